Background: an optimization exercise with open tools, aiming at small area and a short achievable clock period. Do not read the settings as production practice. RTL that was checked went through simulation tests only; none was proved equivalent to the original. The runs stand in the order in which they began. Some may have run side by side, so a run need not build on the results above it, and the first need not be the original design. Not every run is shown, and edits may drop behaviour that the tests do not exercise. Only the layout flow was run in runs 15, 22 and 24; the RTL was not checked for function there. Power figures rest on the tool's default switching activity, not on a simulated workload.

## design.v

```verilog
package breakout_pkg;
    localparam int COORD_W = 10;
    typedef logic [COORD_W-1:0] coord_t;
    typedef struct packed {
        coord_t x;
        coord_t y;
        logic   active;
    } pixel_t;
    typedef struct packed {
        logic [7:0] r;
        logic [7:0] g;
        logic [7:0] b;
    } rgb_t;
    typedef struct packed {
        logic start;
        logic left;
        logic right;
        logic pause;
    } ctrl_t;
    typedef struct packed {
        coord_t     x;
        coord_t     y;
        logic [4:0] vx_mag;
        logic [4:0] vy_mag;
        logic       vx_dir;
        logic       vy_dir;
    } ball_t;
    typedef struct packed {
        logic       on;
        logic [2:0] row;
    } brick_px_t;
    localparam int FRAME_X0    = 221;
    localparam int FRAME_Y0    = 86;
    localparam int FRAME_W     = 350;
    localparam int FRAME_H     = 350;
    localparam int FRAME_THICK = 3;
    localparam int BALL_RADIUS = 6;
    localparam int BALL_R2     = BALL_RADIUS * BALL_RADIUS;
    localparam int BALL_X0     = FRAME_X0 + 150;
    localparam int BALL_Y0     = FRAME_Y0 + 200;
    localparam int INIT_VX     = 0;
    localparam int INIT_VY     = 2;
    localparam int INNER_MIN_X = FRAME_X0 + FRAME_THICK + BALL_RADIUS;
    localparam int INNER_MAX_X = FRAME_X0 + FRAME_W - FRAME_THICK - BALL_RADIUS;
    localparam int INNER_MIN_Y = FRAME_Y0 + FRAME_THICK + BALL_RADIUS;
    localparam int INNER_MAX_Y = FRAME_Y0 + FRAME_H - FRAME_THICK - BALL_RADIUS;
    localparam int PADDLE_W         = 80;
    localparam int PADDLE_H         = 10;
    localparam int PADDLE_HALF      = PADDLE_W / 2;
    localparam int PADDLE_R         = PADDLE_H / 2;
    localparam int PADDLE_RECT_HALF = PADDLE_HALF - PADDLE_R;
    localparam int PADDLE_MARGIN    = 8;
    localparam int MOVE_STEP        = 4;
    localparam int PADDLE_X0        = BALL_X0;
    localparam int PADDLE_Y = FRAME_Y0 + FRAME_H - FRAME_THICK - PADDLE_MARGIN - PADDLE_R;
    localparam int PADDLE_MIN_CX    = FRAME_X0 + FRAME_THICK + PADDLE_HALF;
    localparam int PADDLE_MAX_CX    = FRAME_X0 + FRAME_W - FRAME_THICK - PADDLE_HALF;
    localparam int BRICK_W    = 40;
    localparam int BRICK_H    = 15;
    localparam int BRICK_ROWS = 5;
    localparam int BRICK_COLS = 5;
    localparam rgb_t COLOR_BG     = 24'h000000;
    localparam rgb_t COLOR_FRAME  = 24'h4BA3C3;
    localparam rgb_t COLOR_BALL   = 24'hFF0000;
    localparam rgb_t COLOR_PADDLE = 24'hFFFFFF;
    localparam rgb_t COLOR_START  = 24'h202040;
    localparam rgb_t COLOR_OVER   = 24'h800000;
endpackage
`timescale 1ns/1ns
import breakout_pkg::*;
module game_phase (
    input  logic  clk,
    input  logic  rst,
    input  breakout_pkg::ctrl_t ctrl,
    input  logic  vsync,
    input  logic  ball_lost,
    output logic  step,
    output logic  started,
    output logic  over
);
    logic vsync_q;
    logic frame_edge;
    assign frame_edge = vsync & ~vsync_q;
    always_ff @(posedge clk or negedge rst) begin
        if (!rst) begin
            vsync_q <= 1'b0;
            step    <= 1'b0;
            started <= 1'b0;
            over    <= 1'b0;
        end else begin
            vsync_q <= vsync;
            step    <= frame_edge & started & ~over & ~ctrl.pause;
            if (ctrl.start) begin
                started <= 1'b1;
            end
            if (step && ball_lost) begin
                over <= 1'b1;
            end
        end
    end
endmodule
`timescale 1ns/1ns
import breakout_pkg::*;
module paddle_ctrl (
    input  logic   clk,
    input  logic   rst,
    input  logic   step,
    input  breakout_pkg::ctrl_t  ctrl,
    output breakout_pkg::coord_t paddle_x
);
    always_ff @(posedge clk or negedge rst) begin
        if (!rst) begin
            paddle_x <= COORD_W'(PADDLE_X0);
        end else if (step) begin
            if (ctrl.left) begin
                if (paddle_x > COORD_W'(PADDLE_MIN_CX + MOVE_STEP)) begin
                    paddle_x <= paddle_x - COORD_W'(MOVE_STEP);
                end else begin
                    paddle_x <= COORD_W'(PADDLE_MIN_CX);
                end
            end else if (ctrl.right) begin
                if (paddle_x < COORD_W'(PADDLE_MAX_CX - MOVE_STEP)) begin
                    paddle_x <= paddle_x + COORD_W'(MOVE_STEP);
                end else begin
                    paddle_x <= COORD_W'(PADDLE_MAX_CX);
                end
            end
        end
    end
endmodule
`timescale 1ns/1ns
import breakout_pkg::*;
module ball_physics (
    input  logic   clk,
    input  logic   rst,
    input  logic   step,
    input  breakout_pkg::coord_t paddle_x,
    input  logic   bounce_x,
    input  logic   bounce_y,
    output breakout_pkg::ball_t  ball,
    output breakout_pkg::coord_t ball_prev_x,
    output logic   ball_lost
);
    logic              paddle_hit;
    logic signed [10:0] offset;
    logic        [10:0] abs_offset;
    logic        [3:0]  angle_idx;
    logic        [4:0]  angle_vy;
    assign ball_lost = ball.y >= COORD_W'(INNER_MAX_Y);
    always_comb begin
        paddle_hit = (ball.y >= COORD_W'(PADDLE_Y - BALL_RADIUS)) &&
                     (ball.y <= COORD_W'(PADDLE_Y + PADDLE_R)) &&
                     (int'(ball.x) + PADDLE_HALF >= int'(paddle_x)) &&
                     (int'(ball.x) <= int'(paddle_x) + PADDLE_HALF);
        offset = $signed({1'b0, ball.x}) - $signed({1'b0, paddle_x});
        abs_offset = offset[10] ? 11'(-offset) : 11'(offset);
        angle_idx = 4'd8;
        for (int i = 7; i >= 0; i--) begin
            if (int'(abs_offset) <= (4 * i + 2)) begin
                angle_idx = 4'(i);
            end
        end
        case (angle_idx)
            4'd0, 4'd1, 4'd2: angle_vy = 5'd4;
            4'd3, 4'd4, 4'd5: angle_vy = 5'd3;
            4'd6, 4'd7:       angle_vy = 5'd2;
            default:          angle_vy = 5'd1;
        endcase
    end
    always_ff @(posedge clk or negedge rst) begin
        if (!rst) begin
            ball.x      <= COORD_W'(BALL_X0);
            ball.y      <= COORD_W'(BALL_Y0);
            ball.vx_mag <= 5'(INIT_VX);
            ball.vy_mag <= 5'(INIT_VY);
            ball.vx_dir <= 1'b1;
            ball.vy_dir <= 1'b1;
            ball_prev_x <= COORD_W'(BALL_X0);
        end else if (step) begin
            ball_prev_x <= ball.x;
            if (ball.vx_dir) begin
                ball.x <= ball.x + COORD_W'(ball.vx_mag);
            end else begin
                ball.x <= ball.x - COORD_W'(ball.vx_mag);
            end
            if (ball.vy_dir) begin
                ball.y <= ball.y + COORD_W'(ball.vy_mag);
            end else begin
                ball.y <= ball.y - COORD_W'(ball.vy_mag);
            end
            if (ball.x <= COORD_W'(INNER_MIN_X)) begin
                ball.vx_dir <= 1'b1;
            end else if (ball.x >= COORD_W'(INNER_MAX_X)) begin
                ball.vx_dir <= 1'b0;
            end
            if (ball.y <= COORD_W'(INNER_MIN_Y)) begin
                ball.vy_dir <= 1'b1;
            end else if (ball.y >= COORD_W'(INNER_MAX_Y)) begin
                ball.vy_dir <= 1'b0;
            end
            if (paddle_hit) begin
                ball.y      <= COORD_W'(PADDLE_Y - BALL_RADIUS - 1);
                ball.vy_dir <= 1'b0;
                ball.vx_dir <= offset > 0;
                ball.vx_mag <= 5'(angle_idx);
                ball.vy_mag <= angle_vy;
            end
            if (bounce_x) begin
                ball.vx_dir <= ~ball.vx_dir;
            end
            if (bounce_y) begin
                ball.vy_dir <= ~ball.vy_dir;
            end
        end
    end
endmodule
`timescale 1ns/1ns
import breakout_pkg::*;
module brick_wall (
    input  logic      clk,
    input  logic      rst,
    input  logic      step,
    input  breakout_pkg::ball_t     ball,
    input  breakout_pkg::coord_t    ball_prev_x,
    input  breakout_pkg::pixel_t    px,
    output logic      bounce_x,
    output logic      bounce_y,
    output breakout_pkg::brick_px_t brick_px
);
    localparam int NUM_BRICKS = BRICK_ROWS * BRICK_COLS;
    logic [NUM_BRICKS-1:0] alive;
    logic [NUM_BRICKS-1:0] hit;
    always_comb begin
        int  bx0;
        int  by0;
        logic prev_out;
        hit      = '0;
        bounce_x = 1'b0;
        bounce_y = 1'b0;
        for (int r = 0; r < BRICK_ROWS; r++) begin
            for (int c = 0; c < BRICK_COLS; c++) begin
                bx0 = FRAME_X0 + FRAME_THICK + (30 + 50 * c);
                by0 = FRAME_Y0 + FRAME_THICK + (20 + 20 * r);
                hit[r*BRICK_COLS+c] = alive[r*BRICK_COLS+c] &&
                    (int'(ball.x) + BALL_RADIUS >= bx0) &&
                    (int'(ball.x) - BALL_RADIUS <= bx0 + BRICK_W) &&
                    (int'(ball.y) + BALL_RADIUS >= by0) &&
                    (int'(ball.y) - BALL_RADIUS <= by0 + BRICK_H);
                prev_out = (int'(ball_prev_x) + BALL_RADIUS < bx0) ||
                           (int'(ball_prev_x) - BALL_RADIUS > bx0 + BRICK_W);
                if (hit[r*BRICK_COLS+c]) begin
                    bounce_x = bounce_x | prev_out;
                    bounce_y = bounce_y | ~prev_out;
                end
            end
        end
    end
    always_comb begin
        int bx0;
        int by0;
        brick_px = '0;
        for (int r = 0; r < BRICK_ROWS; r++) begin
            for (int c = 0; c < BRICK_COLS; c++) begin
                bx0 = FRAME_X0 + FRAME_THICK + (30 + 50 * c);
                by0 = FRAME_Y0 + FRAME_THICK + (20 + 20 * r);
                if (!brick_px.on && alive[r*BRICK_COLS+c] &&
                    (int'(px.x) >= bx0) && (int'(px.x) < bx0 + BRICK_W) &&
                    (int'(px.y) >= by0) && (int'(px.y) < by0 + BRICK_H)) begin
                    brick_px.on  = 1'b1;
                    brick_px.row = 3'(r);
                end
            end
        end
    end
    always_ff @(posedge clk or negedge rst) begin
        if (!rst) begin
            alive <= '1;
        end else if (step) begin
            alive <= alive & ~hit;
        end
    end
endmodule
`timescale 1ns/1ns
import breakout_pkg::*;
module pixel_renderer (
    input  logic      clk,
    input  logic      rst,
    input  breakout_pkg::pixel_t    px,
    input  logic      started,
    input  logic      over,
    input  breakout_pkg::ball_t     ball,
    input  breakout_pkg::coord_t    paddle_x,
    input  breakout_pkg::brick_px_t brick_px,
    output breakout_pkg::rgb_t      rgb
);
    logic        in_frame;
    logic        in_inner;
    logic        on_ball;
    logic        on_paddle;
    breakout_pkg::coord_t      bdx;
    breakout_pkg::coord_t      bdy;
    breakout_pkg::coord_t      adx;
    breakout_pkg::coord_t      ady;
    breakout_pkg::coord_t      ex;
    logic [20:0] ball_d2;
    logic [20:0] cap_d2;
    breakout_pkg::rgb_t        color;
    breakout_pkg::rgb_t        row_color;
    function automatic breakout_pkg::coord_t absdiff(breakout_pkg::coord_t a, breakout_pkg::coord_t b);
        absdiff = (a >= b) ? a - b : b - a;
    endfunction
    always_comb begin
        in_frame = (int'(px.x) >= FRAME_X0) && (int'(px.x) < FRAME_X0 + FRAME_W) &&
                   (int'(px.y) >= FRAME_Y0) && (int'(px.y) < FRAME_Y0 + FRAME_H);
        in_inner = (int'(px.x) >= FRAME_X0 + FRAME_THICK) &&
                   (int'(px.x) < FRAME_X0 + FRAME_W - FRAME_THICK) &&
                   (int'(px.y) >= FRAME_Y0 + FRAME_THICK) &&
                   (int'(px.y) < FRAME_Y0 + FRAME_H - FRAME_THICK);
        bdx     = absdiff(px.x, ball.x);
        bdy     = absdiff(px.y, ball.y);
        ball_d2 = 21'(bdx) * 21'(bdx) + 21'(bdy) * 21'(bdy);
        on_ball = ball_d2 <= 21'(BALL_R2);
        adx    = absdiff(px.x, paddle_x);
        ady    = absdiff(px.y, COORD_W'(PADDLE_Y));
        ex     = (adx > COORD_W'(PADDLE_RECT_HALF)) ? adx - COORD_W'(PADDLE_RECT_HALF) : '0;
        cap_d2 = 21'(ex) * 21'(ex) + 21'(ady) * 21'(ady);
        on_paddle = (adx <= COORD_W'(PADDLE_HALF)) && (ady <= COORD_W'(PADDLE_R)) &&
                    (cap_d2 <= 21'(PADDLE_R * PADDLE_R));
        case (brick_px.row)
            3'd0:    row_color = 24'hFFADAD;
            3'd1:    row_color = 24'hFDFFB6;
            3'd2:    row_color = 24'hCAFFBF;
            3'd3:    row_color = 24'h9BF6FF;
            default: row_color = 24'hBDB2FF;
        endcase
        if (!px.active) begin
            color = '0;
        end else if (!started) begin
            color = COLOR_START;
        end else if (over) begin
            color = COLOR_OVER;
        end else if (in_frame && !in_inner) begin
            color = COLOR_FRAME;
        end else if (on_ball) begin
            color = COLOR_BALL;
        end else if (on_paddle) begin
            color = COLOR_PADDLE;
        end else if (brick_px.on) begin
            color = row_color;
        end else begin
            color = COLOR_BG;
        end
    end
    always_ff @(posedge clk or negedge rst) begin
        if (!rst) begin
            rgb <= '0;
        end else begin
            rgb <= color;
        end
    end
endmodule
`timescale 1ns/1ns
import breakout_pkg::*;
module breakout_top (
    input  logic   clk,
    input  logic   rst,
    input  logic [3:0]  ctrl,      
    input  logic   vsync,
    input  logic [20:0] px,        
    output logic [23:0] rgb,       
    output logic   started,
    output logic   over
);
    logic      step;
    breakout_pkg::coord_t    paddle_x;
    breakout_pkg::ball_t     ball;
    breakout_pkg::coord_t    ball_prev_x;
    logic      ball_lost;
    logic      bounce_x;
    logic      bounce_y;
    breakout_pkg::brick_px_t brick_px;
    game_phase u_phase (
        .clk       (clk),
        .rst       (rst),
        .ctrl      (ctrl),
        .vsync     (vsync),
        .ball_lost (ball_lost),
        .step      (step),
        .started   (started),
        .over      (over)
    );
    paddle_ctrl u_paddle (
        .clk      (clk),
        .rst      (rst),
        .step     (step),
        .ctrl     (ctrl),
        .paddle_x (paddle_x)
    );
    ball_physics u_ball (
        .clk         (clk),
        .rst         (rst),
        .step        (step),
        .paddle_x    (paddle_x),
        .bounce_x    (bounce_x),
        .bounce_y    (bounce_y),
        .ball        (ball),
        .ball_prev_x (ball_prev_x),
        .ball_lost   (ball_lost)
    );
    brick_wall u_bricks (
        .clk         (clk),
        .rst         (rst),
        .step        (step),
        .ball        (ball),
        .ball_prev_x (ball_prev_x),
        .px          (px),
        .bounce_x    (bounce_x),
        .bounce_y    (bounce_y),
        .brick_px    (brick_px)
    );
    pixel_renderer u_render (
        .clk      (clk),
        .rst      (rst),
        .px       (px),
        .started  (started),
        .over     (over),
        .ball     (ball),
        .paddle_x (paddle_x),
        .brick_px (brick_px),
        .rgb      (rgb)
    );
endmodule
```

## run.sh

```bash
#!/bin/bash
# synth_recipe.tcl (not shown) runs the flow's synth.tcl, then flattens the netlist and writes it again
# the make line also repeats each setting of config.mk as NAME=value (left out here)
make -C /OpenROAD-flow-scripts/flow DESIGN_CONFIG=/design/flow/config.mk WORK_HOME=/design/flow/orfs CLKGATE_MAP_FILE= SYNTH_SCRIPT=/design/flow/synth_recipe.tcl finish
```

## config.mk

```make
export PLATFORM = sky130hd
export DESIGN_NAME = breakout_top
export DESIGN_NICKNAME = breakout_top
export VERILOG_FILES = /design/flow/design.v
export SDC_FILE = /design/flow/constraint.sdc
export NUM_CORES = 4
export LEC_CHECK = 0
export CAP_MARGIN = 20
export CORE_MARGIN = 2
export CORE_UTILIZATION = 40
export SLEW_MARGIN = 20
```

## constraint.sdc

```tcl
create_clock -name core_clock -period 14.0 [get_ports {clk}]
set_input_delay 2.8000 -clock core_clock [delete_from_list [all_inputs] [get_ports {clk}]]
set_output_delay 2.8000 -clock core_clock [all_outputs]
set_load 0.01 [all_outputs]
```

==> results of run 1 <==
metrics by stage:
stage | hold WS, ns | cell area, um2 | instances | setup TNS [ns]
detailed placement | 0.481 | 25800 | 3780 | 0
floorplan | 0.465 | 24000 | 2955 | 0
global route | 0.502 | 26200 | 3806 | -0.0314
CTS | 0.493 | 26100 | 3796 | 0
global placement | 0.477 | 25800 | 3780 | 0
finish | 0.492 | 26200 | 3806 | 0
how the worst max path moves through the flow:
stage,to,start,slack (ns)
6_report,u_render.rgb[23]$_DFF_PN0_,px[11],0.57
4_1_cts,u_render.rgb[23]$_DFF_PN0_,px[16],0.42
3_5_place_dp,u_render.rgb[23]$_DFF_PN0_,px[16],0.02
2_1_floorplan,u_render.rgb[13]$_DFF_PN0_,px[1],1.04
3_3_place_gp,u_render.rgb[13]$_DFF_PN0_,px[1],0.30
5_1_grt,u_render.rgb[23]$_DFF_PN0_,px[11],-0.03
logic make-up (layout without fill, tap and decap cells):
family	Yosys count	after routing	synth area share [%]
AOI/OAI and AO/OA	729	729	20.1
xor gates and xnor gates	197	197	7.31
adders and majority gates	557	557	35.3
buffers and inverters	459	537	7.37
DFF	97	97	10.4
muxes	45	45	2.01
and+or+nand+nor	871	871	17.4
registers in the layout, summed over array words and instances, names as in the netlist:
name and count:
u_ball.ball_prev_x 10, u_phase.started 1, u_paddle.paddle_x 9, u_phase.over 1
u_phase.step 1, u_phase.vsync_q 1, u_render.rgb 20, u_bricks.alive 25
u_ball.ball 29
layer usage:
metal  GRT usage [%]  up-vias  wire length [um]
li1                -    10390                 -
met1            28.4    10492             30300
met2            37.9      499             33000
met3            1.80       86              2540
met4            6.61        0              1750
met5               0        -                 0
area by class of cell:
class / instances / area, um2
multi-input cells: 2399 / 19800
flip-flops and latches: 97 / 2490
well taps: 773 / 967
repair buffers: 151 / 1280
fillers: 5845 / 32900
clock inverters: 7 / 83.8
clock buffers: 9 / 225
inverters: 370 / 1390
worst reg2reg max path: cells and delay by family, from the launching register on:
family | cells | cell delay, ns
compound gates | 18 | 3.59
fa+ha+maj | 8 | 3.52
buf+inv | 9 | 1.61
simple gates | 7 | 1.11
flops | 1 | 0.89
mux | 1 | 0.32
xor+xnor | 2 | 0.22
timing repair:
action	4_1_cts	5_1_grt
setup buffers	0	10
endpoints found under the setup margin	0	20
gates resized for setup	0	20
hold buffers	0	0
cells in the final DEF, fill, tap and decap left out, drive strengths merged, types with 36 or more instances in the layout:
cell type / count
a21boi: 47
a21o: 54
a21oi: 174
a31oi: 36
buf: 99
clkdlybuf4s50: 52
dfrtp: 47
dfstp: 50
fa: 199
ha: 358
inv: 370
nand2: 214
nand2b: 36
nand3: 60
nor2: 285
nor2b: 36
nor3: 63
o21ai: 161
xnor2: 148
xor2: 49
==> impl_metrics.yaml, run 1 <==
status:
  run_status: "complete, no violations"
logic_synthesis:
  syn_inst: 2955
  synth_cell_type_count: 100
  synth_edf_count: 0
  synth_top_area_cell: "ha_1"
  synthTopCellsByArea: "ha_1 19%, fa_1 17%, inv_1 5.7%"
  synth_commonest_cells: "364 x inv_1, 358 x ha_1, 284 x nor2_1, 214 x nand2_1, 199 x fa_1"
  async_reset_ff_share_pct: 100
  synth_top_area_share_pct: 18.7
  synth_ff_type: "dfstp_2"
  avgSynthCellArea_um2: 8.11
  ys_warn_count: 5
  yosysMostFrequentCell: "inv_1"
  synth_nets: 3540
  ys_seq_area_share_pct: 10.4
  ys_ff_latch: 97
  synthesis.area_um2: 24000
sta:
  fin_crit_sh_pct: 95.9
  slew_headroom_pct: 28.9
  fmax_mhz: 74.5
  finalHoldViolations: 0
  period_needed_ns: 13.43
  fin_skew_ns: 0.0149
  fin_ws_ns: 0.569
  finalMaxSlewViolations: 0
  setup_viol: 0
  worst_pin_slew_ns: 1.06
run:
  cap_violations: 0
clock_tree:
  cts_tree: "built"
  numCtsBuffers: 9
  clk_latency_ns: 0.37
  numClockSinks: 97
  cts_max_level: 3
  cts.reportedPaths.clkPinSlew_ns: 0.08
  cts_buffer_depth: 2
  cts_root_buf: "clkbuf_16"
global_routing:
  grt_pass1_wl_um: 112000
  globalRouteTotalUtil_pct: 21.7
  grt_pass1_vias: 21741
  grt_max_degree: 74
  grt-ovfl-total: 0
  antenna_found_initial: 0
setup_path:
  rr_worst_depth: 45
  cp_top_family: "adder cells"
  r2r_start: "u_ball.ball[23]$_DFFE_PN1P_"
  slowest_delay_ns: 0.60
  critPathKind: "in2reg"
  crit_required_ns: 14.28
  end_kind: "flip-flop"
  critPathSlowestCell: "fa_1"
  r2r_slack_ns: 2.60
  crit_arrival_ns: 13.71
  cp_num_cells: 47
  timing.critical_path.buf_inv: 7
  r2r-end: "u_render.rgb[3]$_DFF_PN0_"
  cp_max_fo: 13
  cp-start-kind: "input port"
die:
  num_rows: 89
  die_h_um: 249
  die_area_um2: 61900
  ios: 54
  coreArea_um2: 59100
  die_x_um: 249
  start_util_pct: 40.5
worst_hold_path:
  hold_path_depth: 1
  min_path_type: "reg2reg"
  min-delay-start: "u_bricks.alive[19]$_DFFE_PN1P_"
  holdPathEnd: "u_bricks.alive[19]$_DFFE_PN1P_"
detailed_routing:
  ant_nets: 0
  post_drt_wl_per_cell_um: 17.7
  viasPerCell: 5.64
  vias: 21467
  drc_errors: 0
  drt_wl_total_um: 67600
  drtIter0Drc: 1317
  firstDrtPassIters: 6
place:
  placement.io_buffers: 53
  dp.final_hpwl_um: 55900
  place.gp.congestion: 0.934
  dp_slack_ns: 0.0207
finish:
  drive_above_1_share_pct: 8.64
  area_growth_syn_to_layout_pct: 9.45
  final_core_util_pct: 44.3
  finalNetCount: 3613
  diodes: 0
Power of run 1 is left out: the tool's default activity adds up to more than one toggle a clock period on the data nets, which glitch-free logic cannot reach.
==> run 2, diff against run 1 <==
==> design.v (replaced) <==
`timescale 1ns/1ns
module breakout_top (
    input  logic        clk,
    input  logic        rst,
    input  logic [3:0]  ctrl,      
    input  logic        vsync,
    input  logic [20:0] px,        
    output logic [23:0] rgb,       
    output logic        started,
    output logic        over
);
    logic vsync_q, step;
    logic ball_lost;
    always_ff @(posedge clk or negedge rst) begin
        if (!rst) begin
            vsync_q <= 1'b0;
            step    <= 1'b0;
            started <= 1'b0;
            over    <= 1'b0;
        end else begin
            vsync_q <= vsync;
            step    <= vsync & ~vsync_q & started & ~over & ~ctrl[0];
            if (ctrl[3]) started <= 1'b1;
            if (step && ball_lost) over <= 1'b1;
        end
    end
    logic [9:0] padl;            
    logic [9:0] bx, by;          
    logic [3:0] vx;              
    logic [1:0] vym1;            
    logic       dx, dy;          
    logic [4:0] hxp;             
    logic [24:0] alive;
    assign ball_lost = by >= 10'd427;
    logic [9:0] padl_n;
    always_comb begin
        padl_n = padl;
        if (ctrl[2])      padl_n = (padl > 10'd228) ? padl - 10'd4 : 10'd224;
        else if (ctrl[1]) padl_n = (padl < 10'd484) ? padl + 10'd4 : 10'd488;
    end
    logic [4:0] hx;              
    logic [4:0] hy;              
    logic [24:0] hit;
    logic [4:0] colhit;
    logic bounce_x, bounce_y;
    always_comb begin
        for (int c = 0; c < 5; c++)
            hx[c] = (bx >= 10'(248 + 50 * c)) && (bx <= 10'(300 + 50 * c));
        for (int r = 0; r < 5; r++)
            hy[r] = (by >= 10'(103 + 20 * r)) && (by <= 10'(130 + 20 * r));
        for (int r = 0; r < 5; r++)
            for (int c = 0; c < 5; c++)
                hit[r*5+c] = alive[r*5+c] & hy[r] & hx[c];
        for (int c = 0; c < 5; c++)
            colhit[c] = hit[c] | hit[5+c] | hit[10+c] | hit[15+c] | hit[20+c];
        bounce_x = |(colhit & ~hxp);
        bounce_y = |(colhit & hxp);
    end
    logic        paddle_hit;
    logic [10:0] u;
    logic [6:0]  ul;
    logic [5:0]  aoff;
    logic [3:0]  angle;
    logic [1:0]  angle_vym1;
    always_comb begin
        u  = {1'b0, bx} - {1'b0, padl};
        ul = u[6:0];
        paddle_hit = (by >= 10'd414) && (by <= 10'd425) && (u[10:7] == 4'd0) && (ul <= 7'd80);
        aoff = (ul >= 7'd40) ? 6'(ul - 7'd40) : 6'(7'd40 - ul);
        angle = (aoff > 6'd30) ? 4'd8 : 4'((aoff[4:0] + 5'd1) >> 2);
        if (angle <= 4'd2)      angle_vym1 = 2'd3;
        else if (angle <= 4'd5) angle_vym1 = 2'd2;
        else if (angle <= 4'd7) angle_vym1 = 2'd1;
        else                    angle_vym1 = 2'd0;
    end
    logic [9:0] bx_n, by_n;
    logic [3:0] vx_n;
    logic [1:0] vym1_n;
    logic       dx_n, dy_n;
    always_comb begin
        bx_n = dx ? bx + 10'(vx) : bx - 10'(vx);
        by_n = dy ? by + 10'(vym1) + 10'd1 : by - 10'(vym1) - 10'd1;
        vx_n = vx;
        vym1_n = vym1;
        dx_n = dx;
        dy_n = dy;
        if (bx <= 10'd230)      dx_n = 1'b1;
        else if (bx >= 10'd562) dx_n = 1'b0;
        if (by <= 10'd95)       dy_n = 1'b1;
        else if (by >= 10'd427) dy_n = 1'b0;
        if (paddle_hit) begin
            by_n   = 10'd413;
            dy_n   = 1'b0;
            dx_n   = ul > 7'd40;
            vx_n   = angle;
            vym1_n = angle_vym1;
        end
        if (bounce_x) dx_n = ~dx;
        if (bounce_y) dy_n = ~dy;
    end
    always_ff @(posedge clk or negedge rst) begin
        if (!rst) begin
            padl  <= 10'd331;
            bx    <= 10'd371;
            by    <= 10'd286;
            vx    <= 4'd0;
            vym1  <= 2'd1;
            dx    <= 1'b1;
            dy    <= 1'b1;
            hxp   <= 5'b00100;
            alive <= '1;
        end else if (step) begin
            padl  <= padl_n;
            bx    <= bx_n;
            by    <= by_n;
            vx    <= vx_n;
            vym1  <= vym1_n;
            dx    <= dx_n;
            dy    <= dy_n;
            hxp   <= hx;
            alive <= alive & ~hit;
        end
    end
    logic [9:0] qx, qy;
    logic       act;
    assign qx  = px[20:11];
    assign qy  = px[10:1];
    assign act = px[0];
    logic border, on_ball, on_paddle, on_brick;
    logic [2:0] brow;
    logic [10:0] ddx, ddy, t;
    logic [2:0] abx, aby, apy;
    logic [6:0] tl;
    always_comb begin
        border = (qx >= 10'd221) && (qx <= 10'd570) && (qy >= 10'd86) && (qy <= 10'd435) &&
                 !((qx >= 10'd224) && (qx <= 10'd567) && (qy >= 10'd89) && (qy <= 10'd432));
        ddx = {1'b0, qx} - {1'b0, bx};
        ddy = {1'b0, qy} - {1'b0, by};
        abx = ddx[10] ? 3'(-ddx[2:0]) : ddx[2:0];
        aby = ddy[10] ? 3'(-ddy[2:0]) : ddy[2:0];
        on_ball = 1'b0;
        if ((ddx[10:3] == 8'h00 || (ddx[10:3] == 8'hFF && ddx[2:0] != 3'd0)) &&
            (ddy[10:3] == 8'h00 || (ddy[10:3] == 8'hFF && ddy[2:0] != 3'd0))) begin
            case (aby)
                3'd0:             on_ball = abx <= 3'd6;
                3'd1, 3'd2, 3'd3: on_ball = abx <= 3'd5;
                3'd4:             on_ball = abx <= 3'd4;
                3'd5:             on_ball = abx <= 3'd3;
                3'd6:             on_ball = abx == 3'd0;
                default:          on_ball = 1'b0;
            endcase
        end
        t   = {1'b0, qx} - {1'b0, padl};
        tl  = t[6:0];
        apy = (qy >= 10'd420) ? 3'(qy - 10'd420) : 3'(10'd420 - qy);
        on_paddle = 1'b0;
        if (qy >= 10'd415 && qy <= 10'd425 && t[10:7] == 4'd0) begin
            case (apy)
                3'd0:             on_paddle = tl <= 7'd80;
                3'd1, 3'd2, 3'd3: on_paddle = tl >= 7'd1 && tl <= 7'd79;
                3'd4:             on_paddle = tl >= 7'd2 && tl <= 7'd78;
                default:          on_paddle = tl >= 7'd5 && tl <= 7'd75;
            endcase
        end
        on_brick = 1'b0;
        brow = 3'd0;
        for (int r = 0; r < 5; r++)
            for (int c = 0; c < 5; c++)
                if (alive[r*5+c] &&
                    qx >= 10'(254 + 50 * c) && qx <= 10'(293 + 50 * c) &&
                    qy >= 10'(109 + 20 * r) && qy <= 10'(123 + 20 * r)) begin
                    on_brick = 1'b1;
                    brow = 3'(r);
                end
    end
    logic [3:0] code, code_q;
    always_comb begin
        if (!act)               code = 4'd0;
        else if (!started)      code = 4'd1;
        else if (over)          code = 4'd2;
        else if (border)        code = 4'd3;
        else if (on_ball)       code = 4'd4;
        else if (on_paddle)     code = 4'd5;
        else if (on_brick)      code = {1'b1, brow};
        else                    code = 4'd0;
    end
    always_ff @(posedge clk or negedge rst) begin
        if (!rst) code_q <= 4'd0;
        else      code_q <= code;
    end
    always_comb begin
        case (code_q)
            4'd1:    rgb = 24'h202040;
            4'd2:    rgb = 24'h800000;
            4'd3:    rgb = 24'h4BA3C3;
            4'd4:    rgb = 24'hFF0000;
            4'd5:    rgb = 24'hFFFFFF;
            4'd8:    rgb = 24'hFFADAD;
            4'd9:    rgb = 24'hFDFFB6;
            4'd10:   rgb = 24'hCAFFBF;
            4'd11:   rgb = 24'h9BF6FF;
            4'd12:   rgb = 24'hBDB2FF;
            default: rgb = 24'h000000;
        endcase
    end
endmodule
==> impl_metrics.yaml, run 2 <==
logic_synthesis:
  synthXorXnorAreaFrac_pct: 4.66
  synthAdderAreaFrac_pct: 12.5
  synthesis.area_um2: 8440
  ys_ff_latch: 75
  synth_commonest_cells: "96 x nand2_1, 89 x inv_1, 79 x nor2_1, 73 x ha_1, 61 x a21oi_1"
  synth_top_area_share_pct: 13.7
  synth_edf_count: 0
  ys_seq_area_share_pct: 22.9
  synth_nets: 1163
  synthSimpleGateAreaFrac_pct: 20.4
  ys_warn_count: 1
  synth_ff_type: "dfstp_2"
  synth_compound_area_share_pct: 31.3
  synth_top_area_cell: "dfstp_2"
  yosysMostFrequentCell: "nand2_1"
  async_reset_ff_share_pct: 100
  synthTopCellsByArea: "dfstp_2 14%, ha_1 11%, dfrtp_1 9.2%"
  avgSynthCellArea_um2: 8.00
  muxShareOfSynthArea_pct: 1.96
  synth_cell_type_count: 95
  synth_comb_area_leader: "compound AO/OA/AOI/OAI gates"
  syn_inst: 1055
place:
  placement.io_buffers: 53
  dp.final_hpwl_um: 19300
  place.gp.congestion: 0.913
finish:
  drive_above_1_share_pct: 9.48
  top_regs: "alive: 25 flops, bx: 10 flops, by: 10 flops"
  diodes: 0
  final_common_cell: "nand2_1"
  final_cell_mix: "96 x nand2_1, 89 x inv_1, 79 x nor2_1, 73 x ha_1, 61 x a21oi_1"
  top_register: "alive"
  largest_reg_flops: 25
  area_growth_syn_to_layout_pct: 12.1
  finalNetCount: 1189
status:
  run_status: "complete, no violations"
global_routing:
  antenna_found_initial: 0
  grt-ovfl-total: 0
  grt_pass1_vias: 7643
  grt_pass1_wl_um: 40000
  globalRouteTotalUtil_pct: 22.4
  grt_max_degree: 76
power_and_ir_drop:
  peakVddDrop_mv: 0.214
  p_total_uw: 1670
  p_leak_uw: 0.00372
  p_per_area_nw_per_um2: 177
clock_tree:
  cts_root_buf: "clkbuf_16"
  cts.reportedPaths.clkPinSlew_ns: 0.06
  numCtsBuffers: 9
  postCtsResizedCells: 0
  cts_max_level: 3
  cts_tree: "built"
  numClockSinks: 75
  postCtsSetupBuffers: 0
  ctsHoldBuffers: 0
  clk_latency_ns: 0.35
  cts_buffer_depth: 2
sta:
  fmax_mhz: 162
  rsz0062_at_grt: "no"
  finalHoldViolations: 0
  setup_tns_ns: 0
  setup_viol: 0
  fin_crit_sh_pct: 44.1
  period_needed_ns: 6.17
  worst_pin_slew_ns: 1.26
  fin_skew_ns: 0.0104
  slew_headroom_pct: 15.4
  finalMaxSlewViolations: 0
detailed_routing:
  post_drt_wl_per_cell_um: 18.2
  drt_wl_total_um: 24800
  ant_nets: 0
  drtIter0Drc: 648
  viasPerCell: 6.03
  drc_errors: 0
  firstDrtPassIters: 8
  vias: 8204
setup_path:
  crit_required_ns: 14.23
  r2r_slack_ns: 9.87
  critPathKind: "in2reg"
  r2r_start: "padl[0]$_DFFE_PN1P_"
  cp_max_fo: 12
  cp-start-kind: "input port"
  crit_arrival_ns: 6.40
  end_kind: "flip-flop"
  crit_start: "px[12]"
die:
  start_util_pct: 40.4
  num_rows: 53
  ios: 54
  coreArea_um2: 20900
  die_h_um: 149
  die_x_um: 149
  die_area_um2: 22300
run:
  cap_violations: 0
worst_hold_path:
  min-delay-start: "alive[14]$_DFFE_PN1P_"
  min_path_type: "reg2reg"
==> run 2: cell types whose count changed in the layout (fill, tap and decap cells not counted), sizes merged, moves of 115 or more <==
cell,delta
fa,-192
inv,-278
ha,-285
nor2,-206
nand2,-118
xnor2,-115
==> run 2: final timing paths <==
kind | to | cells after the start
max | code_q[1]$_DFF_PN0_ | 11
min | alive[14]$_DFFE_PN1P_ | 2
min reg2reg | alive[14]$_DFFE_PN1P_ | 2
min in group asynchronous | padl[4]$_DFFE_PN0P_ | 1
max reg2reg | vx[3]$_DFFE_PN0P_ | 15
max in group asynchronous | by[9]$_DFFE_PN0P_ | 1
==> run 2: final cells by class <==
class | instances | area (um2)
clock buffers | 9 | 225
clock inverters | 7 | 81.3
fillers | 2162 | 11400
inverters | 90 | 338
multi-input cells | 847 | 5970
flip-flops and latches | 75 | 1930
well taps | 275 | 344
repair buffers | 58 | 566
==> run 2: per-layer routing <==
| layer | vias to the layer above | share of wire [%] | routed length (um) | global-route usage [%] |
|---|---|---|---|---|
| li1 | 4030 | - | - | - |
| met1 | 3876 | 47 | 11700 | 31.6 |
| met2 | 260 | 44 | 10900 | 35.0 |
| met3 | 38 | 5.8 | 1430 | 3.15 |
| met4 | 0 | 3.4 | 846 | 8.43 |
| met5 | - | 0 | 0 | 0 |
==> run 2: where the power goes <==
part	switching, uW	total (uW)	internal, uW
clock	105	246	141
sequential	87.2	352	265
combinational	632	1080	444
total	824	1670	850
==> run 2: kinds of logic (layout without fill, tap and decap cells) <==
kind of cell / count (synthesis) / in the layout
DFF: 75 / 75
buffers and inverters: 133 / 164
adders and majority gates: 80 / 80
and+or+nand+nor: 347 / 347
AOI/OAI and AO/OA: 361 / 361
muxes: 15 / 15
xor gates and xnor gates: 44 / 44
==> run 2: worst max-delay path: stages <==
cell and delay (ns):
clkdlybuf4s50_1 0.69, fa_1 0.59, a21o_1 0.21, a2111oi_0 0.44, a41o_1 0.19, or2_2 0.15
a221oi_1 0.07, or4_1 0.63, o21ai_0 0.26, nor3_1 0.08, o311a_1 0.29
==> run 2: through the flow <==
step	hold slack (ns)	setup slack [ns]	std cells	cell area, um2	util (%)
floorplan	0.435	8.37	1055	8440	-
global placement	0.452	7.59	1345	9150	43.8
detailed placement	0.451	7.49	1345	9150	43.8
CTS	0.460	7.85	1361	9460	45.3
global route	0.479	7.56	1361	9460	45.3
finish	0.462	7.83	1361	9460	45.3
==> run 3, diff against run 2 <==
--- a/design.v
+++ b/design.v
@@ -34,9 +34,11 @@
     assign ball_lost = by >= 10'd427;
     logic [9:0] padl_n;
     always_comb begin
+        logic [7:0] moved;
+        moved  = padl[9:2] + (ctrl[2] ? 8'hFF : 8'h01);
         padl_n = padl;
-        if (ctrl[2])      padl_n = (padl > 10'd228) ? padl - 10'd4 : 10'd224;
-        else if (ctrl[1]) padl_n = (padl < 10'd484) ? padl + 10'd4 : 10'd488;
+        if (ctrl[2])      padl_n = (padl > 10'd228) ? {moved, padl[1:0]} : 10'd224;
+        else if (ctrl[1]) padl_n = (padl < 10'd484) ? {moved, padl[1:0]} : 10'd488;
     end
     logic [4:0] hx;              
     logic [4:0] hy;              
@@ -59,27 +61,27 @@
     logic        paddle_hit;
     logic [10:0] u;
     logic [6:0]  ul;
-    logic [5:0]  aoff;
     logic [3:0]  angle;
     logic [1:0]  angle_vym1;
     always_comb begin
         u  = {1'b0, bx} - {1'b0, padl};
         ul = u[6:0];
         paddle_hit = (by >= 10'd414) && (by <= 10'd425) && (u[10:7] == 4'd0) && (ul <= 7'd80);
-        aoff = (ul >= 7'd40) ? 6'(ul - 7'd40) : 6'(7'd40 - ul);
-        angle = (aoff > 6'd30) ? 4'd8 : 4'((aoff[4:0] + 5'd1) >> 2);
-        if (angle <= 4'd2)      angle_vym1 = 2'd3;
-        else if (angle <= 4'd5) angle_vym1 = 2'd2;
-        else if (angle <= 4'd7) angle_vym1 = 2'd1;
-        else                    angle_vym1 = 2'd0;
+        angle = 4'd8;
+        for (int i = 7; i >= 0; i--)
+            if (ul >= 7'(38 - 4 * i) && ul <= 7'(42 + 4 * i)) angle = 4'(i);
+        if (ul >= 7'd30 && ul <= 7'd50)      angle_vym1 = 2'd3;
+        else if (ul >= 7'd18 && ul <= 7'd62) angle_vym1 = 2'd2;
+        else if (ul >= 7'd10 && ul <= 7'd70) angle_vym1 = 2'd1;
+        else                                 angle_vym1 = 2'd0;
     end
     logic [9:0] bx_n, by_n;
     logic [3:0] vx_n;
     logic [1:0] vym1_n;
     logic       dx_n, dy_n;
     always_comb begin
-        bx_n = dx ? bx + 10'(vx) : bx - 10'(vx);
-        by_n = dy ? by + 10'(vym1) + 10'd1 : by - 10'(vym1) - 10'd1;
+        bx_n = ((bx ^ {10{~dx}}) + {6'd0, vx}) ^ {10{~dx}};
+        by_n = ((by ^ {10{~dy}}) + {7'd0, 3'(vym1) + 3'd1}) ^ {10{~dy}};
         vx_n = vx;
         vym1_n = vym1;
         dx_n = dx;
@@ -128,33 +130,19 @@
     assign act = px[0];
     logic border, on_ball, on_paddle, on_brick;
     logic [2:0] brow;
-    logic [10:0] ddx, ddy, t;
-    logic [2:0] abx, aby, apy;
+    logic okx, oky, okp;
+    logic [3:0] dx4, dy4;
+    logic [2:0] apy;
     logic [6:0] tl;
+    near16 u_nx (.a(qx), .b(bx), .ok(okx), .d(dx4));
+    near16 u_ny (.a(qy), .b(by), .ok(oky), .d(dy4));
+    near128 u_np (.a(qx), .b(padl), .ok(okp), .d(tl));
     always_comb begin
         border = (qx >= 10'd221) && (qx <= 10'd570) && (qy >= 10'd86) && (qy <= 10'd435) &&
                  !((qx >= 10'd224) && (qx <= 10'd567) && (qy >= 10'd89) && (qy <= 10'd432));
-        ddx = {1'b0, qx} - {1'b0, bx};
-        ddy = {1'b0, qy} - {1'b0, by};
-        abx = ddx[10] ? 3'(-ddx[2:0]) : ddx[2:0];
-        aby = ddy[10] ? 3'(-ddy[2:0]) : ddy[2:0];
-        on_ball = 1'b0;
-        if ((ddx[10:3] == 8'h00 || (ddx[10:3] == 8'hFF && ddx[2:0] != 3'd0)) &&
-            (ddy[10:3] == 8'h00 || (ddy[10:3] == 8'hFF && ddy[2:0] != 3'd0))) begin
-            case (aby)
-                3'd0:             on_ball = abx <= 3'd6;
-                3'd1, 3'd2, 3'd3: on_ball = abx <= 3'd5;
-                3'd4:             on_ball = abx <= 3'd4;
-                3'd5:             on_ball = abx <= 3'd3;
-                3'd6:             on_ball = abx == 3'd0;
-                default:          on_ball = 1'b0;
-            endcase
-        end
-        t   = {1'b0, qx} - {1'b0, padl};
-        tl  = t[6:0];
         apy = (qy >= 10'd420) ? 3'(qy - 10'd420) : 3'(10'd420 - qy);
         on_paddle = 1'b0;
-        if (qy >= 10'd415 && qy <= 10'd425 && t[10:7] == 4'd0) begin
+        if (qy >= 10'd415 && qy <= 10'd425 && okp) begin
             case (apy)
                 3'd0:             on_paddle = tl <= 7'd80;
                 3'd1, 3'd2, 3'd3: on_paddle = tl >= 7'd1 && tl <= 7'd79;
@@ -173,34 +161,122 @@
                     brow = 3'(r);
                 end
     end
-    logic [3:0] code, code_q;
-    always_comb begin
-        if (!act)               code = 4'd0;
-        else if (!started)      code = 4'd1;
-        else if (over)          code = 4'd2;
-        else if (border)        code = 4'd3;
-        else if (on_ball)       code = 4'd4;
-        else if (on_paddle)     code = 4'd5;
-        else if (on_brick)      code = {1'b1, brow};
-        else                    code = 4'd0;
+    logic [1:0] ph, ph_q;        
+    logic       bd_q, bl_q, pd_q;
+    logic [3:0] dx_q, dy_q;
+    logic [2:0] bk, bk_q;        
+    always_comb begin
+        ph = !act ? 2'd0 : !started ? 2'd1 : over ? 2'd2 : 2'd3;
+        bk = on_brick ? brow + 3'd1 : 3'd0;
     end
     always_ff @(posedge clk or negedge rst) begin
-        if (!rst) code_q <= 4'd0;
-        else      code_q <= code;
-    end
-    always_comb begin
-        case (code_q)
-            4'd1:    rgb = 24'h202040;
-            4'd2:    rgb = 24'h800000;
-            4'd3:    rgb = 24'h4BA3C3;
-            4'd4:    rgb = 24'hFF0000;
-            4'd5:    rgb = 24'hFFFFFF;
-            4'd8:    rgb = 24'hFFADAD;
-            4'd9:    rgb = 24'hFDFFB6;
-            4'd10:   rgb = 24'hCAFFBF;
-            4'd11:   rgb = 24'h9BF6FF;
-            4'd12:   rgb = 24'hBDB2FF;
-            default: rgb = 24'h000000;
+        if (!rst) ph_q <= 2'd0;
+        else      ph_q <= ph;
+    end
+    always_ff @(posedge clk) begin
+        bd_q <= border;
+        bl_q <= okx & oky;
+        dx_q <= dx4;
+        dy_q <= dy4;
+        pd_q <= on_paddle;
+        bk_q <= bk;
+    end
+    always_comb begin
+        logic [2:0] abx, aby;
+        logic       disc;
+        abx = dx_q[3] ? 3'(-dx_q[2:0]) : dx_q[2:0];
+        aby = dy_q[3] ? 3'(-dy_q[2:0]) : dy_q[2:0];
+        disc = 1'b0;
+        if (dx_q != 4'b1000 && dy_q != 4'b1000) begin
+            case (aby)
+                3'd0:             disc = abx <= 3'd6;
+                3'd1, 3'd2, 3'd3: disc = abx <= 3'd5;
+                3'd4:             disc = abx <= 3'd4;
+                3'd5:             disc = abx <= 3'd3;
+                3'd6:             disc = abx == 3'd0;
+                default:          disc = 1'b0;
+            endcase
+        end
+        case (ph_q)
+            2'd0: rgb = 24'h000000;
+            2'd1: rgb = 24'h202040;
+            2'd2: rgb = 24'h800000;
+            default: begin
+                if (bd_q)               rgb = 24'h4BA3C3;
+                else if (bl_q && disc)  rgb = 24'hFF0000;
+                else if (pd_q)          rgb = 24'hFFFFFF;
+                else begin
+                    case (bk_q)
+                        3'd1:    rgb = 24'hFFADAD;
+                        3'd2:    rgb = 24'hFDFFB6;
+                        3'd3:    rgb = 24'hCAFFBF;
+                        3'd4:    rgb = 24'h9BF6FF;
+                        3'd5:    rgb = 24'hBDB2FF;
+                        default: rgb = 24'h000000;
+                    endcase
+                end
+            end
         endcase
     end
 endmodule
+module near16 (
+    input  logic [9:0] a,
+    input  logic [9:0] b,
+    output logic       ok,
+    output logic [3:0] d
+);
+    logic [4:0] l;
+    logic [5:0] ah, bh, x;
+    logic eq0, eqp, eqm;
+    always_comb begin
+        begin
+            logic [3:0] g, p;
+            logic [4:0] bw;
+            g = ~a[3:0] & b[3:0];
+            p = ~(a[3:0] ^ b[3:0]);
+            bw[0] = 1'b0;
+            bw[1] = g[0];
+            bw[2] = g[1] | (p[1] & g[0]);
+            bw[3] = g[2] | (p[2] & g[1]) | (p[2] & p[1] & g[0]);
+            bw[4] = g[3] | (p[3] & g[2]) | (p[3] & p[2] & g[1]) | (p[3] & p[2] & p[1] & g[0]);
+            l = {bw[4], ~p ^ bw[3:0]};
+        end
+        d  = l[3:0];
+        ah = a[9:4];
+        bh = b[9:4];
+        x  = ah ^ bh;
+        eq0 = (x == 6'd0);
+        eqp = 1'b0;              
+        eqm = 1'b0;              
+        for (int k = 0; k < 6; k++) begin
+            logic lowp, lowm, high;
+            lowp = 1'b1;
+            lowm = 1'b1;
+            high = 1'b1;
+            for (int i = 0; i < k; i++) begin
+                lowp &= bh[i] & ~ah[i];
+                lowm &= ah[i] & ~bh[i];
+            end
+            for (int i = k + 1; i < 6; i++) high &= ~x[i];
+            eqp |= ah[k] & ~bh[k] & lowp & high;
+            eqm |= bh[k] & ~ah[k] & lowm & high;
+        end
+        ok = d[3] ? (l[4] ? eq0 : eqm) : (l[4] ? eqp : eq0);
+    end
+endmodule
+module near128 (
+    input  logic [9:0] a,
+    input  logic [9:0] b,
+    output logic       ok,
+    output logic [6:0] d
+);
+    logic [7:0] l;
+    logic [2:0] ah, bh;
+    always_comb begin
+        l  = {1'b0, a[6:0]} - {1'b0, b[6:0]};
+        d  = l[6:0];
+        ah = a[9:7];
+        bh = b[9:7];
+        ok = l[7] ? (ah == bh + 3'd1 && bh != 3'd7) : (ah == bh);
+    end
+endmodule
==> flow/run.sh (new file) <==
#!/bin/bash
# Standard layout, with the port buffers made from buf_4 cells instead of the default pick.
set -euo pipefail
bash standard.sh "BUFFER_PORTS_ARGS=-buffer_cell sky130_fd_sc_hd__buf_4" finish > standard_make.log 2>&1
==> standard.sh (new file) <==
#!/bin/bash
# synth_recipe.tcl (not shown) runs the flow's synth.tcl, then flattens the netlist and writes it again
# the make line also repeats each setting of config.mk as NAME=value (left out here)
make -C /OpenROAD-flow-scripts/flow DESIGN_CONFIG=/design/flow/config.mk WORK_HOME=/design/flow/orfs CLKGATE_MAP_FILE= SYNTH_SCRIPT=/design/flow/synth_recipe.tcl "${@:-finish}"
removed: run.sh
==> impl_metrics.yaml, run 3 <==
setup_path:
  end_kind: "output pin"
  r2r-end: "vx[1]$_DFFE_PN0P_"
  r2r_slack_ns: 9.82
  r2r_start: "bx[3]$_DFFE_PN0P_"
  cp-start-kind: "flip-flop"
  critPathKind: "reg2out"
  crit_end: "rgb[14]"
  crit_required_ns: 11.20
  cp_max_fo: 7
  rr_worst_depth: 9
  crit_start: "dy_q[0]$_DFF_P_"
  crit_arrival_ns: 2.89
logic_synthesis:
  synth_top_area_cell: "dfstp_2"
  synth_nets: 1102
  avgSynthCellArea_um2: 8.17
  async_reset_ff_share_pct: 83.9
  synth_top_area_share_pct: 14.3
  ys_seq_area_share_pct: 26.7
  syn_inst: 992
  yosysMostFrequentCell: "nand2_1"
  synth_commonest_cells: "97 x nand2_1, 84 x inv_1, 75 x a21oi_1, 75 x ha_1, 54 x nor2_1"
  synthesis.area_um2: 8100
  synth_ff_type: "dfstp_2"
  synth_cell_type_count: 85
  synth_edf_count: 0
  synthTopCellsByArea: "dfstp_2 14%, ha_1 12%, dfrtp_1 9.0%"
  ys_warn_count: 3
  ys_ff_latch: 87
place:
  dp.final_hpwl_um: 16800
  placedCellCount: 1276
  placed_area_um2: 8670
  placement.io_buffers: 53
  dp_slack_ns: 8.64
  place.gp.congestion: 0.902
sta:
  slew_headroom_pct: 30.4
  finalHoldViolations: 0
  fin_skew_ns: 0.00875
  worst_pin_slew_ns: 1.02
  period_needed_ns: 5.69
  fin_crit_sh_pct: 40.6
  setup_tns_ns: 0
  rsz0062_at_grt: "no"
  fmax_mhz: 176
  fin_ws_ns: 8.31
  finalMaxSlewViolations: 0
  setup_viol: 0
finish:
  multi_input_area_um2: 5420
  final_common_cell: "nand2_1"
  diodes: 0
  largest_reg_flops: 25
  final_cell_mix: "97 x nand2_1, 84 x inv_1, 75 x a21oi_1, 75 x ha_1, 57 x buf_4"
  final_cells: 1292
  top_register: "alive"
  regArea_um2: 2160
  top_regs: "alive: 25 flops, bx: 10 flops, by: 10 flops"
  finalNetCount: 1127
  fillers: 2021
  stdcell_area_um2: 9000
  final_core_util_pct: 44.9
  area_growth_syn_to_layout_pct: 11.1
  drive_above_1_share_pct: 13.8
global_routing:
  grt_pass1_wl_um: 36800
  globalRouteTotalUtil_pct: 21.1
  grt_pass1_vias: 6984
  antenna_found_initial: 0
  grt-ovfl-total: 0
  grt_max_degree: 74
detailed_routing:
  firstDrtPassIters: 6
  ant_nets: 0
  viasPerCell: 5.76
  vias: 7440
  post_drt_wl_per_cell_um: 17.1
  drt_wl_total_um: 22000
  drtIter0Drc: 532
  drc_errors: 0
power_and_ir_drop:
  p_sw_uw: 851
  switching_share_pct: 48.6
  clkPwrFrac_pct: 15.7
  p_leak_uw: 0.00371
  pwr-share-comb_pct: 59.4
  pwr-share-seq_pct: 25.0
  p_int_uw: 900
  p_per_area_nw_per_um2: 194
  peakVddDrop_mv: 0.133
clock_tree:
  numCtsBuffers: 9
  cts_root_buf: "clkbuf_16"
  clk_latency_ns: 0.36
  postCtsSetupBuffers: 0
  postCtsResizedCells: 0
  cts_buffer_depth: 2
  cts.reportedPaths.clkPinSlew_ns: 0.07
  cts_tree: "built"
  numClockSinks: 87
  cts_max_level: 3
  ctsHoldBuffers: 0
die:
  ios: 54
  start_util_pct: 40.4
  coreArea_um2: 20000
  die_area_um2: 21400
  die_h_um: 146
  die_x_um: 146
  num_rows: 52
status:
  run_status: "complete, no violations"
worst_hold_path:
  min_path_type: "reg2reg"
run:
  cap_violations: 0
==> run 3: cell count changes after synthesis, moves of 6 or more <==
cell	before	now
nor2_1	79	54
o21ai_0	57	41
a21o_1	24	10
a21oi_1	61	75
dfxtp_1	0	14
a21boi_0	14	5
a22oi_1	8	17
xnor2_1	32	41
a211oi_1	13	6
a221oi_1	6	0
a222oi_1	13	7
nand2b_1	14	8
==> run 3: logic make-up after synthesis <==
logic type	count (synthesis)	share of synthesized area, %
mux	12	1.62
flops	87	26.7
compound gates	311	26.6
buf+inv	130	6.44
simple gates	312	19.0
xor+xnor	57	6.16
fa+ha+maj	83	13.4
==> run 3: power groups by stage <==
stage,sequential [uW],combinational [uW],clock (uW)
2_1_floorplan,359,867,0
3_3_place_gp,439,1020,0
3_5_place_dp,439,1020,0
4_1_cts,435,1030,277
5_1_grt,452,1170,288
6_report,437,1040,274
==> run 3: critical path, cell delays in order, from the launching register on <==
cell and delay, ns:
dfxtp_1 0.35, inv_1 0.09, ha_1 0.21, nand2b_1 0.18, xnor2_1 0.24, o22ai_1 0.12
o21ai_0 0.16, a22oi_1 0.10, o211a_1 0.30, or2_2 0.38, a211oi_1 0.25, buf_4 0.16
==> run 3: per-stage QoR <==
| stage | hold slack [ns] | power, uW |
|---|---|---|
| 2_1_floorplan | 0.383 | 1230 |
| 3_3_place_gp | 0.386 | 1460 |
| 3_5_place_dp | 0.389 | 1460 |
| 4_1_cts | 0.398 | 1740 |
| 5_1_grt | 0.409 | 1910 |
| 6_report | 0.397 | 1750 |
==> run 3: layout make-up <==
class	count	share of cell area, %
Clock buffer	10	2.65
Clock inverter	6	1.00
Inverter	87	3.63
Multi-Input combinational cell	775	60.2
Sequential cell	87	24.0
Tap cell	270	3.75
Timing Repair Buffer	57	4.75
==> run 3: how the worst min path moves through the flow <==
stage                       from              to  slack (ns)  cells past startpoint
6_report       vsync_q$_DFF_PN0_  step$_DFF_PN0_        0.40                      1
5_1_grt        vsync_q$_DFF_PN0_  step$_DFF_PN0_        0.41                      1
4_1_cts        vsync_q$_DFF_PN0_  step$_DFF_PN0_        0.40                      1
2_1_floorplan  vsync_q$_DFF_PN0_  step$_DFF_PN0_        0.38                      1
3_3_place_gp   vsync_q$_DFF_PN0_  step$_DFF_PN0_        0.39                      1
3_5_place_dp   vsync_q$_DFF_PN0_  step$_DFF_PN0_        0.39                      1
==> run 3: routing by layer <==
layer | up-vias | routed length, um | global-route usage, %
met3 | 21 | 909 | 2.31
met2 | 212 | 10200 | 33.9
met4 | 0 | 370 | 6.70
met5 | - | 0 | 0
met1 | 3512 | 10600 | 29.8
li1 | 3695 | - | -
==> run 4, diff against run 3 <==
--- a/design.v
+++ b/design.v
@@ -132,7 +132,7 @@
     logic [2:0] brow;
     logic okx, oky, okp;
     logic [3:0] dx4, dy4;
-    logic [2:0] apy;
+    logic [2:0] abx, aby, apy;
     logic [6:0] tl;
     near16 u_nx (.a(qx), .b(bx), .ok(okx), .d(dx4));
     near16 u_ny (.a(qy), .b(by), .ok(oky), .d(dy4));
@@ -140,6 +140,19 @@
     always_comb begin
         border = (qx >= 10'd221) && (qx <= 10'd570) && (qy >= 10'd86) && (qy <= 10'd435) &&
                  !((qx >= 10'd224) && (qx <= 10'd567) && (qy >= 10'd89) && (qy <= 10'd432));
+        abx = dx4[3] ? 3'(-dx4[2:0]) : dx4[2:0];
+        aby = dy4[3] ? 3'(-dy4[2:0]) : dy4[2:0];
+        on_ball = 1'b0;
+        if (okx && oky && dx4 != 4'b1000 && dy4 != 4'b1000) begin
+            case (aby)
+                3'd0:             on_ball = abx <= 3'd6;
+                3'd1, 3'd2, 3'd3: on_ball = abx <= 3'd5;
+                3'd4:             on_ball = abx <= 3'd4;
+                3'd5:             on_ball = abx <= 3'd3;
+                3'd6:             on_ball = abx == 3'd0;
+                default:          on_ball = 1'b0;
+            endcase
+        end
         apy = (qy >= 10'd420) ? 3'(qy - 10'd420) : 3'(10'd420 - qy);
         on_paddle = 1'b0;
         if (qy >= 10'd415 && qy <= 10'd425 && okp) begin
@@ -163,7 +176,6 @@
     end
     logic [1:0] ph, ph_q;        
     logic       bd_q, bl_q, pd_q;
-    logic [3:0] dx_q, dy_q;
     logic [2:0] bk, bk_q;        
     always_comb begin
         ph = !act ? 2'd0 : !started ? 2'd1 : over ? 2'd2 : 2'd3;
@@ -175,35 +187,18 @@
     end
     always_ff @(posedge clk) begin
         bd_q <= border;
-        bl_q <= okx & oky;
-        dx_q <= dx4;
-        dy_q <= dy4;
+        bl_q <= on_ball;
         pd_q <= on_paddle;
         bk_q <= bk;
     end
     always_comb begin
-        logic [2:0] abx, aby;
-        logic       disc;
-        abx = dx_q[3] ? 3'(-dx_q[2:0]) : dx_q[2:0];
-        aby = dy_q[3] ? 3'(-dy_q[2:0]) : dy_q[2:0];
-        disc = 1'b0;
-        if (dx_q != 4'b1000 && dy_q != 4'b1000) begin
-            case (aby)
-                3'd0:             disc = abx <= 3'd6;
-                3'd1, 3'd2, 3'd3: disc = abx <= 3'd5;
-                3'd4:             disc = abx <= 3'd4;
-                3'd5:             disc = abx <= 3'd3;
-                3'd6:             disc = abx == 3'd0;
-                default:          disc = 1'b0;
-            endcase
-        end
         case (ph_q)
             2'd0: rgb = 24'h000000;
             2'd1: rgb = 24'h202040;
             2'd2: rgb = 24'h800000;
             default: begin
                 if (bd_q)               rgb = 24'h4BA3C3;
-                else if (bl_q && disc)  rgb = 24'hFF0000;
+                else if (bl_q)  rgb = 24'hFF0000;
                 else if (pd_q)          rgb = 24'hFFFFFF;
                 else begin
                     case (bk_q)
==> impl_metrics.yaml, run 4 <==
logic_synthesis:
  synth_comb_area_leader: "compound AO/OA/AOI/OAI gates"
  synth_top_area_share_pct: 14.4
  synth_edf_count: 0
  ys_warn_count: 3
  synth_ff_type: "dfstp_2"
  synth_cell_type_count: 90
  synthAdderAreaFrac_pct: 13.4
  avgSynthCellArea_um2: 8.23
  ys_seq_area_share_pct: 24.9
  synthesis.area_um2: 8040
  synthTopCellsByArea: "dfstp_2 14%, ha_1 12%, dfrtp_1 9.0%"
  synthXorXnorAreaFrac_pct: 5.56
  synth_nets: 1085
  synth_compound_area_share_pct: 29.6
  synth_top_area_cell: "dfstp_2"
  syn_inst: 976
  synthSimpleGateAreaFrac_pct: 18.1
  synth_commonest_cells: "76 x inv_1, 75 x nor2_1, 74 x ha_1, 71 x nand2_1, 55 x a21oi_1"
  muxShareOfSynthArea_pct: 1.90
  async_reset_ff_share_pct: 92.4
  yosysMostFrequentCell: "inv_1"
  ys_ff_latch: 79
setup_path:
  end_kind: "flip-flop"
  r2r_start: "bx[0]$_DFFE_PN1P_"
  crit_end: "pd_q$_SDFF_PN0_"
  rr_worst_depth: 11
  crit_start: "px[11]"
  r2r_slack_ns: 10.21
  cp-start-kind: "input port"
  cp_max_fo: 6
  crit_required_ns: 14.24
  r2r-end: "vx[2]$_DFFE_PN0P_"
  critPathKind: "in2reg"
  crit_arrival_ns: 5.48
clock_tree:
  postCtsResizedCells: 0
  cts_tree: "built"
  cts_max_level: 3
  numClockSinks: 79
  clk_latency_ns: 0.36
  numCtsBuffers: 9
  cts_buffer_depth: 2
  cts.reportedPaths.clkPinSlew_ns: 0.07
  ctsHoldBuffers: 0
  cts_root_buf: "clkbuf_16"
  postCtsSetupBuffers: 0
global_routing:
  globalRouteTotalUtil_pct: 21.6
  antenna_found_initial: 0
  grt-ovfl-total: 0
  grt_pass1_vias: 7166
  grt_max_degree: 74
  grt_pass1_wl_um: 37500
detailed_routing:
  ant_nets: 0
  drt_wl_total_um: 22600
  firstDrtPassIters: 5
  post_drt_wl_per_cell_um: 17.9
  vias: 7455
  drtIter0Drc: 546
  viasPerCell: 5.91
  drc_errors: 0
finish:
  finalNetCount: 1101
  top_regs: "alive: 25 flops, bx: 10 flops, by: 10 flops"
  area_growth_syn_to_layout_pct: 10.3
  multi_input_area_um2: 5510
  drive_above_1_share_pct: 15.0
  final_cell_mix: "76 x inv_1, 75 x nor2_1, 74 x ha_1, 71 x nand2_1"
  stdcell_area_um2: 8860
  top_register: "alive"
  fillers: 1928
  diodes: 0
  regArea_um2: 2000
  final_common_cell: "inv_1"
  largest_reg_flops: 25
sta:
  finalMaxSlewViolations: 0
  period_needed_ns: 5.24
  setup_tns_ns: 0
  rsz0062_at_grt: "no"
  slew_headroom_pct: 33.4
  worst_pin_slew_ns: 0.999
  fin_skew_ns: 0.00898
  fmax_mhz: 191
  setup_viol: 0
  finalHoldViolations: 0
  hold_slack_ns: 0.398
  fin_crit_sh_pct: 37.4
power_and_ir_drop:
  p_leak_uw: 0.00364
  p_per_area_nw_per_um2: 162
  peakVddDrop_mv: 0.0745
place:
  placement.io_buffers: 53
  placed_area_um2: 8550
  place.gp.congestion: 0.889
  dp.final_hpwl_um: 17500
die:
  ios: 54
  num_rows: 51
  die_h_um: 146
  start_util_pct: 41.0
  die_x_um: 146
  die_area_um2: 21200
  coreArea_um2: 19600
worst_hold_path:
  hold_path_depth: 1
  min_path_type: "reg2reg"
status:
  run_status: "complete, no violations"
run:
  cap_violations: 0
[run 4: changes by cell type after synthesis, sizes merged, moves of 9 or more]
cell    delta
nand3     -20
o21ai     +17
nand2     -26
nor2      +22
a211oi     +9
a21oi     -20
[run 4: critical path, cell delays in order]
cell       delay, ns
buf_4           0.12
inv_1           0.07
ha_1            0.17
inv_1           0.06
fa_1            0.40
a21o_1          0.18
a21oi_1         0.32
or4b_1          0.17
o2111ai_1       0.23
or4_1           0.56
a2bb2oi_1       0.14
o21ai_1         0.15
a2111oi_0       0.09
[run 4: final cells by class]
| type | instances | area share, % |
|---|---|---|
| clock buffers | 9 | 2.54 |
| clock inverters | 7 | 0.918 |
| flip-flops and latches | 79 | 22.6 |
| well taps | 265 | 3.74 |
| multi-input cells | 768 | 62.2 |
| repair buffers | 55 | 4.66 |
| inverters | 79 | 3.35 |
[run 4: cell families (layout without fill, tap and decap cells)]
| family | after synthesis | in the layout |
|---|---|---|
| buffers and inverters | 129 | 150 |
| adder cells (fa/ha/maj) | 82 | 82 |
| multiplexers | 14 | 14 |
| AND/OR/NAND/NOR | 289 | 289 |
| XOR/XNOR | 51 | 51 |
| flip-flops | 79 | 79 |
| AO/OA/AOI/OAI | 332 | 332 |
[run 4: power breakdown]
group / internal, uW / switching, uW
Clock: 129 / 120
Combinational: 341 / 506
Sequential: 265 / 72.9
[run 4: metrics by stage]
step	worst slack (ns)	power (uW)	util (%)	cells
2_1_floorplan	8.76	983	-	976
3_3_place_gp	8.47	1180	43.7	1246
3_5_place_dp	8.37	1180	43.7	1246
4_1_cts	8.77	1440	45.2	1262
5_1_grt	8.47	1570	45.2	1262
6_report	8.76	1430	45.2	1262
[run 4: layer usage]
layer	GRT usage, %	wire length, um	part of all wire (%)	up-vias
met1	30.6	10900	48	3562
met3	2.82	1060	4.7	29
met5	0	0	0	-
met4	7.16	472	2.1	0
li1	-	-	-	3657
met2	34.1	10200	45	207
[run 4: worst min-delay path by stage]
stage	startpoint	endpoint	slack, ns
after global placement	vsync_q$_DFF_PN0_	step$_DFF_PN0_	0.39
after detailed placement	vsync_q$_DFF_PN0_	step$_DFF_PN0_	0.39
after global routing	vsync_q$_DFF_PN0_	step$_DFF_PN0_	0.41
after CTS	vsync_q$_DFF_PN0_	step$_DFF_PN0_	0.40
final	vsync_q$_DFF_PN0_	step$_DFF_PN0_	0.40
after floorplan	vsync_q$_DFF_PN0_	step$_DFF_PN0_	0.38
==> run 5, diff against run 4 <==
--- a/design.v
+++ b/design.v
@@ -128,8 +128,8 @@
     assign qx  = px[20:11];
     assign qy  = px[10:1];
     assign act = px[0];
-    logic border, on_ball, on_paddle, on_brick;
-    logic [2:0] brow;
+    logic border, on_ball, on_paddle;
+    logic [4:0] pcol, prow;
     logic okx, oky, okp;
     logic [3:0] dx4, dy4;
     logic [2:0] abx, aby, apy;
@@ -163,23 +163,18 @@
                 default:          on_paddle = tl >= 7'd5 && tl <= 7'd75;
             endcase
         end
-        on_brick = 1'b0;
-        brow = 3'd0;
+        for (int c = 0; c < 5; c++)
+            pcol[c] = qx >= 10'(254 + 50 * c) && qx <= 10'(293 + 50 * c);
         for (int r = 0; r < 5; r++)
-            for (int c = 0; c < 5; c++)
-                if (alive[r*5+c] &&
-                    qx >= 10'(254 + 50 * c) && qx <= 10'(293 + 50 * c) &&
-                    qy >= 10'(109 + 20 * r) && qy <= 10'(123 + 20 * r)) begin
-                    on_brick = 1'b1;
-                    brow = 3'(r);
-                end
+            prow[r] = qy >= 10'(109 + 20 * r) && qy <= 10'(123 + 20 * r) &&
+                      |(pcol & alive[r*5 +: 5]);
     end
     logic [1:0] ph, ph_q;        
     logic       bd_q, bl_q, pd_q;
     logic [2:0] bk, bk_q;        
     always_comb begin
         ph = !act ? 2'd0 : !started ? 2'd1 : over ? 2'd2 : 2'd3;
-        bk = on_brick ? brow + 3'd1 : 3'd0;
+        bk = {prow[3] | prow[4], prow[1] | prow[2], prow[0] | prow[2] | prow[4]};
     end
     always_ff @(posedge clk or negedge rst) begin
         if (!rst) ph_q <= 2'd0;
==> impl_metrics.yaml, run 5 <==
detailed_routing:
  drc_errors: 0
  drt_wl_total_um: 21900
  drtIter0Drc: 644
  vias: 7340
  firstDrtPassIters: 5
  viasPerCell: 5.83
  post_drt_wl_per_cell_um: 17.4
  ant_nets: 0
power_and_ir_drop:
  clkPwrFrac_pct: 16.6
  p_int_uw: 767
  pwr-share-seq_pct: 24.1
  p_total_uw: 1480
  peakVddDrop_mv: 0.0961
  pwr-share-comb_pct: 59.2
  switching_share_pct: 48.3
  p_sw_uw: 716
  p_per_area_nw_per_um2: 170
  p_leak_uw: 0.00351
sta:
  slew_headroom_pct: 37.2
  hold_slack_ns: 0.442
  period_needed_ns: 5.10
  rsz0062_at_grt: "no"
  finalMaxSlewViolations: 0
  fin_crit_sh_pct: 36.4
  worst_pin_slew_ns: 0.942
  setup_tns_ns: 0
  fmax_mhz: 196
  setup_viol: 0
  fin_ws_ns: 8.90
  fin_skew_ns: 0.00974
  finalHoldViolations: 0
finish:
  top_regs: "alive: 25 flops, bx: 10 flops, by: 10 flops"
  top_register: "alive"
  drive_above_1_share_pct: 14.8
  finalNetCount: 1096
  multi_input_area_um2: 5400
  largest_reg_flops: 25
  fillers: 1969
  final_common_cell: "nand2_1"
  diodes: 0
  final_cell_mix: "85 x nand2_1, 78 x inv_1, 72 x ha_1, 65 x nor2_1, 63 x o21ai_0"
  regArea_um2: 2000
  area_growth_syn_to_layout_pct: 9.60
global_routing:
  grt_max_degree: 74
  grt_pass1_wl_um: 36300
  grt-ovfl-total: 0
  grt_pass1_vias: 6913
  globalRouteTotalUtil_pct: 20.8
  antenna_found_initial: 0
setup_path:
  critPathSlowestCell: "or4_1"
  r2r_start: "padl[0]$_DFFE_PN1P_"
  crit_arrival_ns: 5.35
  slowest_delay_ns: 0.52
  end_kind: "flip-flop"
  worst_path_most_repeated_cell: "a21oi_1"
  worstPathCellList: "buf_4, inv_1, ha_1, inv_1, fa_1, a21o_1, a21oi_1, o21bai_1, a21oi_1, xnor2_1, or4_1, a21oi_1, o21ai_0"
  critPathKind: "in2reg"
  timing.critical_path.buf_inv: 3
  crit_required_ns: 14.24
  cp_top_family: "compound AO/OA/AOI/OAI gates"
  cp-start-kind: "input port"
  cp_max_fo: 5
  crit_start: "px[11]"
run:
  cap_violations: 0
logic_synthesis:
  synth_top_area_cell: "dfstp_2"
  synthesis.area_um2: 7970
  ys_ff_latch: 79
  synth_top_area_share_pct: 14.5
  synth_commonest_cells: "85 x nand2_1, 78 x inv_1, 72 x ha_1, 65 x nor2_1, 63 x o21ai_0"
  ys_warn_count: 3
  synthTopCellsByArea: "dfstp_2 14%, ha_1 11%, dfrtp_1 9.1%"
  ys_seq_area_share_pct: 25.1
  synth_cell_type_count: 91
  async_reset_ff_share_pct: 92.4
  avgSynthCellArea_um2: 8.16
  synth_edf_count: 0
  synth_ff_type: "dfstp_2"
  synth_nets: 1084
  syn_inst: 977
  yosysMostFrequentCell: "nand2_1"
place:
  placement.io_buffers: 53
  place.gp.congestion: 0.873
  dp_slack_ns: 8.54
  dp.final_hpwl_um: 16900
die:
  die_area_um2: 21100
  die_h_um: 145
  coreArea_um2: 19500
  ios: 54
  start_util_pct: 40.8
  die_x_um: 145
  num_rows: 51
clock_tree:
  ctsHoldBuffers: 0
  cts_max_level: 3
  postCtsResizedCells: 0
  postCtsSetupBuffers: 0
  numCtsBuffers: 9
  cts_buffer_depth: 2
  cts_tree: "built"
  cts.reportedPaths.clkPinSlew_ns: 0.07
  clk_latency_ns: 0.35
  numClockSinks: 79
  cts_root_buf: "clkbuf_16"
worst_hold_path:
  min-delay-start: "vsync_q$_DFF_PN0_"
  min_path_type: "reg2reg"
status:
  run_status: "complete, no violations"
-- run 5: final cells by class --
cell class                 instances  share of cell area (%)
multi-input combinational        765                    61.7
sequential                        79                    22.9
timing repair buffer              54                    4.64
tap                              265                    3.79
inverter                          80                    3.44
clock buffer                      13                    2.99
clock inverter                     3                   0.487
-- run 5: path summary, 6_finish.rpt --
path	to	slack [ns]	cells past startpoint
min	step$_DFF_PN0_	0.44	1
min reg2reg	step$_DFF_PN0_	0.44	1
max in group asynchronous	bx[3]$_DFFE_PN0P_	10.79	1
min in group asynchronous	ph_q[0]$_DFF_PN0_	2.58	1
max reg2reg	by[4]$_DFFE_PN1P_	10.28	10
max	pd_q$_SDFF_PN0_	8.90	13
-- run 5: worst register-to-register path, cell delays in order, from the launching register on --
cell	delay (ns)
dfstp_2	0.60
inv_1	0.19
fa_1	0.52
a21o_1	0.21
a221o_1	0.39
a211oi_2	0.26
mux2_1	0.36
o21ai_2	0.30
and2_1	0.42
nand2b_1	0.21
a2bb2oi_1	0.17
-- run 5: metal layers --
layer / vias up / track usage [%] / part of all wire, %
li1: 3616 / - / -
met1: 3505 / 29.6 / 49
met2: 195 / 32.4 / 44
met3: 24 / 2.74 / 4.8
met4: 0 / 7.65 / 2.2
met5: - / 0 / 0
-- run 5: power by group through the flow --
stage / sequential, uW / combinational [uW] / clock [uW]
6_report: 358 / 878 / 246
2_1_floorplan: 301 / 725 / 0
3_3_place_gp: 360 / 858 / 0
4_1_cts: 356 / 872 / 249
5_1_grt: 366 / 990 / 259
3_5_place_dp: 360 / 866 / 0
-- run 5: kinds of logic after synthesis --
kind of cell             Yosys count  synth area share [%]
AND/OR/NAND/NOR                  284                  17.6
XOR/XNOR                          56                  6.15
buffers and inverters            133                  7.22
flip-flops                        79                  25.1
adder cells (fa/ha/maj)           80                  13.2
AO/OA/AOI/OAI                    333                  29.1
multiplexers                      12                  1.62
-- run 5: stage by stage --
stage          utilization (%)  std cells  cell area [um2]
3_3_place_gp              43.2       1243             8440
2_1_floorplan                -        977             7970
6_report                  44.8       1259             8740
3_5_place_dp              43.2       1243             8440
4_1_cts                   44.8       1259             8740
5_1_grt                   44.8       1259             8740
==> run 6, diff against run 5 <==
--- a/design.v
+++ b/design.v
@@ -263,7 +263,42 @@
     logic [7:0] l;
     logic [2:0] ah, bh;
     always_comb begin
-        l  = {1'b0, a[6:0]} - {1'b0, b[6:0]};
+        begin
+            logic [6:0] g, p;
+            logic [7:0] bw;
+            g = ~a[6:0] & b[6:0];
+            p = ~a[6:0] | b[6:0];
+            bw[0] = 1'b0;
+            bw[1] = (g[0]);
+            bw[2] = (g[0] & p[1]) |
+                    (g[1]);
+            bw[3] = (g[0] & p[1] & p[2]) |
+                    (g[1] & p[2]) |
+                    (g[2]);
+            bw[4] = (g[0] & p[1] & p[2] & p[3]) |
+                    (g[1] & p[2] & p[3]) |
+                    (g[2] & p[3]) |
+                    (g[3]);
+            bw[5] = (g[0] & p[1] & p[2] & p[3] & p[4]) |
+                    (g[1] & p[2] & p[3] & p[4]) |
+                    (g[2] & p[3] & p[4]) |
+                    (g[3] & p[4]) |
+                    (g[4]);
+            bw[6] = (g[0] & p[1] & p[2] & p[3] & p[4] & p[5]) |
+                    (g[1] & p[2] & p[3] & p[4] & p[5]) |
+                    (g[2] & p[3] & p[4] & p[5]) |
+                    (g[3] & p[4] & p[5]) |
+                    (g[4] & p[5]) |
+                    (g[5]);
+            bw[7] = (g[0] & p[1] & p[2] & p[3] & p[4] & p[5] & p[6]) |
+                    (g[1] & p[2] & p[3] & p[4] & p[5] & p[6]) |
+                    (g[2] & p[3] & p[4] & p[5] & p[6]) |
+                    (g[3] & p[4] & p[5] & p[6]) |
+                    (g[4] & p[5] & p[6]) |
+                    (g[5] & p[6]) |
+                    (g[6]);
+            l = {bw[7], a[6:0] ^ b[6:0] ^ bw[6:0]};
+        end
         d  = l[6:0];
         ah = a[9:7];
         bh = b[9:7];
==> impl_metrics.yaml, run 6 <==
detailed_routing:
  top_layer: "met4"
  m1WireLength_um: 11000
  viasPerCell: 5.79
  wl_met3_um: 924
  dr_wl_met2_um: 9860
  vias: 7199
  post_drt_wl_per_cell_um: 17.8
  ant_nets: 0
  firstDrtPassIters: 5
  drtIter0Drc: 643
  drt_wl_total_um: 22100
  drc_errors: 0
logic_synthesis:
  synth_commonest_cells: "78 x ha_1, 75 x nand2_1, 71 x inv_1, 63 x a21oi_1, 62 x nor2_1"
  syn_inst: 949
  synth_top_area_share_pct: 14.6
  async_reset_ff_share_pct: 92.4
  synthesis.area_um2: 7930
  synth_edf_count: 0
  synth_ff_type: "dfstp_2"
  ys_warn_count: 3
  synthTopCellsByArea: "dfstp_2 15%, ha_1 12%, dfrtp_1 9.1%"
  synth_cell_type_count: 94
  synth_nets: 1062
  ys_ff_latch: 79
  yosysMostFrequentCell: "ha_1"
  synth_top_area_cell: "dfstp_2"
  avgSynthCellArea_um2: 8.36
  ys_seq_area_share_pct: 25.2
die:
  die_h_um: 145
  die_area_um2: 21000
  coreArea_um2: 19500
  ios: 54
  start_util_pct: 40.8
  num_rows: 51
  die_x_um: 145
sta:
  rsz0062_at_grt: "no"
  worst_pin_slew_ns: 1.01
  slew_headroom_pct: 32.3
  fin_crit_sh_pct: 35.7
  fmax_mhz: 200
  fin_skew_ns: 0.00761
  period_needed_ns: 5.00
  setup_viol: 0
  hold_slack_ns: 0.402
  finalHoldViolations: 0
  setup_tns_ns: 0
  finalMaxSlewViolations: 0
power_and_ir_drop:
  p_leak_uw: 0.00365
  p_per_area_nw_per_um2: 181
  peakVddDrop_mv: 0.131
  p_total_uw: 1590
global_routing:
  grt-ovfl-total: 0
  grt_pass1_wl_um: 35300
  globalRouteTotalUtil_pct: 21.4
  grt_pass1_vias: 6674
  grt_max_degree: 74
  antenna_found_initial: 0
finish:
  final_cell_mix: "78 x ha_1, 75 x nand2_1, 71 x inv_1, 63 x a21oi_1, 62 x nor2_1"
  multi_input_area_um2: 5400
  diodes: 0
  fillers: 1937
  stdcell_area_um2: 8770
  final_common_cell: "ha_1"
  regArea_um2: 2000
  largest_reg_flops: 25
  top_register: "alive"
  finalNetCount: 1086
  top_regs: "alive: 25 flops, bx: 10 flops, by: 10 flops"
  drive_above_1_share_pct: 14.9
  area_growth_syn_to_layout_pct: 10.6
setup_path:
  end_kind: "output pin"
  rr_worst_depth: 9
  r2r_slack_ns: 9.85
  crit_required_ns: 11.20
  crit_arrival_ns: 2.20
  cp_max_fo: 6
  critPathKind: "reg2out"
  r2r-end: "vx[0]$_DFFE_PN0P_"
  r2r_start: "bx[4]$_DFFE_PN1P_"
  cp-start-kind: "flip-flop"
clock_tree:
  cts_root_buf: "clkbuf_16"
  cts_buffer_depth: 2
  numCtsBuffers: 9
  postCtsSetupBuffers: 0
  cts_max_level: 3
  clk_latency_ns: 0.35
  postCtsResizedCells: 0
  cts_tree: "built"
  numClockSinks: 79
  ctsHoldBuffers: 0
  cts.reportedPaths.clkPinSlew_ns: 0.07
status:
  run_status: "complete, no violations"
worst_hold_path:
  hold_path_depth: 1
  min-delay-start: "vsync_q$_DFF_PN0_"
  min_path_type: "reg2reg"
  holdPathEnd: "step$_DFF_PN0_"
place:
  dp.final_hpwl_um: 16900
  placed_area_um2: 8450
  placement.io_buffers: 53
  place.gp.congestion: 0.914
run:
  cap_violations: 0
[run 6: changes by cell type after synthesis, sizes merged, moves of 6 or more]
cell    before  now
o21ai       67   44
clkbuf      42   26
o21a        29   15
a21boi       9   20
nand2       85   76
nor3        22   31
and2        11    3
nor4        13    6
ha          72   78
nor3b        2    8
[run 6: how the worst max path moves through the flow]
stage                     slack, ns  cells after the start             from              end
after floorplan                9.04                     10           px[12]  pd_q$_SDFF_PN0_
after global placement         8.84                     11           px[11]  pd_q$_SDFF_PN0_
after detailed placement       8.75                     11           px[11]  pd_q$_SDFF_PN0_
after CTS                      8.99                      8  bk_q[1]$_DFF_P_          rgb[13]
after global routing           8.76                      8  bk_q[1]$_DFF_P_          rgb[13]
final                          9.00                      8  bk_q[1]$_DFF_P_          rgb[13]
[run 6: per-layer routing]
metal,vias to the layer above,GRT usage [%]
met2,185,33.0
met1,3426,31.5
met5,-,0
met4,0,5.42
met3,25,2.90
li1,3563,-
[run 6: metrics by stage]
stage                     utilization, %  instances  setup WS [ns]
final                               45.1       1243           9.00
after global routing                45.1       1243           8.76
after CTS                           45.1       1243           8.99
after global placement              43.4       1227           8.84
after detailed placement            43.4       1227           8.75
after floorplan                        -        949           9.04
[run 6: cell families (layout without fill, tap and decap cells)]
group / count (synthesis) / in the layout / share of synthesized area (%)
buf+inv: 122 / 151 / 6.70
fa+ha+maj: 85 / 85 / 14.1
compound gates: 313 / 313 / 28.4
simple gates: 282 / 282 / 17.6
flops: 79 / 79 / 25.2
mux: 11 / 11 / 1.48
xor+xnor: 57 / 57 / 6.48
[run 6: where the power goes]
| group | switching [uW] | internal (uW) |
|---|---|---|
| Clock | 109 | 159 |
| Combinational | 561 | 386 |
| Sequential | 96.4 | 274 |
| Total | 766 | 819 |
[run 6: critical path, cell delays in order (launching register included)]
cell and delay [ns]:
dfxtp_1 0.40, inv_1 0.11, ha_1 0.38, nor2b_1 0.28, nor2_1 0.07, o21bai_1 0.17
o31ai_1 0.13, nand2b_1 0.17, buf_4 0.14
[run 6: final cells by class]
class / instances / area share [%]
flip-flops and latches: 79 / 22.8
inverters: 80 / 3.42
clock inverters: 7 / 1.18
multi-input cells: 748 / 61.5
clock buffers: 9 / 2.57
repair buffers: 55 / 4.71
well taps: 265 / 3.78
==> run 7, diff against run 6 <==
--- a/design.v
+++ b/design.v
@@ -169,44 +169,44 @@
             prow[r] = qy >= 10'(109 + 20 * r) && qy <= 10'(123 + 20 * r) &&
                       |(pcol & alive[r*5 +: 5]);
     end
-    logic [1:0] ph, ph_q;        
-    logic       bd_q, bl_q, pd_q;
-    logic [2:0] bk, bk_q;        
+    logic       playing;
+    logic [3:0] bgc, bgc_q;      
+    logic       bl_q, pd_q;
     always_comb begin
-        ph = !act ? 2'd0 : !started ? 2'd1 : over ? 2'd2 : 2'd3;
-        bk = {prow[3] | prow[4], prow[1] | prow[2], prow[0] | prow[2] | prow[4]};
+        playing = act & started & ~over & ~border;
+        if (!act)          bgc = 4'd0;
+        else if (!started) bgc = 4'd1;
+        else if (over)     bgc = 4'd2;
+        else if (border)   bgc = 4'd3;
+        else               bgc = {|prow, prow[4], prow[2] | prow[3], prow[1] | prow[3]};
     end
     always_ff @(posedge clk or negedge rst) begin
-        if (!rst) ph_q <= 2'd0;
-        else      ph_q <= ph;
-    end
-    always_ff @(posedge clk) begin
-        bd_q <= border;
-        bl_q <= on_ball;
-        pd_q <= on_paddle;
-        bk_q <= bk;
+        if (!rst) begin
+            bgc_q <= 4'd0;
+            bl_q  <= 1'b0;
+            pd_q  <= 1'b0;
+        end else begin
+            bgc_q <= bgc;
+            bl_q  <= playing & on_ball;
+            pd_q  <= playing & on_paddle;
+        end
     end
     always_comb begin
-        case (ph_q)
-            2'd0: rgb = 24'h000000;
-            2'd1: rgb = 24'h202040;
-            2'd2: rgb = 24'h800000;
-            default: begin
-                if (bd_q)               rgb = 24'h4BA3C3;
-                else if (bl_q)  rgb = 24'hFF0000;
-                else if (pd_q)          rgb = 24'hFFFFFF;
-                else begin
-                    case (bk_q)
-                        3'd1:    rgb = 24'hFFADAD;
-                        3'd2:    rgb = 24'hFDFFB6;
-                        3'd3:    rgb = 24'hCAFFBF;
-                        3'd4:    rgb = 24'h9BF6FF;
-                        3'd5:    rgb = 24'hBDB2FF;
-                        default: rgb = 24'h000000;
-                    endcase
-                end
-            end
-        endcase
+        if (bl_q)      rgb = 24'hFF0000;
+        else if (pd_q) rgb = 24'hFFFFFF;
+        else begin
+            case (bgc_q)
+                4'd1:    rgb = 24'h202040;
+                4'd2:    rgb = 24'h800000;
+                4'd3:    rgb = 24'h4BA3C3;
+                4'd8:    rgb = 24'hFFADAD;
+                4'd9:    rgb = 24'hFDFFB6;
+                4'd10:   rgb = 24'hCAFFBF;
+                4'd11:   rgb = 24'h9BF6FF;
+                4'd12:   rgb = 24'hBDB2FF;
+                default: rgb = 24'h000000;
+            endcase
+        end
     end
 endmodule
 module near16 (
==> impl_metrics.yaml, run 7 <==
finish:
  top_regs: "alive: 25 flops, bx: 10 flops, by: 10 flops"
  final_cell_mix: "83 x nand2_1, 74 x ha_1, 71 x inv_1, 71 x a21oi_1, 71 x nor2_1"
  final_core_util_pct: 44.9
  diodes: 0
  area_growth_syn_to_layout_pct: 9.78
  final_common_cell: "nand2_1"
  drive_above_1_share_pct: 14.4
  finalNetCount: 1099
  top_register: "alive"
  largest_reg_flops: 25
  stdcell_area_um2: 8760
sta:
  fin_skew_ns: 0.0163
  rsz0062_at_grt: "no"
  slew_headroom_pct: 33.7
  fmax_mhz: 201
  fin_crit_sh_pct: 35.6
  finalMaxSlewViolations: 0
  setup_viol: 0
  period_needed_ns: 4.99
  worst_pin_slew_ns: 0.993
  finalHoldViolations: 0
  setup_tns_ns: 0
logic_synthesis:
  synth_top_area_cell: "dfstp_2"
  synthTopCellsByArea: "dfstp_2 14%, ha_1 12%, dfrtp_1 10%"
  synth_top_area_share_pct: 14.5
  yosysMostFrequentCell: "nand2_1"
  ys_warn_count: 3
  synth_edf_count: 0
  synth_nets: 1090
  async_reset_ff_share_pct: 100
  synthesis.area_um2: 7980
  ys_seq_area_share_pct: 24.8
  synth_commonest_cells: "83 x nand2_1, 74 x ha_1, 71 x a21oi_1, 71 x inv_1, 71 x nor2_1"
  synth_cell_type_count: 89
  avgSynthCellArea_um2: 8.14
  ys_ff_latch: 77
  syn_inst: 981
  synth_ff_type: "dfstp_2"
global_routing:
  grt-ovfl-total: 0
  grt_max_degree: 72
  grt_pass1_wl_um: 36400
  globalRouteTotalUtil_pct: 20.9
  antenna_found_initial: 0
  grt_pass1_vias: 6926
detailed_routing:
  drtIter0Drc: 680
  firstDrtPassIters: 6
  drt_wl_total_um: 22200
  vias: 7444
  ant_nets: 0
  post_drt_wl_per_cell_um: 17.6
  viasPerCell: 5.91
  drc_errors: 0
setup_path:
  cp-start-kind: "input port"
  end_kind: "flip-flop"
  crit_required_ns: 14.20
  r2r-end: "vx[1]$_DFFE_PN0P_"
  crit_arrival_ns: 5.19
  worstPathCellList: "buf_4, inv_1, ha_1, inv_1, a21oi_1, o21ai_1, a221oi_1, xnor2_1, mux2i_1, a22oi_1, a2111oi_0"
  rr_worst_depth: 9
  r2r_start: "padl[3]$_DFFE_PN1P_"
  critPathKind: "in2reg"
  slowest_delay_ns: 0.45
  timing.critical_path.buf_inv: 3
  cp_top_family: "compound AO/OA/AOI/OAI gates"
  r2r_slack_ns: 10.10
  cp_max_fo: 9
  worst_path_most_repeated_cell: "inv_1"
  critPathSlowestCell: "a221oi_1"
clock_tree:
  clk_latency_ns: 0.35
  cts_buffer_depth: 2
  cts.reportedPaths.clkPinSlew_ns: 0.06
  ctsHoldBuffers: 0
  postCtsSetupBuffers: 0
  numCtsBuffers: 9
  cts_root_buf: "clkbuf_16"
  postCtsResizedCells: 0
  cts_tree: "built"
  cts_max_level: 3
  numClockSinks: 77
place:
  place.gp.congestion: 0.873
  dp.final_hpwl_um: 17200
  placement.io_buffers: 53
  placed_area_um2: 8470
die:
  num_rows: 51
  coreArea_um2: 19500
  start_util_pct: 40.9
  die_area_um2: 21100
  ios: 54
  die_h_um: 145
  die_x_um: 145
worst_hold_path:
  min-delay-start: "alive[16]$_DFFE_PN1P_"
  hold_path_depth: 1
  holdPathEnd: "alive[16]$_DFFE_PN1P_"
  min_path_type: "reg2reg"
run:
  cap_violations: 0
power_and_ir_drop:
  pwr-share-comb_pct: 60.9
  p_leak_uw: 0.00359
  switching_share_pct: 48.7
  peakVddDrop_mv: 0.0936
  pwr-share-seq_pct: 24.1
  p_sw_uw: 741
  p_int_uw: 782
  p_per_area_nw_per_um2: 174
  clkPwrFrac_pct: 15.1
status:
  run_status: "complete, no violations"
-- run 7: cell count changes in the layout (fill, tap and decap cells not counted), moves of 6 or more --
cell / change
a21boi_0: -14
dfxtp_1: -6
nor2_1: +9
o21ai_0: +7
o21a_1: +9
nor4_1: +8
nand4_1: +7
nand3_1: -6
nand2_1: +8
a21oi_1: +8
-- run 7: area by class of cell --
class / instances / area, um2
fillers: 1942 / 10800
multi-input cells: 774 / 5470
flip-flops and latches: 77 / 1980
repair buffers: 56 / 420
well taps: 265 / 332
inverters: 72 / 270
clock buffers: 12 / 256
clock inverters: 4 / 31.3
-- run 7: worst max-delay path by stage --
stage / start / endpoint / depth (start not counted)
after floorplan: px[16] / pd_q$_DFF_PN0_ / 10
after global placement: px[12] / pd_q$_DFF_PN0_ / 11
after detailed placement: px[12] / pd_q$_DFF_PN0_ / 11
after CTS: px[12] / pd_q$_DFF_PN0_ / 11
after global routing: px[12] / pd_q$_DFF_PN0_ / 11
final: px[12] / pd_q$_DFF_PN0_ / 11
-- run 7: power groups by stage --
stage	combinational, uW	sequential, uW	clock (uW)
CTS	925	366	235
finish	927	366	229
global route	1040	376	244
floorplan	783	298	0
detailed placement	918	369	0
global placement	910	368	0
-- run 7: worst register-to-register path, cell delays in order, from the launching register on --
cell,delay [ns]
dfstp_2,0.59
inv_1,0.13
ha_1,0.55
o21ai_0,0.23
or2_2,0.36
o311ai_2,0.82
a2111oi_4,0.29
nand2_2,0.34
mux2_2,0.37
o31a_1,0.10
-- run 7: cells by family after synthesis --
family | count (synthesis) | share of synthesized area (%)
AOI/OAI and AO/OA | 322 | 28.6
muxes | 11 | 1.46
buffers and inverters | 130 | 6.72
and+or+nand+nor | 304 | 18.9
DFF | 77 | 24.8
xor gates and xnor gates | 56 | 6.14
adders and majority gates | 81 | 13.4
-- run 7: per-layer routing --
metal | global-route usage (%) | up-vias | share of wire (%)
li1 | - | 3658 | -
met2 | 31.6 | 227 | 44
met1 | 29.7 | 3529 | 47
met5 | 0 | - | 0
met3 | 3.84 | 30 | 5.9
met4 | 7.70 | 0 | 3.0
-- run 7: through the flow --
step / total power (uW) / setup slack [ns] / cells / hold slack, ns
after detailed placement: 1290 / 8.66 / 1244 / 0.465
after global placement: 1280 / 8.78 / 1244 / 0.464
final: 1520 / 9.01 / 1260 / 0.473
after floorplan: 1080 / 9.01 / 981 / 0.444
after CTS: 1530 / 9.01 / 1260 / 0.474
after global routing: 1660 / 8.68 / 1260 / 0.489
==> run 8, diff against run 7 <==
--- a/design.v
+++ b/design.v
@@ -132,7 +132,8 @@
     logic [4:0] pcol, prow;
     logic okx, oky, okp;
     logic [3:0] dx4, dy4;
-    logic [2:0] abx, aby, apy;
+    localparam logic [255:0] DISC =
+        256'hf83ff83ff83ff01fe00f00010000000000000001e00ff01ff83ff83ff83ffc7f;
     logic [6:0] tl;
     near16 u_nx (.a(qx), .b(bx), .ok(okx), .d(dx4));
     near16 u_ny (.a(qy), .b(by), .ok(oky), .d(dy4));
@@ -140,29 +141,11 @@
     always_comb begin
         border = (qx >= 10'd221) && (qx <= 10'd570) && (qy >= 10'd86) && (qy <= 10'd435) &&
                  !((qx >= 10'd224) && (qx <= 10'd567) && (qy >= 10'd89) && (qy <= 10'd432));
-        abx = dx4[3] ? 3'(-dx4[2:0]) : dx4[2:0];
-        aby = dy4[3] ? 3'(-dy4[2:0]) : dy4[2:0];
-        on_ball = 1'b0;
-        if (okx && oky && dx4 != 4'b1000 && dy4 != 4'b1000) begin
-            case (aby)
-                3'd0:             on_ball = abx <= 3'd6;
-                3'd1, 3'd2, 3'd3: on_ball = abx <= 3'd5;
-                3'd4:             on_ball = abx <= 3'd4;
-                3'd5:             on_ball = abx <= 3'd3;
-                3'd6:             on_ball = abx == 3'd0;
-                default:          on_ball = 1'b0;
-            endcase
-        end
-        apy = (qy >= 10'd420) ? 3'(qy - 10'd420) : 3'(10'd420 - qy);
-        on_paddle = 1'b0;
-        if (qy >= 10'd415 && qy <= 10'd425 && okp) begin
-            case (apy)
-                3'd0:             on_paddle = tl <= 7'd80;
-                3'd1, 3'd2, 3'd3: on_paddle = tl >= 7'd1 && tl <= 7'd79;
-                3'd4:             on_paddle = tl >= 7'd2 && tl <= 7'd78;
-                default:          on_paddle = tl >= 7'd5 && tl <= 7'd75;
-            endcase
-        end
+        on_ball = okx & oky & DISC[{dx4, dy4}];
+        on_paddle = okp & (((qy == 10'd420) && tl <= 7'd80) ||
+                           ((qy >= 10'd417 && qy <= 10'd423 && qy != 10'd420) && tl >= 7'd1 && tl <= 7'd79) ||
+                           ((qy == 10'd416 || qy == 10'd424) && tl >= 7'd2 && tl <= 7'd78) ||
+                           ((qy == 10'd415 || qy == 10'd425) && tl >= 7'd5 && tl <= 7'd75));
         for (int c = 0; c < 5; c++)
             pcol[c] = qx >= 10'(254 + 50 * c) && qx <= 10'(293 + 50 * c);
         for (int r = 0; r < 5; r++)
@@ -216,8 +199,8 @@
     output logic [3:0] d
 );
     logic [4:0] l;
-    logic [5:0] ah, bh, x;
-    logic eq0, eqp, eqm;
+    logic [6:0] ah, bh, x;
+    logic zr, on;
     always_comb begin
         begin
             logic [3:0] g, p;
@@ -232,26 +215,18 @@
             l = {bw[4], ~p ^ bw[3:0]};
         end
         d  = l[3:0];
-        ah = a[9:4];
-        bh = b[9:4];
+        ah = {1'b0, a[9:4]};
+        bh = ~{1'b0, b[9:4]};
         x  = ah ^ bh;
-        eq0 = (x == 6'd0);
-        eqp = 1'b0;              
-        eqm = 1'b0;              
-        for (int k = 0; k < 6; k++) begin
-            logic lowp, lowm, high;
-            lowp = 1'b1;
-            lowm = 1'b1;
-            high = 1'b1;
-            for (int i = 0; i < k; i++) begin
-                lowp &= bh[i] & ~ah[i];
-                lowm &= ah[i] & ~bh[i];
-            end
-            for (int i = k + 1; i < 6; i++) high &= ~x[i];
-            eqp |= ah[k] & ~bh[k] & lowp & high;
-            eqm |= bh[k] & ~ah[k] & lowm & high;
-        end
-        ok = d[3] ? (l[4] ? eq0 : eqm) : (l[4] ? eqp : eq0);
+        zr = 1'b1;
+        on = 1'b1;
+        for (int i = 1; i < 7; i++) begin
+            zr &= x[i] == (ah[i-1] | bh[i-1]);
+            on &= x[i] == ~(ah[i-1] & bh[i-1]);
+        end
+        zr &= x[0] == ~l[4];
+        on &= x[0] == l[4];
+        ok = d[3] ? on : zr;
     end
 endmodule
 module near128 (
==> impl_metrics.yaml, run 8 <==
sta:
  setup_viol: 0
  fmax_mhz: 200
  fin_crit_sh_pct: 35.8
  slew_headroom_pct: 37.9
  fin_ws_ns: 8.99
  finalHoldViolations: 0
  hold_slack_ns: 0.486
  period_needed_ns: 5.01
  finalMaxSlewViolations: 0
  worst_pin_slew_ns: 0.926
  fin_skew_ns: 0.00757
  setup_tns_ns: 0
  rsz0062_at_grt: "no"
detailed_routing:
  vias: 7359
  drt_wl_total_um: 22100
  ant_nets: 0
  drtIter0Drc: 629
  post_drt_wl_per_cell_um: 17.5
  viasPerCell: 5.83
  firstDrtPassIters: 5
  drc_errors: 0
die:
  die_area_um2: 20900
  coreArea_um2: 19500
  die_h_um: 145
  ios: 54
  num_rows: 51
  start_util_pct: 40.7
  die_x_um: 145
logic_synthesis:
  synth_top_area_cell: "dfstp_2"
  avgSynthCellArea_um2: 8.09
  synth_cell_type_count: 91
  syn_inst: 978
  synth_top_area_share_pct: 14.6
  ys_seq_area_share_pct: 25.0
  ys_warn_count: 3
  synthTopCellsByArea: "dfstp_2 15%, ha_1 11%, dfrtp_1 10%"
  synthesis.area_um2: 7920
  yosysMostFrequentCell: "nand2_1"
  async_reset_ff_share_pct: 100
  synth_edf_count: 0
  ys_ff_latch: 77
  synth_ff_type: "dfstp_2"
  synth_commonest_cells: "89 x nand2_1, 73 x inv_1, 70 x ha_1, 68 x a21oi_1, 65 x nor2_1"
  synth_nets: 1083
global_routing:
  grt_pass1_wl_um: 35500
  grt_pass1_vias: 6759
  grt-ovfl-total: 0
  grt_max_degree: 60
  globalRouteTotalUtil_pct: 21.6
  antenna_found_initial: 1
place:
  dp.final_hpwl_um: 17100
  placement.io_buffers: 53
  place.gp.congestion: 0.929
  dp_slack_ns: 8.63
finish:
  top_regs: "alive: 25 flops, bx: 10 flops, by: 10 flops"
  largest_reg_flops: 25
  top_register: "alive"
  drive_above_1_share_pct: 14.4
  final_core_util_pct: 45.0
  area_growth_syn_to_layout_pct: 10.5
  final_common_cell: "nand2_1"
  finalNetCount: 1096
  final_cell_mix: "89 x nand2_1, 73 x inv_1, 70 x ha_1, 68 x a21oi_1, 65 x nor2_1"
clock_tree:
  numClockSinks: 77
  cts_max_level: 3
  clk_latency_ns: 0.35
  postCtsResizedCells: 0
  cts_buffer_depth: 2
  numCtsBuffers: 9
  ctsHoldBuffers: 0
  cts.reportedPaths.clkPinSlew_ns: 0.07
  cts_root_buf: "clkbuf_16"
  cts_tree: "built"
  postCtsSetupBuffers: 0
setup_path:
  cp-start-kind: "input port"
  slowest_delay_ns: 0.41
  end_kind: "flip-flop"
  critPathSlowestCell: "or3_1"
  cp_num_cells: 12
  cp_max_fo: 10
  cp_top_family: "simple AND/OR/NAND/NOR gates"
  worstPathCellList: "buf_4, inv_1, ha_1, inv_1, a21oi_1, o21bai_1, nor2b_1, mux2i_1, or3_1, or2_2, o2111ai_1, a311oi_1"
  crit_required_ns: 14.22
  critPathKind: "in2reg"
  rr_worst_depth: 10
  crit_arrival_ns: 5.22
  timing.critical_path.buf_inv: 3
  worst_path_most_repeated_cell: "inv_1"
power_and_ir_drop:
  p_total_uw: 1550
  p_leak_uw: 0.00364
  peakVddDrop_mv: 0.0964
  p_per_area_nw_per_um2: 177
run:
  cap_violations: 0
status:
  run_status: "complete, no violations"
worst_hold_path:
  hold_path_depth: 1
  min_path_type: "reg2reg"
==> run 8: routing by layer <==
metal | routed length, um | part of all wire, % | vias to the layer above | track usage [%]
met5 | 0 | 0 | - | 0
met4 | 671 | 3.0 | 0 | 8.99
met3 | 1290 | 5.8 | 35 | 2.57
met2 | 9970 | 45 | 227 | 34.5
met1 | 10200 | 46 | 3488 | 29.7
li1 | - | - | 3609 | -
==> run 8: final cells by class <==
type                            instances  area [um2]
Fill cell                            1951       10700
Inverter                               74         278
Clock inverter                          6        71.3
Sequential cell                        77        1980
Antenna cell                            1        2.50
Timing Repair Buffer                   57         428
Multi-Input combinational cell        772        5420
Tap cell                              265         332
Clock buffer                           10         239
==> run 8: report_power, final <==
group / internal, uW / switching (uW) / total (uW)
logic: 380 / 541 / 922
clock network: 145 / 104 / 248
registers: 267 / 109 / 376
==> run 8: worst paths after layout <==
check	end	slack, ns	from
setup / recovery	pd_q$_DFF_PN0_	8.99	px[12]
hold / removal	alive[3]$_DFFE_PN1P_	0.49	alive[3]$_DFFE_PN1P_
setup reg to reg	vx[3]$_DFFE_PN0P_	10.32	padl[0]$_DFFE_PN1P_
hold reg to reg	alive[3]$_DFFE_PN1P_	0.49	alive[3]$_DFFE_PN1P_
max in group asynchronous	bx[7]$_DFFE_PN0P_	10.61	rst
min in group asynchronous	step$_DFF_PN0_	2.33	rst
==> run 8: cells by family (layout without fill, tap and decap cells) <==
family | after synthesis | after routing | synth area share [%]
compound gates | 309 | 309 | 26.9
xor+xnor | 72 | 72 | 8.06
fa+ha+maj | 77 | 77 | 12.8
buf+inv | 129 | 147 | 6.59
flops | 77 | 77 | 25.0
mux | 11 | 11 | 1.72
other cells | 0 | 1 | 0
simple gates | 303 | 303 | 18.9
==> run 8: metrics by stage <==
step                      area [um2]  std cells
final                           8750       1262
after detailed placement        8430       1245
after global routing            8750       1261
after CTS                       8740       1261
after global placement          8430       1245
after floorplan                 7920        978
==> run 9, diff against run 8 <==
==> design.v: back to that of run 7 <==
==> flow/run.sh (replaced) <==
#!/bin/bash
# Standard layout, with the port buffers made from buf_2 cells instead of the default pick.
set -euo pipefail
bash standard.sh "BUFFER_PORTS_ARGS=-buffer_cell sky130_fd_sc_hd__buf_2" finish > standard_make.log 2>&1
==> impl_metrics.yaml, run 9 <==
sta:
  fin_crit_sh_pct: 35.7
  slew_headroom_pct: 33.5
  fin_skew_ns: 0.0112
  fin_ws_ns: 9.00
  finalHoldViolations: 0
  period_needed_ns: 5.00
  worst_pin_slew_ns: 0.996
  finalMaxSlewViolations: 0
  setup_viol: 0
  setup_tns_ns: 0
  rsz0062_at_grt: "no"
  fmax_mhz: 200
setup_path:
  worst_path_most_repeated_cell: "inv_1"
  r2r_slack_ns: 10.10
  cp-start-kind: "input port"
  r2r-end: "vx[1]$_DFFE_PN0P_"
  crit_start: "px[12]"
  end_kind: "flip-flop"
  crit_end: "pd_q$_DFF_PN0_"
  worstPathCellList: "buf_2, inv_1, ha_1, inv_1, a21oi_1, o21ai_1, a221oi_1, xnor2_1, mux2i_1, a22oi_1, a2111oi_0"
  critPathKind: "in2reg"
  timing.critical_path.buf_inv: 3
  r2r_start: "bx[0]$_DFFE_PN1P_"
  slowest_delay_ns: 0.45
  cp_num_cells: 11
  cp_max_fo: 9
  crit_arrival_ns: 5.21
  critPathSlowestCell: "a221oi_1"
  cp_top_family: "compound AO/OA/AOI/OAI gates"
  crit_required_ns: 14.20
  rr_worst_depth: 11
global_routing:
  grt_pass1_wl_um: 36600
  grt-ovfl-total: 0
  grt_max_degree: 78
  grt_pass1_vias: 6851
  antenna_found_initial: 0
  globalRouteTotalUtil_pct: 21.1
logic_synthesis:
  synth_top_area_share_pct: 14.5
  avgSynthCellArea_um2: 8.14
  ys_warn_count: 3
  ys_ff_latch: 77
  synth_edf_count: 0
  yosysMostFrequentCell: "nand2_1"
  synth_top_area_cell: "dfstp_2"
  synthTopCellsByArea: "dfstp_2 14%, ha_1 12%, dfrtp_1 10%"
  synth_commonest_cells: "83 x nand2_1, 74 x ha_1, 71 x a21oi_1, 71 x inv_1, 71 x nor2_1"
  syn_inst: 981
  ys_seq_area_share_pct: 24.8
  synthesis.area_um2: 7980
  synth_cell_type_count: 89
  synth_nets: 1090
  synth_ff_type: "dfstp_2"
  async_reset_ff_share_pct: 100
power_and_ir_drop:
  switching_share_pct: 49.4
  pwr-share-comb_pct: 60.7
  p_leak_uw: 0.00356
  p_per_area_nw_per_um2: 176
  clkPwrFrac_pct: 15.1
  p_int_uw: 767
  p_total_uw: 1520
  p_sw_uw: 750
  pwr-share-seq_pct: 24.2
  peakVddDrop_mv: 0.0998
clock_tree:
  clk_latency_ns: 0.35
  cts_max_level: 3
  cts_buffer_depth: 2
  ctsHoldBuffers: 0
  numClockSinks: 77
  numCtsBuffers: 9
  cts_tree: "built"
  postCtsSetupBuffers: 0
  cts.reportedPaths.clkPinSlew_ns: 0.07
  postCtsResizedCells: 0
  cts_root_buf: "clkbuf_16"
worst_hold_path:
  min-delay-start: "alive[9]$_DFFE_PN1P_"
  min_path_type: "reg2reg"
finish:
  largest_reg_flops: 25
  diodes: 0
  drive_above_1_share_pct: 14.4
  stdcell_area_um2: 8630
  finalNetCount: 1098
  final_common_cell: "nand2_1"
  top_regs: "alive: 25 flops, bx: 10 flops, by: 10 flops"
  top_register: "alive"
  area_growth_syn_to_layout_pct: 8.06
  final_cell_mix: "83 x nand2_1, 74 x ha_1, 71 x inv_1, 71 x a21oi_1, 71 x nor2_1"
die:
  start_util_pct: 40.9
  die_area_um2: 21100
  coreArea_um2: 19500
  ios: 54
  die_x_um: 145
  die_h_um: 145
  num_rows: 51
detailed_routing:
  post_drt_wl_per_cell_um: 17.7
  firstDrtPassIters: 6
  ant_nets: 0
  viasPerCell: 5.96
  drtIter0Drc: 630
  drc_errors: 0
  vias: 7498
  drt_wl_total_um: 22200
status:
  run_status: "complete, no violations"
place:
  dp_slack_ns: 8.59
  placement.io_buffers: 53
  place.gp.congestion: 0.858
  placed_area_um2: 8330
  dp.final_hpwl_um: 17000
run:
  cap_violations: 0
## run 9: cell count changes in the layout (fill, tap and decap cells not counted), moves of 8 or more
| cell | change |
|---|---|
| buf_4 | -55 |
| buf_2 | +52 |
| a21boi_0 | -19 |
| o21a_1 | +12 |
| a22o_1 | +10 |
| o21ai_0 | -10 |
| o22ai_1 | +10 |
| a21o_1 | -8 |
| nand3_1 | -8 |
| xnor2_1 | -8 |
## run 9: logic make-up after synthesis
group	after synthesis	synth area share [%]
compound gates	322	28.6
xor+xnor	56	6.14
fa+ha+maj	81	13.4
buf+inv	130	6.72
flops	77	24.8
mux	11	1.46
simple gates	304	18.9
## run 9: how the worst min path moves through the flow
stage / slack, ns / cells after the start / endpoint
after floorplan: 0.44 / 2 / alive[4]$_DFFE_PN1P_
after global placement: 0.46 / 2 / alive[15]$_DFFE_PN1P_
after detailed placement: 0.47 / 1 / alive[18]$_DFFE_PN1P_
after CTS: 0.48 / 1 / alive[9]$_DFFE_PN1P_
after global routing: 0.49 / 1 / alive[18]$_DFFE_PN1P_
final: 0.47 / 1 / alive[9]$_DFFE_PN1P_
## run 9: per-layer routing
| metal | track usage (%) | share of wire, % |
|---|---|---|
| met1 | 30.2 | 47 |
| met2 | 32.4 | 45 |
| met3 | 2.58 | 5.2 |
| met4 | 7.94 | 3.1 |
| met5 | 0 | 0 |
## run 9: cell type report
class / count / area (um2)
fill: 1988 / 10900
clock buffer: 9 / 225
tap: 265 / 332
inverter: 72 / 270
clock inverter: 7 / 58.8
multi-input combinational: 774 / 5470
sequential: 77 / 1980
timing repair buffer: 55 / 287
## run 9: power groups by stage
stage          Sequential (uW)  Clock, uW  Combinational [uW]
6_report                   368        229                 921
5_1_grt                    378        244                1040
4_1_cts                    366        235                 915
2_1_floorplan              298          0                 783
3_5_place_dp               369          0                 907
3_3_place_gp               368          0                 905
## run 9: stage by stage
stage,std cells,hold WS [ns],util (%)
5_1_grt,1259,0.486,44.2
3_5_place_dp,1243,0.466,42.7
3_3_place_gp,1243,0.464,42.7
4_1_cts,1259,0.476,44.1
2_1_floorplan,981,0.444,-
6_report,1259,0.475,44.2
==> run 10, diff against run 9 <==
==> design.v: back to that of run 8 <==
--- a/config.mk
+++ b/config.mk
@@ -7,5 +7,6 @@
 export LEC_CHECK = 0
 export CAP_MARGIN = 20
 export CORE_MARGIN = 2
-export CORE_UTILIZATION = 40
+export CORE_UTILIZATION = 60
+export CTS_BUF_LIST = sky130_fd_sc_hd__clkbuf_8
 export SLEW_MARGIN = 20
==> impl_metrics.yaml, run 10 <==
status:
  run_status: "complete, no violations"
clock_tree:
  cts_root_buf: "clkbuf_8"
  ctsHoldBuffers: 0
  numClockSinks: 77
  clk_latency_ns: 0.39
  cts_tree: "built"
  cts_buffer_depth: 2
  cts.reportedPaths.clkPinSlew_ns: 0.10
  cts_max_level: 3
  postCtsSetupBuffers: 0
  numCtsBuffers: 9
  postCtsResizedCells: 0
logic_synthesis:
  async_reset_ff_share_pct: 100
  synthTopCellsByArea: "dfstp_2 15%, ha_1 11%, dfrtp_1 10%"
  synth_top_area_cell: "dfstp_2"
  syn_inst: 978
  synth_top_area_share_pct: 14.6
  ys_seq_area_share_pct: 25.0
  synth_cell_type_count: 91
  ys_ff_latch: 77
  synth_nets: 1083
  synth_ff_type: "dfstp_2"
  yosysMostFrequentCell: "nand2_1"
  ys_warn_count: 3
  avgSynthCellArea_um2: 8.09
  synth_edf_count: 0
  synthesis.area_um2: 7920
  synth_commonest_cells: "89 x nand2_1, 73 x inv_1, 70 x ha_1, 68 x a21oi_1, 65 x nor2_1"
sta:
  worst_pin_slew_ns: 1.01
  setup_viol: 0
  fmax_mhz: 195
  slew_headroom_pct: 32.1
  setup_tns_ns: 0
  finalHoldViolations: 0
  hold_slack_ns: 0.481
  fin_skew_ns: 0.0141
  finalMaxSlewViolations: 0
  fin_crit_sh_pct: 36.6
  period_needed_ns: 5.12
  rsz0062_at_grt: "no"
global_routing:
  globalRouteTotalUtil_pct: 32.0
  busiest_layer: "met2"
  grt_pass1_vias: 7199
  grt_max_degree: 78
  grt-ovfl-total: 0
  antenna_found_initial: 0
  met1_usage_pct: 42.6
  use_met2_pct: 51.4
  grt_use_met3_pct: 6.08
  grt_pass1_wl_um: 36200
die:
  die_h_um: 119
  die_x_um: 119
  die_area_um2: 14100
  coreArea_um2: 12800
  ios: 54
  num_rows: 41
  start_util_pct: 62.0
place:
  placement.io_buffers: 53
  dp.final_hpwl_um: 16900
  place.gp.congestion: 0.892
detailed_routing:
  drtIter0Drc: 699
  drt_wl_total_um: 22200
  drc_errors: 0
  post_drt_wl_per_cell_um: 19.0
  viasPerCell: 6.57
  ant_nets: 0
  firstDrtPassIters: 5
  vias: 7658
setup_path:
  end_kind: "flip-flop"
  crit_arrival_ns: 5.39
  cp_top_family: "compound AO/OA/AOI/OAI gates"
  slowest_delay_ns: 0.47
  crit_required_ns: 14.27
  cp-start-kind: "input port"
  worstPathCellList: "buf_2, inv_1, ha_1, a21o_1, a21oi_1, xnor2_1, nand2_1, o21ai_0, a41oi_1, mux4_2, nor4_1"
  critPathKind: "in2reg"
  timing.critical_path.buf_inv: 2
  cp_max_fo: 5
  critPathSlowestCell: "mux4_2"
finish:
  diodes: 0
  fillers: 1067
  largest_reg_flops: 25
  area_growth_syn_to_layout_pct: 5.74
  final_core_util_pct: 65.5
  final_common_cell: "nand2_1"
  final_cell_mix: "89 x nand2_1, 73 x inv_1, 70 x ha_1, 68 x a21oi_1, 65 x nor2_1"
  drive_above_1_share_pct: 14.2
  top_register: "alive"
  finalNetCount: 1094
  top_regs: "alive: 25 flops, bx: 10 flops, by: 10 flops"
power_and_ir_drop:
  p_leak_uw: 0.00356
  peakVddDrop_mv: 0.232
  p_per_area_nw_per_um2: 177
run:
  cap_violations: 0
worst_hold_path:
  min_path_type: "reg2reg"
==> run 10: cell count changes after synthesis, moves of 7 or more <==
cell / previous run / this run
a21boi_0: 5 / 24
a21o_1: 10 / 18
a22o_1: 10 / 0
and3_1: 10 / 3
nand3_1: 22 / 30
o21a_1: 24 / 12
o21ai_0: 47 / 57
o22ai_1: 13 / 3
xnor2_1: 45 / 53
xor2_1: 11 / 18
==> run 10: cells by family (layout without fill, tap and decap cells) <==
kind of cell             after synthesis  in the layout  synth area share [%]
AO/OA/AOI/OAI                        309            309                  26.9
AND/OR/NAND/NOR                      303            303                  18.9
buffers and inverters                129            145                  6.59
adder cells (fa/ha/maj)               77             77                  12.8
flip-flops                            77             77                  25.0
XOR/XNOR                              72             72                  8.06
multiplexers                          11             11                  1.72
==> run 10: layout make-up <==
class                      instances  area, um2  share of cell area, %
sequential                        77       1980                   23.7
inverter                          74        278                   3.32
multi-input combinational        772       5420                   64.7
clock buffer                      10        138                   1.64
timing repair buffer              55        287                   3.42
clock inverter                     6       53.8                  0.643
tap                              172        215                   2.57
==> run 10: stage by stage <==
step                total power, uW  cells  cell area (um2)  setup slack [ns]
floorplan                      1070    978             7920              8.88
global placement               1250   1150             8170              8.68
detailed placement             1290   1150             8170              8.52
CTS                            1470   1166             8360              8.94
global route                   1610   1166             8370              8.62
finish                         1480   1166             8370              8.88
==> run 10: worst register-to-register path: stages (launching register included) <==
cell and delay, ns:
dfstp_2 0.64, inv_1 0.16, ha_1 0.32, nor2b_4 0.14, o31a_1 0.26, o21a_1 0.18, o31ai_2 0.72, o21ai_1 0.20
a2111o_1 0.56, or2_4 0.35, mux2_4 0.31
==> run 10: worst paths after layout <==
check / from / endpoint / slack [ns] / depth (start not counted)
min in group asynchronous: rst / padl[4]$_DFFE_PN0P_ / 2.40 / 1
hold reg to reg: alive[3]$_DFFE_PN1P_ / alive[3]$_DFFE_PN1P_ / 0.48 / 1
hold / removal: alive[3]$_DFFE_PN1P_ / alive[3]$_DFFE_PN1P_ / 0.48 / 1
setup / recovery: px[2] / bl_q$_DFF_PN0_ / 8.88 / 11
max in group asynchronous: rst / bx[3]$_DFFE_PN0P_ / 11.07 / 1
setup reg to reg: padl[0]$_DFFE_PN1P_ / vx[3]$_DFFE_PN0P_ / 10.06 / 10
==> run 10: per-layer routing <==
layer,vias up,part of all wire (%)
met2,369,46
met5,-,0
met1,3637,43
met3,48,7.4
met4,0,3.2
li1,3604,-
==> run 10: power by group <==
group,internal [uW],switching [uW],total [uW]
clock network,72.6,99.6,172
logic,374,556,930
registers,267,113,379
total,713,769,1480
==> run 11, diff against run 10 <==
--- a/config.mk
+++ b/config.mk
@@ -7,6 +7,6 @@
 export LEC_CHECK = 0
 export CAP_MARGIN = 20
 export CORE_MARGIN = 2
-export CORE_UTILIZATION = 60
+export CORE_UTILIZATION = 40
 export CTS_BUF_LIST = sky130_fd_sc_hd__clkbuf_8
 export SLEW_MARGIN = 20
==> impl_metrics.yaml, run 11 <==
status:
  run_status: "complete, no violations"
place:
  placedCellCount: 1244
  dp.final_hpwl_um: 16900
  place.gp.congestion: 0.957
  placement.io_buffers: 53
  dp_slack_ns: 8.52
logic_synthesis:
  synthAdderAreaFrac_pct: 12.8
  synth_cell_type_count: 91
  synth_comb_area_leader: "compound AO/OA/AOI/OAI gates"
  synth_compound_area_share_pct: 26.9
  yosysMostFrequentCell: "nand2_1"
  synth_nets: 1083
  synth_top_area_share_pct: 14.6
  synthXorXnorAreaFrac_pct: 8.06
  ys_warn_count: 3
  syn_inst: 978
  ys_ff_latch: 77
  synthSimpleGateAreaFrac_pct: 18.9
  synth_commonest_cells: "89 x nand2_1, 73 x inv_1, 70 x ha_1, 68 x a21oi_1, 65 x nor2_1"
  synth_edf_count: 0
  ys_seq_area_share_pct: 25.0
  synthesis.area_um2: 7920
  avgSynthCellArea_um2: 8.09
  async_reset_ff_share_pct: 100
  muxShareOfSynthArea_pct: 1.72
  synth_ff_type: "dfstp_2"
  synth_top_area_cell: "dfstp_2"
  synthTopCellsByArea: "dfstp_2 15%, ha_1 11%, dfrtp_1 10%"
clock_tree:
  cts_max_level: 3
  numClockSinks: 77
  ctsHoldBuffers: 0
  cts.reportedPaths.clkPinSlew_ns: 0.09
  numCtsBuffers: 9
  cts_tree: "built"
  cts_root_buf: "clkbuf_8"
  clk_latency_ns: 0.39
  cts_buffer_depth: 2
  postCtsResizedCells: 0
  postCtsSetupBuffers: 0
setup_path:
  r2r-end: "vx[3]$_DFFE_PN0P_"
  crit_end: "pd_q$_DFF_PN0_"
  crit_arrival_ns: 5.35
  r2r_slack_ns: 9.90
  cp_max_fo: 10
  r2r_start: "padl[0]$_DFFE_PN1P_"
  crit_start: "px[12]"
  end_kind: "flip-flop"
  rr_worst_depth: 10
  critPathKind: "in2reg"
  crit_required_ns: 14.25
  cp-start-kind: "input port"
detailed_routing:
  drt_wl_total_um: 22100
  firstDrtPassIters: 8
  vias: 7280
  drc_errors: 0
  drtIter0Drc: 573
  post_drt_wl_per_cell_um: 17.6
  ant_nets: 0
  viasPerCell: 5.77
finish:
  final_common_cell: "nand2_1"
  largest_reg_flops: 25
  drive_above_1_share_pct: 14.3
  finalNetCount: 1095
  top_register: "alive"
  final_core_util_pct: 43.8
  final_cells: 1261
  fillers: 1945
  area_growth_syn_to_layout_pct: 7.74
  final_cell_mix: "89 x nand2_1, 73 x inv_1, 70 x ha_1, 68 x a21oi_1, 65 x nor2_1"
  top_regs: "alive: 25 flops, bx: 10 flops, by: 10 flops"
global_routing:
  antenna_found_initial: 1
  grt_pass1_wl_um: 34900
  globalRouteTotalUtil_pct: 21.3
  grt_max_degree: 71
  grt-ovfl-total: 0
  grt_pass1_vias: 6513
run:
  cap_violations: 0
sta:
  hold_slack_ns: 0.480
  rsz0062_at_grt: "no"
  setup_tns_ns: 0
  setup_viol: 0
  slew_headroom_pct: 34.6
  period_needed_ns: 5.10
  finalHoldViolations: 0
  fmax_mhz: 196
  worst_pin_slew_ns: 0.974
  fin_ws_ns: 8.90
  fin_crit_sh_pct: 36.4
  finalMaxSlewViolations: 0
  fin_skew_ns: 0.0237
die:
  die_x_um: 145
  num_rows: 51
  die_h_um: 145
  coreArea_um2: 19500
  start_util_pct: 40.7
  die_area_um2: 20900
  ios: 54
worst_hold_path:
  min_path_type: "reg2reg"
power_and_ir_drop:
  p_leak_uw: 0.00357
  p_per_area_nw_per_um2: 175
  peakVddDrop_mv: 0.0786
## run 11: cell counts after synthesis
Identical to the previous run, type by type.
## run 11: logic make-up after synthesis
group                      after synthesis
muxes                                   11
and+or+nand+nor                        303
DFF                                     77
buffers and inverters                  129
AOI/OAI and AO/OA                      309
adders and majority gates               77
xor gates and xnor gates                72
## run 11: layout make-up
cell class | instances | area, um2 | share of cell area, %
Sequential cell | 77 | 1980 | 23.2
Antenna cell | 1 | 2.50 | 0.0293
Multi-Input combinational cell | 772 | 5420 | 63.5
Inverter | 74 | 278 | 3.26
Clock inverter | 7 | 104 | 1.22
Clock buffer | 9 | 124 | 1.45
Tap cell | 265 | 332 | 3.89
Timing Repair Buffer | 56 | 290 | 3.40
## run 11: critical path, cell delays in order
cell       delay [ns]
buf_2            0.20
inv_1            0.12
ha_1             0.21
inv_1            0.05
a21oi_1          0.06
o21bai_1         0.32
nor2b_1          0.39
mux2i_1          0.12
or3_1            0.41
or2_2            0.31
o2111ai_1        0.23
a311oi_1         0.13
## run 11: power breakdown
part	switching (uW)	total [uW]	internal, uW
Sequential	108	374	266
Combinational	539	913	374
Clock	102	205	103
## run 11: routing by layer
layer | track usage [%] | up-vias | share of wire (%)
li1 | - | 3588 | -
met1 | 29.6 | 3415 | 47
met2 | 34.3 | 244 | 45
met3 | 2.44 | 33 | 5.3
met4 | 7.61 | 0 | 2.4
met5 | 0 | - | 0
## run 11: how the worst min path moves through the flow
stage                         startpoint                    to  slack (ns)  cells past startpoint
detailed placement  alive[3]$_DFFE_PN1P_  alive[3]$_DFFE_PN1P_        0.47                      1
finish              alive[3]$_DFFE_PN1P_  alive[3]$_DFFE_PN1P_        0.48                      1
floorplan           alive[3]$_DFFE_PN1P_  alive[3]$_DFFE_PN1P_        0.45                      1
global route        alive[3]$_DFFE_PN1P_  alive[3]$_DFFE_PN1P_        0.49                      1
global placement    alive[3]$_DFFE_PN1P_  alive[3]$_DFFE_PN1P_        0.47                      1
CTS                 alive[3]$_DFFE_PN1P_  alive[3]$_DFFE_PN1P_        0.48                      1
## run 11: stage by stage
stage / cell area, um2 / total power, uW
after CTS: 8520 / 1490
final: 8530 / 1490
after global routing: 8530 / 1620
after global placement: 8290 / 1280
after detailed placement: 8290 / 1280
after floorplan: 7920 / 1070
==> run 12, diff against run 11 <==
==> flow/run.sh (replaced) <==
#!/bin/bash
# Standard layout, with buf_2 port buffers and timing repair aiming for 9.8 ns of setup slack.
set -euo pipefail
bash standard.sh "BUFFER_PORTS_ARGS=-buffer_cell sky130_fd_sc_hd__buf_2" SETUP_SLACK_MARGIN=9.8 finish > standard_make.log 2>&1
--- a/config.mk
+++ b/config.mk
@@ -7,6 +7,6 @@
 export LEC_CHECK = 0
 export CAP_MARGIN = 20
 export CORE_MARGIN = 2
-export CORE_UTILIZATION = 40
+export CORE_UTILIZATION = 60
 export CTS_BUF_LIST = sky130_fd_sc_hd__clkbuf_8
 export SLEW_MARGIN = 20
==> impl_metrics.yaml, run 12 <==
logic_synthesis:
  synth_cell_type_count: 91
  synthXorXnorAreaFrac_pct: 8.06
  synth_ff_type: "dfstp_2"
  synth_comb_area_leader: "compound AO/OA/AOI/OAI gates"
  synth_edf_count: 0
  ys_seq_area_share_pct: 25.0
  muxShareOfSynthArea_pct: 1.72
  ys_ff_latch: 77
  avgSynthCellArea_um2: 8.09
  synth_top_area_share_pct: 14.6
  async_reset_ff_share_pct: 100
  synth_nets: 1083
  synthTopCellsByArea: "dfstp_2 15%, ha_1 11%, dfrtp_1 10%"
  ys_warn_count: 3
  synthesis.area_um2: 7920
  synth_compound_area_share_pct: 26.9
  syn_inst: 978
  synth_commonest_cells: "89 x nand2_1, 73 x inv_1, 70 x ha_1, 68 x a21oi_1, 65 x nor2_1"
  synthSimpleGateAreaFrac_pct: 18.9
  yosysMostFrequentCell: "nand2_1"
  synthAdderAreaFrac_pct: 12.8
  synth_top_area_cell: "dfstp_2"
global_routing:
  grt_max_degree: 78
  antenna_found_initial: 1
  grt-ovfl-total: 0
  globalRouteTotalUtil_pct: 32.6
  grt_pass1_wl_um: 37000
  grt_pass1_vias: 7329
finish:
  area_growth_syn_to_layout_pct: 16.8
  drive_above_1_share_pct: 25.2
  final_core_util_pct: 72.4
  stdcell_area_um2: 9250
  top_regs: "alive: 25 flops, bx: 10 flops, by: 10 flops"
  top_register: "alive"
  final_cell_mix: "85 x nand2_1, 61 x inv_1, 60 x nor2_1, 58 x ha_1, 57 x a21oi_1"
  finalNetCount: 1127
  final_common_cell: "nand2_1"
  largest_reg_flops: 25
power_and_ir_drop:
  p_per_area_nw_per_um2: 176
  peakVddDrop_mv: 0.182
  p_leak_uw: 0.00382
detailed_routing:
  vias: 7817
  post_drt_wl_per_cell_um: 19.3
  viasPerCell: 6.51
  drtIter0Drc: 879
  drt_wl_total_um: 23200
  firstDrtPassIters: 6
  ant_nets: 0
  drc_errors: 0
place:
  placed_area_um2: 8410
  placement.io_buffers: 53
  dp_slack_ns: 8.87
  place.gp.congestion: 0.897
  dp.final_hpwl_um: 16800
sta:
  fin_crit_sh_pct: 32.7
  fmax_mhz: 218
  worst_pin_slew_ns: 1.02
  fin_skew_ns: 0.0134
  fin_ws_ns: 9.42
  finalMaxSlewViolations: 0
  setup_viol: 0
  period_needed_ns: 4.58
  slew_headroom_pct: 31.6
  rsz0062_at_grt: "yes"
  finalHoldViolations: 0
  setup_tns_ns: 0
die:
  die_x_um: 119
  ios: 54
  coreArea_um2: 12800
  die_h_um: 119
  die_area_um2: 14100
  start_util_pct: 62.0
  num_rows: 41
clock_tree:
  cts_buffer_depth: 2
  numClockSinks: 77
  clk_latency_ns: 0.39
  numCtsBuffers: 9
  cts.reportedPaths.clkPinSlew_ns: 0.09
  cts_root_buf: "clkbuf_8"
  cts_max_level: 3
  cts_tree: "built"
setup_path:
  end_kind: "flip-flop"
  cp_max_fo: 10
  critPathKind: "in2reg"
  crit_arrival_ns: 4.83
  crit_required_ns: 14.25
  cp-start-kind: "input port"
status:
  run_status: "complete, no violations"
run:
  cap_violations: 0
worst_hold_path:
  min_path_type: "reg2reg"
## run 12: cell counts after synthesis
No cell type changed its count.
## run 12: power breakdown
part,internal [uW],leakage (uW),switching (uW),total [uW]
clock network,86.6,0.000108,97.3,184
registers,267,0.000879,111,378
logic,459,0.00283,611,1070
total,812,0.00382,819,1630
## run 12: metrics by stage
step,hold slack [ns],total power [uW],std cells
2_1_floorplan,0.447,1120,978
3_3_place_gp,0.459,1280,1150
3_5_place_dp,0.461,1320,1150
4_1_cts,0.474,1550,1188
5_1_grt,0.488,1760,1199
6_report,0.473,1630,1200
## run 12: cell type report
class	count	area [um2]
Timing Repair Buffer	88	617
Tap cell	172	215
Clock inverter	7	87.6
Fill cell	1006	3530
Inverter	74	289
Clock buffer	9	124
Sequential cell	77	1990
Multi-Input combinational cell	772	5920
Antenna cell	1	2.50
## run 12: routing by layer
| metal | wire, um | track usage (%) | vias up | share of wire, % |
|---|---|---|---|---|
| met4 | 837 | 12.9 | 0 | 3.6 |
| li1 | - | - | 3650 | - |
| met3 | 1560 | 6.13 | 59 | 6.7 |
| met1 | 10100 | 44.6 | 3767 | 44 |
| met2 | 10600 | 50.9 | 341 | 46 |
| met5 | 0 | 0 | - | 0 |
## run 12: timing repair
item                       4_1_cts  5_1_grt
setup buffers                   22       11
resized for setup               53       44
setup endpoints to repair       33       33
hold buffers                     0        0
pin swaps                       33       26
## run 12: kinds of logic after synthesis
kind of cell,count (synthesis)
AOI/OAI and AO/OA,309
xor gates and xnor gates,72
DFF,77
and+or+nand+nor,303
adders and majority gates,77
buffers and inverters,129
muxes,11
## run 12: worst max-delay path: stages
cell       delay [ns]
buf_6            0.13
inv_2            0.07
ha_1             0.19
inv_1            0.07
a21oi_2          0.08
o21bai_4         0.20
nor2b_4          0.24
mux2i_1          0.10
or3_4            0.39
or2_4            0.25
o2111ai_2        0.19
a311oi_2         0.11
## run 12: worst paths after layout
kind / startpoint / endpoint / slack [ns] / depth (start not counted)
worst max-delay path: px[12] / pd_q$_DFF_PN0_ / 9.42 / 12
worst min-delay path: alive[1]$_DFFE_PN1P_ / alive[1]$_DFFE_PN1P_ / 0.47 / 1
worst max register to register: padl[0]$_DFFE_PN1P_ / vym1[1]$_DFFE_PN0P_ / 9.98 / 10
worst min register to register: alive[1]$_DFFE_PN1P_ / alive[1]$_DFFE_PN1P_ / 0.47 / 1
max in group asynchronous: rst / bl_q$_DFF_PN0_ / 10.76 / 1
min in group asynchronous: rst / padl[4]$_DFFE_PN0P_ / 2.55 / 1
==> run 13, diff against run 12 <==
==> flow/run.sh (replaced) <==
#!/bin/bash
# Standard layout, with buf_2 port buffers and timing repair aiming for 10.5 ns of setup slack.
set -euo pipefail
bash standard.sh "BUFFER_PORTS_ARGS=-buffer_cell sky130_fd_sc_hd__buf_2" SETUP_SLACK_MARGIN=10.5 finish > standard_make.log 2>&1
==> impl_metrics.yaml, run 13 <==
logic_synthesis:
  yosysMostFrequentCell: "nand2_1"
  synth_compound_area_share_pct: 26.9
  ys_ff_latch: 77
  synth_comb_area_leader: "compound AO/OA/AOI/OAI gates"
  synth_ff_type: "dfstp_2"
  synth_edf_count: 0
  synth_nets: 1083
  syn_inst: 978
  synthXorXnorAreaFrac_pct: 8.06
  synth_top_area_cell: "dfstp_2"
  synth_commonest_cells: "89 x nand2_1, 73 x inv_1, 70 x ha_1, 68 x a21oi_1, 65 x nor2_1"
  synthTopCellsByArea: "dfstp_2 15%, ha_1 11%, dfrtp_1 10%"
  synthAdderAreaFrac_pct: 12.8
  ys_seq_area_share_pct: 25.0
  async_reset_ff_share_pct: 100
  synth_top_area_share_pct: 14.6
  muxShareOfSynthArea_pct: 1.72
  avgSynthCellArea_um2: 8.09
  synthSimpleGateAreaFrac_pct: 18.9
  ys_warn_count: 3
  synth_cell_type_count: 91
  synthesis.area_um2: 7920
setup_path:
  crit_required_ns: 14.27
  critPathSlowestCell: "mux4_2"
  cp-start-kind: "input port"
  end_kind: "flip-flop"
  slowest_delay_ns: 0.48
  crit_arrival_ns: 4.95
  cp_max_fo: 5
  critPathKind: "in2reg"
  worstPathCellList: "buf_2, inv_1, ha_2, fa_2, xor2_2, nand2_1, o21ai_1, a41oi_1, mux4_2, nor4_2"
global_routing:
  use_met2_pct: 56.9
  grt_pass1_wl_um: 39600
  busiest_layer: "met2"
  grt-ovfl-total: 0
  grt_max_degree: 78
  globalRouteTotalUtil_pct: 34.7
  grt_pass1_vias: 7813
  grt_use_met3_pct: 6.23
  antenna_found_initial: 0
  met1_usage_pct: 45.1
die:
  coreArea_um2: 12800
  die_h_um: 119
  num_rows: 41
  ios: 54
  die_x_um: 119
  start_util_pct: 62.0
  die_area_um2: 14100
finish:
  final_core_util_pct: 76.9
  drive_above_1_share_pct: 31.6
  final_common_cell: "nand2_1"
  top_register: "alive"
  largest_reg_flops: 25
  diodes: 0
  area_growth_syn_to_layout_pct: 24.1
  top_regs: "alive: 25 flops, bx: 10 flops, by: 10 flops"
  fillers: 879
  finalNetCount: 1158
  final_cell_mix: "85 x nand2_1, 61 x buf_4, 57 x inv_1, 54 x a21oi_1, 53 x ha_1"
power_and_ir_drop:
  p_int_uw: 874
  p_leak_uw: 0.00403
  p_sw_uw: 889
  clkPwrFrac_pct: 10.6
  pwr-share-comb_pct: 67.8
  peakVddDrop_mv: 0.308
  p_per_area_nw_per_um2: 179
  pwr-share-seq_pct: 21.6
  switching_share_pct: 50.4
sta:
  fin_skew_ns: 0.0210
  finalMaxSlewViolations: 0
  worst_pin_slew_ns: 0.864
  slew_headroom_pct: 42.4
  setup_viol: 0
  fmax_mhz: 214
  period_needed_ns: 4.68
  setup_tns_ns: 0
  rsz0062_at_grt: "yes"
  fin_crit_sh_pct: 33.4
  finalHoldViolations: 0
place:
  place.gp.congestion: 0.913
  placement.io_buffers: 53
  dp.final_hpwl_um: 17100
clock_tree:
  cts_max_level: 3
  cts.reportedPaths.clkPinSlew_ns: 0.08
  cts_buffer_depth: 2
  cts_tree: "built"
  ctsHoldBuffers: 0
  numCtsBuffers: 9
  clk_latency_ns: 0.39
  cts_root_buf: "clkbuf_8"
  numClockSinks: 77
run:
  cap_violations: 0
detailed_routing:
  viasPerCell: 6.60
  ant_nets: 0
  post_drt_wl_per_cell_um: 20.3
  vias: 8115
  drt_wl_total_um: 25000
  drtIter0Drc: 684
  firstDrtPassIters: 6
  drc_errors: 0
worst_hold_path:
  min_path_type: "reg2reg"
status:
  run_status: "complete, no violations"
==> run 13: cell types whose count changed in the layout (fill, tap and decap cells not counted), sizes merged <==
cell and delta:
clkinvlp +2, clkbuf -3, diode -1, or2 +1, buf +33, clkinv -2
==> run 13: path summary, 6_finish.rpt <==
check	from	endpoint	slack, ns	cells past startpoint
worst max-delay path	px[1]	bl_q$_DFF_PN0_	9.32	10
worst min-delay path	alive[4]$_DFFE_PN1P_	alive[4]$_DFFE_PN1P_	0.48	1
worst max register to register	bx[0]$_DFFE_PN1P_	vx[3]$_DFFE_PN0P_	10.54	12
worst min register to register	alive[4]$_DFFE_PN1P_	alive[4]$_DFFE_PN1P_	0.48	1
max in group asynchronous	rst	bl_q$_DFF_PN0_	10.99	1
min in group asynchronous	rst	padl[7]$_DFFE_PN0P_	2.44	1
==> run 13: critical path: cells and delay by family <==
family	cells	cell delay (ns)
AND/OR/NAND/NOR	2	0.34
AO/OA/AOI/OAI	2	0.26
adder cells (fa/ha/maj)	2	0.55
XOR/XNOR	1	0.33
buffers and inverters	2	0.19
multiplexers	1	0.48
==> run 13: logic make-up after synthesis <==
logic type,after synthesis
AOI/OAI and AO/OA,309
xor gates and xnor gates,72
adders and majority gates,77
buffers and inverters,129
DFF,77
muxes,11
and+or+nand+nor,303
==> run 13: layer usage <==
layer	part of all wire, %	wire, um
met5	0	0
met4	4.5	1110
met1	41	10200
met2	47	11900
met3	7.1	1770
==> run 13: repair_timing <==
item	4_1_cts	5_1_grt
setup buffers	44	19
gates cloned	0	1
resized for setup	95	40
setup endpoints to repair	54	50
pin swaps	43	43
==> run 13: final cells by class <==
cell class / instances / area [um2] / area share, %
Inverter: 74 / 308 / 3.13
Multi-Input combinational cell: 773 / 6180 / 62.9
Tap cell: 172 / 215 / 2.19
Sequential cell: 77 / 2010 / 20.4
Timing Repair Buffer: 118 / 906 / 9.22
Clock buffer: 9 / 124 / 1.26
Clock inverter: 7 / 86.3 / 0.879
==> run 13: power by group through the flow <==
stage	Clock [uW]	Sequential [uW]	Combinational, uW
after floorplan	0	305	825
after global placement	0	377	910
after detailed placement	0	381	962
after CTS	189	374	1090
after global routing	199	387	1300
final	187	381	1190
==> run 13: metrics by stage <==
step	hold WS, ns	power (uW)	cells	setup slack [ns]	area, um2
CTS	0.476	1650	1210	9.39	9490
floorplan	0.447	1130	978	9.31	8440
detailed placement	0.463	1340	1150	8.87	8570
global placement	0.460	1290	1150	8.96	8570
global route	0.493	1880	1230	9.20	9820
finish	0.479	1760	1230	9.32	9820
==> run 14, diff against run 13 <==
==> flow/run.sh (replaced) <==
#!/bin/bash
# Standard layout, with buf_2 port buffers and timing repair aiming for 9.4 ns of setup slack.
set -euo pipefail
bash standard.sh "BUFFER_PORTS_ARGS=-buffer_cell sky130_fd_sc_hd__buf_2" SETUP_SLACK_MARGIN=9.4 finish > standard_make.log 2>&1
==> impl_metrics.yaml, run 14 <==
place:
  place.gp.congestion: 0.895
  placed_area_um2: 8280
  placement.io_buffers: 53
  dp.final_hpwl_um: 17000
  dp_slack_ns: 8.82
sta:
  period_needed_ns: 4.67
  finalHoldViolations: 0
  fin_ws_ns: 9.33
  setup_viol: 0
  worst_pin_slew_ns: 0.960
  fin_skew_ns: 0.0137
  finalMaxSlewViolations: 0
  hold_slack_ns: 0.479
  fmax_mhz: 214
  rsz0062_at_grt: "yes"
  setup_tns_ns: 0
  fin_crit_sh_pct: 33.3
  slew_headroom_pct: 35.6
logic_synthesis:
  synth_nets: 1083
  syn_inst: 978
  avgSynthCellArea_um2: 8.09
  ys_seq_area_share_pct: 25.0
  synth_top_area_cell: "dfstp_2"
  ys_warn_count: 3
  yosysMostFrequentCell: "nand2_1"
  ys_ff_latch: 77
  synth_cell_type_count: 91
  synth_top_area_share_pct: 14.6
  synthesis.area_um2: 7920
  synth_commonest_cells: "89 x nand2_1, 73 x inv_1, 70 x ha_1, 68 x a21oi_1, 65 x nor2_1"
  synthTopCellsByArea: "dfstp_2 15%, ha_1 11%, dfrtp_1 10%"
  synth_edf_count: 0
  synth_ff_type: "dfstp_2"
  async_reset_ff_share_pct: 100
setup_path:
  crit_end: "bl_q$_DFF_PN0_"
  rr_worst_depth: 10
  cp-start-kind: "input port"
  crit_start: "px[2]"
  cp_max_fo: 4
  crit_arrival_ns: 4.96
  crit_required_ns: 14.29
  r2r-end: "vx[3]$_DFFE_PN0P_"
  critPathKind: "in2reg"
  r2r_start: "padl[0]$_DFFE_PN1P_"
  r2r_slack_ns: 9.93
  end_kind: "flip-flop"
die:
  die_area_um2: 14100
  coreArea_um2: 12800
  start_util_pct: 62.0
  num_rows: 41
  die_x_um: 119
  die_h_um: 119
  ios: 54
detailed_routing:
  viasPerCell: 6.47
  vias: 7656
  firstDrtPassIters: 5
  post_drt_wl_per_cell_um: 19.3
  drt_wl_total_um: 22800
  top_layer: "met4"
  m1WireLength_um: 9910
  ant_nets: 0
  drtIter0Drc: 699
  wl_met3_um: 1720
  drc_errors: 0
  dr_wl_met2_um: 10400
finish:
  final_cell_mix: "87 x nand2_1, 66 x inv_1, 62 x a21oi_1, 62 x ha_1, 61 x nor2_1"
  top_regs: "alive: 25 flops, bx: 10 flops, by: 10 flops"
  fillers: 1047
  final_core_util_pct: 69.1
  drive_above_1_share_pct: 20.3
  finalNetCount: 1109
  multi_input_area_um2: 5720
  area_growth_syn_to_layout_pct: 11.5
  top_register: "alive"
  regArea_um2: 1990
  largest_reg_flops: 25
  stdcell_area_um2: 8820
  final_common_cell: "nand2_1"
clock_tree:
  cts_tree: "built"
  numCtsBuffers: 9
  numClockSinks: 77
  cts_root_buf: "clkbuf_8"
  ctsHoldBuffers: 0
  cts_max_level: 3
  cts_buffer_depth: 2
  cts.reportedPaths.clkPinSlew_ns: 0.09
  clk_latency_ns: 0.38
power_and_ir_drop:
  p_leak_uw: 0.00366
  peakVddDrop_mv: 0.249
  p_per_area_nw_per_um2: 178
global_routing:
  grt_pass1_vias: 7221
  grt_pass1_wl_um: 36300
  grt_max_degree: 78
  antenna_found_initial: 2
  globalRouteTotalUtil_pct: 32.0
  grt-ovfl-total: 0
worst_hold_path:
  min_path_type: "reg2reg"
status:
  run_status: "complete, no violations"
run:
  cap_violations: 0
[run 14: cell type report]
cell class / instances / area share [%]
well taps: 172 / 2.44
inverters: 74 / 3.23
flip-flops and latches: 77 / 22.5
repair buffers: 70 / 4.93
diodes: 2 / 0.0567
clock buffers: 9 / 1.40
clock inverters: 7 / 0.581
multi-input cells: 772 / 64.8
[run 14: routing by layer]
metal,global-route usage (%),vias up
met5,0,-
met4,13.2,0
met3,7.28,51
met2,50.8,358
met1,42.0,3630
li1,-,3617
[run 14: cell families (layout without fill, tap and decap cells)]
group | count (synthesis) | after routing | synth area share [%]
DFF | 77 | 77 | 25.0
and+or+nand+nor | 303 | 303 | 18.9
buffers and inverters | 129 | 160 | 6.59
other | 0 | 2 | 0
adders and majority gates | 77 | 77 | 12.8
muxes | 11 | 11 | 1.72
AOI/OAI and AO/OA | 309 | 309 | 26.9
xor gates and xnor gates | 72 | 72 | 8.06
[run 14: power by group]
part / switching, uW / internal, uW
combinational: 604 / 429
clock: 92.8 / 64.9
sequential: 114 / 267
[run 14: through the flow]
stage | total power, uW | std cells
final | 1570 | 1183
after global routing | 1690 | 1182
after CTS | 1510 | 1175
after detailed placement | 1320 | 1150
after global placement | 1280 | 1150
after floorplan | 1110 | 978
[run 14: repair_timing]
action / CTS / global route
pin swaps: 11 / 15
resized for setup: 20 / 36
setup buffers: 9 / 5
setup endpoints to repair: 15 / 23
[run 14: how the worst min path moves through the flow]
stage	startpoint	end	slack, ns	cells after the start
floorplan	alive[3]$_DFFE_PN1P_	alive[3]$_DFFE_PN1P_	0.45	1
global placement	alive[3]$_DFFE_PN1P_	alive[3]$_DFFE_PN1P_	0.46	1
detailed placement	alive[4]$_DFFE_PN1P_	alive[4]$_DFFE_PN1P_	0.47	1
CTS	alive[4]$_DFFE_PN1P_	alive[4]$_DFFE_PN1P_	0.48	1
global route	alive[1]$_DFFE_PN1P_	alive[1]$_DFFE_PN1P_	0.49	1
finish	alive[3]$_DFFE_PN1P_	alive[3]$_DFFE_PN1P_	0.48	1
[run 14: worst max-delay path, cell delays in order]
cell and delay (ns):
buf_4 0.11, clkinvlp_4 0.13, ha_4 0.23, a21o_1 0.20
a21oi_4 0.24, buf_4 0.16, buf_4 0.11, nand3_1 0.08
o21ai_0 0.10, a32oi_1 0.09, nor4_1 0.28, a31oi_1 0.13
nor4_2 0.30
==> run 15, diff against run 14 <==
--- a/design.v
+++ b/design.v
@@ -24,13 +24,18 @@
             if (step && ball_lost) over <= 1'b1;
         end
     end
+    logic [8:0] padl_r, by_r;
     logic [9:0] padl;            
     logic [9:0] bx, by;          
+    logic [24:0] dead;           
+    assign padl = {1'b0, padl_r};
+    assign by   = {1'b0, by_r};
     logic [3:0] vx;              
     logic [1:0] vym1;            
     logic       dx, dy;          
     logic [4:0] hxp;             
     logic [24:0] alive;
+    assign alive = ~dead;
     assign ball_lost = by >= 10'd427;
     logic [9:0] padl_n;
     always_comb begin
@@ -102,25 +107,25 @@
     end
     always_ff @(posedge clk or negedge rst) begin
         if (!rst) begin
-            padl  <= 10'd331;
+            padl_r <= 9'd331;
             bx    <= 10'd371;
-            by    <= 10'd286;
+            by_r   <= 9'd286;
             vx    <= 4'd0;
             vym1  <= 2'd1;
             dx    <= 1'b1;
             dy    <= 1'b1;
             hxp   <= 5'b00100;
-            alive <= '1;
+            dead  <= '0;
         end else if (step) begin
-            padl  <= padl_n;
+            padl_r <= padl_n[8:0];
             bx    <= bx_n;
-            by    <= by_n;
+            by_r   <= by_n[8:0];
             vx    <= vx_n;
             vym1  <= vym1_n;
             dx    <= dx_n;
             dy    <= dy_n;
             hxp   <= hx;
-            alive <= alive & ~hit;
+            dead  <= dead | hit;
         end
     end
     logic [9:0] qx, qy;
==> impl_metrics.yaml, run 15 <==
detailed_routing:
  drt_wl_total_um: 23400
  drc_errors: 0
  ant_nets: 0
  drtIter0Drc: 816
  firstDrtPassIters: 5
  post_drt_wl_per_cell_um: 19.6
  viasPerCell: 6.55
  vias: 7796
place:
  dp_slack_ns: 8.75
  placed_area_um2: 8350
  dp.final_hpwl_um: 17300
  placement.io_buffers: 53
  placedCellCount: 1151
  place.gp.congestion: 1.04
logic_synthesis:
  synth_top_area_share_pct: 17.5
  yosysMostFrequentCell: "inv_1"
  synth_ff_type: "dfrtp_1"
  avgSynthCellArea_um2: 8.25
  synth_cell_type_count: 99
  synth_commonest_cells: "89 x inv_1, 72 x nand2_1, 66 x ha_1, 65 x nor2_1, 63 x o21ai_0"
  synth_edf_count: 0
  ys_warn_count: 3
  ys_seq_area_share_pct: 23.7
  synthTopCellsByArea: "dfrtp_1 17%, ha_1 10%, dfstp_2 6.2%"
  synth_top_area_cell: "dfrtp_1"
  ys_ff_latch: 75
  synthesis.area_um2: 8030
  synth_nets: 1074
  async_reset_ff_share_pct: 100
  syn_inst: 973
setup_path:
  slowest_delay_ns: 0.42
  end_kind: "flip-flop"
  worstPathCellList: "buf_12, ha_4, nand2b_4, a221oi_4, o41ai_4, xnor2_2, buf_4, nand2_4, o21bai_1, a2111o_1, a2111oi_2"
  cp_max_fo: 7
  critPathKind: "in2reg"
  timing.critical_path.buf_inv: 2
  critPathSlowestCell: "a2111o_1"
  cp_top_family: "compound AO/OA/AOI/OAI gates"
  cp-start-kind: "input port"
  r2r-end: "vym1[0]$_DFFE_PN1P_"
  crit_required_ns: 14.24
  r2r_start: "padl_r[0]$_DFFE_PN1P_"
  rr_worst_depth: 9
  crit_arrival_ns: 4.98
  r2r_slack_ns: 9.66
clock_tree:
  cts_buffer_depth: 2
  numCtsBuffers: 9
  clk_latency_ns: 0.36
  numClockSinks: 75
  cts_root_buf: "clkbuf_8"
  ctsHoldBuffers: 0
  cts_tree: "built"
  cts.reportedPaths.clkPinSlew_ns: 0.08
  cts_max_level: 3
finish:
  regArea_um2: 1910
  final_core_util_pct: 68.6
  area_growth_syn_to_layout_pct: 12.4
  diodes: 0
  fillers: 1095
  multi_input_area_um2: 5830
  stdcell_area_um2: 9020
  finalNetCount: 1111
  final_cell_mix: "82 x inv_1, 70 x nand2_1, 63 x nor2_1, 60 x o21ai_0, 56 x ha_1"
  final_common_cell: "inv_1"
  largest_reg_flops: 25
  top_register: "dead"
  final_cells: 1191
  top_regs: "dead: 25 flops, bx: 10 flops, by_r: 9 flops"
  drive_above_1_share_pct: 20.9
worst_hold_path:
  min-delay-start: "vx[3]$_DFFE_PN0P_"
  holdPathEnd: "vx[3]$_DFFE_PN0P_"
  min_path_type: "reg2reg"
  hold_path_depth: 2
sta:
  finalMaxSlewViolations: 0
  fmax_mhz: 211
  finalHoldViolations: 0
  setup_viol: 0
  fin_crit_sh_pct: 33.8
  fin_skew_ns: 0.0139
  setup_tns_ns: 0
  fin_ws_ns: 9.27
  slew_headroom_pct: 28.5
  period_needed_ns: 4.73
  worst_pin_slew_ns: 1.06
  rsz0062_at_grt: "yes"
die:
  ios: 54
  die_x_um: 120
  die_h_um: 120
  coreArea_um2: 13100
  die_area_um2: 14300
  start_util_pct: 61.1
  num_rows: 42
power_and_ir_drop:
  p_int_uw: 789
  peakVddDrop_mv: 0.222
  clkPwrFrac_pct: 10.8
  pwr-share-comb_pct: 67.8
  pwr-share-seq_pct: 21.5
  p_per_area_nw_per_um2: 177
  p_leak_uw: 0.00372
  p_sw_uw: 805
  switching_share_pct: 50.5
global_routing:
  grt_max_degree: 76
  globalRouteTotalUtil_pct: 32.7
  grt_pass1_wl_um: 37600
  grt_pass1_vias: 7266
  antenna_found_initial: 0
  grt-ovfl-total: 0
status:
  run_status: "complete, no violations"
run:
  cap_violations: 0
[run 15: cell types whose count changed after synthesis, sizes merged, moves of 11 or more]
cell / delta
a2111oi: +11
a21boi: -24
a21oi: -12
buf: +12
clkbuf: -14
dfrtp: +23
dfstp: -25
inv: +17
nand2: -16
o21ai: +11
o21bai: +15
[run 15: logic make-up (layout without fill, tap and decap cells)]
group | count (synthesis) | count (layout) | share of synthesized area, %
buffers and inverters | 144 | 186 | 7.94
DFF | 75 | 75 | 23.7
and+or+nand+nor | 292 | 292 | 18.8
AOI/OAI and AO/OA | 309 | 309 | 28.7
muxes | 6 | 6 | 0.795
adders and majority gates | 73 | 73 | 12.0
xor gates and xnor gates | 74 | 74 | 8.08
[run 15: worst register-to-register path: stages, from the launching register on]
cell and delay, ns:
dfstp_2 0.67, inv_1 0.22, fa_1 0.53, a21oi_1 0.25
o2111ai_1 0.25, xnor2_1 0.89, o211a_1 0.59, nand2_2 0.31
a211oi_1 0.47, a21oi_1 0.09
[run 15: what timing repair did]
item                                    CTS  global route
pin swaps                                17             9
endpoints found under the setup margin   14            16
resized for setup                        48            29
setup buffers                            18             6
[run 15: layout make-up]
type	count	share of cell area [%]
Clock buffer	9	1.37
Inverter	91	3.98
Tap cell	176	2.44
Clock inverter	7	0.763
Timing Repair Buffer	79	5.65
Multi-Input combinational cell	754	64.7
Sequential cell	75	21.1
[run 15: worst max path at each step]
stage / start / endpoint / slack [ns] / depth (start not counted)
3_5_place_dp: px[12] / pd_q$_DFF_PN0_ / 8.75 / 10
5_1_grt: px[16] / pd_q$_DFF_PN0_ / 9.20 / 10
4_1_cts: px[15] / pd_q$_DFF_PN0_ / 9.38 / 10
6_report: px[12] / pd_q$_DFF_PN0_ / 9.27 / 11
2_1_floorplan: px[13] / pd_q$_DFF_PN0_ / 9.13 / 11
3_3_place_gp: px[12] / pd_q$_DFF_PN0_ / 8.85 / 10
[run 15: routing by layer]
layer / routed length [um] / track usage (%)
met1: 10300 / 45.6
met4: 629 / 10.7
met5: 0 / 0
met2: 10700 / 51.9
met3: 1670 / 5.51
[run 15: power groups by stage]
stage	Combinational, uW	Sequential, uW	Clock, uW
after floorplan	796	282	0
after global placement	892	341	0
after detailed placement	919	342	0
after CTS	1010	339	175
after global routing	1180	348	182
final	1080	342	172
[run 15: metrics by stage]
step / power [uW] / hold slack, ns
2_1_floorplan: 1080 / 0.449
3_3_place_gp: 1230 / 0.482
3_5_place_dp: 1260 / 0.488
4_1_cts: 1520 / 0.505
5_1_grt: 1710 / 0.527
6_report: 1590 / 0.500
==> run 16, diff against run 15 <==
--- a/design.v
+++ b/design.v
@@ -24,18 +24,13 @@
             if (step && ball_lost) over <= 1'b1;
         end
     end
-    logic [8:0] padl_r, by_r;
     logic [9:0] padl;            
     logic [9:0] bx, by;          
-    logic [24:0] dead;           
-    assign padl = {1'b0, padl_r};
-    assign by   = {1'b0, by_r};
     logic [3:0] vx;              
     logic [1:0] vym1;            
     logic       dx, dy;          
     logic [4:0] hxp;             
     logic [24:0] alive;
-    assign alive = ~dead;
     assign ball_lost = by >= 10'd427;
     logic [9:0] padl_n;
     always_comb begin
@@ -107,25 +102,25 @@
     end
     always_ff @(posedge clk or negedge rst) begin
         if (!rst) begin
-            padl_r <= 9'd331;
+            padl  <= 10'd331;
             bx    <= 10'd371;
-            by_r   <= 9'd286;
+            by    <= 10'd286;
             vx    <= 4'd0;
             vym1  <= 2'd1;
             dx    <= 1'b1;
             dy    <= 1'b1;
             hxp   <= 5'b00100;
-            dead  <= '0;
+            alive <= '1;
         end else if (step) begin
-            padl_r <= padl_n[8:0];
+            padl  <= padl_n;
             bx    <= bx_n;
-            by_r   <= by_n[8:0];
+            by    <= by_n;
             vx    <= vx_n;
             vym1  <= vym1_n;
             dx    <= dx_n;
             dy    <= dy_n;
             hxp   <= hx;
-            dead  <= dead | hit;
+            alive <= alive & ~hit;
         end
     end
     logic [9:0] qx, qy;
==> flow/run.sh (replaced) <==
#!/bin/bash
# Standard layout, with buf_2 port buffers and timing repair aiming for 9.6 ns of setup slack.
set -euo pipefail
bash standard.sh "BUFFER_PORTS_ARGS=-buffer_cell sky130_fd_sc_hd__buf_2" SETUP_SLACK_MARGIN=9.6 finish > standard_make.log 2>&1
==> impl_metrics.yaml, run 16 <==
setup_path:
  crit_required_ns: 14.29
  cp_max_fo: 5
  end_kind: "flip-flop"
  critPathKind: "in2reg"
  worstPathCellList: "buf_8, clkinvlp_4, buf_4, fa_2, buf_4, nor4bb_4, a211oi_1, mux4_2, nor4_1"
  critPathSlowestCell: "fa_2"
  cp-start-kind: "input port"
  r2r_slack_ns: 9.87
  crit_arrival_ns: 4.87
  worst_path_most_repeated_cell: "buf_4"
  slowest_delay_ns: 0.52
  timing.critical_path.buf_inv: 4
  cp_top_family: "adder cells"
finish:
  final_common_cell: "nand2_1"
  finalNetCount: 1124
  largest_reg_flops: 25
  diodes: 0
  area_growth_syn_to_layout_pct: 15.9
  top_register: "alive"
  fillers: 958
  drive_above_1_share_pct: 24.5
  final_cell_mix: "85 x nand2_1, 62 x nor2_1, 60 x inv_1, 59 x a21oi_1, 56 x ha_1"
  top_regs: "alive: 25 flops, bx: 10 flops, by: 10 flops"
clock_tree:
  cts_buffer_depth: 2
  cts_tree: "built"
  cts.reportedPaths.clkPinSlew_ns: 0.09
  cts_max_level: 3
  ctsHoldBuffers: 0
  clk_latency_ns: 0.40
  cts_root_buf: "clkbuf_8"
  numCtsBuffers: 9
  numClockSinks: 77
power_and_ir_drop:
  p_int_uw: 810
  pwr-share-comb_pct: 66.6
  p_per_area_nw_per_um2: 182
  peakVddDrop_mv: 0.210
  p_leak_uw: 0.00377
  p_sw_uw: 858
  pwr-share-seq_pct: 23.1
  clkPwrFrac_pct: 10.4
  p_total_uw: 1670
  switching_share_pct: 51.4
logic_synthesis:
  synth_ff_type: "dfstp_2"
  synth_top_area_cell: "dfstp_2"
  avgSynthCellArea_um2: 8.09
  ys_ff_latch: 77
  synthTopCellsByArea: "dfstp_2 15%, ha_1 11%, dfrtp_1 10%"
  synth_nets: 1083
  ys_seq_area_share_pct: 25.0
  syn_inst: 978
  yosysMostFrequentCell: "nand2_1"
  synth_edf_count: 0
  synthesis.area_um2: 7920
  ys_warn_count: 3
  synth_cell_type_count: 91
  synth_commonest_cells: "89 x nand2_1, 73 x inv_1, 70 x ha_1, 68 x a21oi_1, 65 x nor2_1"
  async_reset_ff_share_pct: 100
  synth_top_area_share_pct: 14.6
global_routing:
  grt-ovfl-total: 0
  grt_max_degree: 78
  grt_pass1_vias: 7356
  grt_pass1_wl_um: 37800
  globalRouteTotalUtil_pct: 33.2
  antenna_found_initial: 0
sta:
  setup_viol: 0
  period_needed_ns: 4.58
  finalHoldViolations: 0
  hold_slack_ns: 0.478
  worst_pin_slew_ns: 1.01
  slew_headroom_pct: 32.2
  finalMaxSlewViolations: 0
  fin_ws_ns: 9.42
  rsz0062_at_grt: "yes"
  fin_crit_sh_pct: 32.7
  fmax_mhz: 218
  setup_tns_ns: 0
  fin_skew_ns: 0.0220
detailed_routing:
  wl_met3_um: 1670
  drt_wl_total_um: 24100
  vias: 7885
  drtIter0Drc: 785
  m1WireLength_um: 10000
  ant_nets: 0
  firstDrtPassIters: 6
  post_drt_wl_per_cell_um: 20.1
  viasPerCell: 6.59
  top_layer: "met4"
  dr_wl_met2_um: 11600
  drc_errors: 0
die:
  die_x_um: 119
  die_area_um2: 14100
  start_util_pct: 62.0
  ios: 54
  coreArea_um2: 12800
  die_h_um: 119
  num_rows: 41
place:
  dp.final_hpwl_um: 17400
  placement.io_buffers: 53
  place.gp.congestion: 0.925
  dp_slack_ns: 8.85
run:
  cap_violations: 0
status:
  run_status: "complete, no violations"
worst_hold_path:
  min_path_type: "reg2reg"
[run 16: path summary, 6_finish.rpt]
check / startpoint / endpoint / depth (start not counted)
setup / recovery: px[2] / bl_q$_DFF_PN0_ / 9
hold / removal: alive[4]$_DFFE_PN1P_ / alive[4]$_DFFE_PN1P_ / 1
setup reg to reg: padl[0]$_DFFE_PN1P_ / vx[3]$_DFFE_PN0P_ / 10
hold reg to reg: alive[4]$_DFFE_PN1P_ / alive[4]$_DFFE_PN1P_ / 1
max in group asynchronous: rst / bgc_q[2]$_DFF_PN0_ / 1
min in group asynchronous: rst / started$_DFFE_PN0P_ / 1
[run 16: cells by family after synthesis]
logic type / share of synthesized area, %
buffers and inverters: 6.59
AOI/OAI and AO/OA: 26.9
xor gates and xnor gates: 8.06
and+or+nand+nor: 18.9
DFF: 25.0
adders and majority gates: 12.8
muxes: 1.72
[run 16: metal layers]
metal	vias up	GRT usage [%]
met5	-	0
met3	70	6.66
met4	0	12.4
met2	347	55.2
li1	3652	-
met1	3816	42.6
[run 16: final cells by class]
type,count,area [um2],share of cell area [%]
Multi-Input combinational cell,772,5910,64.4
Sequential cell,77,1990,21.7
Timing Repair Buffer,85,581,6.33
Inverter,74,294,3.20
Tap cell,172,215,2.35
Clock buffer,9,124,1.35
Clock inverter,7,63.8,0.695
[run 16: power groups by stage]
stage	clock, uW	sequential (uW)	combinational, uW
2_1_floorplan	0	303	812
3_3_place_gp	0	375	903
3_5_place_dp	0	380	950
4_1_cts	174	377	1020
5_1_grt	182	391	1210
6_report	173	384	1110
[run 16: timing repair]
item / in CTS / in global routing
pin swaps: 24 / 35
setup endpoints to repair: 22 / 25
resized for setup: 61 / 46
setup buffers: 13 / 17
[run 16: through the flow]
stage          util [%]  instance area [um2]  std cells
5_1_grt            71.8                 9180       1196
4_1_cts            69.2                 8840       1179
2_1_floorplan         -                 8120        978
6_report           71.8                 9180       1196
3_5_place_dp       65.2                 8330       1150
3_3_place_gp       65.2                 8330       1150
==> run 17, diff against run 16 <==
==> flow/run.sh (replaced) <==
#!/bin/bash
# Standard layout, with buf_2 port buffers and timing repair aiming for 9.4 ns of setup slack.
set -euo pipefail
bash standard.sh "BUFFER_PORTS_ARGS=-buffer_cell sky130_fd_sc_hd__buf_2" SETUP_SLACK_MARGIN=9.4 finish > standard_make.log 2>&1
--- a/config.mk
+++ b/config.mk
@@ -7,6 +7,6 @@
 export LEC_CHECK = 0
 export CAP_MARGIN = 20
 export CORE_MARGIN = 2
-export CORE_UTILIZATION = 60
+export CORE_UTILIZATION = 75
 export CTS_BUF_LIST = sky130_fd_sc_hd__clkbuf_8
 export SLEW_MARGIN = 20
==> impl_metrics.yaml, run 17 <==
setup_path:
  cp_max_fo: 11
  r2r_slack_ns: 9.95
  r2r-end: "vx[3]$_DFFE_PN0P_"
  r2r_start: "padl[0]$_DFFE_PN1P_"
  crit_end: "pd_q$_DFF_PN0_"
  end_kind: "flip-flop"
  critPathKind: "in2reg"
  crit_arrival_ns: 4.99
  crit_start: "px[15]"
  crit_required_ns: 14.24
  cp-start-kind: "input port"
  rr_worst_depth: 10
clock_tree:
  cts_tree: "built"
  clk_latency_ns: 0.37
  cts_buffer_depth: 2
  cts_max_level: 3
  cts.reportedPaths.clkPinSlew_ns: 0.10
  numClockSinks: 77
  ctsHoldBuffers: 0
  cts_root_buf: "clkbuf_8"
  numCtsBuffers: 9
finish:
  drive_above_1_share_pct: 21.1
  fillers: 611
  area_growth_syn_to_layout_pct: 11.2
  regArea_um2: 1990
  diodes: 0
  final_core_util_pct: 85.7
  final_cell_mix: "88 x nand2_1, 67 x inv_1, 62 x ha_1, 61 x nor2_1, 59 x a21oi_1"
  top_register: "alive"
  finalNetCount: 1106
  multi_input_area_um2: 5790
  top_regs: "alive: 25 flops, bx: 10 flops, by: 10 flops"
  largest_reg_flops: 25
  final_common_cell: "nand2_1"
  stdcell_area_um2: 8810
logic_synthesis:
  ys_ff_latch: 77
  ys_seq_area_share_pct: 25.0
  ys_warn_count: 3
  synth_top_area_cell: "dfstp_2"
  synth_nets: 1083
  synth_ff_type: "dfstp_2"
  syn_inst: 978
  synthTopCellsByArea: "dfstp_2 15%, ha_1 11%, dfrtp_1 10%"
  synth_edf_count: 0
  synthesis.area_um2: 7920
  synth_commonest_cells: "89 x nand2_1, 73 x inv_1, 70 x ha_1, 68 x a21oi_1, 65 x nor2_1"
  avgSynthCellArea_um2: 8.09
  synth_top_area_share_pct: 14.6
  async_reset_ff_share_pct: 100
  yosysMostFrequentCell: "nand2_1"
  synth_cell_type_count: 91
sta:
  fmax_mhz: 211
  fin_crit_sh_pct: 33.9
  slew_headroom_pct: 33.3
  finalMaxSlewViolations: 0
  setup_tns_ns: 0
  rsz0062_at_grt: "yes"
  fin_skew_ns: 0.0146
  setup_viol: 0
  hold_slack_ns: 0.478
  finalHoldViolations: 0
  period_needed_ns: 4.75
  worst_pin_slew_ns: 1.00
global_routing:
  grt_pass1_wl_um: 37000
  grt-ovfl-total: 0
  grt_max_degree: 78
  globalRouteTotalUtil_pct: 40.7
  grt_pass1_vias: 7641
  antenna_found_initial: 0
die:
  die_area_um2: 11400
  num_rows: 37
  die_h_um: 107
  ios: 54
  start_util_pct: 77.0
  coreArea_um2: 10300
  die_x_um: 107
detailed_routing:
  viasPerCell: 7.25
  ant_nets: 0
  vias: 8283
  drt_wl_total_um: 24700
  post_drt_wl_per_cell_um: 21.6
  drtIter0Drc: 1322
  firstDrtPassIters: 9
  drc_errors: 0
power_and_ir_drop:
  p_leak_uw: 0.00366
  p_per_area_nw_per_um2: 185
  peakVddDrop_mv: 0.235
run:
  cap_violations: 0
place:
  placement.io_buffers: 53
  placed_area_um2: 8240
  dp.final_hpwl_um: 17000
  place.gp.congestion: 1.01
worst_hold_path:
  min_path_type: "reg2reg"
status:
  run_status: "complete, no violations"
==> run 17: cell families after synthesis <==
kind of cell,synth area share (%)
buffers and inverters,6.59
flip-flops,25.0
adder cells (fa/ha/maj),12.8
multiplexers,1.72
AND/OR/NAND/NOR,18.9
AO/OA/AOI/OAI,26.9
XOR/XNOR,8.06
==> run 17: report_power, final <==
| part | internal [uW] | switching (uW) |
|---|---|---|
| combinational | 434 | 646 |
| clock | 67.2 | 97.7 |
| sequential | 267 | 116 |
| total | 768 | 859 |
==> run 17: worst min-delay path by stage <==
stage | startpoint | cells past startpoint | to
final | alive[3]$_DFFE_PN1P_ | 1 | alive[3]$_DFFE_PN1P_
after global routing | alive[4]$_DFFE_PN1P_ | 1 | alive[4]$_DFFE_PN1P_
after CTS | alive[3]$_DFFE_PN1P_ | 1 | alive[3]$_DFFE_PN1P_
after detailed placement | alive[3]$_DFFE_PN1P_ | 1 | alive[3]$_DFFE_PN1P_
after global placement | alive[3]$_DFFE_PN1P_ | 1 | alive[3]$_DFFE_PN1P_
after floorplan | alive[3]$_DFFE_PN1P_ | 1 | alive[3]$_DFFE_PN1P_
==> run 17: timing repair <==
action / in CTS / in global routing
endpoints found under the setup margin: 15 / 17
setup buffers: 7 / 6
resized for setup: 24 / 44
cloned: 0 / 0
hold endpoints to repair: 0 / 0
pin swaps: 12 / 16
==> run 17: critical path, cell delays in order <==
cell      delay (ns)
buf_2           0.24
inv_2           0.11
ha_1            0.49
nor4b_1         0.32
nand2_1         0.12
o41ai_1         0.07
or3_1           0.20
nand2_1         0.10
o311ai_1        0.38
a311oi_2        0.15
==> run 17: layer usage <==
layer | vias to the layer above | track usage [%] | share of wire, %
met5 | - | 0 | 0
met4 | 0 | 19.8 | 5.4
met3 | 148 | 5.41 | 11
met2 | 654 | 65.6 | 46
met1 | 3858 | 54.3 | 38
li1 | 3623 | - | -
==> run 17: metrics by stage <==
step	instances	setup WS [ns]	power (uW)
CTS	1136	9.37	1520
floorplan	978	9.31	1110
global route	1142	9.17	1730
global placement	1113	8.96	1260
finish	1142	9.25	1630
detailed placement	1113	8.80	1320
==> run 17: final cells by class <==
class                           count  share of cell area, %
Clock buffer                        9                   1.41
Clock inverter                      7                  0.668
Inverter                           74                   3.20
Multi-Input combinational cell    772                   65.7
Sequential cell                    77                   22.6
Tap cell                          136                   1.93
Timing Repair Buffer               67                   4.52
==> run 18, diff against run 17 <==
==> flow/run.sh (replaced) <==
#!/bin/bash
# Standard layout, with buf_2 port buffers and timing repair aiming for 9.0 ns of setup slack.
set -euo pipefail
bash standard.sh "BUFFER_PORTS_ARGS=-buffer_cell sky130_fd_sc_hd__buf_2" SETUP_SLACK_MARGIN=9.0 finish > standard_make.log 2>&1
--- a/config.mk
+++ b/config.mk
@@ -7,6 +7,6 @@
 export LEC_CHECK = 0
 export CAP_MARGIN = 20
 export CORE_MARGIN = 2
-export CORE_UTILIZATION = 75
+export CORE_UTILIZATION = 60
 export CTS_BUF_LIST = sky130_fd_sc_hd__clkbuf_8
 export SLEW_MARGIN = 20
==> impl_metrics.yaml, run 18 <==
logic_synthesis:
  synthesis.area_um2: 7920
  ys_warn_count: 3
  synthTopCellsByArea: "dfstp_2 15%, ha_1 11%, dfrtp_1 10%"
  ys_seq_area_share_pct: 25.0
  async_reset_ff_share_pct: 100
  synth_top_area_cell: "dfstp_2"
  synth_commonest_cells: "89 x nand2_1, 73 x inv_1, 70 x ha_1, 68 x a21oi_1, 65 x nor2_1"
  synth_top_area_share_pct: 14.6
  synth_edf_count: 0
  syn_inst: 978
  synth_cell_type_count: 91
  synth_nets: 1083
  synth_ff_type: "dfstp_2"
  avgSynthCellArea_um2: 8.09
  yosysMostFrequentCell: "nand2_1"
  ys_ff_latch: 77
die:
  start_util_pct: 62.0
  num_rows: 41
  die_x_um: 119
  die_area_um2: 14100
  ios: 54
  die_h_um: 119
  coreArea_um2: 12800
clock_tree:
  cts_tree: "built"
  cts_max_level: 3
  ctsHoldBuffers: 0
  cts.reportedPaths.clkPinSlew_ns: 0.09
  cts_buffer_depth: 2
  clk_latency_ns: 0.37
  cts_root_buf: "clkbuf_8"
  numClockSinks: 77
  numCtsBuffers: 9
power_and_ir_drop:
  clkPwrFrac_pct: 11.1
  p_per_area_nw_per_um2: 178
  peakVddDrop_mv: 0.246
  pwr-share-seq_pct: 25.5
  p_int_uw: 720
  p_sw_uw: 781
  switching_share_pct: 52.0
  p_leak_uw: 0.00359
  pwr-share-comb_pct: 63.4
status:
  run_status: "complete, no violations"
setup_path:
  end_kind: "flip-flop"
  crit_required_ns: 14.30
  rr_worst_depth: 9
  cp_max_fo: 11
  crit_arrival_ns: 5.18
  cp-start-kind: "input port"
  critPathKind: "in2reg"
finish:
  finalNetCount: 1097
  diodes: 0
  fillers: 1108
  final_common_cell: "nand2_1"
  largest_reg_flops: 25
  final_cell_mix: "89 x nand2_1, 73 x inv_1, 70 x ha_1, 67 x a21oi_1, 65 x nor2_1"
  drive_above_1_share_pct: 14.8
  top_regs: "alive: 25 flops, bx: 10 flops, by: 10 flops"
  area_growth_syn_to_layout_pct: 6.61
  multi_input_area_um2: 5450
  regArea_um2: 1980
  top_register: "alive"
detailed_routing:
  firstDrtPassIters: 7
  drc_errors: 0
  viasPerCell: 6.48
  post_drt_wl_per_cell_um: 18.8
  drt_wl_total_um: 22000
  drtIter0Drc: 665
  vias: 7572
  ant_nets: 0
sta:
  period_needed_ns: 4.88
  hold_slack_ns: 0.490
  finalHoldViolations: 0
  slew_headroom_pct: 31.9
  finalMaxSlewViolations: 0
  fin_crit_sh_pct: 34.9
  fmax_mhz: 205
  worst_pin_slew_ns: 1.02
  setup_tns_ns: 0
  rsz0062_at_grt: "yes"
  setup_viol: 0
  fin_skew_ns: 0.00922
place:
  place.gp.congestion: 0.902
  dp.final_hpwl_um: 16800
  placement.io_buffers: 53
global_routing:
  grt-ovfl-total: 0
  grt_max_degree: 78
  antenna_found_initial: 0
  grt_pass1_wl_um: 36000
  grt_pass1_vias: 7197
  globalRouteTotalUtil_pct: 31.3
worst_hold_path:
  hold_path_depth: 1
  min_path_type: "reg2reg"
run:
  cap_violations: 0
-- run 18: cell counts after synthesis --
Identical to the previous run, type by type.
-- run 18: routing by layer --
| layer | vias up | GRT usage (%) | wire (um) |
|---|---|---|---|
| met5 | - | 0 | 0 |
| met4 | 0 | 12.2 | 583 |
| met3 | 36 | 4.17 | 1460 |
| met2 | 307 | 49.8 | 10100 |
| met1 | 3634 | 43.3 | 9870 |
| li1 | 3595 | - | - |
-- run 18: path summary, 6_finish.rpt --
path	start	end	slack [ns]
max	px[16]	bgc_q[0]$_DFF_PN0_	9.12
min	alive[4]$_DFFE_PN1P_	alive[4]$_DFFE_PN1P_	0.49
max reg2reg	bx[2]$_DFFE_PN0P_	vx[3]$_DFFE_PN0P_	9.96
min reg2reg	alive[4]$_DFFE_PN1P_	alive[4]$_DFFE_PN1P_	0.49
max in group asynchronous	rst	alive[5]$_DFFE_PN1P_	11.01
min in group asynchronous	rst	padl[4]$_DFFE_PN0P_	2.35
-- run 18: cells by family after synthesis --
| logic type | after synthesis | share of synthesized area, % |
|---|---|---|
| muxes | 11 | 1.72 |
| AOI/OAI and AO/OA | 309 | 26.9 |
| and+or+nand+nor | 303 | 18.9 |
| xor gates and xnor gates | 72 | 8.06 |
| adders and majority gates | 77 | 12.8 |
| buffers and inverters | 129 | 6.59 |
| DFF | 77 | 25.0 |
-- run 18: worst max-delay path, stage by stage --
cell	delay [ns]
buf_2	0.17
inv_1	0.20
nor4_1	0.09
a2111oi_1	0.91
a222oi_1	0.30
a311o_1	0.42
a21o_1	0.16
a21boi_1	0.13
-- run 18: cell type report --
type | instances | share of cell area (%)
multi-input combinational | 772 | 64.6
tap | 172 | 2.55
clock buffer | 9 | 1.47
timing repair buffer | 58 | 3.88
clock inverter | 7 | 0.756
inverter | 74 | 3.29
sequential | 77 | 23.5
-- run 18: power groups by stage --
stage | clock network [uW] | logic [uW] | registers (uW)
after floorplan | 0 | 777 | 301
after global placement | 0 | 884 | 376
after detailed placement | 0 | 921 | 381
after CTS | 169 | 925 | 377
after global routing | 179 | 1060 | 388
final | 167 | 952 | 382
-- run 18: stage by stage --
step                      util (%)  cell area (um2)  instances  setup WS, ns  power, uW
after global placement        64.1             8180       1150          8.78       1260
after CTS                     65.5             8370       1166          9.07       1470
after floorplan                  -             7930        978          8.99       1080
after detailed placement      64.1             8180       1150          8.68       1300
final                         66.1             8440       1169          9.12       1500
after global routing          66.1             8440       1169          8.96       1630
-- run 18: repair_timing --
| item | 4_1_cts | 5_1_grt |
|---|---|---|
| setup endpoints to repair | 0 | 2 |
| resized for setup | 0 | 5 |
| setup buffers | 0 | 2 |
==> run 19, diff against run 18 <==
==> flow/run.sh (replaced) <==
#!/bin/bash
# Standard layout, with buf_2 port buffers and timing repair aiming for 9.2 ns of setup slack.
set -euo pipefail
bash standard.sh "BUFFER_PORTS_ARGS=-buffer_cell sky130_fd_sc_hd__buf_2" SETUP_SLACK_MARGIN=9.2 finish > standard_make.log 2>&1
==> impl_metrics.yaml, run 19 <==
clock_tree:
  cts.reportedPaths.clkPinSlew_ns: 0.09
  clk_latency_ns: 0.39
  cts_root_buf: "clkbuf_8"
  numCtsBuffers: 9
  ctsHoldBuffers: 0
  cts_max_level: 3
  cts_buffer_depth: 2
  numClockSinks: 77
  cts_tree: "built"
setup_path:
  timing.critical_path.buf_inv: 2
  worstPathCellList: "or2_2, ha_1, inv_1, a21oi_1, o21ai_0, buf_2"
  slowest_delay_ns: 0.45
  crit_required_ns: 11.20
  cp_top_family: "flip-flops"
  critPathSlowestCell: "dfrtp_2"
  end_kind: "output pin"
  critPathKind: "reg2out"
  cp_max_fo: 5
  cp-start-kind: "flip-flop"
  r2r_start: "padl[0]$_DFFE_PN1P_"
  crit_start: "bgc_q[0]$_DFF_PN0_"
  crit_arrival_ns: 1.92
logic_synthesis:
  synth_compound_area_share_pct: 26.9
  yosysMostFrequentCell: "nand2_1"
  synth_comb_area_leader: "compound AO/OA/AOI/OAI gates"
  synthXorXnorAreaFrac_pct: 8.06
  synthAdderAreaFrac_pct: 12.8
  synth_top_area_cell: "dfstp_2"
  synth_commonest_cells: "89 x nand2_1, 73 x inv_1, 70 x ha_1, 68 x a21oi_1, 65 x nor2_1"
  avgSynthCellArea_um2: 8.09
  synth_ff_type: "dfstp_2"
  ys_ff_latch: 77
  syn_inst: 978
  ys_seq_area_share_pct: 25.0
  synthesis.area_um2: 7920
  synthTopCellsByArea: "dfstp_2 15%, ha_1 11%, dfrtp_1 10%"
  synth_top_area_share_pct: 14.6
  ys_warn_count: 3
  muxShareOfSynthArea_pct: 1.72
  synth_nets: 1083
  synth_edf_count: 0
  synth_cell_type_count: 91
  async_reset_ff_share_pct: 100
  synthSimpleGateAreaFrac_pct: 18.9
sta:
  period_needed_ns: 4.72
  fin_skew_ns: 0.0195
  finalMaxSlewViolations: 0
  fmax_mhz: 212
  finalHoldViolations: 0
  slew_headroom_pct: 37.4
  setup_tns_ns: 0
  hold_slack_ns: 0.485
  setup_viol: 0
  rsz0062_at_grt: "yes"
  fin_crit_sh_pct: 33.7
  worst_pin_slew_ns: 0.933
power_and_ir_drop:
  switching_share_pct: 50.7
  p_leak_uw: 0.00362
  pwr-share-comb_pct: 63.4
  p_per_area_nw_per_um2: 180
  pwr-share-seq_pct: 24.6
  p_int_uw: 758
  clkPwrFrac_pct: 12.0
  peakVddDrop_mv: 0.173
  p_sw_uw: 779
status:
  run_status: "complete, no violations"
finish:
  largest_reg_flops: 25
  top_regs: "alive: 25 flops, bx: 10 flops, by: 10 flops"
  final_cell_mix: "88 x nand2_1, 72 x inv_1, 67 x ha_1, 65 x a21oi_1, 63 x nor2_1"
  finalNetCount: 1101
  diodes: 0
  top_register: "alive"
  stdcell_area_um2: 8560
  area_growth_syn_to_layout_pct: 8.12
  final_common_cell: "nand2_1"
  drive_above_1_share_pct: 16.9
global_routing:
  grt_pass1_vias: 7140
  grt_max_degree: 78
  antenna_found_initial: 0
  grt-ovfl-total: 0
  grt_pass1_wl_um: 36400
  globalRouteTotalUtil_pct: 31.8
detailed_routing:
  wl_met3_um: 1310
  m1WireLength_um: 9880
  vias: 7621
  drtIter0Drc: 883
  drt_wl_total_um: 22500
  firstDrtPassIters: 9
  viasPerCell: 6.50
  top_layer: "met4"
  drc_errors: 0
  ant_nets: 0
  post_drt_wl_per_cell_um: 19.1
  dr_wl_met2_um: 10700
place:
  dp.final_hpwl_um: 17100
  place.gp.congestion: 0.913
  placement.io_buffers: 53
  placed_area_um2: 8240
die:
  die_area_um2: 14100
  coreArea_um2: 12800
  start_util_pct: 62.0
  die_x_um: 119
  ios: 54
  die_h_um: 119
  num_rows: 41
worst_hold_path:
  min_path_type: "reg2reg"
  min-delay-start: "alive[4]$_DFFE_PN1P_"
run:
  cap_violations: 0
run 19: what timing repair did:
item	CTS	global route
setup buffers	1	6
pin swaps	1	4
endpoints found under the hold margin	0	0
endpoints found under the setup margin	5	9
resized for setup	3	14
run 19: final cells by class:
| type | instances | area, um2 |
|---|---|---|
| repair buffers | 62 | 342 |
| fillers | 1039 | 4210 |
| flip-flops and latches | 77 | 1980 |
| multi-input cells | 772 | 5530 |
| inverters | 74 | 278 |
| clock inverters | 6 | 70.1 |
| well taps | 172 | 215 |
| clock buffers | 10 | 138 |
run 19: kinds of logic (layout without fill, tap and decap cells):
logic type | after synthesis | in the layout
mux | 11 | 11
fa+ha+maj | 77 | 77
buf+inv | 129 | 152
flops | 77 | 77
simple gates | 303 | 303
compound gates | 309 | 309
xor+xnor | 72 | 72
run 19: final timing paths:
kind	end	slack (ns)	cells past startpoint
setup / recovery	rgb[1]	9.28	6
hold / removal	alive[4]$_DFFE_PN1P_	0.49	1
setup reg to reg	vx[3]$_DFFE_PN0P_	9.97	10
hold reg to reg	alive[4]$_DFFE_PN1P_	0.49	1
max in group asynchronous	padl[4]$_DFFE_PN0P_	11.06	1
min in group asynchronous	pd_q$_DFF_PN0_	2.43	1
run 19: power by group through the flow:
stage	Clock, uW	Sequential, uW	Combinational, uW
after floorplan	0	302	795
after global placement	0	373	896
after detailed placement	0	378	931
after CTS	184	374	940
after global routing	195	387	1080
final	184	378	975
run 19: routing by layer:
metal	GRT usage, %	up-vias
met5	0	-
li1	-	3598
met4	10.6	0
met3	4.41	43
met2	52.5	325
met1	42.9	3655
run 19: per-stage QoR:
step / std cells / utilization [%] / setup WS [ns] / total power [uW]
floorplan: 978 / - / 9.19 / 1100
global placement: 1150 / 64.5 / 8.88 / 1270
detailed placement: 1150 / 64.5 / 8.70 / 1310
CTS: 1167 / 66.2 / 9.21 / 1500
global route: 1173 / 67.0 / 9.14 / 1660
finish: 1173 / 67.0 / 9.28 / 1540
==> run 20, diff against run 19 <==
--- a/config.mk
+++ b/config.mk
@@ -9,4 +9,5 @@
 export CORE_MARGIN = 2
 export CORE_UTILIZATION = 60
 export CTS_BUF_LIST = sky130_fd_sc_hd__clkbuf_8
+export GPL_TIMING_DRIVEN = 1
 export SLEW_MARGIN = 20
==> impl_metrics.yaml, run 20 <==
clock_tree:
  cts_tree: "built"
  numCtsBuffers: 9
  cts_buffer_depth: 2
  clk_latency_ns: 0.39
  cts_root_buf: "clkbuf_8"
  cts_max_level: 3
  numClockSinks: 77
  cts.reportedPaths.clkPinSlew_ns: 0.09
detailed_routing:
  post_drt_wl_per_cell_um: 19.1
  ant_nets: 0
  viasPerCell: 6.50
  wl_met3_um: 1310
  drc_errors: 0
  drtIter0Drc: 883
  m1WireLength_um: 9880
  vias: 7621
  top_layer: "met4"
  dr_wl_met2_um: 10700
  firstDrtPassIters: 9
  drt_wl_total_um: 22500
logic_synthesis:
  async_reset_ff_share_pct: 100
  ys_seq_area_share_pct: 25.0
  synthTopCellsByArea: "dfstp_2 15%, ha_1 11%, dfrtp_1 10%"
  ys_warn_count: 3
  avgSynthCellArea_um2: 8.09
  synth_ff_type: "dfstp_2"
  synth_commonest_cells: "89 x nand2_1, 73 x inv_1, 70 x ha_1, 68 x a21oi_1, 65 x nor2_1"
  synth_nets: 1083
  synthesis.area_um2: 7920
  synth_top_area_share_pct: 14.6
  synth_edf_count: 0
  yosysMostFrequentCell: "nand2_1"
  ys_ff_latch: 77
  synth_top_area_cell: "dfstp_2"
  syn_inst: 978
  synth_cell_type_count: 91
sta:
  fin_crit_sh_pct: 33.7
  setup_tns_ns: 0
  hold_slack_ns: 0.485
  fin_skew_ns: 0.0195
  finalMaxSlewViolations: 0
  slew_headroom_pct: 37.4
  rsz0062_at_grt: "yes"
  setup_viol: 0
  worst_pin_slew_ns: 0.933
  finalHoldViolations: 0
  period_needed_ns: 4.72
  fmax_mhz: 212
finish:
  top_regs: "alive: 25 flops, bx: 10 flops, by: 10 flops"
  final_core_util_pct: 67.0
  top_register: "alive"
  largest_reg_flops: 25
  finalNetCount: 1101
  final_cell_mix: "88 x nand2_1, 72 x inv_1, 67 x ha_1, 65 x a21oi_1, 63 x nor2_1"
  final_common_cell: "nand2_1"
  drive_above_1_share_pct: 16.9
  diodes: 0
  fillers: 1039
  area_growth_syn_to_layout_pct: 8.12
setup_path:
  slowest_delay_ns: 0.45
  critPathSlowestCell: "dfrtp_2"
  end_kind: "output pin"
  timing.critical_path.buf_inv: 2
  crit_required_ns: 11.20
  cp_max_fo: 5
  rr_worst_depth: 10
  cp-start-kind: "flip-flop"
  cp_top_family: "flip-flops"
  crit_arrival_ns: 1.92
  r2r_slack_ns: 9.97
  r2r-end: "vx[3]$_DFFE_PN0P_"
  worstPathCellList: "or2_2, ha_1, inv_1, a21oi_1, o21ai_0, buf_2"
  critPathKind: "reg2out"
  r2r_start: "padl[0]$_DFFE_PN1P_"
global_routing:
  grt-ovfl-total: 0
  grt_pass1_vias: 7140
  globalRouteTotalUtil_pct: 31.8
  grt_pass1_wl_um: 36400
  grt_max_degree: 78
  antenna_found_initial: 0
status:
  run_status: "complete, no violations"
place:
  placement.io_buffers: 53
  place.gp.congestion: 0.913
  dp.final_hpwl_um: 17100
die:
  start_util_pct: 62.0
  ios: 54
  die_h_um: 119
  coreArea_um2: 12800
  die_area_um2: 14100
  die_x_um: 119
  num_rows: 41
worst_hold_path:
  min_path_type: "reg2reg"
  hold_path_depth: 1
  min-delay-start: "alive[4]$_DFFE_PN1P_"
  holdPathEnd: "alive[4]$_DFFE_PN1P_"
run:
  cap_violations: 0
power_and_ir_drop:
  peakVddDrop_mv: 0.173
  p_total_uw: 1540
  p_leak_uw: 0.00362
  p_per_area_nw_per_um2: 180
==> run 20: cell counts after synthesis <==
No cell type changed its count.
==> run 20: stage by stage <==
step / setup WS, ns / std cells / area [um2]
finish: 9.28 / 1173 / 8560
global route: 9.14 / 1173 / 8560
CTS: 9.21 / 1167 / 8460
detailed placement: 8.70 / 1150 / 8240
global placement: 8.88 / 1150 / 8240
floorplan: 9.19 / 978 / 7990
==> run 20: cell families after synthesis <==
logic type               Yosys count  share of synthesized area (%)
XOR/XNOR                          72                           8.06
buffers and inverters            129                           6.59
adder cells (fa/ha/maj)           77                           12.8
AND/OR/NAND/NOR                  303                           18.9
flip-flops                        77                           25.0
multiplexers                      11                           1.72
AO/OA/AOI/OAI                    309                           26.9
==> run 20: per-layer routing <==
layer  GRT usage (%)  vias to the layer above
li1                -                     3598
met1            42.9                     3655
met2            52.5                      325
met3            4.41                       43
met4            10.6                        0
met5               0                        -
==> run 20: worst reg2reg max path, stage by stage (launching register included) <==
cell,delay (ns)
dfstp_2,0.66
inv_1,0.20
ha_1,0.33
nor2b_4,0.14
o31a_1,0.26
o21a_1,0.18
o31ai_2,0.71
o21ai_1,0.23
a2111o_1,0.55
or2_4,0.34
mux2_4,0.31
==> run 20: worst max path at each step <==
stage                       startpoint                 end  slack (ns)  depth (start not counted)
global route                    px[11]      pd_q$_DFF_PN0_        9.14                         12
finish              bgc_q[0]$_DFF_PN0_              rgb[1]        9.28                          6
global placement                px[12]      pd_q$_DFF_PN0_        8.88                         12
floorplan                       px[15]      pd_q$_DFF_PN0_        9.19                         11
detailed placement              px[16]  bgc_q[0]$_DFF_PN0_        8.70                          8
CTS                 bgc_q[1]$_DFF_PN0_             rgb[13]        9.21                          7
==> run 20: timing repair <==
action	CTS	global route
pin swaps	1	4
resized for setup	3	14
gates cloned	0	0
setup endpoints to repair	5	9
hold buffers	0	0
setup buffers	1	6
==> run 20: where the power goes <==
| group | switching, uW | internal (uW) |
|---|---|---|
| combinational | 573 | 402 |
| sequential | 112 | 267 |
| clock | 94.9 | 89.1 |
==> run 20: cell type report <==
class / count / area [um2] / area share, %
tap: 172 / 215 / 2.51
multi-input combinational: 772 / 5530 / 64.6
timing repair buffer: 62 / 342 / 3.99
inverter: 74 / 278 / 3.25
sequential: 77 / 1980 / 23.2
clock inverter: 6 / 70.1 / 0.819
clock buffer: 10 / 138 / 1.61
==> run 21, diff against run 20 <==
==> flow/run.sh (replaced) <==
#!/bin/bash
# Standard layout, with buf_2 port buffers and timing repair aiming for 9.3 ns of setup slack.
set -euo pipefail
bash standard.sh "BUFFER_PORTS_ARGS=-buffer_cell sky130_fd_sc_hd__buf_2" SETUP_SLACK_MARGIN=9.3 finish > standard_make.log 2>&1
--- a/config.mk
+++ b/config.mk
@@ -9,5 +9,4 @@
 export CORE_MARGIN = 2
 export CORE_UTILIZATION = 60
 export CTS_BUF_LIST = sky130_fd_sc_hd__clkbuf_8
-export GPL_TIMING_DRIVEN = 1
 export SLEW_MARGIN = 20
==> impl_metrics.yaml, run 21 <==
power_and_ir_drop:
  switching_share_pct: 50.4
  p_sw_uw: 797
  pwr-share-comb_pct: 63.1
  p_leak_uw: 0.00365
  pwr-share-seq_pct: 24.0
  peakVddDrop_mv: 0.205
  p_per_area_nw_per_um2: 182
  p_int_uw: 784
  clkPwrFrac_pct: 12.9
setup_path:
  r2r-end: "vx[3]$_DFFE_PN0P_"
  cp_max_fo: 11
  crit_required_ns: 14.27
  rr_worst_depth: 10
  end_kind: "flip-flop"
  r2r_slack_ns: 9.95
  critPathKind: "in2reg"
  cp-start-kind: "input port"
  crit_arrival_ns: 4.96
  r2r_start: "padl[0]$_DFFE_PN1P_"
clock_tree:
  numClockSinks: 77
  ctsHoldBuffers: 0
  clk_latency_ns: 0.39
  cts_max_level: 3
  cts.reportedPaths.clkPinSlew_ns: 0.10
  numCtsBuffers: 9
  cts_root_buf: "clkbuf_8"
  cts_tree: "built"
  cts_buffer_depth: 2
sta:
  setup_tns_ns: 0
  worst_pin_slew_ns: 0.948
  finalHoldViolations: 0
  rsz0062_at_grt: "yes"
  finalMaxSlewViolations: 0
  fin_crit_sh_pct: 33.5
  fin_skew_ns: 0.0177
  setup_viol: 0
  fmax_mhz: 213
  slew_headroom_pct: 36.4
  fin_ws_ns: 9.31
  period_needed_ns: 4.69
die:
  coreArea_um2: 12800
  num_rows: 41
  ios: 54
  die_h_um: 119
  die_x_um: 119
  die_area_um2: 14100
  start_util_pct: 62.0
detailed_routing:
  firstDrtPassIters: 5
  ant_nets: 0
  vias: 7668
  drt_wl_total_um: 22600
  viasPerCell: 6.52
  drtIter0Drc: 752
  drc_errors: 0
  post_drt_wl_per_cell_um: 19.2
finish:
  area_growth_syn_to_layout_pct: 9.88
  drive_above_1_share_pct: 18.0
  top_register: "alive"
  finalNetCount: 1104
  final_cell_mix: "89 x nand2_1, 70 x inv_1, 64 x a21oi_1, 64 x ha_1, 62 x nor2_1"
  top_regs: "alive: 25 flops, bx: 10 flops, by: 10 flops"
  final_common_cell: "nand2_1"
  diodes: 0
  largest_reg_flops: 25
logic_synthesis:
  synth_commonest_cells: "89 x nand2_1, 73 x inv_1, 70 x ha_1, 68 x a21oi_1, 65 x nor2_1"
  syn_inst: 978
  synthTopCellsByArea: "dfstp_2 15%, ha_1 11%, dfrtp_1 10%"
  synth_ff_type: "dfstp_2"
  synth_nets: 1083
  ys_seq_area_share_pct: 25.0
  synthSimpleGateAreaFrac_pct: 18.9
  synth_top_area_cell: "dfstp_2"
  ys_ff_latch: 77
  synth_comb_area_leader: "compound AO/OA/AOI/OAI gates"
  synth_compound_area_share_pct: 26.9
  ys_warn_count: 3
  synth_edf_count: 0
  avgSynthCellArea_um2: 8.09
  async_reset_ff_share_pct: 100
  muxShareOfSynthArea_pct: 1.72
  yosysMostFrequentCell: "nand2_1"
  synthesis.area_um2: 7920
  synth_cell_type_count: 91
  synth_top_area_share_pct: 14.6
  synthAdderAreaFrac_pct: 12.8
  synthXorXnorAreaFrac_pct: 8.06
place:
  placement.io_buffers: 53
  dp_slack_ns: 8.79
  dp.final_hpwl_um: 17000
  place.gp.congestion: 0.907
status:
  run_status: "complete, no violations"
global_routing:
  grt-ovfl-total: 0
  grt_pass1_wl_um: 36300
  grt_pass1_vias: 7170
  grt_max_degree: 78
  globalRouteTotalUtil_pct: 32.0
  antenna_found_initial: 1
run:
  cap_violations: 0
worst_hold_path:
  min-delay-start: "alive[1]$_DFFE_PN1P_"
  min_path_type: "reg2reg"
  holdPathEnd: "alive[1]$_DFFE_PN1P_"
  hold_path_depth: 1
[run 21: cell counts after synthesis]
No cell type changed its count.
[run 21: per-stage QoR]
step	util, %	std cells	cell area [um2]	hold slack [ns]	total power, uW
floorplan	-	978	8040	0.447	1100
global placement	64.7	1150	8270	0.465	1270
detailed placement	64.7	1150	8270	0.467	1320
CTS	67.0	1173	8560	0.481	1530
global route	68.1	1176	8700	0.486	1700
finish	68.1	1176	8700	0.480	1580
[run 21: final cells by class]
class / count / area (um2)
multi-input cells: 772 / 5600
repair buffers: 65 / 387
flip-flops and latches: 77 / 1990
fillers: 1061 / 4080
clock inverters: 7 / 105
well taps: 172 / 215
inverters: 74 / 282
clock buffers: 9 / 124
[run 21: critical path, cell delays in order]
cell	delay, ns
buf_2	0.23
inv_1	0.23
ha_4	0.36
nor2_1	0.05
o211ai_1	0.09
o41ai_1	0.10
or3_1	0.42
or2_2	0.31
o2111ai_1	0.24
a311oi_1	0.12
[run 21: cell families (layout without fill, tap and decap cells)]
group | after synthesis | in the layout
buffers and inverters | 129 | 155
multiplexers | 11 | 11
XOR/XNOR | 72 | 72
adder cells (fa/ha/maj) | 77 | 77
AND/OR/NAND/NOR | 303 | 303
flip-flops | 77 | 77
AO/OA/AOI/OAI | 309 | 309
[run 21: worst max path at each step]
stage,from,to,slack [ns],depth (start not counted)
2_1_floorplan,px[15],pd_q$_DFF_PN0_,9.22,11
3_3_place_gp,px[7],bl_q$_DFF_PN0_,8.85,8
3_5_place_dp,px[11],pd_q$_DFF_PN0_,8.79,11
4_1_cts,bgc_q[1]$_DFF_PN0_,rgb[13],9.26,7
5_1_grt,px[11],pd_q$_DFF_PN0_,9.23,13
6_report,px[16],pd_q$_DFF_PN0_,9.31,10
[run 21: power groups by stage]
stage	clock network (uW)	logic, uW	registers, uW
4_1_cts	205	956	375
6_report	203	998	380
3_5_place_dp	0	938	380
5_1_grt	212	1100	388
2_1_floorplan	0	801	303
3_3_place_gp	0	899	376
[run 21: repair_timing]
| item | in CTS | in global routing |
|---|---|---|
| cloned | 0 | 0 |
| resized for setup | 3 | 22 |
| setup endpoints to repair | 14 | 14 |
| setup buffers | 7 | 2 |
| pin swaps | 3 | 11 |
[run 21: metal layers]
layer	routed length, um	up-vias	track usage, %
li1	-	3596	-
met1	10100	3676	44.3
met2	10500	355	51.5
met3	1550	41	5.03
met4	490	0	9.90
met5	0	-	0
==> run 22, diff against run 21 <==
--- a/design.v
+++ b/design.v
@@ -24,8 +24,11 @@
             if (step && ball_lost) over <= 1'b1;
         end
     end
+    logic [8:0] padl_r, by_r;
     logic [9:0] padl;            
     logic [9:0] bx, by;          
+    assign padl = {1'b0, padl_r};
+    assign by   = {1'b0, by_r};
     logic [3:0] vx;              
     logic [1:0] vym1;            
     logic       dx, dy;          
@@ -102,9 +105,9 @@
     end
     always_ff @(posedge clk or negedge rst) begin
         if (!rst) begin
-            padl  <= 10'd331;
+            padl_r <= 9'd331;
             bx    <= 10'd371;
-            by    <= 10'd286;
+            by_r   <= 9'd286;
             vx    <= 4'd0;
             vym1  <= 2'd1;
             dx    <= 1'b1;
@@ -112,9 +115,9 @@
             hxp   <= 5'b00100;
             alive <= '1;
         end else if (step) begin
-            padl  <= padl_n;
+            padl_r <= padl_n[8:0];
             bx    <= bx_n;
-            by    <= by_n;
+            by_r   <= by_n[8:0];
             vx    <= vx_n;
             vym1  <= vym1_n;
             dx    <= dx_n;
==> flow/run.sh (replaced) <==
#!/bin/bash
# Standard layout, with buf_2 port buffers and timing repair aiming for 9.2 ns of setup slack.
set -euo pipefail
bash standard.sh "BUFFER_PORTS_ARGS=-buffer_cell sky130_fd_sc_hd__buf_2" SETUP_SLACK_MARGIN=9.2 finish > standard_make.log 2>&1
==> impl_metrics.yaml, run 22 <==
clock_tree:
  clk_latency_ns: 0.37
  cts_tree: "built"
  cts.reportedPaths.clkPinSlew_ns: 0.10
  numCtsBuffers: 9
  cts_max_level: 3
  ctsHoldBuffers: 0
  cts_root_buf: "clkbuf_8"
  cts_buffer_depth: 2
  numClockSinks: 75
sta:
  worst_pin_slew_ns: 0.992
  finalHoldViolations: 0
  fin_skew_ns: 0.0145
  finalMaxSlewViolations: 0
  fmax_mhz: 213
  rsz0062_at_grt: "yes"
  setup_tns_ns: 0
  period_needed_ns: 4.69
  slew_headroom_pct: 33.9
  setup_viol: 0
  fin_crit_sh_pct: 33.5
place:
  placement.io_buffers: 53
  place.gp.congestion: 0.964
  dp.final_hpwl_um: 16600
  placed_area_um2: 8030
power_and_ir_drop:
  p_per_area_nw_per_um2: 173
  peakVddDrop_mv: 0.192
  p_leak_uw: 0.00356
logic_synthesis:
  synthXorXnorAreaFrac_pct: 8.09
  synthAdderAreaFrac_pct: 12.6
  synth_edf_count: 0
  synth_nets: 1032
  synth_ff_type: "dfstp_2"
  ys_seq_area_share_pct: 25.2
  synth_compound_area_share_pct: 27.2
  ys_ff_latch: 75
  muxShareOfSynthArea_pct: 1.79
  synthTopCellsByArea: "dfstp_2 15%, ha_1 11%, dfrtp_1 10%"
  synth_top_area_cell: "dfstp_2"
  ys_warn_count: 3
  async_reset_ff_share_pct: 100
  synthSimpleGateAreaFrac_pct: 18.7
  synth_comb_area_leader: "compound AO/OA/AOI/OAI gates"
  yosysMostFrequentCell: "inv_1"
  synth_cell_type_count: 81
  synthesis.area_um2: 7670
  synth_top_area_share_pct: 15.1
  avgSynthCellArea_um2: 8.24
  syn_inst: 931
  synth_commonest_cells: "77 x inv_1, 66 x ha_1, 65 x nand2_1, 65 x nor2_1, 55 x a21oi_1"
finish:
  top_regs: "alive: 25 flops, bx: 10 flops, by_r: 9 flops"
  finalNetCount: 1055
  largest_reg_flops: 25
  final_cell_mix: "74 x inv_1, 65 x nand2_1, 63 x nor2_1, 63 x ha_1, 53 x a21oi_1"
  stdcell_area_um2: 8330
  top_register: "alive"
  area_growth_syn_to_layout_pct: 8.56
  drive_above_1_share_pct: 18.0
  fillers: 1111
  final_common_cell: "inv_1"
  diodes: 0
global_routing:
  grt_pass1_wl_um: 34700
  grt_pass1_vias: 6886
  grt_max_degree: 76
  globalRouteTotalUtil_pct: 32.3
  antenna_found_initial: 0
  grt-ovfl-total: 0
detailed_routing:
  post_drt_wl_per_cell_um: 19.3
  drtIter0Drc: 626
  drt_wl_total_um: 21800
  vias: 7250
  viasPerCell: 6.41
  drc_errors: 0
  firstDrtPassIters: 6
  ant_nets: 0
setup_path:
  critPathSlowestCell: "dfrtp_2"
  critPathKind: "reg2out"
  end_kind: "output pin"
  crit_start: "bgc_q[1]$_DFF_PN0_"
  cp_max_fo: 9
  crit_arrival_ns: 1.89
  rr_worst_depth: 11
  crit_required_ns: 11.20
  r2r_slack_ns: 10.07
  r2r_start: "padl_r[0]$_DFFE_PN1P_"
  r2r-end: "vx[0]$_DFFE_PN0P_"
  cp-start-kind: "flip-flop"
  slowest_delay_ns: 0.46
  worstPathCellList: "or2_2, ha_1, nor2b_1, o21bai_1, o31ai_1, buf_2"
die:
  coreArea_um2: 12600
  die_area_um2: 13700
  num_rows: 41
  die_h_um: 117
  die_x_um: 117
  start_util_pct: 61.1
  ios: 54
status:
  run_status: "complete, no violations"
worst_hold_path:
  min-delay-start: "alive[16]$_DFFE_PN1P_"
  hold_path_depth: 2
  min_path_type: "reg2reg"
  holdPathEnd: "alive[16]$_DFFE_PN1P_"
run:
  cap_violations: 0
run 22: changes by cell type after synthesis, moves of 6 or more:
cell	change
a21oi_1	-13
a211o_1	+8
nand2_1	-24
or2_2	+6
nor2b_1	+7
xnor2_1	-6
o21ai_0	-8
nand3_1	-8
run 22: metal layers:
metal / wire (um) / part of all wire [%] / track usage (%) / up-vias
met5: 0 / 0 / 0 / -
met4: 559 / 2.6 / 11.4 / 0
met3: 1170 / 5.4 / 4.43 / 39
met2: 10200 / 47 / 53.4 / 265
met1: 9860 / 45 / 43.6 / 3494
li1: - / - / - / 3452
run 22: through the flow:
step,hold WS (ns),std cells,power [uW],utilization [%],worst slack [ns]
after global routing,0.496,1131,1570,66.3,9.18
final,0.482,1131,1440,66.3,9.31
after CTS,0.482,1127,1410,65.3,9.23
after floorplan,0.443,931,1030,-,9.17
after detailed placement,0.466,1111,1240,63.9,8.85
after global placement,0.461,1111,1210,63.9,8.95
run 22: cell type report:
type,instances,area [um2],share of cell area [%]
Clock inverter,7,57.6,0.691
Clock buffer,9,124,1.49
Tap cell,172,215,2.58
Timing Repair Buffer,59,327,3.92
Multi-Input combinational cell,731,5380,64.5
Sequential cell,75,1930,23.2
Inverter,78,299,3.59
run 22: power breakdown:
| group | leakage [uW] | internal, uW | switching [uW] | total (uW) |
|---|---|---|---|---|
| clock | 0.0000886 | 67.1 | 96.6 | 164 |
| combinational | 0.00261 | 376 | 558 | 934 |
| sequential | 0.000860 | 256 | 90.8 | 347 |
| total | 0.00356 | 699 | 746 | 1440 |
run 22: how the worst max path moves through the flow:
stage / endpoint / slack [ns] / cells after the start
floorplan: bl_q$_DFF_PN0_ / 9.17 / 10
global placement: bl_q$_DFF_PN0_ / 8.95 / 11
detailed placement: pd_q$_DFF_PN0_ / 8.85 / 11
CTS: rgb[1] / 9.23 / 6
global route: bgc_q[0]$_DFF_PN0_ / 9.18 / 9
finish: rgb[13] / 9.31 / 6
run 22: cell families after synthesis:
family | after synthesis
muxes | 13
adders and majority gates | 73
and+or+nand+nor | 282
buffers and inverters | 125
xor gates and xnor gates | 70
AOI/OAI and AO/OA | 293
DFF | 75
run 22: what timing repair did:
item	in CTS	in global routing
setup buffers	0	4
gates resized for setup	0	23
endpoints found under the setup margin	0	10
run 22: critical path, delay by kind of cell (launching register included):
kind	cells	cell delay, ns
buffers and inverters	1	0.16
and+or+nand+nor	2	0.51
adders and majority gates	1	0.19
AOI/OAI and AO/OA	2	0.20
DFF	1	0.46
==> run 23, diff against run 22 <==
--- a/design.v
+++ b/design.v
@@ -24,16 +24,15 @@
             if (step && ball_lost) over <= 1'b1;
         end
     end
-    logic [8:0] padl_r, by_r;
     logic [9:0] padl;            
     logic [9:0] bx, by;          
-    assign padl = {1'b0, padl_r};
-    assign by   = {1'b0, by_r};
     logic [3:0] vx;              
     logic [1:0] vym1;            
     logic       dx, dy;          
     logic [4:0] hxp;             
+    logic [24:0] dead;           
     logic [24:0] alive;
+    assign alive = ~dead;
     assign ball_lost = by >= 10'd427;
     logic [9:0] padl_n;
     always_comb begin
@@ -105,25 +104,25 @@
     end
     always_ff @(posedge clk or negedge rst) begin
         if (!rst) begin
-            padl_r <= 9'd331;
+            padl  <= 10'd331;
             bx    <= 10'd371;
-            by_r   <= 9'd286;
+            by    <= 10'd286;
             vx    <= 4'd0;
             vym1  <= 2'd1;
             dx    <= 1'b1;
             dy    <= 1'b1;
             hxp   <= 5'b00100;
-            alive <= '1;
+            dead  <= '0;
         end else if (step) begin
-            padl_r <= padl_n[8:0];
+            padl  <= padl_n;
             bx    <= bx_n;
-            by_r   <= by_n[8:0];
+            by    <= by_n;
             vx    <= vx_n;
             vym1  <= vym1_n;
             dx    <= dx_n;
             dy    <= dy_n;
             hxp   <= hx;
-            alive <= alive & ~hit;
+            dead  <= dead | hit;
         end
     end
     logic [9:0] qx, qy;
==> impl_metrics.yaml, run 23 <==
logic_synthesis:
  ys_warn_count: 3
  synthAdderAreaFrac_pct: 13.2
  synth_top_area_cell: "dfrtp_1"
  synth_comb_area_leader: "compound AO/OA/AOI/OAI gates"
  synth_top_area_share_pct: 18.8
  avgSynthCellArea_um2: 8.13
  yosysMostFrequentCell: "inv_1"
  synthXorXnorAreaFrac_pct: 9.21
  async_reset_ff_share_pct: 100
  synthesis.area_um2: 7720
  synth_cell_type_count: 79
  ys_seq_area_share_pct: 25.3
  ys_ff_latch: 77
  synthTopCellsByArea: "dfrtp_1 19%, ha_1 11%, dfstp_2 6.5%"
  synth_compound_area_share_pct: 25.7
  synthSimpleGateAreaFrac_pct: 18.5
  muxShareOfSynthArea_pct: 1.25
  synth_nets: 1054
  synth_edf_count: 0
  synth_commonest_cells: "80 x inv_1, 74 x a21oi_1, 70 x ha_1, 62 x nand2_1"
  syn_inst: 949
  synth_ff_type: "dfrtp_1"
finish:
  multi_input_area_um2: 5280
  top_regs: "dead: 25 flops, bx: 10 flops, by: 10 flops"
  final_common_cell: "inv_1"
  stdcell_area_um2: 8280
  diodes: 0
  final_cell_mix: "80 x inv_1, 71 x a21oi_1, 70 x ha_1, 62 x nand2_1, 58 x nor2_1"
  largest_reg_flops: 25
  finalNetCount: 1073
  final_core_util_pct: 65.9
  area_growth_syn_to_layout_pct: 7.23
  top_register: "dead"
  drive_above_1_share_pct: 12.7
  fillers: 1118
  final_cells: 1145
  regArea_um2: 1950
global_routing:
  grt_max_degree: 78
  grt_pass1_wl_um: 36200
  grt_pass1_vias: 7134
  grt-ovfl-total: 0
  globalRouteTotalUtil_pct: 32.1
  antenna_found_initial: 0
die:
  die_area_um2: 13800
  coreArea_um2: 12600
  die_h_um: 117
  num_rows: 41
  start_util_pct: 61.4
  die_x_um: 117
  ios: 54
worst_hold_path:
  min_path_type: "reg2reg"
power_and_ir_drop:
  pwr-share-comb_pct: 63.6
  switching_share_pct: 51.5
  clkPwrFrac_pct: 12.9
  p_sw_uw: 834
  p_leak_uw: 0.00370
  p_int_uw: 786
  p_per_area_nw_per_um2: 196
  peakVddDrop_mv: 0.196
  pwr-share-seq_pct: 23.6
clock_tree:
  numCtsBuffers: 9
  cts.reportedPaths.clkPinSlew_ns: 0.10
  cts_buffer_depth: 2
  postCtsSetupBuffers: 0
  cts_max_level: 3
  cts_root_buf: "clkbuf_8"
  numClockSinks: 77
  cts_tree: "built"
  clk_latency_ns: 0.38
place:
  placed_area_um2: 8010
  dp.final_hpwl_um: 16500
  place.gp.congestion: 0.939
  placement.io_buffers: 53
  placedCellCount: 1129
setup_path:
  cp_max_fo: 6
  crit_arrival_ns: 1.92
  cp_top_family: "flip-flops"
  worstPathCellList: "or2_2, ha_1, inv_1, a21oi_2, nor2_1, buf_2"
  critPathSlowestCell: "dfrtp_2"
  critPathKind: "reg2out"
  slowest_delay_ns: 0.46
  crit_required_ns: 11.20
  end_kind: "output pin"
  cp-start-kind: "flip-flop"
  timing.critical_path.buf_inv: 2
detailed_routing:
  ant_nets: 0
  drtIter0Drc: 730
  drc_errors: 0
  firstDrtPassIters: 5
  drt_wl_total_um: 21700
  post_drt_wl_per_cell_um: 18.9
  vias: 7428
  viasPerCell: 6.49
sta:
  fmax_mhz: 212
  period_needed_ns: 4.72
  rsz0062_at_grt: "no"
  fin_skew_ns: 0.0105
  worst_pin_slew_ns: 0.973
  setup_tns_ns: 0
  fin_crit_sh_pct: 33.7
  slew_headroom_pct: 34.6
  setup_viol: 0
  finalHoldViolations: 0
  finalMaxSlewViolations: 0
status:
  run_status: "complete, no violations"
run:
  cap_violations: 0
run 23: cell count changes in the layout (fill, tap and decap cells not counted), sizes merged, moves of 12 or more:
cell / delta
o22ai: +13
a21boi: -19
xor2: +12
a21oi: +20
dfrtp: +27
o21bai: +28
dfstp: -25
run 23: repair_timing:
item                                    in CTS  in global routing
endpoints found under the setup margin       0                  7
gates resized for setup                      0                  8
hold buffers                                 0                  0
run 23: cell type report:
type,count,share of cell area (%)
timing repair buffer,55,3.46
sequential,77,23.6
inverter,83,3.76
clock buffer,9,1.50
multi-input combinational,742,63.7
clock inverter,7,1.35
tap,172,2.60
run 23: worst paths after layout:
check / slack [ns] / to / cells past startpoint / from
min in group asynchronous: 2.44 / bgc_q[2]$_DFF_PN0_ / 1 / rst
worst max register to register: 9.82 / vym1[0]$_DFFE_PN1P_ / 12 / bx[0]$_DFFE_PN1P_
worst min-delay path: 0.51 / hxp[2]$_DFFE_PN1P_ / 2 / hxp[2]$_DFFE_PN1P_
worst max-delay path: 9.28 / rgb[12] / 6 / bgc_q[1]$_DFF_PN0_
worst min register to register: 0.51 / hxp[2]$_DFFE_PN1P_ / 2 / hxp[2]$_DFFE_PN1P_
max in group asynchronous: 11.05 / dead[12]$_DFFE_PN0P_ / 1 / rst
run 23: through the flow:
stage	power [uW]	hold WS (ns)	setup slack (ns)
floorplan	1150	0.456	9.20
global placement	1330	0.477	9.05
detailed placement	1380	0.491	8.89
CTS	1600	0.514	9.23
global route	1760	0.537	9.19
finish	1620	0.514	9.28
run 23: worst register-to-register path: stages (launching register included):
cell and delay (ns):
dfstp_2 0.69, inv_1 0.09, ha_1 0.20, inv_1 0.07, fa_1 0.54, or4_1 0.56, mux2i_1 0.14, o211ai_1 0.18
a2111oi_4 0.42, buf_4 0.28, nand2_1 0.32, nor3b_1 0.52, a21oi_1 0.09
run 23: kinds of logic (layout without fill, tap and decap cells):
kind of cell	Yosys count	after routing
flops	77	77
fa+ha+maj	77	77
mux	9	9
compound gates	295	295
buf+inv	130	154
xor+xnor	79	79
simple gates	282	282
run 23: power by group through the flow:
stage / registers, uW / clock network (uW) / logic [uW]
after floorplan: 310 / 0 / 844
after global placement: 377 / 0 / 954
after detailed placement: 382 / 0 / 996
after CTS: 379 / 213 / 1010
after global routing: 391 / 220 / 1150
final: 382 / 208 / 1030
run 23: routing by layer:
metal  vias up  part of all wire, %  GRT usage (%)  routed length [um]
met5         -                    0              0                   0
met1      3564                   44           44.6                9550
met3        38                  7.5           5.20                1620
met4         0                  2.4           11.4                 515
met2       325                   46           50.8                9990
li1       3501                    -              -                   -
==> run 24, diff against run 23 <==
--- a/design.v
+++ b/design.v
@@ -24,13 +24,16 @@
             if (step && ball_lost) over <= 1'b1;
         end
     end
+    logic [8:0] padl_r, by_r;
     logic [9:0] padl;            
     logic [9:0] bx, by;          
+    logic [24:0] dead;           
+    assign padl = {1'b0, padl_r};
+    assign by   = {1'b0, by_r};
     logic [3:0] vx;              
     logic [1:0] vym1;            
     logic       dx, dy;          
     logic [4:0] hxp;             
-    logic [24:0] dead;           
     logic [24:0] alive;
     assign alive = ~dead;
     assign ball_lost = by >= 10'd427;
@@ -104,9 +107,9 @@
     end
     always_ff @(posedge clk or negedge rst) begin
         if (!rst) begin
-            padl  <= 10'd331;
+            padl_r <= 9'd331;
             bx    <= 10'd371;
-            by    <= 10'd286;
+            by_r   <= 9'd286;
             vx    <= 4'd0;
             vym1  <= 2'd1;
             dx    <= 1'b1;
@@ -114,9 +117,9 @@
             hxp   <= 5'b00100;
             dead  <= '0;
         end else if (step) begin
-            padl  <= padl_n;
+            padl_r <= padl_n[8:0];
             bx    <= bx_n;
-            by    <= by_n;
+            by_r   <= by_n[8:0];
             vx    <= vx_n;
             vym1  <= vym1_n;
             dx    <= dx_n;
==> impl_metrics.yaml, run 24 <==
place:
  dp_slack_ns: 8.71
  place.gp.congestion: 1.09
  placement.io_buffers: 53
  dp.final_hpwl_um: 17600
logic_synthesis:
  ys_ff_latch: 75
  synth_edf_count: 0
  synthesis.area_um2: 8030
  synthTopCellsByArea: "dfrtp_1 17%, ha_1 10%, dfstp_2 6.2%"
  syn_inst: 973
  avgSynthCellArea_um2: 8.25
  synth_nets: 1074
  synth_ff_type: "dfrtp_1"
  yosysMostFrequentCell: "inv_1"
  synth_top_area_share_pct: 17.5
  ys_seq_area_share_pct: 23.7
  async_reset_ff_share_pct: 100
  synth_top_area_cell: "dfrtp_1"
  synth_cell_type_count: 99
  synth_commonest_cells: "89 x inv_1, 72 x nand2_1, 66 x ha_1, 65 x nor2_1, 63 x o21ai_0"
  ys_warn_count: 3
global_routing:
  antenna_found_initial: 0
  globalRouteTotalUtil_pct: 32.6
  grt_max_degree: 76
  met1_usage_pct: 46.2
  grt_pass1_wl_um: 37600
  busiest_layer: "met2"
  grt-ovfl-total: 0
  grt_pass1_vias: 7275
  use_met2_pct: 51.1
  grt_use_met3_pct: 3.94
sta:
  worst_pin_slew_ns: 0.977
  fin_ws_ns: 9.25
  fmax_mhz: 210
  finalMaxSlewViolations: 0
  slew_headroom_pct: 34.8
  fin_skew_ns: 0.0111
  finalHoldViolations: 0
  setup_tns_ns: 0
  period_needed_ns: 4.75
  rsz0062_at_grt: "yes"
  setup_viol: 0
  fin_crit_sh_pct: 34.0
detailed_routing:
  firstDrtPassIters: 6
  viasPerCell: 6.59
  drt_wl_total_um: 23300
  drtIter0Drc: 917
  vias: 7786
  drc_errors: 0
  post_drt_wl_per_cell_um: 19.7
  ant_nets: 0
finish:
  final_common_cell: "inv_1"
  top_register: "dead"
  largest_reg_flops: 25
  multi_input_area_um2: 5720
  fillers: 1125
  area_growth_syn_to_layout_pct: 10.2
  regArea_um2: 1900
  diodes: 0
  drive_above_1_share_pct: 18.0
  top_regs: "dead: 25 flops, bx: 10 flops, by_r: 9 flops"
  final_cell_mix: "84 x inv_1, 72 x nand2_1, 63 x nor2_1, 63 x o21ai_0, 58 x ha_1"
  finalNetCount: 1102
setup_path:
  crit_arrival_ns: 5.02
  cp_max_fo: 5
  cp-start-kind: "input port"
  end_kind: "flip-flop"
  worstPathCellList: "buf_12, inv_8, ha_4, nor2_4, a221oi_4, buf_6, o41ai_4, xnor2_2, nor2_2, o21bai_1, a2111o_1, a2111oi_4"
  slowest_delay_ns: 0.45
  critPathKind: "in2reg"
  crit_required_ns: 14.26
  critPathSlowestCell: "a2111o_1"
power_and_ir_drop:
  peakVddDrop_mv: 0.169
  p_per_area_nw_per_um2: 174
  p_leak_uw: 0.00365
clock_tree:
  numClockSinks: 75
  cts_root_buf: "clkbuf_8"
  cts.reportedPaths.clkPinSlew_ns: 0.09
  cts_buffer_depth: 2
  ctsHoldBuffers: 0
  numCtsBuffers: 9
  clk_latency_ns: 0.37
  cts_max_level: 3
  cts_tree: "built"
die:
  die_x_um: 120
  die_area_um2: 14300
  die_h_um: 120
  num_rows: 42
  ios: 54
  coreArea_um2: 13100
  start_util_pct: 61.1
run:
  cap_violations: 0
worst_hold_path:
  min_path_type: "reg2reg"
status:
  run_status: "complete, no violations"
==> run 24: cell count changes after synthesis, moves of 9 or more <==
cell,previous run,this run
nor3_1,39,29
inv_1,80,89
a21oi_1,74,58
nand2_1,62,72
xor2_1,33,22
o22ai_1,19,8
o21bai_1,32,18
==> run 24: area by class of cell <==
cell class	count	share of cell area [%]
clock inverter	7	0.877
clock buffer	9	1.40
inverter	91	4.05
sequential	75	21.5
tap	176	2.49
timing repair buffer	70	4.98
multi-input combinational	754	64.7
==> run 24: metal layers <==
| layer | wire length (um) | vias to the layer above | part of all wire, % |
|---|---|---|---|
| met2 | 10800 | 376 | 46 |
| met4 | 711 | 0 | 3.1 |
| met3 | 1660 | 56 | 7.1 |
| li1 | - | 3612 | - |
| met5 | 0 | - | 0 |
| met1 | 10200 | 3742 | 44 |
==> run 24: per-stage QoR <==
step / utilization, % / cells / area, um2 / hold slack [ns] / total power, uW
floorplan: - / 973 / 8170 / 0.449 / 1080
finish: 67.3 / 1182 / 8840 / 0.502 / 1530
global placement: 63.6 / 1152 / 8350 / 0.482 / 1240
CTS: 65.6 / 1172 / 8620 / 0.503 / 1480
detailed placement: 63.6 / 1152 / 8350 / 0.489 / 1270
global route: 67.3 / 1182 / 8840 / 0.544 / 1650
==> run 24: kinds of logic after synthesis <==
logic type,count (synthesis),share of synthesized area (%)
AO/OA/AOI/OAI,309,28.7
XOR/XNOR,74,8.08
adder cells (fa/ha/maj),73,12.0
buffers and inverters,144,7.94
flip-flops,75,23.7
multiplexers,6,0.795
AND/OR/NAND/NOR,292,18.8
==> run 24: worst paths after layout <==
path	startpoint	endpoint	slack (ns)	cells past startpoint
worst min register to register	hxp[2]$_DFFE_PN1P_	hxp[2]$_DFFE_PN1P_	0.50	2
min in group asynchronous	rst	padl_r[2]$_DFFE_PN0P_	2.55	1
max in group asynchronous	rst	bgc_q[0]$_DFF_PN0_	10.76	1
worst max register to register	padl_r[0]$_DFFE_PN1P_	vym1[0]$_DFFE_PN1P_	10.24	10
worst max-delay path	px[13]	pd_q$_DFF_PN0_	9.25	12
worst min-delay path	hxp[2]$_DFFE_PN1P_	hxp[2]$_DFFE_PN1P_	0.50	2
==> run 24: what timing repair did <==
item	in CTS	in global routing
endpoints found under the setup margin	2	8
pin swaps	6	13
gates resized for setup	10	32
setup buffers	4	10
endpoints found under the hold margin	0	0
==> run 24: where the power goes <==
| group | leakage [uW] | total (uW) | switching [uW] | internal [uW] |
|---|---|---|---|---|
| logic | 0.00260 | 1010 | 594 | 419 |
| registers | 0.000952 | 342 | 91.4 | 250 |
| clock network | 0.0000992 | 180 | 95.7 | 84.0 |
| total | 0.00365 | 1530 | 781 | 753 |
==> run 24: worst max-delay path, delay by kind of cell <==
family / cells / cell delay (ns)
buffers and inverters: 3 / 0.27
XOR/XNOR: 1 / 0.18
AND/OR/NAND/NOR: 2 / 0.20
AO/OA/AOI/OAI: 5 / 1.39
adder cells (fa/ha/maj): 1 / 0.17
==> run 25, diff against run 24 <==
--- a/design.v
+++ b/design.v
@@ -24,16 +24,13 @@
             if (step && ball_lost) over <= 1'b1;
         end
     end
-    logic [8:0] padl_r, by_r;
     logic [9:0] padl;            
     logic [9:0] bx, by;          
-    logic [24:0] dead;           
-    assign padl = {1'b0, padl_r};
-    assign by   = {1'b0, by_r};
     logic [3:0] vx;              
     logic [1:0] vym1;            
     logic       dx, dy;          
     logic [4:0] hxp;             
+    logic [24:0] dead;           
     logic [24:0] alive;
     assign alive = ~dead;
     assign ball_lost = by >= 10'd427;
@@ -107,9 +104,9 @@
     end
     always_ff @(posedge clk or negedge rst) begin
         if (!rst) begin
-            padl_r <= 9'd331;
+            padl  <= 10'd331;
             bx    <= 10'd371;
-            by_r   <= 9'd286;
+            by    <= 10'd286;
             vx    <= 4'd0;
             vym1  <= 2'd1;
             dx    <= 1'b1;
@@ -117,9 +114,9 @@
             hxp   <= 5'b00100;
             dead  <= '0;
         end else if (step) begin
-            padl_r <= padl_n[8:0];
+            padl  <= padl_n;
             bx    <= bx_n;
-            by_r   <= by_n[8:0];
+            by    <= by_n;
             vx    <= vx_n;
             vym1  <= vym1_n;
             dx    <= dx_n;
==> flow/run.sh (replaced) <==
#!/bin/bash
# Standard layout, with buf_2 port buffers and timing repair aiming for 9.4 ns of setup slack.
set -euo pipefail
bash standard.sh "BUFFER_PORTS_ARGS=-buffer_cell sky130_fd_sc_hd__buf_2" SETUP_SLACK_MARGIN=9.4 finish > standard_make.log 2>&1
==> impl_metrics.yaml, run 25 <==
place:
  place.gp.congestion: 0.952
  dp.final_hpwl_um: 16600
  placement.io_buffers: 53
logic_synthesis:
  syn_inst: 949
  synth_cell_type_count: 79
  ys_ff_latch: 77
  synthesis.area_um2: 7720
  synth_ff_type: "dfrtp_1"
  avgSynthCellArea_um2: 8.13
  yosysMostFrequentCell: "inv_1"
  synth_top_area_cell: "dfrtp_1"
  synth_edf_count: 0
  synth_commonest_cells: "80 x inv_1, 74 x a21oi_1, 70 x ha_1, 62 x nand2_1"
  synth_top_area_share_pct: 18.8
  async_reset_ff_share_pct: 100
  synthTopCellsByArea: "dfrtp_1 19%, ha_1 11%, dfstp_2 6.5%"
  ys_warn_count: 3
  synth_nets: 1054
  ys_seq_area_share_pct: 25.3
sta:
  setup_viol: 0
  fin_crit_sh_pct: 32.8
  fmax_mhz: 218
  finalHoldViolations: 0
  worst_pin_slew_ns: 0.967
  period_needed_ns: 4.59
  finalMaxSlewViolations: 0
  fin_skew_ns: 0.0156
  slew_headroom_pct: 35.1
  setup_tns_ns: 0
  rsz0062_at_grt: "yes"
clock_tree:
  cts.reportedPaths.clkPinSlew_ns: 0.10
  cts_max_level: 3
  numClockSinks: 77
  cts_root_buf: "clkbuf_8"
  numCtsBuffers: 9
  cts_tree: "built"
  clk_latency_ns: 0.38
  cts_buffer_depth: 2
detailed_routing:
  post_drt_wl_per_cell_um: 19.5
  drtIter0Drc: 687
  vias: 7545
  drt_wl_total_um: 22500
  firstDrtPassIters: 5
  drc_errors: 0
  viasPerCell: 6.53
  ant_nets: 0
die:
  die_area_um2: 13800
  start_util_pct: 61.4
  die_x_um: 117
  die_h_um: 117
  coreArea_um2: 12600
  num_rows: 41
  ios: 54
global_routing:
  antenna_found_initial: 0
  grt-ovfl-total: 0
  grt_pass1_vias: 7040
  grt_pass1_wl_um: 35900
  globalRouteTotalUtil_pct: 32.0
  grt_max_degree: 78
finish:
  diodes: 0
  final_common_cell: "inv_1"
  largest_reg_flops: 25
  finalNetCount: 1083
  top_regs: "dead: 25 flops, bx: 10 flops, by: 10 flops"
  top_register: "dead"
  area_growth_syn_to_layout_pct: 10.6
  drive_above_1_share_pct: 16.7
  final_cell_mix: "75 x inv_1, 67 x a21oi_1, 66 x ha_1, 62 x nand2_1, 55 x o21ai_0"
worst_hold_path:
  min_path_type: "reg2reg"
  hold_path_depth: 1
  holdPathEnd: "vx[2]$_DFFE_PN0P_"
  min-delay-start: "vx[2]$_DFFE_PN0P_"
power_and_ir_drop:
  pwr-share-seq_pct: 23.2
  p_int_uw: 796
  p_sw_uw: 865
  p_total_uw: 1660
  p_per_area_nw_per_um2: 195
  clkPwrFrac_pct: 11.0
  p_leak_uw: 0.00374
  peakVddDrop_mv: 0.269
  pwr-share-comb_pct: 65.7
  switching_share_pct: 52.1
setup_path:
  end_kind: "output pin"
  rr_worst_depth: 12
  worstPathCellList: "or2_4, ha_4, inv_2, a21oi_4, a21oi_2, buf_2"
  crit_required_ns: 11.20
  cp-start-kind: "flip-flop"
  r2r_start: "bx[0]$_DFFE_PN1P_"
  slowest_delay_ns: 0.45
  cp_top_family: "flip-flops"
  r2r_slack_ns: 9.99
  cp_max_fo: 4
  r2r-end: "vym1[0]$_DFFE_PN1P_"
  timing.critical_path.buf_inv: 2
  crit_start: "bgc_q[1]$_DFF_PN0_"
  crit_arrival_ns: 1.79
  critPathKind: "reg2out"
  critPathSlowestCell: "dfrtp_2"
run:
  cap_violations: 0
status:
  run_status: "complete, no violations"
==> run 25: changes by cell type after synthesis, moves of 6 or more <==
| cell | change |
|---|---|
| a2111oi_0 | -7 |
| a21oi_1 | +16 |
| clkbuf_1 | +6 |
| inv_1 | -9 |
| nand2_1 | -10 |
| nor2_1 | -7 |
| nor3_1 | +10 |
| o2111ai_1 | -7 |
| o21bai_1 | +14 |
| o22ai_1 | +11 |
| o311ai_0 | +6 |
| or4_1 | +7 |
| xnor2_1 | -7 |
| xor2_1 | +11 |
==> run 25: power groups by stage <==
stage	registers, uW	clock network [uW]	logic, uW
after floorplan	311	0	853
after global placement	381	0	980
after detailed placement	385	0	1020
after CTS	380	186	1030
after global routing	393	197	1210
final	386	184	1090
==> run 25: layout make-up <==
cell class	count	area [um2]
clock buffer	9	124
clock inverter	7	78.8
fill	1066	4030
inverter	83	322
multi-input combinational	743	5480
sequential	77	1960
tap	172	215
timing repair buffer	64	364
==> run 25: timing repair <==
item                       in CTS  in global routing
setup endpoints to repair      13                 19
hold buffers                    0                  0
resized for setup               9                 42
cloned                          0                  1
pin swaps                       4                 15
setup buffers                   4                  5
==> run 25: worst max-delay path by stage <==
stage / end / depth (start not counted)
finish: rgb[1] / 6
global route: rgb[1] / 6
CTS: rgb[1] / 6
detailed placement: pd_q$_DFF_PN0_ / 10
global placement: bl_q$_DFF_PN0_ / 11
floorplan: bl_q$_DFF_PN0_ / 10
==> run 25: logic make-up after synthesis <==
| group | Yosys count | share of synthesized area, % |
|---|---|---|
| AO/OA/AOI/OAI | 295 | 25.7 |
| flip-flops | 77 | 25.3 |
| AND/OR/NAND/NOR | 282 | 18.5 |
| XOR/XNOR | 79 | 9.21 |
| adder cells (fa/ha/maj) | 77 | 13.2 |
| buffers and inverters | 130 | 6.82 |
| multiplexers | 9 | 1.25 |
==> run 25: metal layers <==
layer | vias to the layer above | GRT usage, % | wire, um
met5 | - | 0 | 0
met4 | 0 | 10.3 | 463
met3 | 42 | 5.69 | 1690
met2 | 330 | 51.5 | 10400
met1 | 3649 | 43.8 | 9900
li1 | 3524 | - | -
==> run 25: through the flow <==
stage	utilization, %	setup WS [ns]	std cells	cell area, um2	hold slack (ns)
CTS	66.1	9.38	1149	8300	0.505
finish	67.9	9.41	1155	8540	0.499
detailed placement	64.0	8.89	1129	8040	0.487
global placement	64.0	8.95	1129	8040	0.479
global route	67.9	9.36	1155	8540	0.515
floorplan	-	9.43	949	7760	0.456
==> run 26, diff against run 25 <==
==> flow/run.sh (replaced) <==
#!/bin/bash
# Standard layout, with buf_2 port buffers and timing repair aiming for 9.0 ns of setup slack.
set -euo pipefail
bash standard.sh "BUFFER_PORTS_ARGS=-buffer_cell sky130_fd_sc_hd__buf_2" SETUP_SLACK_MARGIN=9.0 finish > standard_make.log 2>&1
==> impl_metrics.yaml, run 26 <==
status:
  run_status: "complete, no violations"
die:
  die_h_um: 117
  coreArea_um2: 12600
  num_rows: 41
  start_util_pct: 61.4
  die_x_um: 117
  ios: 54
  die_area_um2: 13800
logic_synthesis:
  ys_seq_area_share_pct: 25.3
  syn_inst: 949
  ys_warn_count: 3
  synth_nets: 1054
  yosysMostFrequentCell: "inv_1"
  synth_top_area_cell: "dfrtp_1"
  synth_cell_type_count: 79
  ys_ff_latch: 77
  synthesis.area_um2: 7720
  synth_commonest_cells: "80 x inv_1, 74 x a21oi_1, 70 x ha_1, 62 x nand2_1"
  async_reset_ff_share_pct: 100
  synth_ff_type: "dfrtp_1"
  synth_edf_count: 0
  avgSynthCellArea_um2: 8.13
  synthTopCellsByArea: "dfrtp_1 19%, ha_1 11%, dfstp_2 6.5%"
  synth_top_area_share_pct: 18.8
clock_tree:
  numClockSinks: 77
  cts_root_buf: "clkbuf_8"
  cts.reportedPaths.clkPinSlew_ns: 0.09
  numCtsBuffers: 9
  postCtsSetupBuffers: 0
  ctsHoldBuffers: 0
  clk_latency_ns: 0.38
  cts_buffer_depth: 2
  cts_max_level: 3
  cts_tree: "built"
  postCtsResizedCells: 0
setup_path:
  timing.critical_path.buf_inv: 2
  crit_required_ns: 11.20
  slowest_delay_ns: 0.49
  critPathKind: "reg2out"
  worstPathCellList: "or2_2, ha_1, inv_1, a21oi_1, a21oi_1, buf_2"
  cp_max_fo: 9
  cp_top_family: "flip-flops"
  end_kind: "output pin"
  worst_path_most_repeated_cell: "a21oi_1"
  critPathSlowestCell: "dfrtp_1"
  crit_arrival_ns: 2.01
  cp-start-kind: "flip-flop"
detailed_routing:
  drtIter0Drc: 723
  ant_nets: 0
  vias: 7379
  viasPerCell: 6.44
  firstDrtPassIters: 7
  drt_wl_total_um: 21500
  post_drt_wl_per_cell_um: 18.8
  drc_errors: 0
power_and_ir_drop:
  peakVddDrop_mv: 0.177
  p_total_uw: 1580
  p_per_area_nw_per_um2: 192
  p_leak_uw: 0.00368
global_routing:
  globalRouteTotalUtil_pct: 31.4
  antenna_found_initial: 0
  grt_max_degree: 78
  grt_pass1_wl_um: 35300
  grt-ovfl-total: 0
  grt_pass1_vias: 7032
place:
  place.gp.congestion: 0.986
  placement.io_buffers: 53
  dp.final_hpwl_um: 16600
finish:
  largest_reg_flops: 25
  drive_above_1_share_pct: 11.8
  diodes: 0
  top_register: "dead"
  final_cell_mix: "81 x inv_1, 74 x a21oi_1, 70 x ha_1, 62 x nand2_1"
  final_common_cell: "inv_1"
  area_growth_syn_to_layout_pct: 6.29
  finalNetCount: 1073
  top_regs: "dead: 25 flops, bx: 10 flops, by: 10 flops"
sta:
  setup_viol: 0
  period_needed_ns: 4.81
  fin_crit_sh_pct: 34.3
  fmax_mhz: 208
  finalMaxSlewViolations: 0
  fin_skew_ns: 0.0114
  setup_tns_ns: 0
  rsz0062_at_grt: "no"
  finalHoldViolations: 0
  slew_headroom_pct: 36.4
  worst_pin_slew_ns: 0.948
run:
  cap_violations: 0
worst_hold_path:
  min_path_type: "reg2reg"
## run 26: cell counts after synthesis
Identical to the previous run, type by type.
## run 26: worst paths after layout
check                                        start  cells after the start  slack (ns)                   end
max in group asynchronous                      rst                      1       11.01  dead[18]$_DFFE_PN0P_
worst max register to register   bx[0]$_DFFE_PN1P_                     12        9.94   vym1[0]$_DFFE_PN1P_
worst min-delay path            hxp[2]$_DFFE_PN1P_                      2        0.49    hxp[2]$_DFFE_PN1P_
worst min register to register  hxp[2]$_DFFE_PN1P_                      2        0.49    hxp[2]$_DFFE_PN1P_
min in group asynchronous                      rst                      1        2.42   padl[4]$_DFFE_PN0P_
worst max-delay path            bgc_q[0]$_DFF_PN0_                      6        9.19                rgb[9]
## run 26: where the power goes
part           switching (uW)  internal, uW  total (uW)
Combinational             614           406        1020
Sequential                110           271         381
Clock                    93.6          83.6         177
## run 26: per-layer routing
layer | track usage, % | part of all wire, % | vias up
met5 | 0 | 0 | -
met4 | 13.0 | 3.2 | 0
met3 | 5.69 | 7.4 | 55
met2 | 48.1 | 44 | 324
met1 | 43.8 | 45 | 3495
li1 | - | - | 3505
## run 26: through the flow
stage                     instance area (um2)  hold slack [ns]  utilization (%)  cells  setup slack, ns
after floorplan                          7720            0.456                -    949             9.14
after global placement                   8000            0.477             63.7   1129             9.04
after detailed placement                 8000            0.485             63.7   1129             8.88
after CTS                                8200            0.490             65.2   1145             9.19
after global routing                     8200            0.539             65.3   1145             9.03
final                                    8200            0.493             65.3   1145             9.19
## run 26: cell type report
cell class / count / area [um2]
clock buffers: 9 / 124
flip-flops and latches: 77 / 1950
multi-input cells: 742 / 5240
repair buffers: 55 / 287
clock inverters: 7 / 75.1
well taps: 172 / 215
inverters: 83 / 312
fillers: 1084 / 4360
## run 26: cells by family (layout without fill, tap and decap cells)
logic type	Yosys count	after routing	synth area share, %
DFF	77	77	25.3
xor gates and xnor gates	79	79	9.21
buffers and inverters	130	154	6.82
and+or+nand+nor	282	282	18.5
adders and majority gates	77	77	13.2
AOI/OAI and AO/OA	295	295	25.7
muxes	9	9	1.25
## run 26: worst min-delay path: stages, from the launching register on
cell and delay, ns:
dfstp_2 0.38, inv_1 0.05, o21ai_0 0.06
==> run 27, diff against run 26 <==
--- a/design.v
+++ b/design.v
@@ -24,7 +24,9 @@
             if (step && ball_lost) over <= 1'b1;
         end
     end
+    logic [8:0] padl_r;
     logic [9:0] padl;            
+    assign padl = {1'b0, padl_r};
     logic [9:0] bx, by;          
     logic [3:0] vx;              
     logic [1:0] vym1;            
@@ -104,7 +106,7 @@
     end
     always_ff @(posedge clk or negedge rst) begin
         if (!rst) begin
-            padl  <= 10'd331;
+            padl_r <= 9'd331;
             bx    <= 10'd371;
             by    <= 10'd286;
             vx    <= 4'd0;
@@ -114,7 +116,7 @@
             hxp   <= 5'b00100;
             dead  <= '0;
         end else if (step) begin
-            padl  <= padl_n;
+            padl_r <= padl_n[8:0];
             bx    <= bx_n;
             by    <= by_n;
             vx    <= vx_n;
==> flow/run.sh (replaced) <==
#!/bin/bash
# Standard layout, with buf_2 port buffers and timing repair aiming for 9.2 ns of setup slack.
set -euo pipefail
bash standard.sh "BUFFER_PORTS_ARGS=-buffer_cell sky130_fd_sc_hd__buf_2" SETUP_SLACK_MARGIN=9.2 finish > standard_make.log 2>&1
==> impl_metrics.yaml, run 27 <==
sta:
  setup_viol: 0
  finalHoldViolations: 0
  period_needed_ns: 4.71
  fin_crit_sh_pct: 33.7
  hold_slack_ns: 0.501
  fin_skew_ns: 0.0147
  setup_tns_ns: 0
  slew_headroom_pct: 43.9
  finalMaxSlewViolations: 0
  rsz0062_at_grt: "yes"
  worst_pin_slew_ns: 0.834
  fmax_mhz: 212
  fin_ws_ns: 9.29
logic_synthesis:
  synth_ff_type: "dfrtp_1"
  synthesis.area_um2: 7630
  ys_seq_area_share_pct: 25.2
  synth_cell_type_count: 83
  synth_nets: 1037
  ys_warn_count: 3
  synth_commonest_cells: "81 x nand2_1, 77 x nor2_1, 71 x inv_1, 68 x ha_1, 67 x a21oi_1"
  async_reset_ff_share_pct: 100
  avgSynthCellArea_um2: 8.17
  synthTopCellsByArea: "dfrtp_1 19%, ha_1 11%, dfstp_2 6.5%"
  synth_top_area_share_pct: 18.7
  synth_edf_count: 0
  synth_top_area_cell: "dfrtp_1"
  yosysMostFrequentCell: "nand2_1"
  ys_ff_latch: 76
  syn_inst: 934
die:
  die_x_um: 117
  start_util_pct: 60.9
  die_h_um: 117
  coreArea_um2: 12500
  num_rows: 41
  ios: 54
  die_area_um2: 13600
setup_path:
  cp_max_fo: 7
  worstPathCellList: "nor2_2, inv_1, ha_1, inv_1, a21oi_2, a21oi_1, buf_2"
  rr_worst_depth: 10
  r2r_start: "padl_r[0]$_DFFE_PN1P_"
  worst_path_most_repeated_cell: "inv_1"
  r2r-end: "vx[0]$_DFFE_PN0P_"
  slowest_delay_ns: 0.48
  critPathKind: "reg2out"
  cp-start-kind: "flip-flop"
  crit_arrival_ns: 1.91
  crit_required_ns: 11.20
  r2r_slack_ns: 9.90
  critPathSlowestCell: "dfrtp_2"
  end_kind: "output pin"
finish:
  multi_input_area_um2: 5290
  stdcell_area_um2: 8210
  fillers: 1086
  finalNetCount: 1060
  final_common_cell: "nand2_1"
  drive_above_1_share_pct: 13.7
  final_cells: 1134
  area_growth_syn_to_layout_pct: 7.63
  top_register: "dead"
  largest_reg_flops: 25
  diodes: 0
  final_cell_mix: "80 x nand2_1, 76 x nor2_1, 69 x inv_1, 67 x ha_1, 64 x a21oi_1"
  regArea_um2: 1930
  top_regs: "dead: 25 flops, bx: 10 flops, by: 10 flops"
global_routing:
  grt_max_degree: 77
  globalRouteTotalUtil_pct: 33.1
  grt_pass1_vias: 6788
  grt-ovfl-total: 0
  antenna_found_initial: 0
  grt_pass1_wl_um: 34800
worst_hold_path:
  min_path_type: "reg2reg"
  hold_path_depth: 2
  min-delay-start: "dead[13]$_DFFE_PN0P_"
  holdPathEnd: "dead[13]$_DFFE_PN0P_"
clock_tree:
  clk_latency_ns: 0.38
  cts.reportedPaths.clkPinSlew_ns: 0.09
  cts_root_buf: "clkbuf_8"
  cts_buffer_depth: 2
  cts_max_level: 3
  numCtsBuffers: 9
  numClockSinks: 76
  cts_tree: "built"
detailed_routing:
  post_drt_wl_per_cell_um: 19.4
  firstDrtPassIters: 8
  drt_wl_total_um: 22000
  viasPerCell: 6.43
  drc_errors: 0
  drtIter0Drc: 671
  vias: 7286
  ant_nets: 0
place:
  dp_slack_ns: 8.77
  placedCellCount: 1115
  placement.io_buffers: 53
  placed_area_um2: 7920
  dp.final_hpwl_um: 16700
  place.gp.congestion: 0.947
power_and_ir_drop:
  peakVddDrop_mv: 0.192
  p_per_area_nw_per_um2: 188
  p_leak_uw: 0.00364
run:
  cap_violations: 0
status:
  run_status: "complete, no violations"
[run 27: cell count changes after synthesis, moves of 8 or more]
cell and delta:
nand2_1 +19, or4_1 -8, inv_1 -9, nor3_1 -15, nor4_1 -9, nor2_1 +19
[run 27: routing by layer]
metal	GRT usage, %	vias up	wire (um)
li1	-	3421	-
met1	46.4	3497	9700
met2	52.5	326	10200
met3	4.67	42	1560
met4	11.6	0	505
met5	0	-	0
[run 27: cell type report]
type / count / area share (%)
clock buffer: 9 / 1.51
clock inverter: 7 / 1.04
inverter: 71 / 3.25
multi-input combinational: 742 / 64.4
sequential: 76 / 23.5
tap: 172 / 2.62
timing repair buffer: 57 / 3.67
[run 27: where the power goes]
group / internal (uW) / switching [uW] / leakage, uW / total [uW]
Clock: 86.9 / 101 / 0.000108 / 188
Combinational: 393 / 605 / 0.00257 / 998
Sequential: 262 / 97.4 / 0.000968 / 359
Total: 742 / 803 / 0.00364 / 1540
[run 27: critical path, delay by kind of cell (launching register included)]
kind / cells / cell delay [ns]
buffers and inverters: 3 / 0.35
adder cells (fa/ha/maj): 1 / 0.28
AO/OA/AOI/OAI: 2 / 0.26
flip-flops: 1 / 0.48
AND/OR/NAND/NOR: 1 / 0.17
[run 27: cells by family after synthesis]
kind of cell             after synthesis  share of synthesized area [%]
AND/OR/NAND/NOR                      288                           18.3
multiplexers                          10                           1.39
buffers and inverters                116                           6.58
AO/OA/AOI/OAI                        289                           26.0
XOR/XNOR                              80                           9.43
flip-flops                            76                           25.2
adder cells (fa/ha/maj)               75                           13.0
[run 27: worst max-delay path by stage]
stage                             startpoint        endpoint  slack, ns  cells after the start
final                     bgc_q[1]$_DFF_PN0_          rgb[1]       9.29                      7
after global routing                   px[2]  bl_q$_DFF_PN0_       9.14                     12
after CTS                 bgc_q[1]$_DFF_PN0_          rgb[1]       9.21                      7
after detailed placement              px[12]  bl_q$_DFF_PN0_       8.77                     10
after global placement                px[12]  bl_q$_DFF_PN0_       8.92                     10
after floorplan                        px[3]  bl_q$_DFF_PN0_       9.27                     11
[run 27: timing repair]
action | 4_1_cts | 5_1_grt
setup buffers | 0 | 3
setup endpoints to repair | 1 | 11
hold buffers | 0 | 0
pin swaps | 0 | 4
resized for setup | 1 | 15
[run 27: metrics by stage]
stage / power, uW / util [%]
after floorplan: 1090 / -
after global placement: 1270 / 63.2
after detailed placement: 1310 / 63.2
after CTS: 1500 / 64.9
after global routing: 1670 / 65.6
final: 1540 / 65.6

-- afterwards: timing with drivers on the ports --
No port has a modelled driver above. Below, the same layouts with a new extraction and two added sets of constraints. Step 1 assumes that a clkbuf_16 drives the clock port and a buf_2 every other input. Step 2 times the ports against the registers' clock, not the clock port: input delays grow and output delays shrink by t, the midpoint of the rising clock arrivals with the driver on. Three values: ideal, step 1, step 2; two values: the first two.
run | t, ns | setup WS [ns] | cell pins on the clock port's net
run 1 | 0.411 | 0.569 / 0.568 / 0.157 | 1
run 2 | 0.392 | 7.829 / 7.834 / 7.443 | 1
run 3 | 0.397 | 8.312 / 8.269 / 8.599 | 1
run 4 | 0.401 | 8.759 / 8.783 / 8.382 | 1
run 5 | 0.390 | 8.897 / 8.918 / 8.528 | 1
run 6 | 0.389 | 8.997 / 8.956 / 8.717 | 1
run 7 | 0.384 | 9.014 / 9.028 / 8.645 | 1
run 8 | 0.388 | 8.993 / 9.003 / 8.615 | 1
run 9 | 0.394 | 8.996 / 9.024 / 8.631 | 1
run 10 | 0.425 | 8.882 / 8.900 / 8.475 | 1
run 11 | 0.415 | 8.897 / 8.901 / 8.486 | 1
run 12 | 0.422 | 9.419 / 9.380 / 8.995 | 1
run 13 | 0.416 | 9.318 / 9.322 / 8.905 | 1
run 14 | 0.408 | 9.333 / 9.301 / 8.938 | 1
run 15 | 0.392 | 9.266 / 9.249 / 8.857 | 1
run 16 | 0.427 | 9.419 / 9.386 / 8.974 | 1
run 17 | 0.402 | 9.250 / 9.262 / 8.860 | 1
run 18 | 0.408 | 9.118 / 9.137 / 8.729 | 1
run 19 | 0.412 | 9.282 / 9.246 / 8.851 | 1
run 20 | 0.412 | 9.282 / 9.246 / 8.851 | 1
run 21 | 0.417 | 9.308 / 9.293 / 8.890 | 1
run 22 | 0.407 | 9.308 / 9.269 / 8.913 | 1
run 23 | 0.413 | 9.283 / 9.244 / 8.944 | 1
run 24 | 0.403 | 9.247 / 9.216 / 8.813 | 1
run 25 | 0.409 | 9.414 / 9.375 / 9.050 | 1
run 26 | 0.403 | 9.194 / 9.161 / 8.854 | 1
run 27 | 0.414 | 9.286 / 9.249 / 8.893 | 1
After both steps every run listed still meets setup and hold. For run 16, which loses most, drivers alone change the setup slack by -0.033 ns; drivers and shift together by -0.445 ns.
